This is an optimization exercise on Yosys and OpenROAD, whose aim is a short achievable clock period and few clock cycles, not a production implementation. At most, simulation tests tie the RTL to the original design; equivalence was not proved. Runs are listed by start time; runs that overlapped did not see each other's results, and the first one shown may already differ from the original design. Not every run is shown, and edits may drop behaviour that the tests do not exercise. Function not checked in runs 2 to 5, 7 and 8: the RTL went through the layout flow alone. No activity file was given, so power comes from the tool's default toggle rates.

===== design/flow/config.mk =====
export PLATFORM = sky130hd
export DESIGN_NAME = cpuCore
export DESIGN_NICKNAME = cpuCore
export VERILOG_FILES = /design/flow/design.v
export SDC_FILE = /design/flow/constraint.sdc
export NUM_CORES = 8
export LEC_CHECK = 0
export CAP_MARGIN = 20
export CORE_MARGIN = 2
export CORE_UTILIZATION = 40
export SLEW_MARGIN = 20

===== design/flow/constraint.sdc =====
create_clock -name core_clock -period 10.0 [get_ports {clk}]
set_input_delay 2.0000 -clock core_clock [delete_from_list [all_inputs] [get_ports {clk}]]
set_output_delay 2.0000 -clock core_clock [all_outputs]
set_load 0.01 [all_outputs]

===== design/flow/design.v =====
`default_nettype none
package rvIsaPkg;
    typedef enum logic [6:0] {
        opcOp     = 7'b0110011,
        opcOpImm  = 7'b0010011,
        opcLoad   = 7'b0000011,
        opcStore  = 7'b0100011,
        opcBranch = 7'b1100011
    } opcode_t;
    localparam logic [2:0] funct3Add = 3'b000;  
    localparam logic [2:0] funct3Xor = 3'b100;
    localparam logic [2:0] funct3Or  = 3'b110;
    localparam logic [2:0] funct3And = 3'b111;
    localparam logic [2:0] funct3Beq = 3'b000;
    localparam logic [2:0] funct3Bne = 3'b001;
    localparam logic [2:0] funct3Ld  = 3'b011;  
    localparam logic [6:0] funct7Sub = 7'b0100000;
    localparam int opcodeLsb = 0;
    localparam int rdLsb     = 7;
    localparam int funct3Lsb = 12;
    localparam int rs1Lsb    = 15;
    localparam int rs2Lsb    = 20;
    localparam int funct7Lsb = 25;
endpackage
`default_nettype wire
`default_nettype none
package corePkg;
    localparam int xlen     = 64;
    localparam int regAddrW = 5;
    localparam int instW    = 32;
    localparam logic [xlen-1:0] resetPc = 64'h0000_0000_8000_0000;
    typedef enum logic [2:0] {aluAdd, aluSub, aluAnd, aluOr, aluXor} aluOp_t;
    typedef enum logic [1:0] {fwdReg, fwdMem, fwdWb} fwdSel_t;
    typedef enum logic {arbFetch, arbData} arbState_t;
    typedef enum logic {sizeWord, sizeDouble} accessSize_t;
endpackage
`default_nettype wire
`timescale 1ns/1ps
`default_nettype none
module instDecoder (
    input  logic [corePkg::instW-1:0]    inst,
    output logic [corePkg::regAddrW-1:0] rs1,
    output logic [corePkg::regAddrW-1:0] rs2,
    output logic [corePkg::regAddrW-1:0] rd,
    output logic [corePkg::xlen-1:0]     imm,
    output corePkg::aluOp_t              aluOp,
    output logic                         useImm,
    output logic                         regWrite,
    output logic                         rs1Read,
    output logic                         rs2Read,
    output logic                         isLoad,
    output logic                         isStore,
    output logic                         isBranch,
    output logic                         branchNe
);
    logic [2:0]               funct3;
    logic [6:0]               funct7;
    logic [corePkg::xlen-1:0] immI;
    logic [corePkg::xlen-1:0] immS;
    logic [corePkg::xlen-1:0] immB;
    assign rs1    = inst[rvIsaPkg::rs1Lsb +: corePkg::regAddrW];
    assign rs2    = inst[rvIsaPkg::rs2Lsb +: corePkg::regAddrW];
    assign rd     = inst[rvIsaPkg::rdLsb +: corePkg::regAddrW];
    assign funct3 = inst[rvIsaPkg::funct3Lsb +: 3];
    assign funct7 = inst[rvIsaPkg::funct7Lsb +: 7];
    assign immI = {{(corePkg::xlen-12){inst[31]}}, inst[31:20]};
    assign immS = {{(corePkg::xlen-12){inst[31]}}, inst[31:25], inst[11:7]};
    assign immB = {{(corePkg::xlen-12){inst[31]}}, inst[7], inst[30:25], inst[11:8], 1'b0};
    assign branchNe = (funct3 == rvIsaPkg::funct3Bne);  
    always_comb begin
        aluOp    = corePkg::aluAdd;
        imm      = immI;
        useImm   = 1'b0;
        regWrite = 1'b0;
        rs1Read  = 1'b0;
        rs2Read  = 1'b0;
        isLoad   = 1'b0;
        isStore  = 1'b0;
        isBranch = 1'b0;
        case (inst[rvIsaPkg::opcodeLsb +: 7])
            rvIsaPkg::opcOp: begin
                rs1Read  = 1'b1;
                rs2Read  = 1'b1;
                regWrite = 1'b1;
                case (funct3)
                    rvIsaPkg::funct3Add: aluOp = (funct7 == rvIsaPkg::funct7Sub) ?
                                                 corePkg::aluSub : corePkg::aluAdd;
                    rvIsaPkg::funct3Xor: aluOp = corePkg::aluXor;
                    rvIsaPkg::funct3Or:  aluOp = corePkg::aluOr;
                    rvIsaPkg::funct3And: aluOp = corePkg::aluAnd;
                    default:             regWrite = 1'b0;  
                endcase
            end
            rvIsaPkg::opcOpImm: begin  
                rs1Read  = 1'b1;
                useImm   = 1'b1;
                regWrite = (funct3 == rvIsaPkg::funct3Add);
            end
            rvIsaPkg::opcLoad: begin
                rs1Read  = 1'b1;
                useImm   = 1'b1;
                isLoad   = (funct3 == rvIsaPkg::funct3Ld);
                regWrite = isLoad;
            end
            rvIsaPkg::opcStore: begin
                rs1Read = 1'b1;
                rs2Read = 1'b1;
                useImm  = 1'b1;
                imm     = immS;
                isStore = (funct3 == rvIsaPkg::funct3Ld);
            end
            rvIsaPkg::opcBranch: begin
                rs1Read  = 1'b1;
                rs2Read  = 1'b1;
                imm      = immB;
                isBranch = (funct3 == rvIsaPkg::funct3Beq) || (funct3 == rvIsaPkg::funct3Bne);
            end
            default: ;  
        endcase
    end
endmodule
`default_nettype wire
`timescale 1ns/1ps
`default_nettype none
module regFile (
    input  logic                         clk,
    input  logic                         rstn,
    input  logic [corePkg::regAddrW-1:0] rdAddr1,
    input  logic [corePkg::regAddrW-1:0] rdAddr2,
    input  logic [corePkg::regAddrW-1:0] wrAddr,
    input  logic [corePkg::xlen-1:0]     wrData,
    input  logic                         wrEn,
    output logic [corePkg::xlen-1:0]     rdData1,
    output logic [corePkg::xlen-1:0]     rdData2
);
    logic [corePkg::xlen-1:0] regs [0:(1 << corePkg::regAddrW)-1];
    always_ff @(posedge clk or negedge rstn) begin
        if (!rstn) begin
            for (int i = 0; i < (1 << corePkg::regAddrW); i++) begin
                regs[i] <= '0;
            end
        end else if (wrEn && wrAddr != '0) begin
            regs[wrAddr] <= wrData;
        end
    end
    assign rdData1 = (rdAddr1 == '0) ? '0 :
                     (wrEn && wrAddr == rdAddr1) ? wrData : regs[rdAddr1];
    assign rdData2 = (rdAddr2 == '0) ? '0 :
                     (wrEn && wrAddr == rdAddr2) ? wrData : regs[rdAddr2];
endmodule
`default_nettype wire
`timescale 1ns/1ps
`default_nettype none
module hazardUnit (
    input  logic [corePkg::regAddrW-1:0] exRs1,
    input  logic [corePkg::regAddrW-1:0] exRs2,
    input  logic                         exRs1Read,
    input  logic                         exRs2Read,
    input  logic [corePkg::regAddrW-1:0] memRd,
    input  logic                         memRegWrite,
    input  logic                         memIsLoad,
    input  logic [corePkg::regAddrW-1:0] wbRd,
    input  logic                         wbRegWrite,
    input  logic [corePkg::regAddrW-1:0] idRs1,
    input  logic [corePkg::regAddrW-1:0] idRs2,
    input  logic                         idRs1Read,
    input  logic                         idRs2Read,
    input  logic [corePkg::regAddrW-1:0] exRd,
    input  logic                         exIsLoad,
    output corePkg::fwdSel_t             fwd1,
    output corePkg::fwdSel_t             fwd2,
    output logic                         loadUseStall
);
    function automatic corePkg::fwdSel_t pickSource(
        input logic [corePkg::regAddrW-1:0] rs,
        input logic                         rsRead
    );
        logic memHit;
        logic wbHit;
        memHit = rsRead && rs != '0 && memRegWrite && memRd == rs;
        wbHit  = rsRead && rs != '0 && wbRegWrite && wbRd == rs;
        if (memHit && !memIsLoad) begin
            pickSource = corePkg::fwdMem;
        end else if (wbHit && !memHit) begin  
            pickSource = corePkg::fwdWb;
        end else begin
            pickSource = corePkg::fwdReg;
        end
    endfunction
    assign fwd1 = pickSource(exRs1, exRs1Read);
    assign fwd2 = pickSource(exRs2, exRs2Read);
    assign loadUseStall = exIsLoad && exRd != '0 &&
                          ((idRs1Read && idRs1 == exRd) || (idRs2Read && idRs2 == exRd));
endmodule
`default_nettype wire
`timescale 1ns/1ps
`default_nettype none
module execUnit (
    input  logic [corePkg::xlen-1:0] rs1Data,
    input  logic [corePkg::xlen-1:0] rs2Data,
    input  logic [corePkg::xlen-1:0] memFwdData,
    input  logic [corePkg::xlen-1:0] wbFwdData,
    input  corePkg::fwdSel_t         fwd1,
    input  corePkg::fwdSel_t         fwd2,
    input  logic [corePkg::xlen-1:0] imm,
    input  logic [corePkg::xlen-1:0] pc,
    input  corePkg::aluOp_t          aluOp,
    input  logic                     useImm,
    input  logic                     isBranch,
    input  logic                     branchNe,
    output logic [corePkg::xlen-1:0] aluResult,
    output logic [corePkg::xlen-1:0] storeData,
    output logic                     branchTaken,
    output logic [corePkg::xlen-1:0] branchTarget
);
    logic [corePkg::xlen-1:0] opA;
    logic [corePkg::xlen-1:0] opB;
    function automatic logic [corePkg::xlen-1:0] pickOperand(
        input corePkg::fwdSel_t         sel,
        input logic [corePkg::xlen-1:0] regVal
    );
        case (sel)
            corePkg::fwdMem: pickOperand = memFwdData;
            corePkg::fwdWb:  pickOperand = wbFwdData;
            default:         pickOperand = regVal;
        endcase
    endfunction
    assign opA       = pickOperand(fwd1, rs1Data);
    assign storeData = pickOperand(fwd2, rs2Data);  
    assign opB       = useImm ? imm : storeData;
    always_comb begin
        case (aluOp)
            corePkg::aluSub: aluResult = opA - opB;
            corePkg::aluAnd: aluResult = opA & opB;
            corePkg::aluOr:  aluResult = opA | opB;
            corePkg::aluXor: aluResult = opA ^ opB;
            default:         aluResult = opA + opB;  
        endcase
    end
    assign branchTaken  = isBranch && ((opA == storeData) != branchNe);
    assign branchTarget = pc + imm;
endmodule
`default_nettype wire
`timescale 1ns/1ps
`default_nettype none
module memArbiter (
    input  logic                     clk,
    input  logic                     rstn,
    input  logic                     memReady,
    input  logic [corePkg::xlen-1:0] pc,
    input  logic [corePkg::xlen-1:0] dataAddr,
    input  logic [corePkg::xlen-1:0] storeData,
    input  logic                     memLoad,
    input  logic                     memStore,
    output logic                     memRdEn,
    output logic                     memWrEn,
    output logic [corePkg::xlen-1:0] memAddr,
    output logic [corePkg::xlen-1:0] memWrData,
    output corePkg::accessSize_t     memSize,
    output logic                     fetchDone,
    output logic                     advance
);
    corePkg::arbState_t state;
    corePkg::arbState_t nextState;
    logic               inData;
    always_ff @(posedge clk or negedge rstn) begin
        if (!rstn) begin
            state <= corePkg::arbFetch;
        end else begin
            state <= nextState;
        end
    end
    always_comb begin
        nextState = state;
        fetchDone = 1'b0;
        advance   = 1'b0;
        case (state)
            corePkg::arbFetch: begin
                if (memReady) begin
                    fetchDone = 1'b1;
                    if (memLoad || memStore) begin
                        nextState = corePkg::arbData;  
                    end else begin
                        advance = 1'b1;
                    end
                end
            end
            default: begin
                if (memReady) begin
                    advance   = 1'b1;
                    nextState = corePkg::arbFetch;
                end
            end
        endcase
    end
    assign inData    = (state == corePkg::arbData);
    assign memRdEn   = inData ? memLoad : 1'b1;
    assign memWrEn   = inData && memStore;
    assign memAddr   = inData ? dataAddr : pc;
    assign memWrData = storeData;
    assign memSize   = inData ? corePkg::sizeDouble : corePkg::sizeWord;
endmodule
`default_nettype wire
`timescale 1ns/1ps
`default_nettype none
module cpuCore (
    input  logic                     clk,
    input  logic                     rstn,
    input  logic                     memReady,
    input  logic [corePkg::xlen-1:0] memRdData,
    output logic                     memRdEn,
    output logic                     memWrEn,
    output logic [corePkg::xlen-1:0] memAddr,
    output logic [corePkg::xlen-1:0] memWrData,
    output logic                     memSize  
);
    logic [corePkg::xlen-1:0]  pc;
    logic                      advance;
    logic                      fetchDone;
    logic [corePkg::instW-1:0] instHold;
    logic [corePkg::instW-1:0] ifInst;
    logic [corePkg::instW-1:0]    idInst;
    logic [corePkg::xlen-1:0]     idPc, idImm, idRs1Data, idRs2Data;
    logic [corePkg::regAddrW-1:0] idRs1, idRs2, idRd;
    corePkg::aluOp_t              idAluOp;
    logic                         idUseImm, idRegWrite, idRs1Read, idRs2Read;
    logic                         idIsLoad, idIsStore, idIsBranch, idBranchNe;
    logic [corePkg::xlen-1:0]     exPc, exImm, exRs1Data, exRs2Data;
    logic [corePkg::regAddrW-1:0] exRs1, exRs2, exRd;
    corePkg::aluOp_t              exAluOp;
    logic                         exUseImm, exBranchNe, exRegWrite, exRs1Read, exRs2Read;
    logic                         exIsLoad, exIsStore, exIsBranch;
    logic [corePkg::xlen-1:0]     aluResult, storeData, branchTarget;
    logic                         branchTaken, loadUseStall, flushEx;
    corePkg::fwdSel_t             fwd1, fwd2;
    logic [corePkg::xlen-1:0]     memAlu, memStoreData, wbAlu, wbLoadData, wbData;
    logic [corePkg::regAddrW-1:0] memRd, wbRd;
    logic                         memRegWrite, memIsLoad, memIsStore, wbRegWrite, wbIsLoad;
    assign ifInst  = fetchDone ? memRdData[corePkg::instW-1:0] : instHold;
    assign flushEx = loadUseStall || branchTaken;
    assign wbData  = wbIsLoad ? wbLoadData : wbAlu;
    always_ff @(posedge clk or negedge rstn) begin
        if (!rstn) begin
            pc          <= corePkg::resetPc;
            idInst      <= '0;
            exRegWrite  <= 1'b0;
            exRs1Read   <= 1'b0;
            exRs2Read   <= 1'b0;
            exIsLoad    <= 1'b0;
            exIsStore   <= 1'b0;
            exIsBranch  <= 1'b0;
            memRegWrite <= 1'b0;
            memIsLoad   <= 1'b0;
            memIsStore  <= 1'b0;
            wbRegWrite  <= 1'b0;
            wbIsLoad    <= 1'b0;
        end else if (advance) begin
            if (branchTaken) begin
                pc     <= branchTarget;
                idInst <= '0;  
            end else if (!loadUseStall) begin
                pc     <= pc + 64'd4;
                idInst <= ifInst;
            end
            exRegWrite  <= idRegWrite && !flushEx;
            exRs1Read   <= idRs1Read && !flushEx;
            exRs2Read   <= idRs2Read && !flushEx;
            exIsLoad    <= idIsLoad && !flushEx;
            exIsStore   <= idIsStore && !flushEx;
            exIsBranch  <= idIsBranch && !flushEx;
            memRegWrite <= exRegWrite;
            memIsLoad   <= exIsLoad;
            memIsStore  <= exIsStore;
            wbRegWrite  <= memRegWrite;
            wbIsLoad    <= memIsLoad;
        end
    end
    always_ff @(posedge clk) begin
        if (fetchDone) begin
            instHold <= memRdData[corePkg::instW-1:0];
        end
        if (advance) begin
            if (!loadUseStall) begin
                idPc <= pc;
            end
            exPc         <= idPc;
            exImm        <= idImm;
            exRs1Data    <= idRs1Data;
            exRs2Data    <= idRs2Data;
            exRs1        <= idRs1;
            exRs2        <= idRs2;
            exRd         <= idRd;
            exAluOp      <= idAluOp;
            exUseImm     <= idUseImm;
            exBranchNe   <= idBranchNe;
            memAlu       <= aluResult;
            memStoreData <= storeData;
            memRd        <= exRd;
            wbAlu        <= memAlu;
            wbLoadData   <= memRdData;  
            wbRd         <= memRd;
        end
    end
    memArbiter u_memArbiter (
        .clk(clk), .rstn(rstn), .memReady(memReady), .pc(pc),
        .dataAddr(memAlu), .storeData(memStoreData),
        .memLoad(memIsLoad), .memStore(memIsStore),
        .memRdEn(memRdEn), .memWrEn(memWrEn), .memAddr(memAddr),
        .memWrData(memWrData), .memSize(memSize),
        .fetchDone(fetchDone), .advance(advance)
    );
    instDecoder u_instDecoder (
        .inst(idInst), .rs1(idRs1), .rs2(idRs2), .rd(idRd), .imm(idImm),
        .aluOp(idAluOp), .useImm(idUseImm), .regWrite(idRegWrite),
        .rs1Read(idRs1Read), .rs2Read(idRs2Read), .isLoad(idIsLoad),
        .isStore(idIsStore), .isBranch(idIsBranch), .branchNe(idBranchNe)
    );
    regFile u_regFile (
        .clk(clk), .rstn(rstn), .rdAddr1(idRs1), .rdAddr2(idRs2),
        .wrAddr(wbRd), .wrData(wbData), .wrEn(wbRegWrite),
        .rdData1(idRs1Data), .rdData2(idRs2Data)
    );
    hazardUnit u_hazardUnit (
        .exRs1(exRs1), .exRs2(exRs2), .exRs1Read(exRs1Read), .exRs2Read(exRs2Read),
        .memRd(memRd), .memRegWrite(memRegWrite), .memIsLoad(memIsLoad),
        .wbRd(wbRd), .wbRegWrite(wbRegWrite),
        .idRs1(idRs1), .idRs2(idRs2), .idRs1Read(idRs1Read), .idRs2Read(idRs2Read),
        .exRd(exRd), .exIsLoad(exIsLoad),
        .fwd1(fwd1), .fwd2(fwd2), .loadUseStall(loadUseStall)
    );
    execUnit u_execUnit (
        .rs1Data(exRs1Data), .rs2Data(exRs2Data),
        .memFwdData(memAlu), .wbFwdData(wbData), .fwd1(fwd1), .fwd2(fwd2),
        .imm(exImm), .pc(exPc), .aluOp(exAluOp), .useImm(exUseImm),
        .isBranch(exIsBranch), .branchNe(exBranchNe),
        .aluResult(aluResult), .storeData(storeData),
        .branchTaken(branchTaken), .branchTarget(branchTarget)
    );
endmodule
`default_nettype wire

===== design/flow/run.sh =====
#!/bin/bash
# synth_recipe.tcl (not shown) runs the flow's synth.tcl, then flattens the netlist and writes it again
# the make line also repeats each setting of config.mk as NAME=value (left out here)
make -C /OpenROAD-flow-scripts/flow DESIGN_CONFIG=/design/flow/config.mk WORK_HOME=/design/flow/orfs CLKGATE_MAP_FILE= SYNTH_SCRIPT=/design/flow/synth_recipe.tcl finish

==> impl_metrics.py, run 1 <==
metrics = {
    "critical_path": {
        "end_kind": "flop",
        "crit_cells": 27,
        "crit_path_max_fanout": 41,
        "crit_slowest_cell": "nor4_4",
        "cp.required_ns": 10.64,
        "critical_path_class": "reg2reg",
        "crit_buf_inv": 2,
        "cp_slowest_stage_delay_ns": 0.94,
        "start_kind": "flop",
        "worstRegToRegCells": 27,
        "cp.arrival_ns": 9.70,
        "path_delay_family": "compound AO/OA/AOI/OAI gates",
    },
    "placement": {
        "gp_congestion": 1.00,
        "dp_worst_setup_slack_ns": 1.14,
        "dp_hpwl_microns": 387000,
        "portBuffers": 197,
    },
    "power_and_ir_drop": {
        "leakage_nw": 63.2,
        "p_seq_share_pct": 43.1,
        "p_clk_share_pct": 39.8,
        "vdd_drop_max_v": 0.000144,
        "comb_power_share_pct": 17.1,
        "p_per_area_nw_per_um2": 191,
        "p_int_mw": 19.9,
        "power_switching_mw": 9.25,
        "switching_share_pct": 31.7,
    },
    "synth": {
        "synth_warnings": 7,
        "syn_avg_cell_area_sq_um": 9.70,
        "ys_seq_elements": 2679,
        "syn_area_sq_um": 134000,
        "synth-async-reset-ratio_pct": 78.1,
        "synth_edf_count": 555,
        "ys_seq_area_share_pct": 51.8,
        "synth-main-ff-cell": "dfrtp_1",
        "syn_nets": 14200,
        "synthDistinctLibCells": 104,
        "postSynthCellCount": 13800,
    },
    "clocking": {
        "cts_tree": "built",
        "cts_buffer_depth": 4,
        "cts.hold.buffers_added": 0,
        "cts-buffers-inserted": 301,
        "postCtsSetupRepairBufs": 0,
        "ctsResizeCount": 0,
        "clock_sinks": 2679,
        "clk_pin_slew_ns": 0.06,
        "root_buffer": "clkbuf_16",
        "htree_num_levels": 5,
        "clock_latency_ns": 0.97,
    },
    "die": {
        "die_y_microns": 584,
        "dieArea_sq_um": 341000,
        "die_w_microns": 584,
        "coreArea_sq_um": 334000,
        "row_count": 212,
        "io_pins": 198,
        "start_util_pct": 40.2,
    },
    "hold_path": {
        "hold-path-cell-count": 0,
        "hold_class": "reg2reg",
    },
    "timing": {
        "rsz0062_at_grt": "false",
        "setup_tns_ns": 0,
        "setup_ws_ns": 0.939,
        "clock-skew-final_ns": 0.0664,
        "slew_headroom_pct": 14.2,
        "maxSlewViolCount": 0,
        "max_freq_ghz": 0.110,
        "worst_slew_pin_slew_ns": 1.29,
        "min_period_ns": 9.06,
        "fin_crit_sh_pct": 90.6,
        "hold_viol_final": 0,
        "setup_viol": 0,
    },
    "route": {
        "wl_microns": 693000,
        "dr.pass1.iters": 13,
        "drtAntennaViolNets": 0,
        "drt-initial-drc-count": 25600,
        "vias": 128000,
        "wire_per_inst_microns": 38.4,
        "drc": 0,
        "via_per_inst": 7.10,
    },
    "run_status": {
        "status": "timing/DRC/antenna clean",
    },
    "run": {
        "maxCapViolCount": 0,
    },
    "grt": {
        "grt_antenna_before_repair": 64,
        "grt_max_degree": 159,
        "track_usage_pct": 39.5,
        "grt_pass1_vias": 118000,
        "gr-total-overflow": 0,
        "grt_pass1_wl_microns": 952000,
    },
    "layout": {
        "drive_gt1_share_pct": 8.86,
        "area_growth_syn_to_layout_pct": 13.3,
        "num-fill-cells": 31400,
        "nNetsFinal": 13700,
    },
}
==> placed cells by master (no fill, tap or decap), drive strengths merged, types with 66 or more instances in the layout <==
cell,instances
a21o,88
a21oi,1489
a221o,128
a221oi,472
a222oi,128
a22o,398
a22oi,899
buf,341
clkbuf,434
clkdlybuf4s50,196
dfrtp,2091
edfxtp,555
ha,259
inv,246
mux2,155
mux2i,127
nand2,1150
nand3,200
nand4,308
nor2,1468
nor3,219
o21ai,1173
xnor2,220
xor2,66
==> registers in the layout, summed over array words and instances (netlist names), 3 cells and up <==
name            flops
u_regFile.regs   1984
exPc               64
exRs1Data          64
exRs2Data          64
idPc               64
memAlu             64
memStoreData       64
pc                 64
wbAlu              64
wbLoadData         64
idInst             32
instHold           32
exImm              13
exRd                5
exRs1               5
exRs2               5
memRd               5
wbRd                5
exAluOp             3
==> cell type report <==
class / instances / area (sq um) / area share (%)
sequential: 2679 / 69700 / 45.7
multi-input combinational: 9652 / 60500 / 39.7
clock buffer: 430 / 8760 / 5.75
timing repair buffer: 541 / 5670 / 3.73
tap: 4387 / 5490 / 3.60
clock inverter: 107 / 1230 / 0.807
inverter: 232 / 881 / 0.578
antenna: 27 / 67.6 / 0.0444
==> metal layers <==
metal | GRT usage (%) | routed length [microns] | up-vias
met5 | 0.170 | 446 | -
met4 | 27.8 | 62200 | 62
met3 | 17.1 | 112000 | 3539
met2 | 54.7 | 275000 | 11900
met1 | 49.0 | 243000 | 62000
li1 | - | - | 50700
==> power by group through the flow <==
stage | registers, mW | logic (mW) | clock network (mW)
after global placement | 12.7 | 4.67 | 0
after global routing | 12.6 | 5.11 | 12.0
after CTS | 12.5 | 4.70 | 11.6
after floorplan | 12.3 | 2.54 | 0
after detailed placement | 12.7 | 4.69 | 0
final | 12.6 | 4.98 | 11.6
==> synthesized netlist by cell type, drive strengths merged, types with 12 or more instances <==
master	instances	area share, %
a22o	398	2.6
a32o	32	0.24
nand3	200	0.75
xor2	66	0.43
nor2b	30	0.14
nor3	219	0.82
a211oi	37	0.21
and3	45	0.21
or3	21	0.10
dfrtp	2091	39
a21o	88	0.49
a221o	128	0.95
buf	147	0.49
edfxtp	555	12
o22ai	49	0.23
nand4	308	1.4
and4	13	0.085
mux2	155	1.3
a22oi	899	5.0
nand2	1150	3.2
o31ai	27	0.15
o21ai	1173	4.4
nand4b	29	0.19
o21bai	27	0.15
or2	12	0.056
and2	58	0.27
nor2	1468	4.1
xnor2	220	1.4
o21a	14	0.078
a221oi	472	3.1
dfxtp	32	0.48
a2bb2oi	16	0.10
a21oi	1489	5.6
a31oi	22	0.10
or4	43	0.24
mux2i	127	0.95
ha	259	2.4
nand2b	35	0.16
clkbuf	1136	3.2
inv	231	0.65
a222oi	128	0.95
nor4	57	0.32
==> worst register-to-register path, cell delays in order (launching register included) <==
cell	delay, ns
edfxtp_1	0.47
xnor2_1	0.22
nand4_1	0.29
nor4_4	0.94
a21oi_4	0.10
buf_4	0.33
a221o_1	0.56
o32ai_1	0.42
o2111ai_1	0.34
or3_4	0.54
nand2b_1	0.22
o21bai_1	0.24
o31ai_1	0.28
xnor2_1	0.19
ha_1	0.30
a21oi_1	0.17
inv_1	0.06
a2111oi_0	0.43
o22ai_1	0.23
a2bb2oi_1	0.49
a21oi_1	0.25
o21ai_0	0.64
nand2b_1	0.12
a21oi_1	0.32
o31a_1	0.27
o21ai_0	0.14
xnor2_1	0.16
o21ai_0	0.09
==> cells by family (layout without fill, tap and decap cells) <==
| kind of cell | Yosys count | in the layout | share of synthesized area, % |
|---|---|---|---|
| other | 0 | 27 | 0 |
| DFF | 2679 | 2679 | 51.8 |
| adders and majority gates | 261 | 261 | 2.44 |
| muxes | 282 | 282 | 2.25 |
| and+or+nand+nor | 3719 | 3719 | 12.3 |
| xor gates and xnor gates | 286 | 286 | 1.86 |
| AOI/OAI and AO/OA | 5104 | 5104 | 25.0 |
| buffers and inverters | 1515 | 1310 | 4.31 |
==> path summary, 6_finish.rpt <==
path                                from                      to  slack, ns
worst max-delay path            exRs2[0]              memAlu[61]       0.94
worst min-delay path            idPc[31]                exPc[31]       0.41
worst max register to register  exRs2[0]              memAlu[61]       0.94
worst min register to register  idPc[31]                exPc[31]       0.41
max in group asynchronous           rstn  u_regFile.regs[18][17]       6.70
min in group asynchronous           rstn   u_regFile.regs[7][62]       0.99
==> per-stage QoR <==
step / utilization [%] / hold WS [ns] / cells / instance area [sq um] / total power [mW]
6_report: 45.6 / 0.410 / 18100 / 152000 / 29.1
2_1_floorplan: - / 0.400 / 13800 / 134000 / 14.8
5_1_grt: 45.6 / 0.423 / 18000 / 152000 / 29.7
3_5_place_dp: 42.5 / 0.405 / 17500 / 142000 / 17.4
4_1_cts: 45.5 / 0.413 / 18000 / 152000 / 28.8
3_3_place_gp: 42.5 / 0.401 / 17500 / 142000 / 17.4
Testbench counts, summed over its fixed seeds: cycles 86,044.
==> run 2, diff against run 1 <==
==> design/flow/design.v (replaced) <==
`default_nettype none
package rvIsaPkg;
    typedef enum logic [6:0] {
        opcOp     = 7'b0110011,
        opcOpImm  = 7'b0010011,
        opcLoad   = 7'b0000011,
        opcStore  = 7'b0100011,
        opcBranch = 7'b1100011
    } opcode_t;
    localparam logic [2:0] funct3Add = 3'b000;  
    localparam logic [2:0] funct3Xor = 3'b100;
    localparam logic [2:0] funct3Or  = 3'b110;
    localparam logic [2:0] funct3And = 3'b111;
    localparam logic [2:0] funct3Beq = 3'b000;
    localparam logic [2:0] funct3Bne = 3'b001;
    localparam logic [2:0] funct3Ld  = 3'b011;  
    localparam logic [6:0] funct7Sub = 7'b0100000;
    localparam int opcodeLsb = 0;
    localparam int rdLsb     = 7;
    localparam int funct3Lsb = 12;
    localparam int rs1Lsb    = 15;
    localparam int rs2Lsb    = 20;
    localparam int funct7Lsb = 25;
endpackage
`default_nettype wire
`default_nettype none
package corePkg;
    localparam int xlen     = 64;
    localparam int regAddrW = 5;
    localparam int instW    = 32;
    localparam logic [xlen-1:0] resetPc = 64'h0000_0000_8000_0000;
    localparam int icIdxW  = 6;                  
    localparam int icTagLo = 3 + icIdxW;         
    localparam int icTagHi = 15;                 
    localparam int icPfWin = 40;                 
    localparam int btbIdxW = 5;
    localparam int btbTagW = 6;
    localparam int dcWays  = 8;
    localparam int dcWayW  = 3;
    localparam int mqDepth = 4;
    localparam int mqPtrW  = 2;
    localparam int iqDepth = 4;
    localparam int fwdM0 = 0;    
    localparam int fwdM1 = 1;    
    localparam int fwdW0 = 2;    
    localparam int fwdW1 = 3;    
endpackage
`default_nettype wire
`timescale 1ns/1ps
`default_nettype none
module instDecoder (
    input  logic [corePkg::instW-1:0]    inst,
    output logic [corePkg::regAddrW-1:0] rs1,
    output logic [corePkg::regAddrW-1:0] rs2,
    output logic [corePkg::regAddrW-1:0] rd,
    output logic [corePkg::xlen-1:0]     immI,
    output logic [corePkg::xlen-1:0]     immS,
    output logic [corePkg::xlen-1:0]     immB,
    output logic                         isAlu,     
    output logic                         useImm,    
    output logic [1:0]                   aluFn,     
    output logic                         aluSub,
    output logic                         isLoad,
    output logic                         isStore,
    output logic                         isBranch,
    output logic                         branchNe,
    output logic                         reads1,
    output logic                         reads2,
    output logic                         writes
);
    logic [6:0] opcode;
    logic [2:0] funct3;
    logic [6:0] funct7;
    logic       isOp;
    logic       isAddi;
    assign opcode = inst[6:0];
    assign funct3 = inst[14:12];
    assign funct7 = inst[31:25];
    assign rs1    = inst[19:15];
    assign rs2    = inst[24:20];
    assign rd     = inst[11:7];
    assign immI = {{52{inst[31]}}, inst[31:20]};
    assign immS = {{52{inst[31]}}, inst[31:25], inst[11:7]};
    assign immB = {{52{inst[31]}}, inst[7], inst[30:25], inst[11:8], 1'b0};
    assign isOp     = opcode == rvIsaPkg::opcOp &&
                      (funct3 == 3'b000 || funct3 == 3'b100 || funct3 == 3'b110 || funct3 == 3'b111);
    assign isAddi   = opcode == rvIsaPkg::opcOpImm && funct3 == 3'b000;
    assign isLoad   = opcode == rvIsaPkg::opcLoad && funct3 == 3'b011 && rd != '0;
    assign isStore  = opcode == rvIsaPkg::opcStore && funct3 == 3'b011;
    assign isBranch = opcode == rvIsaPkg::opcBranch && funct3[2:1] == 2'b00;
    assign branchNe = funct3[0];
    assign isAlu  = (isOp || isAddi) && rd != '0;
    assign useImm = isAddi;
    assign aluSub = funct7 == 7'b0100000 && funct3 == 3'b000 && !isAddi;
    assign aluFn  = isAddi ? 2'd0 :
                    funct3 == 3'b100 ? 2'd1 :
                    funct3 == 3'b110 ? 2'd2 :
                    funct3 == 3'b111 ? 2'd3 : 2'd0;
    assign reads1 = (isAlu || isLoad || isStore || isBranch) && rs1 != '0;
    assign reads2 = ((isOp && rd != '0) || isStore || isBranch) && rs2 != '0;
    assign writes = isAlu || isLoad;
endmodule
`default_nettype wire
`timescale 1ns/1ps
`default_nettype none
module regFile (
    input  logic                         clk,
    input  logic                         rstn,
    input  logic [3:0][4:0]              rdAddr,
    input  logic [2:0]                   wrEn,
    input  logic [2:0][4:0]              wrAddr,
    input  logic [2:0][63:0]             wrData,
    output logic [3:0][63:0]             rdData
);
    logic [63:0] regs [1:31];
    logic [31:1] written;
    always_ff @(posedge clk or negedge rstn) begin
        if (!rstn) begin
            written <= '0;
        end else begin
            for (int i = 1; i < 32; i++) begin
                for (int p = 0; p < 3; p++) begin
                    if (wrEn[p] && wrAddr[p] == 5'(i)) written[i] <= 1'b1;
                end
            end
        end
    end
    always_ff @(posedge clk) begin
        for (int i = 1; i < 32; i++) begin
            for (int p = 0; p < 3; p++) begin
                if (wrEn[p] && wrAddr[p] == 5'(i)) regs[i] <= wrData[p];
            end
        end
    end
    always_comb begin
        for (int r = 0; r < 4; r++) begin
            rdData[r] = '0;
            for (int i = 1; i < 32; i++) begin
                if (rdAddr[r] == 5'(i) && written[i]) rdData[r] = regs[i];
            end
            for (int p = 0; p < 3; p++) begin
                if (rdAddr[r] != '0 && wrEn[p] && wrAddr[p] == rdAddr[r]) rdData[r] = wrData[p];
            end
        end
    end
endmodule
`default_nettype wire
`timescale 1ns/1ps
`default_nettype none
module hazardUnit (
    input  logic [1:0][4:0] dRs1,
    input  logic [1:0][4:0] dRs2,
    input  logic [1:0][4:0] dRd,
    input  logic [1:0] dReads1,
    input  logic [1:0] dReads2,
    input  logic [1:0] dWrites,
    input  logic [1:0] eV,
    input  logic [1:0] eAlu,       
    input  logic [1:0] eLd,
    input  logic [1:0][4:0] eRd,
    input  logic [1:0] mV,
    input  logic [1:0] mWr,        
    input  logic [1:0][4:0] mRd,
    output logic [1:0][3:0] sel1,
    output logic [1:0][3:0] sel2,
    output logic [1:0] loadUse,
    output logic       dep
);
    function automatic logic [3:0] pick(input logic rd, input logic [4:0] rs);
        logic [3:0] s;
        s = '0;
        if (rd) begin
            if (eV[1] && eAlu[1] && eRd[1] == rs) s[corePkg::fwdM1] = 1'b1;
            else if (eV[0] && eAlu[0] && eRd[0] == rs) s[corePkg::fwdM0] = 1'b1;
            else if (mV[1] && mWr[1] && mRd[1] == rs) s[corePkg::fwdW1] = 1'b1;
            else if (mV[0] && mWr[0] && mRd[0] == rs) s[corePkg::fwdW0] = 1'b1;
        end
        pick = s;
    endfunction
    function automatic logic ldHit(input logic [4:0] r);
        ldHit = (eV[0] && eLd[0] && eRd[0] == r) || (eV[1] && eLd[1] && eRd[1] == r);
    endfunction
    for (genvar k = 0; k < 2; k++) begin : g_slot
        assign sel1[k]    = pick(dReads1[k], dRs1[k]);
        assign sel2[k]    = pick(dReads2[k], dRs2[k]);
        assign loadUse[k] = (dReads1[k] && ldHit(dRs1[k])) || (dReads2[k] && ldHit(dRs2[k])) ||
                            (dWrites[k] && ldHit(dRd[k]));
    end
    assign dep = dWrites[0] && ((dReads1[1] && dRs1[1] == dRd[0]) ||
                                (dReads2[1] && dRs2[1] == dRd[0]) ||
                                (dWrites[1] && dRd[1] == dRd[0]));
endmodule
`default_nettype wire
`timescale 1ns/1ps
`default_nettype none
module execUnit (
    input  logic [corePkg::xlen-1:0] opA,
    input  logic [corePkg::xlen-1:0] opB,
    input  logic [1:0]               aluFn,
    input  logic                     aluSub,
    output logic [corePkg::xlen-1:0] result,
    output logic                     equal
);
    logic [corePkg::xlen-1:0] sum;
    assign sum = aluSub ? opA - opB : opA + opB;
    always_comb begin
        case (aluFn)
            2'd1:    result = opA ^ opB;
            2'd2:    result = opA | opB;
            2'd3:    result = opA & opB;
            default: result = sum;
        endcase
    end
    assign equal = opA == opB;
endmodule
`default_nettype wire
`timescale 1ns/1ps
`default_nettype none
module memArbiter (
    input  logic                       clk,
    input  logic                       rstn,
    input  logic                       memReady,
    input  logic [corePkg::xlen-1:0]   memRdData,
    output logic                       memRdEn,
    output logic                       memWrEn,
    output logic [corePkg::xlen-1:0]   memAddr,
    output logic [corePkg::xlen-1:0]   memWrData,
    output logic                       memSize,
    input  logic                       enq,
    input  logic                       enqStore,
    input  logic [corePkg::xlen-1:0]   enqAddr,
    input  logic [corePkg::xlen-1:0]   enqData,
    input  logic [4:0]                 enqRd,
    input  logic                       enqFill,
    input  logic [corePkg::dcWayW-1:0] enqWay,
    output logic                       mqFull,
    input  logic                       fetchWant,
    input  logic                       fetchDemand,
    input  logic [63:3]                fetchLine,
    output logic                       fetchIssued,
    output logic                       fetchBusy,     
    output logic [63:3]                fetchBusyLine,
    output logic                       icFill,        
    output logic                       retValid,
    output logic [4:0]                 retRd,
    output logic [corePkg::xlen-1:0]   retData,
    output logic                       retFill,
    output logic [corePkg::dcWayW-1:0] retWay,
    output logic [4:0]                 nextRetRd      
);
    localparam int D = corePkg::mqDepth;
    localparam int W = corePkg::mqPtrW;
    logic                       qStore [0:D-1];
    logic [corePkg::xlen-1:0]   qAddr  [0:D-1];
    logic [corePkg::xlen-1:0]   qData  [0:D-1];
    logic [4:0]                 qRd    [0:D-1];
    logic                       qFill  [0:D-1];
    logic [corePkg::dcWayW-1:0] qWay   [0:D-1];
    logic [W-1:0]               head, tail;
    logic [W:0]                 count;
    logic                       reqFetch, reqLoad;
    logic [4:0]                 reqRd;
    logic                       reqFill;
    logic [corePkg::dcWayW-1:0] reqWay;
    logic busy, canIssue, headValid, pickFetch, pickQueue, pickBypass, pop, bypass;
    logic dataAvail, dataStore;
    assign busy      = memRdEn || memWrEn;
    assign canIssue  = !busy || memReady;
    assign headValid = count != '0;
    assign mqFull    = count == (W+1)'(D);
    assign dataAvail  = headValid || enq;
    assign dataStore  = headValid ? qStore[head] : enqStore;
    assign pickFetch  = fetchWant && (!dataAvail || (fetchDemand && dataStore && !mqFull));
    assign pickQueue  = headValid && !pickFetch;
    assign pickBypass = !headValid && enq && !pickFetch;
    assign pop         = canIssue && pickQueue;
    assign bypass      = canIssue && pickBypass;
    assign fetchIssued = canIssue && pickFetch;
    assign fetchBusy     = busy && reqFetch;
    assign fetchBusyLine = memAddr[63:3];
    assign icFill        = memReady && reqFetch;
    always_ff @(posedge clk or negedge rstn) begin
        if (!rstn) begin
            memRdEn  <= 1'b0;
            memWrEn  <= 1'b0;
            reqFetch <= 1'b0;
            reqLoad  <= 1'b0;
            head     <= '0;
            tail     <= '0;
            count    <= '0;
            retValid <= 1'b0;
        end else begin
            retValid <= memReady && reqLoad;
            if (canIssue) begin
                memRdEn  <= pickFetch || (pickQueue && !qStore[head]) || (pickBypass && !enqStore);
                memWrEn  <= (pickQueue && qStore[head]) || (pickBypass && enqStore);
                reqFetch <= pickFetch;
                reqLoad  <= (pickQueue && !qStore[head]) || (pickBypass && !enqStore);
            end
            if (pop) head <= head + 1'b1;
            if (enq && !bypass) tail <= tail + 1'b1;
            count <= count + ((enq && !bypass) ? 1'b1 : 1'b0) - (pop ? 1'b1 : 1'b0);
        end
    end
    always_ff @(posedge clk) begin
        if (canIssue) begin
            if (pickFetch) begin
                memAddr <= {fetchLine, 3'b000};
            end else if (pickBypass) begin
                memAddr <= enqAddr;
            end else begin
                memAddr <= qAddr[head];
            end
            memWrData <= pickBypass ? enqData : qData[head];
            reqRd     <= pickBypass ? enqRd : qRd[head];
            reqFill   <= pickBypass ? enqFill : qFill[head];
            reqWay    <= pickBypass ? enqWay : qWay[head];
        end
        if (enq) begin
            qStore[tail] <= enqStore;
            qAddr[tail]  <= enqAddr;
            qData[tail]  <= enqData;
            qRd[tail]    <= enqRd;
            qFill[tail]  <= enqFill;
            qWay[tail]   <= enqWay;
        end
        if (memReady) begin
            retData <= memRdData;
        end
        retRd   <= reqRd;
        retFill <= reqFill;
        retWay  <= reqWay;
    end
    assign memSize   = 1'b1;
    assign nextRetRd = reqRd;
endmodule
`default_nettype wire
`timescale 1ns/1ps
`default_nettype none
module cpuCore (
    input  logic                     clk,
    input  logic                     rstn,
    input  logic                     memReady,
    input  logic [corePkg::xlen-1:0] memRdData,
    output logic                     memRdEn,
    output logic                     memWrEn,
    output logic [corePkg::xlen-1:0] memAddr,
    output logic [corePkg::xlen-1:0] memWrData,
    output logic                     memSize  
);
    localparam int IW  = corePkg::icIdxW;
    localparam int ICE = 1 << IW;
    localparam int TLO = corePkg::icTagLo;
    localparam int THI = corePkg::icTagHi;
    localparam int NW  = corePkg::dcWays;
    localparam int WW  = corePkg::dcWayW;
    localparam int BI  = corePkg::btbIdxW;
    localparam int BE  = 1 << BI;
    localparam int BT  = corePkg::btbTagW;
    localparam int QN  = corePkg::iqDepth;
    localparam int M0  = corePkg::fwdM0;
    localparam int M1  = corePkg::fwdM1;
    localparam int W0  = corePkg::fwdW0;
    localparam int W1  = corePkg::fwdW1;
    logic [63:2]     pc;
    logic [63:0]     icData [0:ICE-1];
    logic [THI:TLO]  icTag  [0:ICE-1];
    logic [ICE-1:0]  icValid;
    logic [63:THI+1] icRegion;
    logic [THI:3]    fL1;         
    logic            fCross;      
    logic [IW-1:0]   fIx0, fIx1;
    logic            fRegionOk, fH0, fH1;
    logic [63:0]     fD0, fD1;
    logic [31:0]     fI0, fI1;
    assign fL1       = pc[THI:3] + 1'b1;
    assign fCross    = &pc[THI:3];
    assign fIx0      = pc[IW+2:3];
    assign fIx1      = fL1[IW+2:3];
    assign fRegionOk = icRegion == pc[63:THI+1];
    assign fH0       = icValid[fIx0] && icTag[fIx0] == pc[THI:TLO] && fRegionOk;
    assign fH1       = icValid[fIx1] && icTag[fIx1] == fL1[THI:TLO] && fRegionOk && !fCross;
    assign fD0       = icData[fIx0];
    assign fD1       = icData[fIx1];
    assign fI0       = pc[2] ? fD0[63:32] : fD0[31:0];
    assign fI1       = pc[2] ? fD1[31:0] : fD0[63:32];
    logic [BE-1:0]    btbV;
    logic [BT-1:0]    btbTag [0:BE-1];
    logic [13:2]      btbTgt [0:BE-1];
    logic [1:0]       btbCtr [0:BE-1];
    logic [BI+BT+1:2] fPcLo1;
    logic [BI-1:0]    fBi0, fBi1;
    logic             fB0Hit, fB0T, fB1Hit, fB1T;
    logic             fV0, fV1;
    logic [63:2]      fNext;
    assign fPcLo1 = pc[BI+BT+1:2] + 1'b1;
    assign fBi0   = pc[BI+1:2];
    assign fBi1   = fPcLo1[BI+1:2];
    assign fB0Hit = btbV[fBi0] && btbTag[fBi0] == pc[BI+BT+1:BI+2];
    assign fB1Hit = btbV[fBi1] && btbTag[fBi1] == fPcLo1[BI+BT+1:BI+2];
    assign fB0T   = fB0Hit && btbCtr[fBi0][1];
    assign fB1T   = fB1Hit && btbCtr[fBi1][1];
    assign fV0    = fH0;
    assign fV1    = fH0 && (pc[2] ? fH1 : 1'b1) && !fB0T;
    assign fNext  = fB0T ? {pc[63:14], btbTgt[fBi0]} :
                    (fV1 && fB1T) ? {pc[63:14], btbTgt[fBi1]} :
                    fV1 ? pc + 62'd2 : pc + 62'd1;
    logic [31:0] qInst [0:QN-1];
    logic [63:2] qPc   [0:QN-1];
    logic        qBHit [0:QN-1];
    logic        qBT   [0:QN-1];
    logic [13:2] qBTgt [0:QN-1];
    logic [1:0]  qBCtr [0:QN-1];
    logic [2:0]  qCount;
    logic [1:0]       dV;
    logic [1:0][4:0] dRs1;
    logic [1:0][4:0] dRs2;
    logic [1:0][4:0] dRd;
    logic [1:0][63:0] dImmI;
    logic [1:0][63:0] dImmS;
    logic [1:0][63:0] dImmB;
    logic [1:0]       dIsAlu, dUseImm, dAluSub, dIsLoad, dIsStore, dIsBranch, dBne;
    logic [1:0]       dReads1, dReads2, dWrites;
    logic [1:0][1:0] dAluFn;
    logic [1:0][63:2] dTarget;
    logic [1:0][63:2] dAlt;
    logic [1:0][63:2] dRedirTgt;
    logic [1:0]       dPredT, dFollowOk, dRedir, dCarry14;
    logic [1:0][13:2] dTgtLow;
    for (genvar k = 0; k < 2; k++) begin : g_dec
        instDecoder u_instDecoder (
            .inst(qInst[k]), .rs1(dRs1[k]), .rs2(dRs2[k]), .rd(dRd[k]),
            .immI(dImmI[k]), .immS(dImmS[k]), .immB(dImmB[k]),
            .isAlu(dIsAlu[k]), .useImm(dUseImm[k]), .aluFn(dAluFn[k]), .aluSub(dAluSub[k]),
            .isLoad(dIsLoad[k]), .isStore(dIsStore[k]), .isBranch(dIsBranch[k]),
            .branchNe(dBne[k]), .reads1(dReads1[k]), .reads2(dReads2[k]), .writes(dWrites[k])
        );
        assign dV[k]       = qCount > 3'(k);
        assign dTarget[k]  = qPc[k] + dImmB[k][63:2];
        assign dPredT[k]   = dIsBranch[k] && (qBHit[k] ? qBCtr[k][1] : dImmB[k][63]);
        assign dAlt[k]     = dPredT[k] ? qPc[k] + 62'd1 : dTarget[k];
        assign {dCarry14[k], dTgtLow[k]} = {1'b0, qPc[k][13:2]} + {1'b0, dImmB[k][13:2]};
        assign dFollowOk[k] = qBT[k] && dTgtLow[k] == qBTgt[k] && dCarry14[k] == dImmB[k][63];
        assign dRedir[k]    = (dPredT[k] && !dFollowOk[k]) || (!dIsBranch[k] && qBT[k]);
        assign dRedirTgt[k] = dPredT[k] ? dTarget[k] : qPc[k] + 62'd1;
    end
    logic [1:0]  eV, eAlu, eLd, eSt, eBr, eBne, ePredT, eSub, eR1, eRB, eRSd, eBHit;
    logic [1:0][1:0] eAluFn;
    logic [1:0][4:0] eRs1;
    logic [1:0][4:0] eRs2;
    logic [1:0][4:0] eRd;
    logic [1:0][63:0] eA;
    logic [1:0][63:0] eB;
    logic [1:0][63:0] eSd;
    logic [1:0][3:0] eSelA;
    logic [1:0][3:0] eSelB;
    logic [1:0][3:0] eSelSd;
    logic [1:0][63:2] eAlt;
    logic [1:0][1:0] eBCtr;
    logic [1:0][BI+BT+1:2] ePcLo;
    logic [1:0][13:2] eTgtLo;
    logic [1:0]  mV, mAlu, mLd;
    logic [1:0][4:0] mRd;
    logic [1:0][63:0] mRes;
    logic        mMemV, mMemLd, mMemSt, mMemSlot;
    logic [4:0]  mMemRd;
    logic [63:0] mSd, mAddr;
    logic [1:0]  wWr;
    logic [1:0][4:0] wRd;
    logic [1:0][63:0] wRes;
    logic          retValid, retFill;
    logic [4:0]    retRd;
    logic [63:0]   retData;
    logic [WW-1:0] retWay;
    logic [31:0] pending;  
    logic [4:0]  nextRetRd;
    logic [1:0]  eRm1, eRm2, eRmD;  
    logic [3:0][4:0]  rfRa;
    logic [3:0][63:0] rfRd;
    logic [2:0]       rfWe;
    logic [2:0][4:0]  rfWa;
    logic [2:0][63:0] rfWd;
    assign rfRa = {dRs2[1], dRs1[1], dRs2[0], dRs1[0]};
    assign rfWe = {retValid, wWr[1], wWr[0]};
    assign rfWa = {retRd, wRd[1], wRd[0]};
    assign rfWd = {retData, wRes[1], wRes[0]};
    regFile u_regFile (
        .clk(clk), .rstn(rstn), .rdAddr(rfRa), .wrEn(rfWe), .wrAddr(rfWa), .wrData(rfWd),
        .rdData(rfRd)
    );
    logic [1:0] dLuse, dMem;
    logic       dDep, iss0, iss1, dRedirect, eAdv;
    logic [63:2] dRedirTarget;
    logic [1:0][3:0] dSel1;
    logic [1:0][3:0] dSel2;
    hazardUnit u_hazardUnit (
        .dRs1(dRs1), .dRs2(dRs2), .dRd(dRd),
        .dReads1(dReads1), .dReads2(dReads2), .dWrites(dWrites),
        .eV(eV), .eAlu(eAlu), .eLd(eLd), .eRd(eRd),
        .mV(mV), .mWr(mAlu | mLd), .mRd(mRd),
        .sel1(dSel1), .sel2(dSel2), .loadUse(dLuse), .dep(dDep)
    );
    assign dMem = dIsLoad | dIsStore;
    assign iss0 = dV[0] && eAdv && !dLuse[0];
    assign iss1 = iss0 && dV[1] && !dLuse[1] && !dDep && !(dMem[0] && dMem[1]) &&
                  !(dIsBranch[0] && dIsBranch[1]) && !dRedir[0];
    assign dRedirect    = (iss0 && dRedir[0]) || (iss1 && dRedir[1]);
    assign dRedirTarget = (iss0 && dRedir[0]) ? dRedirTgt[0] : dRedirTgt[1];
    logic [1:0]  retHit1, retHit2, retHitD, eq, taken, wait_, mis;
    logic [1:0][63:0] opA;
    logic [1:0][63:0] opB;
    logic [1:0][63:0] opSd;
    logic [1:0][63:0] alu;
    logic        eStall, mStall, eRedirect, mqFull;
    logic [63:2] eRedirTarget;
    function automatic logic [63:0] operand(input logic useRet, input logic [3:0] sel,
                                            input logic [63:0] regVal, input logic [63:0] ret,
                                            input logic [63:0] m0, input logic [63:0] m1,
                                            input logic [63:0] w0, input logic [63:0] w1);
        if (useRet) operand = ret;
        else if (sel[corePkg::fwdM0]) operand = m0;
        else if (sel[corePkg::fwdM1]) operand = m1;
        else if (sel[corePkg::fwdW0]) operand = w0;
        else if (sel[corePkg::fwdW1]) operand = w1;
        else operand = regVal;
    endfunction
    for (genvar k = 0; k < 2; k++) begin : g_ex
        assign retHit1[k] = retValid && eRm1[k];
        assign retHit2[k] = retValid && eRm2[k];
        assign retHitD[k] = retValid && eRmD[k];
        assign opA[k]  = operand(eR1[k] && retHit1[k], eSelA[k], eA[k], retData,
                                 mRes[0], mRes[1], wRes[0], wRes[1]);
        assign opB[k]  = operand(eRB[k] && retHit2[k], eSelB[k], eB[k], retData,
                                 mRes[0], mRes[1], wRes[0], wRes[1]);
        assign opSd[k] = operand(eRSd[k] && retHit2[k], eSelSd[k], eSd[k], retData,
                                 mRes[0], mRes[1], wRes[0], wRes[1]);
        execUnit u_execUnit (
            .opA(opA[k]), .opB(opB[k]), .aluFn(eAluFn[k]), .aluSub(eSub[k]),
            .result(alu[k]), .equal(eq[k])
        );
        assign taken[k] = eBne[k] ? !eq[k] : eq[k];
        assign wait_[k] = eV[k] && (
                          (eR1[k] && pending[eRs1[k]] && !retHit1[k]) ||
                          ((eRB[k] || eRSd[k]) && pending[eRs2[k]] && !retHit2[k]) ||
                          ((eAlu[k] || eLd[k]) && pending[eRd[k]] && !retHitD[k]));
        assign mis[k] = eV[k] && eBr[k] && (taken[k] != ePredT[k]);
    end
    assign eStall       = |wait_;
    assign mStall       = mMemV && mqFull;
    assign eAdv         = !mStall && !eStall;
    assign eRedirect    = eAdv && (mis[0] || mis[1]);
    assign eRedirTarget = mis[0] ? eAlt[0] : eAlt[1];
    logic          bSlot, bResolve, bTaken, bHit;
    logic [1:0]    bCtr;
    logic [BI-1:0] bIdx;
    assign bSlot    = !(eV[0] && eBr[0]);
    assign bResolve = eAdv && ((eV[0] && eBr[0]) || (eV[1] && eBr[1] && !mis[0]));
    assign bTaken   = taken[bSlot];
    assign bHit     = eBHit[bSlot];
    assign bCtr     = eBCtr[bSlot];
    assign bIdx     = ePcLo[bSlot][BI+1:2];
    logic          uValid, uTaken, uHit;
    logic [1:0]    uCtr;
    logic [BI-1:0] uIdx;
    logic [BT-1:0] uTag;
    logic [13:2]   uTgt;
    always_ff @(posedge clk or negedge rstn) begin
        if (!rstn) begin
            btbV   <= '0;
            uValid <= 1'b0;
        end else begin
            uValid <= bResolve;
            if (uValid && (uHit || uTaken)) begin
                btbV[uIdx] <= 1'b1;
            end
        end
    end
    always_ff @(posedge clk) begin
        uTaken <= bTaken;
        uHit   <= bHit;
        uCtr   <= bCtr;
        uIdx   <= bIdx;
        uTag   <= ePcLo[bSlot][BI+BT+1:BI+2];
        uTgt   <= eTgtLo[bSlot];
        if (uValid) begin
            if (uHit) begin
                if (uTaken && uCtr != 2'b11) btbCtr[uIdx] <= uCtr + 1'b1;
                if (!uTaken && uCtr != 2'b00) btbCtr[uIdx] <= uCtr - 1'b1;
            end else if (uTaken) begin
                btbCtr[uIdx] <= 2'b10;
                btbTag[uIdx] <= uTag;
                btbTgt[uIdx] <= uTgt;
            end
        end
    end
    logic [63:3]   dcTag  [0:NW-1];
    logic [63:0]   dcData [0:NW-1];
    logic [NW-1:0] dcV, dcP;      
    logic [WW-1:0] dcPtr;
    logic [NW-1:0] dcHitVec;
    logic          dcHitValid, dcHitPend, dcHitAny;
    logic [63:0]   dcRdData;
    logic          mGo, enq;
    assign mAddr = mMemSlot ? mRes[1] : mRes[0];
    always_comb begin
        dcRdData = '0;
        for (int i = 0; i < NW; i++) begin
            dcHitVec[i] = (dcV[i] || dcP[i]) && dcTag[i] == mAddr[63:3];
            if (dcHitVec[i] && dcV[i]) dcRdData = dcRdData | dcData[i];
        end
    end
    assign dcHitValid = |(dcHitVec & dcV);
    assign dcHitPend  = |(dcHitVec & dcP);
    assign dcHitAny   = |dcHitVec;
    assign mGo = !mStall;
    assign enq = mGo && mMemV && (mMemSt || (mMemLd && !dcHitValid));
    always_ff @(posedge clk or negedge rstn) begin
        if (!rstn) begin
            dcV   <= '0;
            dcP   <= '0;
            dcPtr <= '0;
        end else begin
            if (retValid && retFill && dcP[retWay]) begin
                dcV[retWay] <= 1'b1;
                dcP[retWay] <= 1'b0;
            end
            if (mGo && mMemV && mMemSt) begin
                if (dcHitAny) begin
                    dcV <= dcV | dcHitVec;
                    dcP <= dcP & ~dcHitVec;
                end else begin
                    dcV[dcPtr] <= 1'b1;
                    dcP[dcPtr] <= 1'b0;
                    dcPtr      <= dcPtr + 1'b1;
                end
            end else if (mGo && mMemV && mMemLd && !dcHitValid && !dcHitPend) begin
                dcV[dcPtr] <= 1'b0;
                dcP[dcPtr] <= 1'b1;
                dcPtr      <= dcPtr + 1'b1;
            end
        end
    end
    always_ff @(posedge clk) begin
        if (retValid && retFill && dcP[retWay]) begin
            dcData[retWay] <= retData;
        end
        for (int i = 0; i < NW; i++) begin
            if (mGo && mMemV && mMemSt && (dcHitAny ? dcHitVec[i] : dcPtr == WW'(i))) begin
                dcData[i] <= mSd;
            end
            if (mGo && mMemV && ((mMemSt && !dcHitAny) || (mMemLd && !dcHitValid && !dcHitPend)) &&
                dcPtr == WW'(i)) begin
                dcTag[i] <= mAddr[63:3];
            end
        end
    end
    logic        fetchWant, fetchDemand, fetchIssued, fetchBusy, icFill;
    logic [63:3] fetchBusyLine;
    logic [63:3] pfLine;
    memArbiter u_memArbiter (
        .clk(clk), .rstn(rstn), .memReady(memReady), .memRdData(memRdData),
        .memRdEn(memRdEn), .memWrEn(memWrEn), .memAddr(memAddr),
        .memWrData(memWrData), .memSize(memSize),
        .enq(enq), .enqStore(mMemSt), .enqAddr(mAddr), .enqData(mSd), .enqRd(mMemRd),
        .enqFill(!dcHitPend), .enqWay(dcPtr), .mqFull(mqFull),
        .fetchWant(fetchWant), .fetchDemand(fetchDemand), .fetchLine(pfLine),
        .fetchIssued(fetchIssued), .fetchBusy(fetchBusy), .fetchBusyLine(fetchBusyLine),
        .icFill(icFill),
        .retValid(retValid), .retRd(retRd), .retData(retData), .retFill(retFill), .retWay(retWay),
        .nextRetRd(nextRetRd)
    );
    logic [IW-1:0] pfIdx;
    logic          pfPresent, pfInflight, pfInWin, pcInflight;
    logic [7:0]    pfDist, pfDistE, pfDistD;
    logic          pfKeepE, pfKeepD;
    assign pfIdx      = pfLine[IW+2:3];
    assign pfPresent  = icValid[pfIdx] && icTag[pfIdx] == pfLine[THI:TLO] &&
                        icRegion == pfLine[63:THI+1];
    assign pfInflight = fetchBusy && fetchBusyLine == pfLine;
    assign pcInflight = fetchBusy && fetchBusyLine == pc[63:3];
    assign pfDist     = pfLine[10:3] - pc[10:3];
    assign pfInWin    = pfDist < 8'(corePkg::icPfWin);
    assign fetchWant  = pfInWin && !pfPresent && !pfInflight;
    assign fetchDemand = pfLine == pc[63:3];
    assign pfDistE = pfLine[10:3] - eRedirTarget[10:3];
    assign pfDistD = pfLine[10:3] - dRedirTarget[10:3];
    assign pfKeepE = !pfDistE[7];
    assign pfKeepD = !pfDistD[7];
    always_ff @(posedge clk or negedge rstn) begin
        if (!rstn) begin
            pfLine <= corePkg::resetPc[63:3];
        end else if (eRedirect) begin
            if (!pfKeepE) pfLine <= eRedirTarget[63:3];
        end else if (dRedirect) begin
            if (!pfKeepD) pfLine <= dRedirTarget[63:3];
        end else if (fetchIssued || (pfInWin && (pfPresent || pfInflight))) begin
            pfLine <= pfLine + 1'b1;
        end else if (!fH0 && !pcInflight && pfLine != pc[63:3]) begin
            pfLine <= pc[63:3];
        end
    end
    logic [IW-1:0] fillIdx;
    assign fillIdx = fetchBusyLine[IW+2:3];
    always_ff @(posedge clk or negedge rstn) begin
        if (!rstn) begin
            icValid  <= '0;
            icRegion <= corePkg::resetPc[63:THI+1];
        end else if (icFill) begin
            if (icRegion != fetchBusyLine[63:THI+1]) begin
                icRegion <= fetchBusyLine[63:THI+1];
                icValid  <= '0;
            end
            icValid[fillIdx] <= 1'b1;
        end
    end
    always_ff @(posedge clk) begin
        if (icFill) begin
            icData[fillIdx] <= memRdData;
            icTag[fillIdx]  <= fetchBusyLine[THI:TLO];
        end
    end
    logic       fFire;
    logic [1:0] pop, pushN;
    logic [2:0] qLeft;
    assign fFire = fV0 && qCount <= 3'(QN - 2) && !eRedirect && !dRedirect;
    assign pop   = {1'b0, iss0} + {1'b0, iss1};
    assign pushN = fFire ? (fV1 ? 2'd2 : 2'd1) : 2'd0;
    assign qLeft = qCount - {1'b0, pop};
    always_ff @(posedge clk or negedge rstn) begin
        if (!rstn) begin
            pc     <= corePkg::resetPc[63:2];
            qCount <= '0;
        end else if (eRedirect) begin
            pc     <= eRedirTarget;
            qCount <= '0;
        end else if (dRedirect) begin
            pc     <= dRedirTarget;
            qCount <= '0;
        end else begin
            if (fFire) pc <= fNext;
            qCount <= qLeft + {1'b0, pushN};
        end
    end
    always_ff @(posedge clk) begin
        for (int i = 0; i < QN; i++) begin
            if (3'(i) + {1'b0, pop} < qCount) begin
                if (i + 1 < QN && pop == 2'd1) begin
                    qInst[i] <= qInst[(i+1) % QN];
                    qPc[i]   <= qPc[(i+1) % QN];
                    qBHit[i] <= qBHit[(i+1) % QN];
                    qBT[i]   <= qBT[(i+1) % QN];
                    qBTgt[i] <= qBTgt[(i+1) % QN];
                    qBCtr[i] <= qBCtr[(i+1) % QN];
                end else if (i + 2 < QN && pop == 2'd2) begin
                    qInst[i] <= qInst[(i+2) % QN];
                    qPc[i]   <= qPc[(i+2) % QN];
                    qBHit[i] <= qBHit[(i+2) % QN];
                    qBT[i]   <= qBT[(i+2) % QN];
                    qBTgt[i] <= qBTgt[(i+2) % QN];
                    qBCtr[i] <= qBCtr[(i+2) % QN];
                end
            end else if (3'(i) == qLeft) begin
                qInst[i] <= fI0;
                qPc[i]   <= pc;
                qBHit[i] <= fB0Hit;
                qBT[i]   <= fB0T;
                qBTgt[i] <= btbTgt[fBi0];
                qBCtr[i] <= btbCtr[fBi0];
            end else if (3'(i) == qLeft + 3'd1) begin
                qInst[i] <= fI1;
                qPc[i]   <= pc + 62'd1;
                qBHit[i] <= fB1Hit;
                qBT[i]   <= fB1T;
                qBTgt[i] <= btbTgt[fBi1];
                qBCtr[i] <= btbCtr[fBi1];
            end
        end
    end
    logic [1:0] issue;
    logic       memSlotE;
    assign issue    = {iss1, iss0};
    assign memSlotE = !(eV[0] && (eLd[0] || eSt[0]));
    always_ff @(posedge clk or negedge rstn) begin
        if (!rstn) begin
            eV      <= '0;
            mV      <= '0;
            mMemV   <= 1'b0;
            wWr     <= '0;
            pending <= '0;
        end else begin
            if (eAdv) begin
                eV <= eRedirect ? 2'b00 : issue;
            end
            if (!mStall) begin
                mV[0] <= eV[0] && eAdv;
                mV[1] <= eV[1] && eAdv && !mis[0];
                mMemV <= eAdv && ((eV[0] && (eLd[0] || eSt[0])) ||
                                  (eV[1] && (eLd[1] || eSt[1]) && !mis[0]));
            end
            for (int k = 0; k < 2; k++) begin
                wWr[k] <= mGo && mV[k] && (mAlu[k] || (mLd[k] && dcHitValid));
            end
            if (retValid) pending[retRd] <= 1'b0;
            if (mGo && mMemV && mMemLd && !dcHitValid) pending[mMemRd] <= 1'b1;
        end
    end
    always_ff @(posedge clk) begin
        for (int k = 0; k < 2; k++) begin
            if (eAdv) begin
                eAlu[k]   <= dIsAlu[k];
                eLd[k]    <= dIsLoad[k];
                eSt[k]    <= dIsStore[k];
                eBr[k]    <= dIsBranch[k];
                eBne[k]   <= dBne[k];
                ePredT[k] <= dPredT[k];
                eAluFn[k] <= dAluFn[k];
                eSub[k]   <= dAluSub[k];
                eRs1[k]   <= dRs1[k];
                eRs2[k]   <= dRs2[k];
                eRd[k]    <= dRd[k];
                eR1[k]    <= dReads1[k];
                eRB[k]    <= dReads2[k] && !dIsStore[k];
                eRSd[k]   <= dReads2[k] && dIsStore[k];
                eA[k]     <= rfRd[2*k];
                eB[k]     <= dIsStore[k] ? dImmS[k] : (dUseImm[k] || dIsLoad[k]) ? dImmI[k] : rfRd[2*k+1];
                eSd[k]    <= rfRd[2*k+1];
                eSelA[k]  <= dSel1[k];
                eSelB[k]  <= dIsStore[k] ? 4'b0000 : dSel2[k];
                eSelSd[k] <= dIsStore[k] ? dSel2[k] : 4'b0000;
                eAlt[k]   <= dAlt[k];
                eBHit[k]  <= qBHit[k];
                eBCtr[k]  <= qBCtr[k];
                ePcLo[k]  <= qPc[k][BI+BT+1:2];
                eTgtLo[k] <= dTarget[k][13:2];
                eRm1[k]   <= nextRetRd == dRs1[k];
                eRm2[k]   <= nextRetRd == dRs2[k];
                eRmD[k]   <= nextRetRd == dRd[k];
            end else begin
                eRm1[k]   <= nextRetRd == eRs1[k];
                eRm2[k]   <= nextRetRd == eRs2[k];
                eRmD[k]   <= nextRetRd == eRd[k];
                eA[k]     <= opA[k];
                eB[k]     <= opB[k];
                eSd[k]    <= opSd[k];
                eSelA[k]  <= 4'b0000;
                eSelB[k]  <= 4'b0000;
                eSelSd[k] <= 4'b0000;
            end
            if (!mStall) begin
                mAlu[k] <= eAlu[k];
                mLd[k]  <= eLd[k];
                mRd[k]  <= eRd[k];
                mRes[k] <= alu[k];
            end
            wRd[k]  <= mRd[k];
            wRes[k] <= mLd[k] ? dcRdData : mRes[k];
        end
        if (!mStall) begin
            mMemLd   <= memSlotE ? eLd[1] : eLd[0];
            mMemSt   <= memSlotE ? eSt[1] : eSt[0];
            mMemRd   <= memSlotE ? eRd[1] : eRd[0];
            mMemSlot <= memSlotE;
            mSd      <= memSlotE ? opSd[1] : opSd[0];
        end
    end
endmodule
`default_nettype wire
==> design/flow/flow/run.sh (new file) <==
#!/bin/bash
set -euo pipefail
bash standard.sh SETUP_SLACK_MARGIN=6.4 finish > flow_make.log 2>&1
==> design/flow/standard.sh (new file) <==
#!/bin/bash
# synth_recipe.tcl (not shown) runs the flow's synth.tcl, then flattens the netlist and writes it again
# the make line also repeats each setting of config.mk as NAME=value (left out here)
make -C /OpenROAD-flow-scripts/flow DESIGN_CONFIG=/design/flow/config.mk WORK_HOME=/design/flow/orfs CLKGATE_MAP_FILE= SYNTH_SCRIPT=/design/flow/synth_recipe.tcl "${@:-finish}"
--- a/design/flow/config.mk
+++ b/design/flow/config.mk
@@ -7,5 +7,8 @@
 export LEC_CHECK = 0
 export CAP_MARGIN = 20
 export CORE_MARGIN = 2
-export CORE_UTILIZATION = 40
+export CORE_UTILIZATION = 55
+export PLACE_DENSITY = 0.68
+export SETUP_SLACK_MARGIN = 5
 export SLEW_MARGIN = 20
+export TNS_END_PERCENT = 5
removed: design/flow/run.sh
==> impl_metrics.py, run 2 <==
metrics = {
    "die": {
        "row_count": 383,
        "die_y_microns": 1050,
        "die_w_microns": 1050,
        "start_util_pct": 55.2,
        "io_pins": 198,
    },
    "clocking": {
        "postCtsSetupRepairBufs": 421,
        "cts_buffer_depth": 6,
        "clock_sinks": 10800,
        "htree_num_levels": 7,
        "cts.hold.buffers_added": 0,
        "root_buffer": "clkbuf_16",
        "ctsResizeCount": 1416,
        "cts-buffers-inserted": 1251,
    },
    "synth": {
        "ys_seq_area_share_pct": 52.6,
        "yosys.area_share.xor_xnor_pct": 2.45,
        "synth_compound_area_share_pct": 13.7,
        "ys_seq_elements": 10800,
        "synth-async-reset-ratio_pct": 3.46,
        "yosysTopAreaCell": "edfxtp_1",
        "synthDistinctLibCells": 106,
        "synthTopCellsByArea": "edfxtp_1 (49%), mux4_2 (11%), mux2i_1 (5.2%)",
        "synth-main-ff-cell": "edfxtp_1",
        "syn_area_sq_um": 599000,
        "syn_nets": 51000,
        "postSynthCellCount": 50300,
        "synth_comb_area_leader": "multiplexers",
        "synthAdderAreaFrac_pct": 1.24,
        "synthTopCellsByCount": "edfxtp_1 (9805), nor2_1 (5383), a21oi_1 (4472), clkbuf_1 (4017), mux2i_1 (3121)",
        "synth_warnings": 20,
        "yosys.area_share.simple_pct": 8.40,
        "synthMuxAreaShare_pct": 17.8,
        "synthMostInstantiatedCell": "edfxtp_1",
        "synth_edf_count": 9805,
        "syn_avg_cell_area_sq_um": 11.9,
        "netlist.area_leader.share_pct": 49.1,
    },
    "run_status": {
        "lastStage": "clock tree synthesis",
        "status": "aborted with a tool error",
        "firstError": "[ERROR DPL-0033] detailed placement checks failed during check placement.",
    },
    "placement": {
        "portBuffers": 196,
        "dp_cells": 61900,
        "dp_hpwl_microns": 2110000,
        "gp_congestion": 1.08,
    },
}
==> run 2: worst min-delay path by stage <==
stage | startpoint | to | slack, ns | cells past startpoint
2_1_floorplan | u_memArbiter.reqFill | u_memArbiter.retFill | 0.32 | 0
3_3_place_gp | u_memArbiter.reqWay[0] | u_memArbiter.retWay[0] | 0.33 | 0
3_5_place_dp | u_memArbiter.reqWay[1] | u_memArbiter.retWay[1] | 0.33 | 0
==> run 2: power groups by stage <==
stage                     Combinational, mW  Sequential (mW)  Clock, mW
after detailed placement                117             67.6          0
after floorplan                        69.7             63.1          0
after global placement                  114             67.5          0
==> run 2: cells by family after synthesis <==
logic type                 count (synthesis)
AOI/OAI and AO/OA                      13100
and+or+nand+nor                        11500
DFF                                    10800
muxes                                   6904
buffers and inverters                   5756
xor gates and xnor gates                1664
adders and majority gates                587
other                                      1
==> run 2: stage by stage <==
step           worst slack, ns  cell area [sq um]
2_1_floorplan             2.89             600000
3_3_place_gp              1.46             621000
3_5_place_dp              1.62             622000
==> run 3, diff against run 2 <==
--- a/design/flow/config.mk
+++ b/design/flow/config.mk
@@ -7,8 +7,10 @@
 export LEC_CHECK = 0
 export CAP_MARGIN = 20
 export CORE_MARGIN = 2
-export CORE_UTILIZATION = 55
-export PLACE_DENSITY = 0.68
+export CORE_UTILIZATION = 60
+export CTS_CLUSTER_DIAMETER = 150
+export CTS_CLUSTER_SIZE = 50
+export PLACE_DENSITY = 0.72
 export SETUP_SLACK_MARGIN = 5
 export SLEW_MARGIN = 20
 export TNS_END_PERCENT = 5
==> impl_metrics.py, run 3 <==
metrics = {
    "die": {
        "die_w_microns": 1000,
        "io_pins": 198,
        "die_y_microns": 1000,
        "start_util_pct": 60.1,
        "row_count": 367,
    },
    "synth": {
        "ys_seq_elements": 10800,
        "yosysTopAreaCell": "edfxtp_1",
        "syn_nets": 51000,
        "syn_area_sq_um": 599000,
        "postSynthCellCount": 50300,
        "synth-main-ff-cell": "edfxtp_1",
        "synthMostInstantiatedCell": "edfxtp_1",
        "synth_warnings": 20,
        "synthTopCellsByCount": "edfxtp_1 (9805), nor2_1 (5383), a21oi_1 (4472), clkbuf_1 (4017), mux2i_1 (3121)",
        "netlist.area_leader.share_pct": 49.1,
        "syn_avg_cell_area_sq_um": 11.9,
        "synth-async-reset-ratio_pct": 3.46,
        "synthDistinctLibCells": 106,
        "synthTopCellsByArea": "edfxtp_1 (49%), mux4_2 (11%), mux2i_1 (5.2%)",
        "ys_seq_area_share_pct": 52.6,
        "synth_edf_count": 9805,
    },
    "placement": {
        "portBuffers": 196,
        "gp_congestion": 1.13,
        "dp_hpwl_microns": 2190000,
    },
    "run_status": {
        "firstError": "[ERROR DPL-0033] detailed placement checks failed during check placement.",
        "status": "aborted with a tool error",
        "lastStage": "detailed placement",
    },
}
run 3: cell counts after synthesis:
Identical to the previous run, type by type.
run 3: cells by family after synthesis:
family                   after synthesis  synth area share, %
buffers and inverters               5756                 3.68
AND/OR/NAND/NOR                    11500                 8.40
adder cells (fa/ha/maj)              587                 1.24
multiplexers                        6904                 17.8
AO/OA/AOI/OAI                      13100                 13.7
flip-flops                         10800                 52.6
other                                  1             0.000626
XOR/XNOR                            1664                 2.45
run 3: worst min path at each step:
| stage | start | end | slack [ns] |
|---|---|---|---|
| floorplan | u_memArbiter.reqFill | u_memArbiter.retFill | 0.32 |
| global placement | u_memArbiter.reqWay[0] | u_memArbiter.retWay[0] | 0.33 |
run 3: power groups by stage:
stage / clock network [mW] / registers, mW / logic [mW]
floorplan: 0 / 63.1 / 69.7
global placement: 0 / 67.3 / 113
run 3: metrics by stage:
step           instance area, sq um  instances  worst slack, ns  hold WS (ns)
2_1_floorplan                600000      50300             2.89         0.323
3_3_place_gp                 619000      60700            0.426         0.330
==> run 4, diff against run 3 <==
--- a/design/flow/design.v
+++ b/design/flow/design.v
@@ -39,7 +39,7 @@
     localparam int dcWayW  = 3;
     localparam int mqDepth = 4;
     localparam int mqPtrW  = 2;
-    localparam int iqDepth = 4;
+    localparam int iqDepth = 5;
     localparam int fwdM0 = 0;    
     localparam int fwdM1 = 1;    
     localparam int fwdW0 = 2;    
@@ -211,7 +211,7 @@
             default: result = sum;
         endcase
     end
-    assign equal = opA == opB;
+    assign equal = ~|(opA ^ opB);
 endmodule
 `default_nettype wire
 `timescale 1ns/1ps
@@ -405,13 +405,58 @@
     assign fNext  = fB0T ? {pc[63:14], btbTgt[fBi0]} :
                     (fV1 && fB1T) ? {pc[63:14], btbTgt[fBi1]} :
                     fV1 ? pc + 62'd2 : pc + 62'd1;
-    logic [31:0] qInst [0:QN-1];
-    logic [63:2] qPc   [0:QN-1];
-    logic        qBHit [0:QN-1];
-    logic        qBT   [0:QN-1];
-    logic [13:2] qBTgt [0:QN-1];
-    logic [1:0]  qBCtr [0:QN-1];
-    logic [2:0]  qCount;
+    logic [31:0]   iqInst [0:QN-1];
+    logic [63:2]   iqPc   [0:QN-1];
+    logic [QN-1:0] iqBHit, iqBT;
+    logic [13:2]   iqBTgt [0:QN-1];
+    logic [1:0]    iqBCtr [0:QN-1];
+    logic [QN-1:0] iqDone;            
+    logic [QN-1:0] qHead, qTail;      
+    logic [2:0]    qCount;
+    logic [QN-1:0] qHead1, qTail1;
+    function automatic logic [QN-1:0] rotl(input logic [QN-1:0] p, input logic [1:0] n);
+        case (n)
+            2'd1:    rotl = {p[QN-2:0], p[QN-1]};
+            2'd2:    rotl = {p[QN-3:0], p[QN-1:QN-2]};
+            default: rotl = p;
+        endcase
+    endfunction
+    logic [1:0][31:0] qInst;
+    logic [1:0][63:2] qPc;
+    logic [1:0]       qBHit, qBT, qDone;
+    logic [1:0][13:2] qBTgt;
+    logic [1:0][1:0]  qBCtr;
+    assign qHead1 = rotl(qHead, 2'd1);
+    assign qTail1 = rotl(qTail, 2'd1);
+    always_comb begin
+        qInst = '0;
+        qPc   = '0;
+        qBHit = '0;
+        qBT   = '0;
+        qDone = '0;
+        qBTgt = '0;
+        qBCtr = '0;
+        for (int i = 0; i < QN; i++) begin
+            if (qHead[i]) begin
+                qInst[0] = qInst[0] | iqInst[i];
+                qPc[0]   = qPc[0] | iqPc[i];
+                qBHit[0] = qBHit[0] | iqBHit[i];
+                qBT[0]   = qBT[0] | iqBT[i];
+                qDone[0] = qDone[0] | iqDone[i];
+                qBTgt[0] = qBTgt[0] | iqBTgt[i];
+                qBCtr[0] = qBCtr[0] | iqBCtr[i];
+            end
+            if (qHead1[i]) begin
+                qInst[1] = qInst[1] | iqInst[i];
+                qPc[1]   = qPc[1] | iqPc[i];
+                qBHit[1] = qBHit[1] | iqBHit[i];
+                qBT[1]   = qBT[1] | iqBT[i];
+                qDone[1] = qDone[1] | iqDone[i];
+                qBTgt[1] = qBTgt[1] | iqBTgt[i];
+                qBCtr[1] = qBCtr[1] | iqBCtr[i];
+            end
+        end
+    end
     logic [1:0]       dV;
     logic [1:0][4:0] dRs1;
     logic [1:0][4:0] dRs2;
@@ -501,11 +546,14 @@
         .sel1(dSel1), .sel2(dSel2), .loadUse(dLuse), .dep(dDep)
     );
     assign dMem = dIsLoad | dIsStore;
+    logic dRedir0, dRedir1;
+    assign dRedir0      = dV[0] && dRedir[0] && !qDone[0];
+    assign dRedir1      = dV[1] && dRedir[1] && !qDone[1] && !dRedir0;
+    assign dRedirect    = dRedir0 || dRedir1;
+    assign dRedirTarget = dRedir0 ? dRedirTgt[0] : dRedirTgt[1];
     assign iss0 = dV[0] && eAdv && !dLuse[0];
     assign iss1 = iss0 && dV[1] && !dLuse[1] && !dDep && !(dMem[0] && dMem[1]) &&
-                  !(dIsBranch[0] && dIsBranch[1]) && !dRedir[0];
-    assign dRedirect    = (iss0 && dRedir[0]) || (iss1 && dRedir[1]);
-    assign dRedirTarget = (iss0 && dRedir[0]) ? dRedirTgt[0] : dRedirTgt[1];
+                  !(dIsBranch[0] && dIsBranch[1]) && !dRedir0;
     logic [1:0]  retHit1, retHit2, retHitD, eq, taken, wait_, mis;
     logic [1:0][63:0] opA;
     logic [1:0][63:0] opB;
@@ -517,12 +565,11 @@
                                             input logic [63:0] regVal, input logic [63:0] ret,
                                             input logic [63:0] m0, input logic [63:0] m1,
                                             input logic [63:0] w0, input logic [63:0] w1);
-        if (useRet) operand = ret;
-        else if (sel[corePkg::fwdM0]) operand = m0;
-        else if (sel[corePkg::fwdM1]) operand = m1;
-        else if (sel[corePkg::fwdW0]) operand = w0;
-        else if (sel[corePkg::fwdW1]) operand = w1;
-        else operand = regVal;
+        logic [63:0] fwd;
+        fwd = ({64{sel[corePkg::fwdM0]}} & m0) | ({64{sel[corePkg::fwdM1]}} & m1) |
+              ({64{sel[corePkg::fwdW0]}} & w0) | ({64{sel[corePkg::fwdW1]}} & w1) |
+              ({64{sel == 4'b0000}} & regVal);
+        operand = useRet ? ret : fwd;
     endfunction
     for (genvar k = 0; k < 2; k++) begin : g_ex
         assign retHit1[k] = retValid && eRm1[k];
@@ -671,8 +718,8 @@
     );
     logic [IW-1:0] pfIdx;
     logic          pfPresent, pfInflight, pfInWin, pcInflight;
-    logic [7:0]    pfDist, pfDistE, pfDistD;
-    logic          pfKeepE, pfKeepD;
+    logic [7:0]    pfDist;
+    logic          pfKeepE;
     assign pfIdx      = pfLine[IW+2:3];
     assign pfPresent  = icValid[pfIdx] && icTag[pfIdx] == pfLine[THI:TLO] &&
                         icRegion == pfLine[63:THI+1];
@@ -682,17 +729,15 @@
     assign pfInWin    = pfDist < 8'(corePkg::icPfWin);
     assign fetchWant  = pfInWin && !pfPresent && !pfInflight;
     assign fetchDemand = pfLine == pc[63:3];
-    assign pfDistE = pfLine[10:3] - eRedirTarget[10:3];
-    assign pfDistD = pfLine[10:3] - dRedirTarget[10:3];
-    assign pfKeepE = !pfDistE[7];
-    assign pfKeepD = !pfDistD[7];
+    logic [7:0] pfDistE0, pfDistE1;
+    assign pfDistE0 = pfLine[10:3] - eAlt[0][10:3];
+    assign pfDistE1 = pfLine[10:3] - eAlt[1][10:3];
+    assign pfKeepE  = mis[0] ? !pfDistE0[7] : !pfDistE1[7];
     always_ff @(posedge clk or negedge rstn) begin
         if (!rstn) begin
             pfLine <= corePkg::resetPc[63:3];
         end else if (eRedirect) begin
             if (!pfKeepE) pfLine <= eRedirTarget[63:3];
-        end else if (dRedirect) begin
-            if (!pfKeepD) pfLine <= dRedirTarget[63:3];
         end else if (fetchIssued || (pfInWin && (pfPresent || pfInflight))) begin
             pfLine <= pfLine + 1'b1;
         end else if (!fH0 && !pcInflight && pfLine != pc[63:3]) begin
@@ -720,59 +765,57 @@
         end
     end
     logic       fFire;
-    logic [1:0] pop, pushN;
-    logic [2:0] qLeft;
-    assign fFire = fV0 && qCount <= 3'(QN - 2) && !eRedirect && !dRedirect;
-    assign pop   = {1'b0, iss0} + {1'b0, iss1};
-    assign pushN = fFire ? (fV1 ? 2'd2 : 2'd1) : 2'd0;
-    assign qLeft = qCount - {1'b0, pop};
+    logic [1:0] pop, pushN, keep;
+    assign fFire  = fV0 && qCount <= 3'(QN - 2) && !eRedirect && !dRedirect;
+    assign pop    = {1'b0, iss0} + {1'b0, iss1};
+    assign pushN  = fFire ? (fV1 ? 2'd2 : 2'd1) : 2'd0;
+    assign keep   = dRedir0 ? 2'd1 : 2'd2;    
     always_ff @(posedge clk or negedge rstn) begin
         if (!rstn) begin
             pc     <= corePkg::resetPc[63:2];
+            qHead  <= QN'(1);
+            qTail  <= QN'(1);
             qCount <= '0;
+            iqDone <= '0;
         end else if (eRedirect) begin
             pc     <= eRedirTarget;
+            qHead  <= QN'(1);
+            qTail  <= QN'(1);
             qCount <= '0;
         end else if (dRedirect) begin
             pc     <= dRedirTarget;
-            qCount <= '0;
+            qHead  <= rotl(qHead, pop);
+            qTail  <= rotl(qHead, keep);
+            qCount <= {1'b0, keep} - {1'b0, pop};
+            if (dRedir0) iqDone <= iqDone | qHead;
+            else iqDone <= iqDone | qHead1;
         end else begin
             if (fFire) pc <= fNext;
-            qCount <= qLeft + {1'b0, pushN};
+            qHead  <= rotl(qHead, pop);
+            qTail  <= rotl(qTail, pushN);
+            qCount <= qCount - {1'b0, pop} + {1'b0, pushN};
+            if (fWrite) iqDone <= iqDone & ~qTail & ~(fV1 ? qTail1 : '0);
         end
     end
+    logic fWrite;
+    assign fWrite = fV0 && qCount <= 3'(QN - 2);
     always_ff @(posedge clk) begin
         for (int i = 0; i < QN; i++) begin
-            if (3'(i) + {1'b0, pop} < qCount) begin
-                if (i + 1 < QN && pop == 2'd1) begin
-                    qInst[i] <= qInst[(i+1) % QN];
-                    qPc[i]   <= qPc[(i+1) % QN];
-                    qBHit[i] <= qBHit[(i+1) % QN];
-                    qBT[i]   <= qBT[(i+1) % QN];
-                    qBTgt[i] <= qBTgt[(i+1) % QN];
-                    qBCtr[i] <= qBCtr[(i+1) % QN];
-                end else if (i + 2 < QN && pop == 2'd2) begin
-                    qInst[i] <= qInst[(i+2) % QN];
-                    qPc[i]   <= qPc[(i+2) % QN];
-                    qBHit[i] <= qBHit[(i+2) % QN];
-                    qBT[i]   <= qBT[(i+2) % QN];
-                    qBTgt[i] <= qBTgt[(i+2) % QN];
-                    qBCtr[i] <= qBCtr[(i+2) % QN];
-                end
-            end else if (3'(i) == qLeft) begin
-                qInst[i] <= fI0;
-                qPc[i]   <= pc;
-                qBHit[i] <= fB0Hit;
-                qBT[i]   <= fB0T;
-                qBTgt[i] <= btbTgt[fBi0];
-                qBCtr[i] <= btbCtr[fBi0];
-            end else if (3'(i) == qLeft + 3'd1) begin
-                qInst[i] <= fI1;
-                qPc[i]   <= pc + 62'd1;
-                qBHit[i] <= fB1Hit;
-                qBT[i]   <= fB1T;
-                qBTgt[i] <= btbTgt[fBi1];
-                qBCtr[i] <= btbCtr[fBi1];
+            if (fWrite && qTail[i]) begin
+                iqInst[i] <= fI0;
+                iqPc[i]   <= pc;
+                iqBHit[i] <= fB0Hit;
+                iqBT[i]   <= fB0T;
+                iqBTgt[i] <= btbTgt[fBi0];
+                iqBCtr[i] <= btbCtr[fBi0];
+            end
+            if (fWrite && fV1 && qTail1[i]) begin
+                iqInst[i] <= fI1;
+                iqPc[i]   <= pc + 62'd1;
+                iqBHit[i] <= fB1Hit;
+                iqBT[i]   <= fB1T;
+                iqBTgt[i] <= btbTgt[fBi1];
+                iqBCtr[i] <= btbCtr[fBi1];
             end
         end
     end
==> design/flow/config.mk (replaced) <==
export PLATFORM = sky130hd
export DESIGN_NAME = cpuCore
export DESIGN_NICKNAME = cpuCore
export VERILOG_FILES = /design/flow/design.v
export SDC_FILE = /design/flow/constraint.sdc
export NUM_CORES = 8
export LEC_CHECK = 0
export CAP_MARGIN = 20
export CORE_MARGIN = 2
export CORE_UTILIZATION = 45
export SETUP_SLACK_MARGIN = 5
export SLEW_MARGIN = 20
export TNS_END_PERCENT = 5
==> impl_metrics.py, run 4 <==
metrics = {
    "placement": {
        "dp_hpwl_microns": 2240000,
        "gp_congestion": 1.11,
        "portBuffers": 196,
    },
    "synth": {
        "synth_warnings": 11,
        "synth_comb_area_leader": "multiplexers",
        "synthMuxAreaShare_pct": 17.5,
        "synthTopCellsByCount": "edfxtp_1 (9915), nand2_1 (3898), clkbuf_1 (3742), nor2_1 (3029), mux4_2 (3028)",
        "postSynthCellCount": 48200,
        "syn_nets": 48800,
        "yosys.area_share.xor_xnor_pct": 2.53,
        "synth-async-reset-ratio_pct": 3.55,
        "yosys.area_share.simple_pct": 7.91,
        "yosysTopAreaCell": "edfxtp_1",
        "ys_seq_area_share_pct": 53.5,
        "synthDistinctLibCells": 116,
        "synth-main-ff-cell": "edfxtp_1",
        "synth_edf_count": 9915,
        "synthMostInstantiatedCell": "edfxtp_1",
        "ys_seq_elements": 10900,
        "synthTopCellsByArea": "edfxtp_1 (50%), mux4_2 (11%), mux2i_1 (4.6%)",
        "synthAdderAreaFrac_pct": 1.22,
        "syn_area_sq_um": 597000,
        "syn_avg_cell_area_sq_um": 12.4,
        "netlist.area_leader.share_pct": 49.9,
        "synth_compound_area_share_pct": 13.6,
    },
    "grt": {
        "grt_max_degree": 120,
        "gr-total-overflow": 2,
        "track_usage_pct": 49.9,
    },
    "clocking": {
        "htree_num_levels": 7,
        "cts-buffers-inserted": 1315,
        "root_buffer": "clkbuf_16",
        "cts_buffer_depth": 6,
        "clock_sinks": 10900,
    },
    "run_status": {
        "firstError": "[ERROR GRT-0232] Routing congestion too high. Check the congestion heatmap in the GUI.",
        "status": "aborted with a tool error",
        "lastStage": "global routing",
    },
    "die": {
        "row_count": 423,
        "io_pins": 198,
        "die_y_microns": 1160,
        "die_w_microns": 1160,
        "start_util_pct": 45.1,
    },
}
-- run 4: cell count changes after synthesis, sizes merged, moves of 301 or more --
cell    previous run  this run
nor2            5384      3031
a21oi           4472      2571
nand2           2770      3899
a22oi           1287      2038
mux2i           3157      2768
o21ai           2685      3028
nand4            386       701
clkbuf          4048      3747
-- run 4: worst max path at each step --
| stage | end | slack [ns] | depth (start not counted) |
|---|---|---|---|
| after CTS | mRes[126] | 3.26 | 29 |
| after detailed placement | eB[33] | 1.58 | 21 |
| after global placement | pfLine[60] | 1.16 | 20 |
| after floorplan | qCount[2] | 3.37 | 17 |
-- run 4: kinds of logic after synthesis --
family | after synthesis
AND/OR/NAND/NOR | 10500
buffers and inverters | 5610
adder cells (fa/ha/maj) | 579
AO/OA/AOI/OAI | 12400
XOR/XNOR | 1715
other | 1
flip-flops | 10900
multiplexers | 6510
-- run 4: repair_timing --
item                                      CTS
hold buffers                                0
pin swaps                                 523
gates resized for setup                  2795
endpoints found under the setup margin  12000
setup buffers                             967
gates cloned                              201
-- run 4: layer usage --
layer / global-route usage [%] / overflow
met5: 5.80 / 0
met4: 38.2 / 1
met3: 23.2 / 0
met2: 69.4 / 1
met1: 59.5 / 0
-- run 4: power groups by stage --
stage | registers, mW | clock network [mW] | logic (mW)
4_1_cts | 51.0 | 47.5 | 8.90
3_5_place_dp | 52.0 | 0 | 8.43
3_3_place_gp | 52.0 | 0 | 8.31
2_1_floorplan | 51.4 | 0 | 5.08
-- run 4: metrics by stage --
stage               cell area (sq um)  setup slack (ns)  util [%]  total power [mW]  instances
CTS                            694000              3.26      52.4               107      67000
detailed placement             627000              1.58      47.3              60.4      63500
global placement               626000              1.16      47.3              60.3      63500
floorplan                      597000              3.37         -              56.5      48200
==> run 5, diff against run 4 <==
==> design/flow/run.sh (new file) <==
#!/bin/bash
# synth_recipe.tcl (not shown) runs the flow's synth.tcl, then flattens the netlist and writes it again
# the make line also repeats each setting of config.mk as NAME=value (left out here)
make -C /OpenROAD-flow-scripts/flow DESIGN_CONFIG=/design/flow/config.mk WORK_HOME=/design/flow/orfs CLKGATE_MAP_FILE= SYNTH_SCRIPT=/design/flow/synth_recipe.tcl finish
removed: design/flow/flow/run.sh
removed: design/flow/standard.sh
==> impl_metrics.py, run 5 <==
metrics = {
    "placement": {
        "gp_congestion": 1.11,
        "portBuffers": 196,
        "post_dp_cell_area_sq_um": 627000,
        "dp_cells": 63500,
        "dp_hpwl_microns": 2240000,
        "dp_worst_setup_slack_ns": 1.58,
    },
    "grt": {
        "grt_max_degree": 120,
        "track_usage_pct": 49.3,
        "gr-total-overflow": 3,
    },
    "synth": {
        "synthTopCellsByArea": "edfxtp_1 (50%), mux4_2 (11%), mux2i_1 (4.6%)",
        "syn_area_sq_um": 597000,
        "postSynthCellCount": 48200,
        "ys_seq_elements": 10900,
        "synthDistinctLibCells": 116,
        "synth-async-reset-ratio_pct": 3.55,
        "syn_nets": 48800,
        "synthMostInstantiatedCell": "edfxtp_1",
        "syn_avg_cell_area_sq_um": 12.4,
        "yosysTopAreaCell": "edfxtp_1",
        "ys_seq_area_share_pct": 53.5,
        "synthTopCellsByCount": "edfxtp_1 (9915), nand2_1 (3898), clkbuf_1 (3742), nor2_1 (3029), mux4_2 (3028)",
        "synth_warnings": 11,
        "synth-main-ff-cell": "edfxtp_1",
        "netlist.area_leader.share_pct": 49.9,
        "synth_edf_count": 9915,
    },
    "clocking": {
        "clock_sinks": 10900,
        "cts-buffers-inserted": 1315,
        "cts_buffer_depth": 6,
        "cts.hold.buffers_added": 0,
        "root_buffer": "clkbuf_16",
        "htree_num_levels": 7,
    },
    "die": {
        "row_count": 423,
        "start_util_pct": 45.1,
        "die_w_microns": 1160,
        "die_y_microns": 1160,
        "io_pins": 198,
    },
    "run_status": {
        "firstError": "[ERROR GRT-0232] Routing congestion too high. Check the congestion heatmap in the GUI.",
        "status": "aborted with a tool error",
        "lastStage": "global routing",
    },
}
==> run 5: routing by layer <==
metal  overflow  global-route usage [%]
met1          0                    59.3
met2          0                    68.7
met3          2                    22.2
met4          1                    37.8
met5          0                    4.35
==> run 5: how the worst max path moves through the flow <==
stage | from | endpoint | slack, ns
floorplan | u_memArbiter.count[1] | qCount[2] | 3.37
global placement | u_memArbiter.retValid | pfLine[60] | 1.16
detailed placement | qHead[0] | eB[33] | 1.58
CTS | u_memArbiter.retValid | mRes[126] | 3.24
==> run 5: kinds of logic after synthesis <==
family | Yosys count | synth area share, %
multiplexers | 6510 | 17.5
AO/OA/AOI/OAI | 12400 | 13.6
AND/OR/NAND/NOR | 10500 | 7.91
flip-flops | 10900 | 53.5
XOR/XNOR | 1715 | 2.53
adder cells (fa/ha/maj) | 579 | 1.22
buffers and inverters | 5610 | 3.74
other | 1 | 0.000628
==> run 5: power by group through the flow <==
stage | registers (mW) | clock network, mW | logic [mW]
floorplan | 51.4 | 0 | 5.08
global placement | 52.0 | 0 | 8.31
detailed placement | 52.0 | 0 | 8.43
CTS | 51.0 | 47.5 | 8.82
==> run 5: timing repair <==
action                                   CTS
endpoints found under the setup margin  4604
resized for setup                       1989
pin swaps                                364
gates cloned                             129
setup buffers                            737
==> run 6, diff against run 5 <==
--- a/design/flow/design.v
+++ b/design/flow/design.v
@@ -44,6 +44,8 @@
     localparam int fwdM1 = 1;    
     localparam int fwdW0 = 2;    
     localparam int fwdW1 = 3;    
+    localparam int fwdRt = 4;    
+    localparam int fwdRf = 5;    
 endpackage
 `default_nettype wire
 `timescale 1ns/1ps
@@ -246,7 +248,8 @@
     output logic [corePkg::xlen-1:0]   retData,
     output logic                       retFill,
     output logic [corePkg::dcWayW-1:0] retWay,
-    output logic [4:0]                 nextRetRd      
+    output logic [4:0]                 nextRetRd,     
+    output logic                       nextRetValid   
 );
     localparam int D = corePkg::mqDepth;
     localparam int W = corePkg::mqPtrW;
@@ -311,10 +314,10 @@
             end else begin
                 memAddr <= qAddr[head];
             end
-            memWrData <= pickBypass ? enqData : qData[head];
-            reqRd     <= pickBypass ? enqRd : qRd[head];
-            reqFill   <= pickBypass ? enqFill : qFill[head];
-            reqWay    <= pickBypass ? enqWay : qWay[head];
+            memWrData <= headValid ? qData[head] : enqData;
+            reqRd     <= headValid ? qRd[head] : enqRd;
+            reqFill   <= headValid ? qFill[head] : enqFill;
+            reqWay    <= headValid ? qWay[head] : enqWay;
         end
         if (enq) begin
             qStore[tail] <= enqStore;
@@ -332,7 +335,8 @@
         retWay  <= reqWay;
     end
     assign memSize   = 1'b1;
-    assign nextRetRd = reqRd;
+    assign nextRetRd    = reqRd;
+    assign nextRetValid = memReady && reqLoad;
 endmodule
 `default_nettype wire
 `timescale 1ns/1ps
@@ -405,12 +409,27 @@
     assign fNext  = fB0T ? {pc[63:14], btbTgt[fBi0]} :
                     (fV1 && fB1T) ? {pc[63:14], btbTgt[fBi1]} :
                     fV1 ? pc + 62'd2 : pc + 62'd1;
+    logic [1:0][11:0] fCtl;
+    logic [1:0][31:0] fInst2;
+    assign fInst2 = {fI1, fI0};
+    for (genvar k = 0; k < 2; k++) begin : g_fdec
+        logic [4:0]  unusedRs1, unusedRs2, unusedRd;
+        logic [63:0] unusedImmI, unusedImmS, unusedImmB;
+        instDecoder u_instDecoder (
+            .inst(fInst2[k]), .rs1(unusedRs1), .rs2(unusedRs2), .rd(unusedRd),
+            .immI(unusedImmI), .immS(unusedImmS), .immB(unusedImmB),
+            .isAlu(fCtl[k][11]), .useImm(fCtl[k][10]), .aluFn(fCtl[k][9:8]), .aluSub(fCtl[k][7]),
+            .isLoad(fCtl[k][6]), .isStore(fCtl[k][5]), .isBranch(fCtl[k][4]),
+            .branchNe(fCtl[k][3]), .reads1(fCtl[k][2]), .reads2(fCtl[k][1]), .writes(fCtl[k][0])
+        );
+    end
     logic [31:0]   iqInst [0:QN-1];
     logic [63:2]   iqPc   [0:QN-1];
     logic [QN-1:0] iqBHit, iqBT;
     logic [13:2]   iqBTgt [0:QN-1];
     logic [1:0]    iqBCtr [0:QN-1];
     logic [QN-1:0] iqDone;            
+    logic [11:0]   iqCtl  [0:QN-1];   
     logic [QN-1:0] qHead, qTail;      
     logic [2:0]    qCount;
     logic [QN-1:0] qHead1, qTail1;
@@ -426,6 +445,7 @@
     logic [1:0]       qBHit, qBT, qDone;
     logic [1:0][13:2] qBTgt;
     logic [1:0][1:0]  qBCtr;
+    logic [1:0][11:0] qCtl;
     assign qHead1 = rotl(qHead, 2'd1);
     assign qTail1 = rotl(qTail, 2'd1);
     always_comb begin
@@ -436,6 +456,7 @@
         qDone = '0;
         qBTgt = '0;
         qBCtr = '0;
+        qCtl  = '0;
         for (int i = 0; i < QN; i++) begin
             if (qHead[i]) begin
                 qInst[0] = qInst[0] | iqInst[i];
@@ -445,6 +466,7 @@
                 qDone[0] = qDone[0] | iqDone[i];
                 qBTgt[0] = qBTgt[0] | iqBTgt[i];
                 qBCtr[0] = qBCtr[0] | iqBCtr[i];
+                qCtl[0]  = qCtl[0] | iqCtl[i];
             end
             if (qHead1[i]) begin
                 qInst[1] = qInst[1] | iqInst[i];
@@ -454,6 +476,7 @@
                 qDone[1] = qDone[1] | iqDone[i];
                 qBTgt[1] = qBTgt[1] | iqBTgt[i];
                 qBCtr[1] = qBCtr[1] | iqBCtr[i];
+                qCtl[1]  = qCtl[1] | iqCtl[i];
             end
         end
     end
@@ -473,13 +496,14 @@
     logic [1:0]       dPredT, dFollowOk, dRedir, dCarry14;
     logic [1:0][13:2] dTgtLow;
     for (genvar k = 0; k < 2; k++) begin : g_dec
-        instDecoder u_instDecoder (
-            .inst(qInst[k]), .rs1(dRs1[k]), .rs2(dRs2[k]), .rd(dRd[k]),
-            .immI(dImmI[k]), .immS(dImmS[k]), .immB(dImmB[k]),
-            .isAlu(dIsAlu[k]), .useImm(dUseImm[k]), .aluFn(dAluFn[k]), .aluSub(dAluSub[k]),
-            .isLoad(dIsLoad[k]), .isStore(dIsStore[k]), .isBranch(dIsBranch[k]),
-            .branchNe(dBne[k]), .reads1(dReads1[k]), .reads2(dReads2[k]), .writes(dWrites[k])
-        );
+        assign dRs1[k]  = qInst[k][19:15];
+        assign dRs2[k]  = qInst[k][24:20];
+        assign dRd[k]   = qInst[k][11:7];
+        assign dImmI[k] = {{52{qInst[k][31]}}, qInst[k][31:20]};
+        assign dImmS[k] = {{52{qInst[k][31]}}, qInst[k][31:25], qInst[k][11:7]};
+        assign dImmB[k] = {{52{qInst[k][31]}}, qInst[k][7], qInst[k][30:25], qInst[k][11:8], 1'b0};
+        assign {dIsAlu[k], dUseImm[k], dAluFn[k], dAluSub[k], dIsLoad[k], dIsStore[k],
+                dIsBranch[k], dBne[k], dReads1[k], dReads2[k], dWrites[k]} = qCtl[k];
         assign dV[k]       = qCount > 3'(k);
         assign dTarget[k]  = qPc[k] + dImmB[k][63:2];
         assign dPredT[k]   = dIsBranch[k] && (qBHit[k] ? qBCtr[k][1] : dImmB[k][63]);
@@ -489,7 +513,7 @@
         assign dRedir[k]    = (dPredT[k] && !dFollowOk[k]) || (!dIsBranch[k] && qBT[k]);
         assign dRedirTgt[k] = dPredT[k] ? dTarget[k] : qPc[k] + 62'd1;
     end
-    logic [1:0]  eV, eAlu, eLd, eSt, eBr, eBne, ePredT, eSub, eR1, eRB, eRSd, eBHit;
+    logic [1:0]  eVr, eV, eAlu, eLd, eSt, eBr, eBne, ePredT, eSub, eR1, eRB, eRSd, eBHit;
     logic [1:0][1:0] eAluFn;
     logic [1:0][4:0] eRs1;
     logic [1:0][4:0] eRs2;
@@ -497,9 +521,9 @@
     logic [1:0][63:0] eA;
     logic [1:0][63:0] eB;
     logic [1:0][63:0] eSd;
-    logic [1:0][3:0] eSelA;
-    logic [1:0][3:0] eSelB;
-    logic [1:0][3:0] eSelSd;
+    logic [1:0][5:0] eSelA;
+    logic [1:0][5:0] eSelB;
+    logic [1:0][5:0] eSelSd;
     logic [1:0][63:2] eAlt;
     logic [1:0][1:0] eBCtr;
     logic [1:0][BI+BT+1:2] ePcLo;
@@ -519,6 +543,7 @@
     logic [WW-1:0] retWay;
     logic [31:0] pending;  
     logic [4:0]  nextRetRd;
+    logic        nextRetValid;
     logic [1:0]  eRm1, eRm2, eRmD;  
     logic [3:0][4:0]  rfRa;
     logic [3:0][63:0] rfRd;
@@ -553,34 +578,36 @@
     assign dRedirTarget = dRedir0 ? dRedirTgt[0] : dRedirTgt[1];
     assign iss0 = dV[0] && eAdv && !dLuse[0];
     assign iss1 = iss0 && dV[1] && !dLuse[1] && !dDep && !(dMem[0] && dMem[1]) &&
-                  !(dIsBranch[0] && dIsBranch[1]) && !dRedir0;
+                  !(dIsBranch[0] && dIsBranch[1]);
     logic [1:0]  retHit1, retHit2, retHitD, eq, taken, wait_, mis;
     logic [1:0][63:0] opA;
     logic [1:0][63:0] opB;
     logic [1:0][63:0] opSd;
     logic [1:0][63:0] alu;
-    logic        eStall, mStall, eRedirect, mqFull;
+    logic        eStall, mStall, eRedirect, eMispredict, mqFull;
+    logic [63:2] eMisTarget;
     logic [63:2] eRedirTarget;
-    function automatic logic [63:0] operand(input logic useRet, input logic [3:0] sel,
+    function automatic logic [63:0] operand(input logic [5:0] sel,
                                             input logic [63:0] regVal, input logic [63:0] ret,
                                             input logic [63:0] m0, input logic [63:0] m1,
                                             input logic [63:0] w0, input logic [63:0] w1);
-        logic [63:0] fwd;
-        fwd = ({64{sel[corePkg::fwdM0]}} & m0) | ({64{sel[corePkg::fwdM1]}} & m1) |
-              ({64{sel[corePkg::fwdW0]}} & w0) | ({64{sel[corePkg::fwdW1]}} & w1) |
-              ({64{sel == 4'b0000}} & regVal);
-        operand = useRet ? ret : fwd;
+        operand = ({64{sel[corePkg::fwdM0]}} & m0) | ({64{sel[corePkg::fwdM1]}} & m1) |
+                  ({64{sel[corePkg::fwdW0]}} & w0) | ({64{sel[corePkg::fwdW1]}} & w1) |
+                  ({64{sel[corePkg::fwdRt]}} & ret) | ({64{sel[corePkg::fwdRf]}} & regVal);
+    endfunction
+    function automatic logic [5:0] nextSel(input logic reads, input logic [4:0] rs,
+                                           input logic [3:0] fwd);
+        logic ret;
+        ret = reads && nextRetValid && nextRetRd == rs;
+        nextSel = ret ? 6'b010000 : (fwd == 4'b0000) ? 6'b100000 : {2'b00, fwd};
     endfunction
     for (genvar k = 0; k < 2; k++) begin : g_ex
         assign retHit1[k] = retValid && eRm1[k];
         assign retHit2[k] = retValid && eRm2[k];
         assign retHitD[k] = retValid && eRmD[k];
-        assign opA[k]  = operand(eR1[k] && retHit1[k], eSelA[k], eA[k], retData,
-                                 mRes[0], mRes[1], wRes[0], wRes[1]);
-        assign opB[k]  = operand(eRB[k] && retHit2[k], eSelB[k], eB[k], retData,
-                                 mRes[0], mRes[1], wRes[0], wRes[1]);
-        assign opSd[k] = operand(eRSd[k] && retHit2[k], eSelSd[k], eSd[k], retData,
-                                 mRes[0], mRes[1], wRes[0], wRes[1]);
+        assign opA[k]  = operand(eSelA[k], eA[k], retData, mRes[0], mRes[1], wRes[0], wRes[1]);
+        assign opB[k]  = operand(eSelB[k], eB[k], retData, mRes[0], mRes[1], wRes[0], wRes[1]);
+        assign opSd[k] = operand(eSelSd[k], eSd[k], retData, mRes[0], mRes[1], wRes[0], wRes[1]);
         execUnit u_execUnit (
             .opA(opA[k]), .opB(opB[k]), .aluFn(eAluFn[k]), .aluSub(eSub[k]),
             .result(alu[k]), .equal(eq[k])
@@ -595,8 +622,32 @@
     assign eStall       = |wait_;
     assign mStall       = mMemV && mqFull;
     assign eAdv         = !mStall && !eStall;
-    assign eRedirect    = eAdv && (mis[0] || mis[1]);
-    assign eRedirTarget = mis[0] ? eAlt[0] : eAlt[1];
+    assign eMispredict  = eAdv && (mis[0] || mis[1]);
+    assign eMisTarget   = mis[0] ? eAlt[0] : eAlt[1];
+    logic        xRedir, xKeep;
+    logic [63:2] xTarget;
+    always_ff @(posedge clk or negedge rstn) begin
+        if (!rstn) begin
+            xRedir <= 1'b0;
+        end else begin
+            xRedir <= eMispredict;
+        end
+    end
+    always_ff @(posedge clk) begin
+        xTarget <= eMisTarget;
+        xKeep   <= pfKeepE;
+    end
+    logic eKill1;
+    always_ff @(posedge clk or negedge rstn) begin
+        if (!rstn) begin
+            eKill1 <= 1'b0;
+        end else begin
+            eKill1 <= iss1 && dRedir0 && !eRedirect;
+        end
+    end
+    assign eV           = eVr & ~{2{xRedir}} & ~{eKill1, 1'b0};
+    assign eRedirect    = xRedir;
+    assign eRedirTarget = xTarget;
     logic          bSlot, bResolve, bTaken, bHit;
     logic [1:0]    bCtr;
     logic [BI-1:0] bIdx;
@@ -710,16 +761,18 @@
         .memWrData(memWrData), .memSize(memSize),
         .enq(enq), .enqStore(mMemSt), .enqAddr(mAddr), .enqData(mSd), .enqRd(mMemRd),
         .enqFill(!dcHitPend), .enqWay(dcPtr), .mqFull(mqFull),
-        .fetchWant(fetchWant), .fetchDemand(fetchDemand), .fetchLine(pfLine),
+        .fetchWant(fetchWant), .fetchDemand(fetchDemand), .fetchLine(pfReqLine),
         .fetchIssued(fetchIssued), .fetchBusy(fetchBusy), .fetchBusyLine(fetchBusyLine),
         .icFill(icFill),
         .retValid(retValid), .retRd(retRd), .retData(retData), .retFill(retFill), .retWay(retWay),
-        .nextRetRd(nextRetRd)
+        .nextRetRd(nextRetRd), .nextRetValid(nextRetValid)
     );
     logic [IW-1:0] pfIdx;
-    logic          pfPresent, pfInflight, pfInWin, pcInflight;
+    logic          pfPresent, pfInflight, pfInWin, pcInflight, pfSkip, pfTake;
     logic [7:0]    pfDist;
     logic          pfKeepE;
+    logic          pfReq;           
+    logic [63:3]   pfReqLine;
     assign pfIdx      = pfLine[IW+2:3];
     assign pfPresent  = icValid[pfIdx] && icTag[pfIdx] == pfLine[THI:TLO] &&
                         icRegion == pfLine[63:THI+1];
@@ -727,8 +780,10 @@
     assign pcInflight = fetchBusy && fetchBusyLine == pc[63:3];
     assign pfDist     = pfLine[10:3] - pc[10:3];
     assign pfInWin    = pfDist < 8'(corePkg::icPfWin);
-    assign fetchWant  = pfInWin && !pfPresent && !pfInflight;
-    assign fetchDemand = pfLine == pc[63:3];
+    assign pfSkip     = pfInWin && (pfPresent || pfInflight);
+    assign pfTake     = pfInWin && !pfPresent && !pfInflight && (!pfReq || fetchIssued);
+    assign fetchWant  = pfReq;
+    assign fetchDemand = pfReqLine == pc[63:3];
     logic [7:0] pfDistE0, pfDistE1;
     assign pfDistE0 = pfLine[10:3] - eAlt[0][10:3];
     assign pfDistE1 = pfLine[10:3] - eAlt[1][10:3];
@@ -736,14 +791,26 @@
     always_ff @(posedge clk or negedge rstn) begin
         if (!rstn) begin
             pfLine <= corePkg::resetPc[63:3];
+            pfReq  <= 1'b0;
         end else if (eRedirect) begin
-            if (!pfKeepE) pfLine <= eRedirTarget[63:3];
-        end else if (fetchIssued || (pfInWin && (pfPresent || pfInflight))) begin
-            pfLine <= pfLine + 1'b1;
-        end else if (!fH0 && !pcInflight && pfLine != pc[63:3]) begin
+            if (!xKeep) begin
+                pfLine <= eRedirTarget[63:3];
+                pfReq  <= 1'b0;
+            end else if (fetchIssued) begin
+                pfReq  <= 1'b0;
+            end
+        end else if (!fH0 && !pcInflight && pfLine != pc[63:3] && !(pfReq && fetchDemand)) begin
             pfLine <= pc[63:3];
+            pfReq  <= 1'b0;
+        end else begin
+            if (pfSkip || pfTake) pfLine <= pfLine + 1'b1;
+            if (pfTake) pfReq <= 1'b1;
+            else if (fetchIssued) pfReq <= 1'b0;
         end
     end
+    always_ff @(posedge clk) begin
+        if (pfTake) pfReqLine <= pfLine;
+    end
     logic [IW-1:0] fillIdx;
     assign fillIdx = fetchBusyLine[IW+2:3];
     always_ff @(posedge clk or negedge rstn) begin
@@ -765,11 +832,23 @@
         end
     end
     logic       fFire;
-    logic [1:0] pop, pushN, keep;
+    logic [1:0] pop, pushN, keep, popK;
     assign fFire  = fV0 && qCount <= 3'(QN - 2) && !eRedirect && !dRedirect;
     assign pop    = {1'b0, iss0} + {1'b0, iss1};
     assign pushN  = fFire ? (fV1 ? 2'd2 : 2'd1) : 2'd0;
     assign keep   = dRedir0 ? 2'd1 : 2'd2;    
+    assign popK   = dRedir0 ? {1'b0, iss0} : pop;
+    logic [2:0] qCountNext;
+    always_comb begin
+        case ({pop, pushN})
+            4'b0000, 4'b0101, 4'b1010: qCountNext = qCount;
+            4'b0001, 4'b0110:          qCountNext = qCount + 3'd1;
+            4'b0010:                   qCountNext = qCount + 3'd2;
+            4'b0100, 4'b1001:          qCountNext = qCount - 3'd1;
+            4'b1000:                   qCountNext = qCount - 3'd2;
+            default:                   qCountNext = qCount;
+        endcase
+    end
     always_ff @(posedge clk or negedge rstn) begin
         if (!rstn) begin
             pc     <= corePkg::resetPc[63:2];
@@ -784,16 +863,16 @@
             qCount <= '0;
         end else if (dRedirect) begin
             pc     <= dRedirTarget;
-            qHead  <= rotl(qHead, pop);
+            qHead  <= rotl(qHead, popK);
             qTail  <= rotl(qHead, keep);
-            qCount <= {1'b0, keep} - {1'b0, pop};
+            qCount <= {1'b0, keep} - {1'b0, popK};
             if (dRedir0) iqDone <= iqDone | qHead;
             else iqDone <= iqDone | qHead1;
         end else begin
             if (fFire) pc <= fNext;
             qHead  <= rotl(qHead, pop);
             qTail  <= rotl(qTail, pushN);
-            qCount <= qCount - {1'b0, pop} + {1'b0, pushN};
+            qCount <= qCountNext;
             if (fWrite) iqDone <= iqDone & ~qTail & ~(fV1 ? qTail1 : '0);
         end
     end
@@ -808,6 +887,7 @@
                 iqBT[i]   <= fB0T;
                 iqBTgt[i] <= btbTgt[fBi0];
                 iqBCtr[i] <= btbCtr[fBi0];
+                iqCtl[i]  <= fCtl[0];
             end
             if (fWrite && fV1 && qTail1[i]) begin
                 iqInst[i] <= fI1;
@@ -816,6 +896,7 @@
                 iqBT[i]   <= fB1T;
                 iqBTgt[i] <= btbTgt[fBi1];
                 iqBCtr[i] <= btbCtr[fBi1];
+                iqCtl[i]  <= fCtl[1];
             end
         end
     end
@@ -825,14 +906,18 @@
     assign memSlotE = !(eV[0] && (eLd[0] || eSt[0]));
     always_ff @(posedge clk or negedge rstn) begin
         if (!rstn) begin
-            eV      <= '0;
+            eVr     <= '0;
             mV      <= '0;
             mMemV   <= 1'b0;
             wWr     <= '0;
             pending <= '0;
         end else begin
-            if (eAdv) begin
-                eV <= eRedirect ? 2'b00 : issue;
+            if (eRedirect) begin
+                eVr <= 2'b00;
+            end else if (eAdv) begin
+                eVr <= issue;
+            end else if (eKill1) begin
+                eVr[1] <= 1'b0;
             end
             if (!mStall) begin
                 mV[0] <= eV[0] && eAdv;
@@ -867,9 +952,11 @@
                 eA[k]     <= rfRd[2*k];
                 eB[k]     <= dIsStore[k] ? dImmS[k] : (dUseImm[k] || dIsLoad[k]) ? dImmI[k] : rfRd[2*k+1];
                 eSd[k]    <= rfRd[2*k+1];
-                eSelA[k]  <= dSel1[k];
-                eSelB[k]  <= dIsStore[k] ? 4'b0000 : dSel2[k];
-                eSelSd[k] <= dIsStore[k] ? dSel2[k] : 4'b0000;
+                eSelA[k]  <= nextSel(dReads1[k], dRs1[k], dSel1[k]);
+                eSelB[k]  <= nextSel(dReads2[k] && !dIsStore[k], dRs2[k],
+                                     dIsStore[k] ? 4'b0000 : dSel2[k]);
+                eSelSd[k] <= nextSel(dReads2[k] && dIsStore[k], dRs2[k],
+                                     dIsStore[k] ? dSel2[k] : 4'b0000);
                 eAlt[k]   <= dAlt[k];
                 eBHit[k]  <= qBHit[k];
                 eBCtr[k]  <= qBCtr[k];
@@ -885,9 +972,9 @@
                 eA[k]     <= opA[k];
                 eB[k]     <= opB[k];
                 eSd[k]    <= opSd[k];
-                eSelA[k]  <= 4'b0000;
-                eSelB[k]  <= 4'b0000;
-                eSelSd[k] <= 4'b0000;
+                eSelA[k]  <= nextSel(eR1[k], eRs1[k], 4'b0000);
+                eSelB[k]  <= nextSel(eRB[k], eRs2[k], 4'b0000);
+                eSelSd[k] <= nextSel(eRSd[k], eRs2[k], 4'b0000);
             end
             if (!mStall) begin
                 mAlu[k] <= eAlu[k];
--- a/design/flow/config.mk
+++ b/design/flow/config.mk
@@ -7,7 +7,7 @@
 export LEC_CHECK = 0
 export CAP_MARGIN = 20
 export CORE_MARGIN = 2
-export CORE_UTILIZATION = 45
+export CORE_UTILIZATION = 30
 export SETUP_SLACK_MARGIN = 5
 export SLEW_MARGIN = 20
 export TNS_END_PERCENT = 5
==> impl_metrics.py, run 6 <==
metrics = {
    "synth": {
        "syn_area_sq_um": 599000,
        "syn_nets": 49500,
        "synth_edf_count": 9986,
        "synthTopCellsByCount": "edfxtp_1 (9986), nor2_1 (3747), nand2_1 (3500), clkbuf_1 (3474), a21oi_1 (3042)",
        "yosysTopAreaCell": "edfxtp_1",
        "synth_warnings": 12,
        "synthTopCellsByArea": "edfxtp_1 (50%), mux4_2 (10%), mux2i_1 (4.3%)",
        "synth-main-ff-cell": "edfxtp_1",
        "syn_avg_cell_area_sq_um": 12.3,
        "synthMostInstantiatedCell": "edfxtp_1",
        "ys_seq_elements": 11000,
        "postSynthCellCount": 48900,
        "synthDistinctLibCells": 129,
        "synth-async-reset-ratio_pct": 3.53,
        "ys_seq_area_share_pct": 53.9,
        "netlist.area_leader.share_pct": 50.0,
    },
    "run_status": {
        "lastStage": "global routing",
        "firstError": "[ERROR GRT-0232] Routing congestion too high. Check the congestion heatmap in the GUI.",
        "status": "aborted with a tool error",
    },
    "die": {
        "io_pins": 198,
        "start_util_pct": 30.0,
        "die_y_microns": 1420,
        "die_w_microns": 1420,
        "row_count": 519,
    },
    "grt": {
        "grt_max_degree": 145,
        "gr-total-overflow": 2,
        "track_usage_pct": 36.7,
    },
    "placement": {
        "gp_congestion": 1.12,
        "dp_hpwl_microns": 2490000,
        "portBuffers": 196,
        "dp_cells": 73400,
    },
    "clocking": {
        "root_buffer": "clkbuf_16",
        "cts_buffer_depth": 6,
        "htree_num_levels": 7,
        "clock_sinks": 11000,
        "cts.hold.buffers_added": 0,
        "cts-buffers-inserted": 1291,
    },
}
[run 6: repair_timing]
item / CTS
pin swaps: 414
setup endpoints to repair: 5630
gates cloned: 190
gates resized for setup: 2364
setup buffers: 947
[run 6: how the worst min path moves through the flow]
stage                                         to  slack (ns)
after detailed placement  u_memArbiter.retWay[1]        0.33
after CTS                 u_memArbiter.retWay[1]        0.34
after global placement    u_memArbiter.retWay[1]        0.33
after floorplan             u_memArbiter.retFill        0.32
[run 6: cell families after synthesis]
logic type	count (synthesis)	share of synthesized area, %
compound gates	12800	14.1
flops	11000	53.9
simple gates	11000	8.19
mux	6075	16.1
buf+inv	5596	3.89
xor+xnor	1792	2.62
fa+ha+maj	584	1.23
other cells	1	0.000626
[run 6: per-layer routing]
layer | overflow | global-route usage [%]
met3 | 2 | 21.3
met4 | 0 | 29.5
met2 | 0 | 48.6
met5 | 0 | 5.86
met1 | 0 | 42.1
[run 6: power groups by stage]
stage	clock [mW]	combinational, mW	sequential (mW)
3_3_place_gp	0	7.30	53.7
3_5_place_dp	0	7.35	53.7
4_1_cts	47.9	7.49	52.7
2_1_floorplan	0	3.48	52.9
[run 6: metrics by stage]
step           cell area [sq um]  setup slack (ns)
2_1_floorplan             600000              3.63
3_3_place_gp              642000             0.970
3_5_place_dp              642000              2.00
4_1_cts                   708000              3.84
Testbench counts for the RTL of run 6, summed over its fixed seeds: cycles 28,389.
==> run 7, diff against run 6 <==
--- a/design/flow/design.v
+++ b/design/flow/design.v
@@ -108,7 +108,7 @@
 module regFile (
     input  logic                         clk,
     input  logic                         rstn,
-    input  logic [3:0][4:0]              rdAddr,
+    input  logic [3:0][31:0]             rdSel,     
     input  logic [2:0]                   wrEn,
     input  logic [2:0][4:0]              wrAddr,
     input  logic [2:0][63:0]             wrData,
@@ -116,33 +116,40 @@
 );
     logic [63:0] regs [1:31];
     logic [31:1] written;
+    logic [2:0][31:0] wrOH;
+    always_comb begin
+        for (int p = 0; p < 3; p++) begin
+            wrOH[p] = wrEn[p] ? (32'd1 << wrAddr[p]) : 32'd0;
+            wrOH[p][0] = 1'b0;
+        end
+    end
     always_ff @(posedge clk or negedge rstn) begin
         if (!rstn) begin
             written <= '0;
         end else begin
-            for (int i = 1; i < 32; i++) begin
-                for (int p = 0; p < 3; p++) begin
-                    if (wrEn[p] && wrAddr[p] == 5'(i)) written[i] <= 1'b1;
-                end
-            end
+            written <= written | wrOH[0][31:1] | wrOH[1][31:1] | wrOH[2][31:1];
         end
     end
     always_ff @(posedge clk) begin
         for (int i = 1; i < 32; i++) begin
             for (int p = 0; p < 3; p++) begin
-                if (wrEn[p] && wrAddr[p] == 5'(i)) regs[i] <= wrData[p];
+                if (wrOH[p][i]) regs[i] <= wrData[p];
             end
         end
     end
     always_comb begin
         for (int r = 0; r < 4; r++) begin
-            rdData[r] = '0;
+            logic [63:0] v;
+            logic [2:0]  hit;
+            v = '0;
             for (int i = 1; i < 32; i++) begin
-                if (rdAddr[r] == 5'(i) && written[i]) rdData[r] = regs[i];
+                v = v | ({64{rdSel[r][i] && written[i]}} & regs[i]);
             end
             for (int p = 0; p < 3; p++) begin
-                if (rdAddr[r] != '0 && wrEn[p] && wrAddr[p] == rdAddr[r]) rdData[r] = wrData[p];
+                hit[p] = |(rdSel[r] & wrOH[p]);
             end
+            rdData[r] = ({64{hit[0]}} & wrData[0]) | ({64{hit[1]}} & wrData[1]) |
+                        ({64{hit[2]}} & wrData[2]) | ({64{hit == 3'b000}} & v);
         end
     end
 endmodule
@@ -203,18 +210,64 @@
     output logic [corePkg::xlen-1:0] result,
     output logic                     equal
 );
-    logic [corePkg::xlen-1:0] sum;
-    assign sum = aluSub ? opA - opB : opA + opB;
+    logic [63:0] b, sum;
+    assign b = opB ^ {64{aluSub}};
+    logic [63:0] gen [0:6];
+    logic [63:0] prop [0:6];
+    always_comb begin
+        gen[0]  = opA & b;
+        prop[0] = opA ^ b;
+        gen[0][0] = (opA[0] & b[0]) | ((opA[0] ^ b[0]) & aluSub);
+        for (int l = 0; l < 6; l++) begin
+            gen[l+1]  = gen[l];
+            prop[l+1] = prop[l];
+            for (int i = 0; i < 64; i++) begin
+                if (((i >> l) & 1) == 1) begin
+                    gen[l+1][i]  = gen[l][i] | (prop[l][i] & gen[l][((i >> l) << l) - 1]);
+                    prop[l+1][i] = prop[l][i] & prop[l][((i >> l) << l) - 1];
+                end
+            end
+        end
+    end
+    assign sum = (opA ^ b) ^ {gen[6][62:0], aluSub};
+    logic [63:0] logicRes;
     always_comb begin
         case (aluFn)
-            2'd1:    result = opA ^ opB;
-            2'd2:    result = opA | opB;
-            2'd3:    result = opA & opB;
-            default: result = sum;
+            2'd1:    logicRes = opA ^ opB;
+            2'd2:    logicRes = opA | opB;
+            2'd3:    logicRes = opA & opB;
+            default: logicRes = '0;
         endcase
     end
+    assign result = ({64{aluFn == 2'd0}} & sum) | logicRes;
     assign equal = ~|(opA ^ opB);
 endmodule
+module prefixAdd #(
+    parameter int W = 62
+) (
+    input  logic [W-1:0] a,
+    input  logic [W-1:0] b,
+    output logic [W-1:0] sum
+);
+    localparam int L = $clog2(W);
+    logic [W-1:0] gen [0:L];
+    logic [W-1:0] prop [0:L];
+    always_comb begin
+        gen[0]  = a & b;
+        prop[0] = a ^ b;
+        for (int l = 0; l < L; l++) begin
+            gen[l+1]  = gen[l];
+            prop[l+1] = prop[l];
+            for (int i = 0; i < W; i++) begin
+                if (((i >> l) & 1) == 1) begin
+                    gen[l+1][i]  = gen[l][i] | (prop[l][i] & gen[l][((i >> l) << l) - 1]);
+                    prop[l+1][i] = prop[l][i] & prop[l][((i >> l) << l) - 1];
+                end
+            end
+        end
+    end
+    assign sum = (a ^ b) ^ {gen[L][W-2:0], 1'b0};
+endmodule
 `default_nettype wire
 `timescale 1ns/1ps
 `default_nettype none
@@ -267,6 +320,9 @@
     logic [corePkg::dcWayW-1:0] reqWay;
     logic busy, canIssue, headValid, pickFetch, pickQueue, pickBypass, pop, bypass;
     logic dataAvail, dataStore;
+    logic [W:0] countInc, countDec;
+    assign countInc  = count + 1'b1;
+    assign countDec  = count - 1'b1;
     assign busy      = memRdEn || memWrEn;
     assign canIssue  = !busy || memReady;
     assign headValid = count != '0;
@@ -302,7 +358,8 @@
             end
             if (pop) head <= head + 1'b1;
             if (enq && !bypass) tail <= tail + 1'b1;
-            count <= count + ((enq && !bypass) ? 1'b1 : 1'b0) - (pop ? 1'b1 : 1'b0);
+            if (enq && !bypass && !pop) count <= countInc;
+            else if (pop && !(enq && !bypass)) count <= countDec;
         end
     end
     always_ff @(posedge clk) begin
@@ -373,42 +430,81 @@
     logic [63:THI+1] icRegion;
     logic [THI:3]    fL1;         
     logic            fCross;      
-    logic [IW-1:0]   fIx0, fIx1;
     logic            fRegionOk, fH0, fH1;
     logic [63:0]     fD0, fD1;
     logic [31:0]     fI0, fI1;
+    logic [ICE-1:0]  pcIcOH;      
+    logic [ICE-1:0]  fSel, fTagM;
+    logic [63:0]     fEven, fOdd;    
+    logic            fHitEven, fHitOdd;
     assign fL1       = pc[THI:3] + 1'b1;
     assign fCross    = &pc[THI:3];
-    assign fIx0      = pc[IW+2:3];
-    assign fIx1      = fL1[IW+2:3];
     assign fRegionOk = icRegion == pc[63:THI+1];
-    assign fH0       = icValid[fIx0] && icTag[fIx0] == pc[THI:TLO] && fRegionOk;
-    assign fH1       = icValid[fIx1] && icTag[fIx1] == fL1[THI:TLO] && fRegionOk && !fCross;
-    assign fD0       = icData[fIx0];
-    assign fD1       = icData[fIx1];
-    assign fI0       = pc[2] ? fD0[63:32] : fD0[31:0];
-    assign fI1       = pc[2] ? fD1[31:0] : fD0[63:32];
+    assign fSel      = pcIcOH | {pcIcOH[ICE-2:0], pcIcOH[ICE-1]};
+    always_comb begin
+        fEven = '0;
+        fOdd  = '0;
+        for (int i = 0; i < ICE; i++) begin
+            if (i == 0) fTagM[i] = icTag[i] == (pcIcOH[ICE-1] ? fL1[THI:TLO] : pc[THI:TLO]);
+            else fTagM[i] = icTag[i] == pc[THI:TLO];
+            if (i % 2 == 0) fEven = fEven | ({64{fSel[i]}} & icData[i]);
+            else fOdd = fOdd | ({64{fSel[i]}} & icData[i]);
+        end
+    end
+    always_comb begin
+        fHitEven = 1'b0;
+        fHitOdd  = 1'b0;
+        for (int i = 0; i < ICE; i++) begin
+            if (i % 2 == 0) fHitEven = fHitEven | (fSel[i] && icValid[i] && fTagM[i]);
+            else fHitOdd = fHitOdd | (fSel[i] && icValid[i] && fTagM[i]);
+        end
+    end
+    assign fD0 = pc[3] ? fOdd : fEven;
+    assign fD1 = pc[3] ? fEven : fOdd;
+    assign fH0 = (pc[3] ? fHitOdd : fHitEven) && fRegionOk;
+    assign fH1 = (pc[3] ? fHitEven : fHitOdd) && fRegionOk && !fCross;
+    assign fI0 = pc[2] ? fD0[63:32] : fD0[31:0];
+    assign fI1 = pc[2] ? fD1[31:0] : fD0[63:32];
     logic [BE-1:0]    btbV;
     logic [BT-1:0]    btbTag [0:BE-1];
     logic [13:2]      btbTgt [0:BE-1];
     logic [1:0]       btbCtr [0:BE-1];
     logic [BI+BT+1:2] fPcLo1;
-    logic [BI-1:0]    fBi0, fBi1;
+    logic [BE-1:0]    pcBtbOH;     
+    logic [BE-1:0]    fBOH1, fBTagM0, fBTagM1;
     logic             fB0Hit, fB0T, fB1Hit, fB1T;
+    logic [13:2]      fB0Tgt, fB1Tgt;
+    logic [1:0]       fB0Ctr, fB1Ctr;
     logic             fV0, fV1;
     logic [63:2]      fNext;
     assign fPcLo1 = pc[BI+BT+1:2] + 1'b1;
-    assign fBi0   = pc[BI+1:2];
-    assign fBi1   = fPcLo1[BI+1:2];
-    assign fB0Hit = btbV[fBi0] && btbTag[fBi0] == pc[BI+BT+1:BI+2];
-    assign fB1Hit = btbV[fBi1] && btbTag[fBi1] == fPcLo1[BI+BT+1:BI+2];
-    assign fB0T   = fB0Hit && btbCtr[fBi0][1];
-    assign fB1T   = fB1Hit && btbCtr[fBi1][1];
+    assign fBOH1  = {pcBtbOH[BE-2:0], pcBtbOH[BE-1]};
+    always_comb begin
+        fB0Tgt = '0;
+        fB1Tgt = '0;
+        fB0Ctr = '0;
+        fB1Ctr = '0;
+        for (int i = 0; i < BE; i++) begin
+            fBTagM0[i] = btbTag[i] == pc[BI+BT+1:BI+2];
+            fBTagM1[i] = btbTag[i] == fPcLo1[BI+BT+1:BI+2];
+            fB0Tgt = fB0Tgt | ({12{pcBtbOH[i]}} & btbTgt[i]);
+            fB1Tgt = fB1Tgt | ({12{fBOH1[i]}} & btbTgt[i]);
+            fB0Ctr = fB0Ctr | ({2{pcBtbOH[i]}} & btbCtr[i]);
+            fB1Ctr = fB1Ctr | ({2{fBOH1[i]}} & btbCtr[i]);
+        end
+    end
+    assign fB0Hit = |(pcBtbOH & btbV & fBTagM0);
+    assign fB1Hit = |(fBOH1 & btbV & fBTagM1);
+    assign fB0T   = fB0Hit && fB0Ctr[1];
+    assign fB1T   = fB1Hit && fB1Ctr[1];
     assign fV0    = fH0;
     assign fV1    = fH0 && (pc[2] ? fH1 : 1'b1) && !fB0T;
-    assign fNext  = fB0T ? {pc[63:14], btbTgt[fBi0]} :
-                    (fV1 && fB1T) ? {pc[63:14], btbTgt[fBi1]} :
-                    fV1 ? pc + 62'd2 : pc + 62'd1;
+    logic [63:3] pcLineInc;
+    assign pcLineInc = pc[63:3] + 61'd1;
+    assign fNext  = fB0T ? {pc[63:14], fB0Tgt} :
+                    (fV1 && fB1T) ? {pc[63:14], fB1Tgt} :
+                    fV1 ? {pcLineInc, pc[2]} :
+                    pc[2] ? {pcLineInc, 1'b0} : {pc[63:3], 1'b1};
     logic [1:0][11:0] fCtl;
     logic [1:0][31:0] fInst2;
     assign fInst2 = {fI1, fI0};
@@ -430,6 +526,8 @@
     logic [1:0]    iqBCtr [0:QN-1];
     logic [QN-1:0] iqDone;            
     logic [11:0]   iqCtl  [0:QN-1];   
+    logic [31:0]   iqS1OH [0:QN-1];   
+    logic [31:0]   iqS2OH [0:QN-1];
     logic [QN-1:0] qHead, qTail;      
     logic [2:0]    qCount;
     logic [QN-1:0] qHead1, qTail1;
@@ -446,6 +544,7 @@
     logic [1:0][13:2] qBTgt;
     logic [1:0][1:0]  qBCtr;
     logic [1:0][11:0] qCtl;
+    logic [1:0][31:0] qS1OH, qS2OH;
     assign qHead1 = rotl(qHead, 2'd1);
     assign qTail1 = rotl(qTail, 2'd1);
     always_comb begin
@@ -457,6 +556,8 @@
         qBTgt = '0;
         qBCtr = '0;
         qCtl  = '0;
+        qS1OH = '0;
+        qS2OH = '0;
         for (int i = 0; i < QN; i++) begin
             if (qHead[i]) begin
                 qInst[0] = qInst[0] | iqInst[i];
@@ -467,6 +568,8 @@
                 qBTgt[0] = qBTgt[0] | iqBTgt[i];
                 qBCtr[0] = qBCtr[0] | iqBCtr[i];
                 qCtl[0]  = qCtl[0] | iqCtl[i];
+                qS1OH[0] = qS1OH[0] | iqS1OH[i];
+                qS2OH[0] = qS2OH[0] | iqS2OH[i];
             end
             if (qHead1[i]) begin
                 qInst[1] = qInst[1] | iqInst[i];
@@ -477,6 +580,8 @@
                 qBTgt[1] = qBTgt[1] | iqBTgt[i];
                 qBCtr[1] = qBCtr[1] | iqBCtr[i];
                 qCtl[1]  = qCtl[1] | iqCtl[i];
+                qS1OH[1] = qS1OH[1] | iqS1OH[i];
+                qS2OH[1] = qS2OH[1] | iqS2OH[i];
             end
         end
     end
@@ -504,8 +609,8 @@
         assign dImmB[k] = {{52{qInst[k][31]}}, qInst[k][7], qInst[k][30:25], qInst[k][11:8], 1'b0};
         assign {dIsAlu[k], dUseImm[k], dAluFn[k], dAluSub[k], dIsLoad[k], dIsStore[k],
                 dIsBranch[k], dBne[k], dReads1[k], dReads2[k], dWrites[k]} = qCtl[k];
-        assign dV[k]       = qCount > 3'(k);
-        assign dTarget[k]  = qPc[k] + dImmB[k][63:2];
+        assign dV[k]       = yRedir ? yKeep > 2'(k) : qCount > 3'(k);
+        prefixAdd #(.W(62)) u_target (.a(qPc[k]), .b(dImmB[k][63:2]), .sum(dTarget[k]));
         assign dPredT[k]   = dIsBranch[k] && (qBHit[k] ? qBCtr[k][1] : dImmB[k][63]);
         assign dAlt[k]     = dPredT[k] ? qPc[k] + 62'd1 : dTarget[k];
         assign {dCarry14[k], dTgtLow[k]} = {1'b0, qPc[k][13:2]} + {1'b0, dImmB[k][13:2]};
@@ -545,17 +650,17 @@
     logic [4:0]  nextRetRd;
     logic        nextRetValid;
     logic [1:0]  eRm1, eRm2, eRmD;  
-    logic [3:0][4:0]  rfRa;
+    logic [3:0][31:0] rfSel;
     logic [3:0][63:0] rfRd;
     logic [2:0]       rfWe;
     logic [2:0][4:0]  rfWa;
     logic [2:0][63:0] rfWd;
-    assign rfRa = {dRs2[1], dRs1[1], dRs2[0], dRs1[0]};
+    assign rfSel = {qS2OH[1], qS1OH[1], qS2OH[0], qS1OH[0]};
     assign rfWe = {retValid, wWr[1], wWr[0]};
     assign rfWa = {retRd, wRd[1], wRd[0]};
     assign rfWd = {retData, wRes[1], wRes[0]};
     regFile u_regFile (
-        .clk(clk), .rstn(rstn), .rdAddr(rfRa), .wrEn(rfWe), .wrAddr(rfWa), .wrData(rfWd),
+        .clk(clk), .rstn(rstn), .rdSel(rfSel), .wrEn(rfWe), .wrAddr(rfWa), .wrData(rfWd),
         .rdData(rfRd)
     );
     logic [1:0] dLuse, dMem;
@@ -571,9 +676,11 @@
         .sel1(dSel1), .sel2(dSel2), .loadUse(dLuse), .dep(dDep)
     );
     assign dMem = dIsLoad | dIsStore;
-    logic dRedir0, dRedir1;
-    assign dRedir0      = dV[0] && dRedir[0] && !qDone[0];
-    assign dRedir1      = dV[1] && dRedir[1] && !qDone[1] && !dRedir0;
+    logic dRedir0, dRedir1, yRedir, ySlot0;
+    logic [1:0] yKeep;
+    logic [63:2] yTarget, yT0, yT1;
+    assign dRedir0      = dV[0] && dRedir[0] && !qDone[0] && !yRedir && !eRedirect;
+    assign dRedir1      = dV[1] && dRedir[1] && !qDone[1] && !dRedir0 && !yRedir && !eRedirect;
     assign dRedirect    = dRedir0 || dRedir1;
     assign dRedirTarget = dRedir0 ? dRedirTgt[0] : dRedirTgt[1];
     assign iss0 = dV[0] && eAdv && !dLuse[0];
@@ -624,8 +731,9 @@
     assign eAdv         = !mStall && !eStall;
     assign eMispredict  = eAdv && (mis[0] || mis[1]);
     assign eMisTarget   = mis[0] ? eAlt[0] : eAlt[1];
-    logic        xRedir, xKeep;
-    logic [63:2] xTarget;
+    logic        xRedir, xKeep, xSlot0, xK0, xK1;
+    logic [7:0]  pfDistE0, pfDistE1;
+    logic [63:2] xTarget, xAlt0, xAlt1;
     always_ff @(posedge clk or negedge rstn) begin
         if (!rstn) begin
             xRedir <= 1'b0;
@@ -634,8 +742,11 @@
         end
     end
     always_ff @(posedge clk) begin
-        xTarget <= eMisTarget;
-        xKeep   <= pfKeepE;
+        xSlot0  <= mis[0];
+        xAlt0   <= eAlt[0];
+        xAlt1   <= eAlt[1];
+        xK0     <= !pfDistE0[7];
+        xK1     <= !pfDistE1[7];
     end
     logic eKill1;
     always_ff @(posedge clk or negedge rstn) begin
@@ -647,6 +758,8 @@
     end
     assign eV           = eVr & ~{2{xRedir}} & ~{eKill1, 1'b0};
     assign eRedirect    = xRedir;
+    assign xTarget      = xSlot0 ? xAlt0 : xAlt1;
+    assign xKeep        = xSlot0 ? xK0 : xK1;
     assign eRedirTarget = xTarget;
     logic          bSlot, bResolve, bTaken, bHit;
     logic [1:0]    bCtr;
@@ -703,7 +816,8 @@
     always_comb begin
         dcRdData = '0;
         for (int i = 0; i < NW; i++) begin
-            dcHitVec[i] = (dcV[i] || dcP[i]) && dcTag[i] == mAddr[63:3];
+            dcHitVec[i] = (dcV[i] || dcP[i]) &&
+                          (mMemSlot ? dcTag[i] == mRes[1][63:3] : dcTag[i] == mRes[0][63:3]);
             if (dcHitVec[i] && dcV[i]) dcRdData = dcRdData | dcData[i];
         end
     end
@@ -770,7 +884,6 @@
     logic [IW-1:0] pfIdx;
     logic          pfPresent, pfInflight, pfInWin, pcInflight, pfSkip, pfTake;
     logic [7:0]    pfDist;
-    logic          pfKeepE;
     logic          pfReq;           
     logic [63:3]   pfReqLine;
     assign pfIdx      = pfLine[IW+2:3];
@@ -780,19 +893,20 @@
     assign pcInflight = fetchBusy && fetchBusyLine == pc[63:3];
     assign pfDist     = pfLine[10:3] - pc[10:3];
     assign pfInWin    = pfDist < 8'(corePkg::icPfWin);
-    assign pfSkip     = pfInWin && (pfPresent || pfInflight);
-    assign pfTake     = pfInWin && !pfPresent && !pfInflight && (!pfReq || fetchIssued);
+    logic pfPresQ, pfMoved;
+    assign pfSkip     = !pfMoved && pfInWin && (pfPresQ || pfInflight);
+    assign pfTake     = !pfMoved && pfInWin && !pfPresQ && !pfInflight && (!pfReq || fetchIssued);
     assign fetchWant  = pfReq;
     assign fetchDemand = pfReqLine == pc[63:3];
-    logic [7:0] pfDistE0, pfDistE1;
     assign pfDistE0 = pfLine[10:3] - eAlt[0][10:3];
     assign pfDistE1 = pfLine[10:3] - eAlt[1][10:3];
-    assign pfKeepE  = mis[0] ? !pfDistE0[7] : !pfDistE1[7];
     always_ff @(posedge clk or negedge rstn) begin
         if (!rstn) begin
-            pfLine <= corePkg::resetPc[63:3];
-            pfReq  <= 1'b0;
+            pfLine  <= corePkg::resetPc[63:3];
+            pfReq   <= 1'b0;
+            pfMoved <= 1'b1;
         end else if (eRedirect) begin
+            pfMoved <= !xKeep;
             if (!xKeep) begin
                 pfLine <= eRedirTarget[63:3];
                 pfReq  <= 1'b0;
@@ -800,9 +914,11 @@
                 pfReq  <= 1'b0;
             end
         end else if (!fH0 && !pcInflight && pfLine != pc[63:3] && !(pfReq && fetchDemand)) begin
-            pfLine <= pc[63:3];
-            pfReq  <= 1'b0;
+            pfLine  <= pc[63:3];
+            pfReq   <= 1'b0;
+            pfMoved <= 1'b1;
         end else begin
+            pfMoved <= pfSkip || pfTake;
             if (pfSkip || pfTake) pfLine <= pfLine + 1'b1;
             if (pfTake) pfReq <= 1'b1;
             else if (fetchIssued) pfReq <= 1'b0;
@@ -810,6 +926,7 @@
     end
     always_ff @(posedge clk) begin
         if (pfTake) pfReqLine <= pfLine;
+        pfPresQ <= pfPresent || pfInflight;
     end
     logic [IW-1:0] fillIdx;
     assign fillIdx = fetchBusyLine[IW+2:3];
@@ -832,12 +949,25 @@
         end
     end
     logic       fFire;
-    logic [1:0] pop, pushN, keep, popK;
-    assign fFire  = fV0 && qCount <= 3'(QN - 2) && !eRedirect && !dRedirect;
+    logic [1:0] pop, pushN, keep;
+    assign fFire  = fV0 && qCount <= 3'(QN - 2) && !eRedirect && !yRedir;
     assign pop    = {1'b0, iss0} + {1'b0, iss1};
     assign pushN  = fFire ? (fV1 ? 2'd2 : 2'd1) : 2'd0;
-    assign keep   = dRedir0 ? 2'd1 : 2'd2;    
-    assign popK   = dRedir0 ? {1'b0, iss0} : pop;
+    assign keep   = dRedir0 ? (iss0 ? 2'd0 : 2'd1) : (2'd2 - pop);
+    always_ff @(posedge clk or negedge rstn) begin
+        if (!rstn) begin
+            yRedir <= 1'b0;
+        end else begin
+            yRedir <= dRedirect;
+        end
+    end
+    always_ff @(posedge clk) begin
+        yKeep  <= keep;
+        ySlot0 <= dRedir0;
+        yT0    <= dRedirTgt[0];
+        yT1    <= dRedirTgt[1];
+    end
+    assign yTarget = ySlot0 ? yT0 : yT1;
     logic [2:0] qCountNext;
     always_comb begin
         case ({pop, pushN})
@@ -849,6 +979,22 @@
             default:                   qCountNext = qCount;
         endcase
     end
+    logic [63:2] pcNext;
+    always_comb begin
+        if (eRedirect) pcNext = eRedirTarget;
+        else if (yRedir) pcNext = yTarget;
+        else if (fFire) pcNext = fNext;
+        else pcNext = pc;
+    end
+    always_ff @(posedge clk or negedge rstn) begin
+        if (!rstn) begin
+            pcIcOH  <= ICE'(1) << corePkg::resetPc[IW+2:3];
+            pcBtbOH <= BE'(1) << corePkg::resetPc[BI+1:2];
+        end else begin
+            pcIcOH  <= ICE'(1) << pcNext[IW+2:3];
+            pcBtbOH <= BE'(1) << pcNext[BI+1:2];
+        end
+    end
     always_ff @(posedge clk or negedge rstn) begin
         if (!rstn) begin
             pc     <= corePkg::resetPc[63:2];
@@ -861,19 +1007,18 @@
             qHead  <= QN'(1);
             qTail  <= QN'(1);
             qCount <= '0;
-        end else if (dRedirect) begin
-            pc     <= dRedirTarget;
-            qHead  <= rotl(qHead, popK);
-            qTail  <= rotl(qHead, keep);
-            qCount <= {1'b0, keep} - {1'b0, popK};
-            if (dRedir0) iqDone <= iqDone | qHead;
-            else iqDone <= iqDone | qHead1;
+        end else if (yRedir) begin
+            pc     <= yTarget;
+            qHead  <= rotl(qHead, pop);
+            qTail  <= rotl(qHead, yKeep);
+            qCount <= {1'b0, yKeep} - {1'b0, pop};
         end else begin
             if (fFire) pc <= fNext;
             qHead  <= rotl(qHead, pop);
             qTail  <= rotl(qTail, pushN);
             qCount <= qCountNext;
-            if (fWrite) iqDone <= iqDone & ~qTail & ~(fV1 ? qTail1 : '0);
+            iqDone <= (iqDone & ~(fWrite ? (qTail | (fV1 ? qTail1 : '0)) : '0)) |
+                      (dRedir0 ? qHead : '0) | (dRedir1 ? qHead1 : '0);
         end
     end
     logic fWrite;
@@ -885,18 +1030,22 @@
                 iqPc[i]   <= pc;
                 iqBHit[i] <= fB0Hit;
                 iqBT[i]   <= fB0T;
-                iqBTgt[i] <= btbTgt[fBi0];
-                iqBCtr[i] <= btbCtr[fBi0];
+                iqBTgt[i] <= fB0Tgt;
+                iqBCtr[i] <= fB0Ctr;
                 iqCtl[i]  <= fCtl[0];
+                iqS1OH[i] <= 32'd1 << fI0[19:15];
+                iqS2OH[i] <= 32'd1 << fI0[24:20];
             end
             if (fWrite && fV1 && qTail1[i]) begin
                 iqInst[i] <= fI1;
                 iqPc[i]   <= pc + 62'd1;
                 iqBHit[i] <= fB1Hit;
                 iqBT[i]   <= fB1T;
-                iqBTgt[i] <= btbTgt[fBi1];
-                iqBCtr[i] <= btbCtr[fBi1];
+                iqBTgt[i] <= fB1Tgt;
+                iqBCtr[i] <= fB1Ctr;
                 iqCtl[i]  <= fCtl[1];
+                iqS1OH[i] <= 32'd1 << fI1[19:15];
+                iqS2OH[i] <= 32'd1 << fI1[24:20];
             end
         end
     end
--- a/design/flow/config.mk
+++ b/design/flow/config.mk
@@ -8,6 +8,8 @@
 export CAP_MARGIN = 20
 export CORE_MARGIN = 2
 export CORE_UTILIZATION = 30
+export MIN_ROUTING_LAYER = met2
+export PLACE_DENSITY = 0.45
 export SETUP_SLACK_MARGIN = 5
 export SLEW_MARGIN = 20
 export TNS_END_PERCENT = 5
==> impl_metrics.py, run 7 <==
metrics = {
    "run_status": {
        "status": "aborted with a tool error",
        "lastStage": "global routing",
        "firstError": "[ERROR GRT-0116] Global routing finished with congestion. Check the congestion regions in the DRC Viewer.",
    },
    "grt": {
        "grt_pass1_vias": 749000,
        "grt_pass1_wl_microns": 6300000,
        "gr-total-overflow": 714,
        "grt_max_degree": 152,
        "track_usage_pct": 73.3,
    },
    "synth": {
        "synthMostInstantiatedCell": "edfxtp_1",
        "netlist.area_leader.share_pct": 52.9,
        "syn_avg_cell_area_sq_um": 11.9,
        "ys_seq_elements": 11600,
        "synth_edf_count": 10300,
        "syn_area_sq_um": 585000,
        "synthTopCellsByCount": "edfxtp_1 (10300), nand2_1 (3905), clkbuf_1 (3674), a22oi_1 (3639), nor2_1 (3192)",
        "syn_nets": 49800,
        "synth_warnings": 19,
        "yosysTopAreaCell": "edfxtp_1",
        "synthDistinctLibCells": 132,
        "postSynthCellCount": 49100,
        "synth-async-reset-ratio_pct": 4.19,
        "synthTopCellsByArea": "edfxtp_1 (53%), a22oi_1 (4.7%), mux2i_1 (3.2%)",
        "synth-main-ff-cell": "edfxtp_1",
        "ys_seq_area_share_pct": 57.9,
    },
    "clocking": {
        "cts.hold.buffers_added": 0,
        "cts-buffers-inserted": 1418,
        "clock_sinks": 11600,
        "cts_buffer_depth": 6,
        "root_buffer": "clkbuf_16",
        "htree_num_levels": 7,
    },
    "placement": {
        "gp_congestion": 1.16,
        "dp_hpwl_microns": 2910000,
        "dp_worst_setup_slack_ns": 2.30,
        "portBuffers": 196,
    },
    "die": {
        "die_y_microns": 1400,
        "row_count": 513,
        "io_pins": 198,
        "start_util_pct": 30.0,
        "die_w_microns": 1400,
    },
}
run 7: stage by stage:
| step | area (sq um) | power (mW) | hold slack (ns) | cells |
|---|---|---|---|---|
| 2_1_floorplan | 585000 | 59.0 | 0.323 | 49100 |
| 3_3_place_gp | 626000 | 64.8 | 0.325 | 72700 |
| 3_5_place_dp | 627000 | 64.8 | 0.327 | 72700 |
| 4_1_cts | 688000 | 118 | 0.322 | 76100 |
run 7: per-layer routing:
metal  GRT usage [%]  overflow
met5            63.7        99
met1               -         -
met3            82.7       546
met4            52.2        44
met2            76.8        25
run 7: worst min path at each step:
stage / start / to / slack (ns) / cells after the start
after CTS: eAlt[83] / xAlt1[23] / 0.32 / 0
after detailed placement: eAlt[25] / xAlt0[27] / 0.33 / 0
after global placement: eAlt[111] / xAlt1[51] / 0.32 / 0
after floorplan: u_memArbiter.reqFill / u_memArbiter.retFill / 0.32 / 0
run 7: cells by family after synthesis:
family	count (synthesis)	synth area share, %
adder cells (fa/ha/maj)	599	1.31
other	1	0.000641
multiplexers	3138	6.57
AND/OR/NAND/NOR	11400	9.03
buffers and inverters	5709	3.85
XOR/XNOR	2444	3.68
AO/OA/AOI/OAI	14100	17.7
flip-flops	11600	57.9
run 7: power groups by stage:
stage | clock network (mW) | logic, mW | registers [mW]
after global placement | 0 | 8.53 | 56.2
after detailed placement | 0 | 8.55 | 56.2
after CTS | 54.3 | 8.68 | 55.2
after floorplan | 0 | 3.53 | 55.5
run 7: what timing repair did:
action / in CTS
resized for setup: 1139
pin swaps: 211
gates cloned: 76
setup buffers: 682
setup endpoints to repair: 5524
==> run 8, diff against run 7 <==
==> design/flow/flow/run.sh (new file) <==
#!/bin/bash
# The standard layout with a global routing setup of our own
# (flow/fastroute.tcl). The make log goes to flow_make.log; each ORFS step also
# keeps its own log under orfs/logs.
set -euo pipefail
bash standard.sh FASTROUTE_TCL="$(pwd)/flow/fastroute.tcl" finish > flow_make.log 2>&1
==> design/flow/flow/fastroute.tcl (new file) <==
# Global routing capacity: leave more of met1 and met2 free for pin access and
# detailed routing, so that the global routes move up to met3 and met4
set_global_routing_layer_adjustment met1 0.5
set_global_routing_layer_adjustment met2 0.35
set_global_routing_layer_adjustment met3-met5 0.2
set_routing_layers -clock met3-met5
set_routing_layers -signal met1-met5
==> design/flow/standard.sh (new file) <==
#!/bin/bash
# synth_recipe.tcl (not shown) runs the flow's synth.tcl, then flattens the netlist and writes it again
# the make line also repeats each setting of config.mk as NAME=value (left out here)
make -C /OpenROAD-flow-scripts/flow DESIGN_CONFIG=/design/flow/config.mk WORK_HOME=/design/flow/orfs CLKGATE_MAP_FILE= SYNTH_SCRIPT=/design/flow/synth_recipe.tcl "${@:-finish}"
--- a/design/flow/config.mk
+++ b/design/flow/config.mk
@@ -6,10 +6,11 @@
 export NUM_CORES = 8
 export LEC_CHECK = 0
 export CAP_MARGIN = 20
+export CELL_PAD_IN_SITES_DETAIL_PLACEMENT = 1
+export CELL_PAD_IN_SITES_GLOBAL_PLACEMENT = 2
 export CORE_MARGIN = 2
-export CORE_UTILIZATION = 30
-export MIN_ROUTING_LAYER = met2
-export PLACE_DENSITY = 0.45
+export CORE_UTILIZATION = 25
+export PLACE_DENSITY = 0.35
 export SETUP_SLACK_MARGIN = 5
 export SLEW_MARGIN = 20
 export TNS_END_PERCENT = 5
removed: design/flow/run.sh
==> impl_metrics.py, run 8 <==
metrics = {
    "run_status": {
        "status": "finished with violations",
        "so_faults": "antenna rules, slew limit",
    },
    "timing": {
        "setup_ws_ns": 4.25,
        "maxSlewViolCount": 30,
        "clock-skew-final_ns": 0.197,
        "min_period_ns": 5.75,
        "worst_slew_pin_slew_ns": 1.59,
        "max_freq_ghz": 0.174,
        "worst_hold_slack_ns": 0.286,
        "hold_viol_final": 0,
        "fin_crit_sh_pct": 57.5,
        "slew_headroom_pct": -6.07,
        "setup_viol": 0,
        "rsz0062_at_grt": "true",
        "setup_tns_ns": 0,
    },
    "layout": {
        "final_cell_mix": "edfxtp_1 (10300), nand2_1 (3671), a22oi_1 (3607)",
        "seq_area_sq_um": 339000,
        "nNetsFinal": 51100,
        "drive_gt1_share_pct": 20.2,
        "largest_registers": "icData (4096), u_regFile.regs (1984), dcData (512)",
        "stdcell_area_sq_um": 724000,
        "multiInputGateArea_sq_um": 237000,
        "layout_commonest_cell": "edfxtp_1",
        "largest_reg_flops": 4096,
        "num-fill-cells": 249000,
        "top_register": "icData",
        "area_growth_syn_to_layout_pct": 23.9,
    },
    "clocking": {
        "cts-buffers-inserted": 1519,
        "clock_sinks": 11600,
        "cts.hold.buffers_added": 0,
        "clock_latency_ns": 1.66,
        "clk_pin_slew_ns": 0.06,
        "cts_buffer_depth": 6,
        "root_buffer": "clkbuf_16",
        "cts_tree": "built",
        "htree_num_levels": 7,
    },
    "route": {
        "via_per_inst": 6.32,
        "wire_per_inst_microns": 58.9,
        "drt-initial-drc-count": 49100,
        "drtAntennaViolNets": 11,
        "wl_microns": 5010000,
        "drc": 0,
        "dr.pass1.iters": 9,
        "vias": 537000,
    },
    "synth": {
        "synth_edf_count": 10300,
        "syn_avg_cell_area_sq_um": 11.9,
        "netlist.area_leader.share_pct": 52.9,
        "syn_area_sq_um": 585000,
        "synthDistinctLibCells": 132,
        "synthMostInstantiatedCell": "edfxtp_1",
        "synth_warnings": 19,
        "syn_nets": 49800,
        "synth-main-ff-cell": "edfxtp_1",
        "yosysTopAreaCell": "edfxtp_1",
        "postSynthCellCount": 49100,
        "synthTopCellsByArea": "edfxtp_1 (53%), a22oi_1 (4.7%), mux2i_1 (3.2%)",
        "ys_seq_elements": 11600,
        "ys_seq_area_share_pct": 57.9,
        "synth-async-reset-ratio_pct": 4.19,
        "synthTopCellsByCount": "edfxtp_1 (10300), nand2_1 (3905), clkbuf_1 (3674), a22oi_1 (3639), nor2_1 (3192)",
    },
    "power_and_ir_drop": {
        "p_per_area_nw_per_um2": 165,
        "power_mw": 120,
        "vdd_drop_max_v": 0.000193,
        "leakage_nw": 243,
    },
    "grt": {
        "grt_pass1_vias": 535000,
        "grt_antenna_before_repair": 966,
        "grt_max_degree": 140,
        "grt_pass1_wl_microns": 6240000,
        "track_usage_pct": 50.1,
        "gr-total-overflow": 0,
    },
    "critical_path": {
        "start_kind": "flop",
        "cp.required_ns": 11.40,
        "crit_path_max_fanout": 98,
        "critical_path_class": "reg2reg",
        "cp.arrival_ns": 7.15,
        "end_kind": "flop",
        "worst-r2r-setup-slack_ns": 4.25,
    },
    "hold_path": {
        "hold_class": "reg2reg",
    },
    "die": {
        "die_w_microns": 1530,
        "start_util_pct": 25.0,
        "dieArea_sq_um": 2350000,
        "io_pins": 198,
        "coreArea_sq_um": 2340000,
        "die_y_microns": 1530,
        "row_count": 562,
    },
    "placement": {
        "gp_congestion": 1.01,
        "dp_worst_setup_slack_ns": 1.87,
        "dp_hpwl_microns": 3110000,
        "portBuffers": 196,
        "post_dp_cell_area_sq_um": 635000,
    },
    "run": {
        "maxCapViolCount": 0,
    },
}
==> run 8: layout make-up <==
| cell class | count | share of cell area [%] |
|---|---|---|
| Inverter | 629 | 0.337 |
| Timing Repair inverter | 3 | 0.00605 |
| Clock buffer | 2011 | 5.64 |
| Clock inverter | 736 | 1.05 |
| Sequential cell | 11600 | 46.8 |
| Timing Repair Buffer | 4806 | 7.36 |
| Antenna cell | 2288 | 0.790 |
| Tap cell | 31000 | 5.36 |
| Multi-Input combinational cell | 31800 | 32.7 |
==> run 8: repair_timing <==
action	4_1_cts	5_1_grt
pin swaps	448	499
resized for setup	1733	1148
setup buffers	1047	709
setup endpoints to repair	5502	4664
gates cloned	126	62
==> run 8: logic make-up (layout without fill, tap and decap cells) <==
family / after synthesis / after routing / share of synthesized area (%)
multiplexers: 3138 / 3138 / 6.57
AO/OA/AOI/OAI: 14100 / 14100 / 17.7
flip-flops: 11600 / 11600 / 57.9
other: 1 / 2289 / 0.000641
adder cells (fa/ha/maj): 599 / 599 / 1.31
XOR/XNOR: 2444 / 2444 / 3.68
AND/OR/NAND/NOR: 11400 / 11500 / 9.03
buffers and inverters: 5709 / 8185 / 3.85
==> run 8: worst max-delay path: stages (launching register included) <==
cell and delay [ns]:
dfstp_4 0.56, buf_16 0.22, a222oi_1 0.51, nand2_2 0.13, buf_12 0.17, and2_4 0.46, buf_12 0.34, a22o_1 0.58
a221oi_1 0.27, nand4_1 0.37, o21ai_4 1.01, a31oi_1 0.21
==> run 8: power breakdown <==
group	total, mW	internal [mW]	switching (mW)
Sequential	55.3	53.8	1.49
Combinational	8.83	2.64	6.19
Clock	55.8	31.4	24.4
Total	120	87.8	32.1
==> run 8: per-stage QoR <==
stage,util (%),cells
after floorplan,-,49100
after global placement,27.1,77900
after detailed placement,27.2,77900
after CTS,30.2,81900
after global routing,30.9,83900
final,31.0,85000
==> run 8: worst paths after layout <==
path                                 from         end  depth (start not counted)
worst max-delay path             qHead[0]      eA[59]                         11
worst min-delay path            eAlt[107]   xAlt1[47]                          0
worst max register to register   qHead[0]      eA[59]                         11
worst min register to register  eAlt[107]   xAlt1[47]                          0
max in group asynchronous            rstn  pcIcOH[63]                          3
min in group asynchronous            rstn    btbV[15]                          1
==> run 8: metal layers <==
metal	GRT usage, %	vias up	routed length (microns)
met5	6.11	-	14000
met4	40.4	482	533000
met3	30.4	16500	642000
met2	67.1	40600	2020000
met1	64.1	281000	1790000
li1	-	198000	-
==> run 9, diff against run 8 <==
--- a/design/flow/design.v
+++ b/design/flow/design.v
@@ -249,7 +249,7 @@
     input  logic [W-1:0] b,
     output logic [W-1:0] sum
 );
-    localparam int L = $clog2(W);
+    localparam int L = (W > 32) ? 6 : (W > 16) ? 5 : (W > 8) ? 4 : (W > 4) ? 3 : 2;
     logic [W-1:0] gen [0:L];
     logic [W-1:0] prop [0:L];
     always_comb begin
==> impl_metrics.py, run 9 <==
metrics = {
    "placement": {
        "dp_hpwl_microns": 3110000,
        "portBuffers": 196,
        "gp_congestion": 1.01,
        "dp_cells": 77900,
        "post_dp_cell_area_sq_um": 635000,
    },
    "grt": {
        "gr-total-overflow": 0,
        "grt_max_degree": 140,
        "track_usage_pct": 50.1,
        "grt_pass1_wl_microns": 6240000,
        "grt_pass1_vias": 535000,
        "grt_antenna_before_repair": 966,
    },
    "die": {
        "die_w_microns": 1530,
        "coreArea_sq_um": 2340000,
        "io_pins": 198,
        "die_y_microns": 1530,
        "start_util_pct": 25.0,
        "row_count": 562,
        "dieArea_sq_um": 2350000,
    },
    "timing": {
        "slew_headroom_pct": -6.07,
        "hold_viol_final": 0,
        "fin_crit_sh_pct": 57.5,
        "min_period_ns": 5.75,
        "setup_viol": 0,
        "max_freq_ghz": 0.174,
        "clock-skew-final_ns": 0.197,
        "maxSlewViolCount": 30,
        "setup_tns_ns": 0,
        "rsz0062_at_grt": "true",
        "worst_slew_pin_slew_ns": 1.59,
    },
    "critical_path": {
        "timing.rr.start": "qHead[0]",
        "crit_path_max_fanout": 98,
        "critical_path.endpoint": "eA[59]",
        "critical_path_class": "reg2reg",
        "path_cells": "buf_16 > a222oi_1 > nand2_2 > buf_12 > and2_4 > buf_12 > a22o_1 > a221oi_1 > nand4_1 > o21ai_4 > a31oi_1",
        "cp_slowest_stage_delay_ns": 1.01,
        "r2r-end": "eA[59]",
        "worstRegToRegCells": 11,
        "cp.required_ns": 11.40,
        "crit_slowest_cell": "o21ai_4",
        "end_kind": "flop",
        "crit_top_cell": "buf_12",
        "cp.arrival_ns": 7.15,
        "start_kind": "flop",
        "worst-r2r-setup-slack_ns": 4.25,
        "setup.worst_path.start": "qHead[0]",
    },
    "synth": {
        "ys_seq_area_share_pct": 57.9,
        "syn_avg_cell_area_sq_um": 11.9,
        "synth-main-ff-cell": "edfxtp_1",
        "ys_seq_elements": 11600,
        "syn_area_sq_um": 585000,
        "synthTopCellsByCount": "edfxtp_1 (10300), nand2_1 (3905), clkbuf_1 (3674), a22oi_1 (3639), nor2_1 (3192)",
        "postSynthCellCount": 49100,
        "synth_warnings": 19,
        "syn_nets": 49800,
        "synthMostInstantiatedCell": "edfxtp_1",
        "synth_edf_count": 10300,
        "netlist.area_leader.share_pct": 52.9,
        "synthTopCellsByArea": "edfxtp_1 (53%), a22oi_1 (4.7%), mux2i_1 (3.2%)",
        "synthDistinctLibCells": 132,
        "yosysTopAreaCell": "edfxtp_1",
        "synth-async-reset-ratio_pct": 4.19,
    },
    "power_and_ir_drop": {
        "switching_share_pct": 26.8,
        "power_switching_mw": 32.1,
        "p_seq_share_pct": 46.1,
        "vdd_drop_max_v": 0.000193,
        "comb_power_share_pct": 7.4,
        "p_clk_share_pct": 46.5,
        "leakage_nw": 243,
        "p_per_area_nw_per_um2": 165,
        "power_mw": 120,
        "p_int_mw": 87.8,
    },
    "run_status": {
        "so_faults": "antenna rules, slew limit",
        "status": "finished with violations",
    },
    "clocking": {
        "clock_latency_ns": 1.66,
        "cts-buffers-inserted": 1519,
        "cts.hold.buffers_added": 0,
        "cts_tree": "built",
        "htree_num_levels": 7,
        "clock_sinks": 11600,
        "root_buffer": "clkbuf_16",
        "cts_buffer_depth": 6,
        "clk_pin_slew_ns": 0.06,
    },
    "route": {
        "wire_per_inst_microns": 58.9,
        "drt-initial-drc-count": 49100,
        "dr.pass1.iters": 9,
        "drc": 0,
        "wl_microns": 5010000,
        "vias": 537000,
        "via_per_inst": 6.32,
        "drtAntennaViolNets": 11,
    },
    "layout": {
        "final_cell_mix": "edfxtp_1 (10300), nand2_1 (3671), a22oi_1 (3607)",
        "stdcell_area_sq_um": 724000,
        "fin_cells": 85000,
        "layout_commonest_cell": "edfxtp_1",
        "drive_gt1_share_pct": 20.2,
        "largest_reg_flops": 4096,
        "largest_registers": "icData (4096), u_regFile.regs (1984), dcData (512)",
        "top_register": "icData",
        "area_growth_syn_to_layout_pct": 23.9,
        "nNetsFinal": 51100,
    },
    "run": {
        "maxCapViolCount": 0,
    },
    "hold_path": {
        "hold_class": "reg2reg",
    },
}
-- run 9: what timing repair did --
item                       in CTS  in global routing
pin swaps                     448                499
setup buffers                1047                709
setup endpoints to repair    5502               4664
resized for setup            1733               1148
gates cloned                  126                 62
-- run 9: final cells by class --
type / instances / area (sq um)
diodes: 2288 / 5730
clock buffers: 2011 / 40900
clock inverters: 736 / 7580
fillers: 249000 / 1610000
inverters: 629 / 2440
multi-input cells: 31800 / 237000
flip-flops and latches: 11600 / 339000
well taps: 31000 / 38800
repair buffers: 4806 / 53300
repair inverters: 3 / 43.8
-- run 9: through the flow --
| step | hold slack (ns) | worst slack, ns | util (%) |
|---|---|---|---|
| after floorplan | 0.323 | 3.40 | - |
| after global placement | 0.324 | 1.96 | 27.1 |
| after detailed placement | 0.328 | 1.87 | 27.2 |
| after CTS | 0.280 | 4.64 | 30.2 |
| after global routing | 0.285 | 4.49 | 30.9 |
| final | 0.286 | 4.25 | 31.0 |
-- run 9: kinds of logic (layout without fill, tap and decap cells) --
| kind of cell | after synthesis | after routing | share of synthesized area, % |
|---|---|---|---|
| compound gates | 14100 | 14100 | 17.7 |
| xor+xnor | 2444 | 2444 | 3.68 |
| fa+ha+maj | 599 | 599 | 1.31 |
| buf+inv | 5709 | 8185 | 3.85 |
| flops | 11600 | 11600 | 57.9 |
| mux | 3138 | 3138 | 6.57 |
| other cells | 1 | 2289 | 0.000641 |
| simple gates | 11400 | 11500 | 9.03 |
-- run 9: worst min path at each step --
stage | start | endpoint | slack (ns) | cells after the start
floorplan | u_memArbiter.reqFill | u_memArbiter.retFill | 0.32 | 0
global placement | eAlt[109] | xAlt1[49] | 0.32 | 0
detailed placement | eAlt[9] | xAlt0[11] | 0.33 | 0
CTS | eAlt[107] | xAlt1[47] | 0.28 | 0
global route | eAlt[107] | xAlt1[47] | 0.29 | 0
finish | eAlt[107] | xAlt1[47] | 0.29 | 0
-- run 9: worst max-delay path: cells and delay by family (launching register included) --
kind | cells | cell delay (ns)
compound gates | 5 | 2.58
simple gates | 3 | 0.96
buf+inv | 3 | 0.73
flops | 1 | 0.56
-- run 9: per-layer routing --
layer	vias up	routed length (microns)	share of wire [%]	global-route usage, %
met4	482	533000	11	40.4
met3	16500	642000	13	30.4
met1	281000	1790000	36	64.1
met2	40600	2020000	40	67.1
met5	-	14000	0.28	6.11
li1	198000	-	-	-
-- run 9: power by group through the flow --
| stage | Clock (mW) | Combinational [mW] | Sequential [mW] |
|---|---|---|---|
| floorplan | 0 | 3.53 | 55.5 |
| detailed placement | 0 | 8.52 | 56.3 |
| global route | 58.1 | 9.21 | 55.3 |
| CTS | 56.6 | 8.76 | 55.2 |
| global placement | 0 | 8.43 | 56.3 |
| finish | 55.8 | 8.83 | 55.3 |
Testbench counts for the RTL of run 9, summed over its fixed seeds: cycles 28,637.
==> run 10, diff against run 9 <==
--- a/design/flow/design.v
+++ b/design/flow/design.v
@@ -46,6 +46,8 @@
     localparam int fwdW1 = 3;    
     localparam int fwdRt = 4;    
     localparam int fwdRf = 5;    
+    localparam int fwdL0 = 6;    
+    localparam int fwdL1 = 7;    
 endpackage
 `default_nettype wire
 `timescale 1ns/1ps
@@ -207,10 +209,11 @@
     input  logic [corePkg::xlen-1:0] opB,
     input  logic [1:0]               aluFn,
     input  logic                     aluSub,
-    output logic [corePkg::xlen-1:0] result,
+    output logic [corePkg::xlen-1:0] sum,        
+    output logic [corePkg::xlen-1:0] logicRes,   
     output logic                     equal
 );
-    logic [63:0] b, sum;
+    logic [63:0] b;
     assign b = opB ^ {64{aluSub}};
     logic [63:0] gen [0:6];
     logic [63:0] prop [0:6];
@@ -230,7 +233,6 @@
         end
     end
     assign sum = (opA ^ b) ^ {gen[6][62:0], aluSub};
-    logic [63:0] logicRes;
     always_comb begin
         case (aluFn)
             2'd1:    logicRes = opA ^ opB;
@@ -239,7 +241,6 @@
             default: logicRes = '0;
         endcase
     end
-    assign result = ({64{aluFn == 2'd0}} & sum) | logicRes;
     assign equal = ~|(opA ^ opB);
 endmodule
 module prefixAdd #(
@@ -282,6 +283,7 @@
     output logic [corePkg::xlen-1:0]   memWrData,
     output logic                       memSize,
     input  logic                       enq,
+    input  logic                       enqAny,        
     input  logic                       enqStore,
     input  logic [corePkg::xlen-1:0]   enqAddr,
     input  logic [corePkg::xlen-1:0]   enqData,
@@ -327,7 +329,7 @@
     assign canIssue  = !busy || memReady;
     assign headValid = count != '0;
     assign mqFull    = count == (W+1)'(D);
-    assign dataAvail  = headValid || enq;
+    assign dataAvail  = headValid || enqAny;
     assign dataStore  = headValid ? qStore[head] : enqStore;
     assign pickFetch  = fetchWant && (!dataAvail || (fetchDemand && dataStore && !mqFull));
     assign pickQueue  = headValid && !pickFetch;
@@ -366,10 +368,10 @@
         if (canIssue) begin
             if (pickFetch) begin
                 memAddr <= {fetchLine, 3'b000};
-            end else if (pickBypass) begin
-                memAddr <= enqAddr;
-            end else begin
+            end else if (headValid) begin
                 memAddr <= qAddr[head];
+            end else begin
+                memAddr <= enqAddr;
             end
             memWrData <= headValid ? qData[head] : enqData;
             reqRd     <= headValid ? qRd[head] : enqRd;
@@ -626,16 +628,17 @@
     logic [1:0][63:0] eA;
     logic [1:0][63:0] eB;
     logic [1:0][63:0] eSd;
-    logic [1:0][5:0] eSelA;
-    logic [1:0][5:0] eSelB;
-    logic [1:0][5:0] eSelSd;
+    logic [1:0][7:0] eSelA;
+    logic [1:0][7:0] eSelB;
+    logic [1:0][7:0] eSelSd;
     logic [1:0][63:2] eAlt;
     logic [1:0][1:0] eBCtr;
     logic [1:0][BI+BT+1:2] ePcLo;
     logic [1:0][13:2] eTgtLo;
     logic [1:0]  mV, mAlu, mLd;
     logic [1:0][4:0] mRd;
-    logic [1:0][63:0] mRes;
+    logic [1:0][63:0] mRes, mLog;
+    logic [1:0]       mIsLog;
     logic        mMemV, mMemLd, mMemSt, mMemSlot;
     logic [4:0]  mMemRd;
     logic [63:0] mSd, mAddr;
@@ -690,34 +693,53 @@
     logic [1:0][63:0] opA;
     logic [1:0][63:0] opB;
     logic [1:0][63:0] opSd;
-    logic [1:0][63:0] alu;
+    logic [1:0][63:0] alu, aluLog;
     logic        eStall, mStall, eRedirect, eMispredict, mqFull;
     logic [63:2] eMisTarget;
     logic [63:2] eRedirTarget;
-    function automatic logic [63:0] operand(input logic [5:0] sel,
+    function automatic logic [63:0] operand(input logic [7:0] sel,
                                             input logic [63:0] regVal, input logic [63:0] ret,
                                             input logic [63:0] m0, input logic [63:0] m1,
+                                            input logic [63:0] l0, input logic [63:0] l1,
                                             input logic [63:0] w0, input logic [63:0] w1);
         operand = ({64{sel[corePkg::fwdM0]}} & m0) | ({64{sel[corePkg::fwdM1]}} & m1) |
+                  ({64{sel[corePkg::fwdL0]}} & l0) | ({64{sel[corePkg::fwdL1]}} & l1) |
                   ({64{sel[corePkg::fwdW0]}} & w0) | ({64{sel[corePkg::fwdW1]}} & w1) |
                   ({64{sel[corePkg::fwdRt]}} & ret) | ({64{sel[corePkg::fwdRf]}} & regVal);
     endfunction
-    function automatic logic [5:0] nextSel(input logic reads, input logic [4:0] rs,
+    logic [1:0] eIsLog;
+    assign eIsLog = {eAluFn[1] != 2'd0, eAluFn[0] != 2'd0};
+    function automatic logic [7:0] nextSel(input logic reads, input logic [4:0] rs,
                                            input logic [3:0] fwd);
         logic ret;
+        logic [7:0] s;
         ret = reads && nextRetValid && nextRetRd == rs;
-        nextSel = ret ? 6'b010000 : (fwd == 4'b0000) ? 6'b100000 : {2'b00, fwd};
+        s = '0;
+        if (ret) s[corePkg::fwdRt] = 1'b1;
+        else if (fwd == 4'b0000) s[corePkg::fwdRf] = 1'b1;
+        else begin
+            s[corePkg::fwdM0] = fwd[corePkg::fwdM0] && !eIsLog[0];
+            s[corePkg::fwdL0] = fwd[corePkg::fwdM0] && eIsLog[0];
+            s[corePkg::fwdM1] = fwd[corePkg::fwdM1] && !eIsLog[1];
+            s[corePkg::fwdL1] = fwd[corePkg::fwdM1] && eIsLog[1];
+            s[corePkg::fwdW0] = fwd[corePkg::fwdW0];
+            s[corePkg::fwdW1] = fwd[corePkg::fwdW1];
+        end
+        nextSel = s;
     endfunction
     for (genvar k = 0; k < 2; k++) begin : g_ex
         assign retHit1[k] = retValid && eRm1[k];
         assign retHit2[k] = retValid && eRm2[k];
         assign retHitD[k] = retValid && eRmD[k];
-        assign opA[k]  = operand(eSelA[k], eA[k], retData, mRes[0], mRes[1], wRes[0], wRes[1]);
-        assign opB[k]  = operand(eSelB[k], eB[k], retData, mRes[0], mRes[1], wRes[0], wRes[1]);
-        assign opSd[k] = operand(eSelSd[k], eSd[k], retData, mRes[0], mRes[1], wRes[0], wRes[1]);
+        assign opA[k] = operand(eSelA[k], eA[k], retData, mRes[0], mRes[1], mLog[0], mLog[1],
+                                 wRes[0], wRes[1]);
+        assign opB[k] = operand(eSelB[k], eB[k], retData, mRes[0], mRes[1], mLog[0], mLog[1],
+                                 wRes[0], wRes[1]);
+        assign opSd[k] = operand(eSelSd[k], eSd[k], retData, mRes[0], mRes[1], mLog[0], mLog[1],
+                                 wRes[0], wRes[1]);
         execUnit u_execUnit (
             .opA(opA[k]), .opB(opB[k]), .aluFn(eAluFn[k]), .aluSub(eSub[k]),
-            .result(alu[k]), .equal(eq[k])
+            .sum(alu[k]), .logicRes(aluLog[k]), .equal(eq[k])
         );
         assign taken[k] = eBne[k] ? !eq[k] : eq[k];
         assign wait_[k] = eV[k] && (
@@ -826,29 +848,43 @@
     assign dcHitAny   = |dcHitVec;
     assign mGo = !mStall;
     assign enq = mGo && mMemV && (mMemSt || (mMemLd && !dcHitValid));
+    logic [NW-1:0] dcAlias, dcVn, dcPn;
+    always_comb begin
+        for (int i = 0; i < NW; i++) begin
+            dcAlias[i] = (dcV[i] || dcP[i]) && !dcHitVec[i] && dcTag[i][8:3] == mAddr[8:3];
+        end
+        dcVn = dcV;
+        dcPn = dcP;
+        if (retValid && retFill && dcP[retWay]) begin
+            dcVn[retWay] = 1'b1;
+            dcPn[retWay] = 1'b0;
+        end
+        if (mGo && mMemV && mMemSt) begin
+            dcVn = dcVn & ~dcAlias;
+            dcPn = dcPn & ~dcAlias;
+            if (dcHitAny) begin
+                dcVn = dcVn | dcHitVec;
+                dcPn = dcPn & ~dcHitVec;
+            end else begin
+                dcVn[dcPtr] = 1'b1;
+                dcPn[dcPtr] = 1'b0;
+            end
+        end else if (mGo && mMemV && mMemLd && !dcHitValid && !dcHitPend) begin
+            dcVn[dcPtr] = 1'b0;
+            dcPn[dcPtr] = 1'b1;
+        end
+    end
     always_ff @(posedge clk or negedge rstn) begin
         if (!rstn) begin
             dcV   <= '0;
             dcP   <= '0;
             dcPtr <= '0;
         end else begin
-            if (retValid && retFill && dcP[retWay]) begin
-                dcV[retWay] <= 1'b1;
-                dcP[retWay] <= 1'b0;
-            end
-            if (mGo && mMemV && mMemSt) begin
-                if (dcHitAny) begin
-                    dcV <= dcV | dcHitVec;
-                    dcP <= dcP & ~dcHitVec;
-                end else begin
-                    dcV[dcPtr] <= 1'b1;
-                    dcP[dcPtr] <= 1'b0;
-                    dcPtr      <= dcPtr + 1'b1;
-                end
-            end else if (mGo && mMemV && mMemLd && !dcHitValid && !dcHitPend) begin
-                dcV[dcPtr] <= 1'b0;
-                dcP[dcPtr] <= 1'b1;
-                dcPtr      <= dcPtr + 1'b1;
+            dcV <= dcVn;
+            dcP <= dcPn;
+            if (mGo && mMemV && ((mMemSt && !dcHitAny) ||
+                                 (mMemLd && !dcHitValid && !dcHitPend))) begin
+                dcPtr <= dcPtr + 1'b1;
             end
         end
     end
@@ -873,7 +909,7 @@
         .clk(clk), .rstn(rstn), .memReady(memReady), .memRdData(memRdData),
         .memRdEn(memRdEn), .memWrEn(memWrEn), .memAddr(memAddr),
         .memWrData(memWrData), .memSize(memSize),
-        .enq(enq), .enqStore(mMemSt), .enqAddr(mAddr), .enqData(mSd), .enqRd(mMemRd),
+        .enq(enq), .enqAny(mGo && mMemV), .enqStore(mMemSt), .enqAddr(mAddr), .enqData(mSd), .enqRd(mMemRd),
         .enqFill(!dcHitPend), .enqWay(dcPtr), .mqFull(mqFull),
         .fetchWant(fetchWant), .fetchDemand(fetchDemand), .fetchLine(pfReqLine),
         .fetchIssued(fetchIssued), .fetchBusy(fetchBusy), .fetchBusyLine(fetchBusyLine),
@@ -887,8 +923,14 @@
     logic          pfReq;           
     logic [63:3]   pfReqLine;
     assign pfIdx      = pfLine[IW+2:3];
-    assign pfPresent  = icValid[pfIdx] && icTag[pfIdx] == pfLine[THI:TLO] &&
-                        icRegion == pfLine[63:THI+1];
+    logic [ICE-1:0] pfOH, pfTagM;
+    always_comb begin
+        for (int i = 0; i < ICE; i++) begin
+            pfOH[i]   = pfIdx == IW'(i);
+            pfTagM[i] = icTag[i] == pfLine[THI:TLO];
+        end
+    end
+    assign pfPresent  = |(pfOH & icValid & pfTagM) && icRegion == pfLine[63:THI+1];
     assign pfInflight = fetchBusy && fetchBusyLine == pfLine;
     assign pcInflight = fetchBusy && fetchBusyLine == pc[63:3];
     assign pfDist     = pfLine[10:3] - pc[10:3];
@@ -1129,10 +1171,12 @@
                 mAlu[k] <= eAlu[k];
                 mLd[k]  <= eLd[k];
                 mRd[k]  <= eRd[k];
-                mRes[k] <= alu[k];
+                mRes[k]   <= alu[k];
+                mLog[k]   <= aluLog[k];
+                mIsLog[k] <= eIsLog[k];
             end
             wRd[k]  <= mRd[k];
-            wRes[k] <= mLd[k] ? dcRdData : mRes[k];
+            wRes[k] <= mLd[k] ? dcRdData : mIsLog[k] ? mLog[k] : mRes[k];
         end
         if (!mStall) begin
             mMemLd   <= memSlotE ? eLd[1] : eLd[0];
==> design/flow/flow/run.sh (replaced) <==
#!/bin/bash
# The standard layout with a global routing setup of our own
# (flow/fastroute.tcl), stronger port buffers, and more rounds of antenna
# repair after detailed routing. The make log goes to flow_make.log; each ORFS
# step also keeps its own log under orfs/logs.
set -euo pipefail
bash standard.sh FASTROUTE_TCL="$(pwd)/flow/fastroute.tcl" \
    BUFFER_PORTS_ARGS="-buffer_cell sky130_fd_sc_hd__buf_8" \
    MAX_REPAIR_ANTENNAS_ITER_DRT=8 finish > flow_make.log 2>&1
==> design/flow/config.mk (replaced) <==
export PLATFORM = sky130hd
export DESIGN_NAME = cpuCore
export DESIGN_NICKNAME = cpuCore
export VERILOG_FILES = /design/flow/design.v
export SDC_FILE = /design/flow/constraint.sdc
export NUM_CORES = 8
export LEC_CHECK = 0
export CAP_MARGIN = 40
export CELL_PAD_IN_SITES_DETAIL_PLACEMENT = 1
export CELL_PAD_IN_SITES_GLOBAL_PLACEMENT = 2
export CORE_MARGIN = 2
export CORE_UTILIZATION = 30
export PLACE_DENSITY = 0.42
export SETUP_SLACK_MARGIN = 5
export SLEW_MARGIN = 50
export TNS_END_PERCENT = 5
==> impl_metrics.py, run 10 <==
metrics = {
    "run_status": {
        "status": "timing/DRC/antenna clean",
    },
    "grt": {
        "grt_antenna_before_repair": 969,
        "track_usage_pct": 57.6,
        "grt_pass1_wl_microns": 6130000,
        "grt_pass1_vias": 558000,
        "gr-total-overflow": 0,
        "grt_max_degree": 108,
    },
    "synth": {
        "synth_warnings": 19,
        "ys_seq_elements": 11800,
        "synth-main-ff-cell": "edfxtp_1",
        "postSynthCellCount": 50400,
        "synthTopCellsByCount": "edfxtp_1 (10400), a22oi_1 (4442), nand2_1 (3966), clkbuf_1 (3860), o21ai_0 (3282)",
        "synth-async-reset-ratio_pct": 4.14,
        "syn_avg_cell_area_sq_um": 11.8,
        "synthDistinctLibCells": 123,
        "netlist.area_leader.share_pct": 52.6,
        "yosysTopAreaCell": "edfxtp_1",
        "synthMostInstantiatedCell": "edfxtp_1",
        "syn_area_sq_um": 596000,
        "synthTopCellsByArea": "edfxtp_1 (53%), a22oi_1 (5.6%), mux2i_1 (3.6%)",
        "ys_seq_area_share_pct": 57.5,
        "syn_nets": 51000,
        "synth_edf_count": 10400,
    },
    "power_and_ir_drop": {
        "vdd_drop_max_v": 0.000179,
        "power_mw": 122,
        "p_per_area_nw_per_um2": 162,
        "leakage_nw": 249,
    },
    "route": {
        "drtAntennaViolNets": 0,
        "vias": 565000,
        "drt-initial-drc-count": 58400,
        "wl_microns": 5000000,
        "dr.pass1.iters": 13,
        "via_per_inst": 6.89,
        "wire_per_inst_microns": 61.0,
        "drc": 0,
    },
    "die": {
        "start_util_pct": 30.1,
        "die_w_microns": 1410,
        "row_count": 517,
        "die_y_microns": 1410,
        "io_pins": 198,
        "coreArea_sq_um": 1980000,
        "dieArea_sq_um": 2000000,
    },
    "critical_path": {
        "timing.rr.start": "mMemSlot",
        "start_kind": "flop",
        "worstRegToRegCells": 23,
        "cp.required_ns": 11.26,
        "setup.worst_path.start": "mMemSlot",
        "crit_path_max_fanout": 20,
        "critical_path_class": "reg2reg",
        "end_kind": "flop",
        "worst-r2r-setup-slack_ns": 4.21,
        "cp.arrival_ns": 7.04,
        "r2r-end": "u_memArbiter.qData[0][43]",
    },
    "timing": {
        "setup_ws_ns": 4.21,
        "hold_viol_final": 0,
        "fin_crit_sh_pct": 57.9,
        "setup_tns_ns": 0,
        "maxSlewViolCount": 0,
        "max_freq_ghz": 0.173,
        "clock-skew-final_ns": 0.211,
        "worst_slew_pin_slew_ns": 1.27,
        "worst_hold_slack_ns": 0.278,
        "rsz0062_at_grt": "true",
        "min_period_ns": 5.79,
        "setup_viol": 0,
        "slew_headroom_pct": 15.2,
    },
    "layout": {
        "num-fill-cells": 206000,
        "largest_registers": "icData (4096), u_regFile.regs (1984), dcData (512)",
        "top_register": "icData",
        "nNetsFinal": 53000,
        "drive_gt1_share_pct": 21.6,
        "area_growth_syn_to_layout_pct": 26.2,
        "fin_cells": 82000,
        "post-route-util_pct": 38.0,
        "layout_commonest_cell": "edfxtp_1",
        "final_cell_mix": "edfxtp_1 (10400), a22oi_1 (4356), nand2_1 (3757)",
        "stdcell_area_sq_um": 752000,
        "multiInputGateArea_sq_um": 245000,
        "largest_reg_flops": 4096,
        "seq_area_sq_um": 343000,
    },
    "placement": {
        "portBuffers": 196,
        "gp_congestion": 1.04,
        "dp_hpwl_microns": 3140000,
        "post_dp_cell_area_sq_um": 658000,
        "dp_worst_setup_slack_ns": 2.63,
        "dp_cells": 75100,
    },
    "clocking": {
        "cts.hold.buffers_added": 0,
        "clock_latency_ns": 1.68,
        "cts_buffer_depth": 6,
        "cts_tree": "built",
        "cts-buffers-inserted": 1461,
        "root_buffer": "clkbuf_16",
        "htree_num_levels": 7,
        "clock_sinks": 11800,
        "clk_pin_slew_ns": 0.06,
    },
    "hold_path": {
        "hold-path-cell-count": 0,
        "hold_class": "reg2reg",
        "min_from": "eAlt[114]",
        "min_to": "xAlt1[54]",
    },
    "run": {
        "maxCapViolCount": 0,
    },
}
run 10: cell types whose count changed in the layout (fill, tap and decap cells not counted), moves of 341 or more:
| cell | previous run | this run |
|---|---|---|
| xor2_1 | 745 | 1099 |
| nor2_1 | 3012 | 1996 |
| buf_6 | 356 | 790 |
| a21oi_1 | 1398 | 1045 |
| mux2i_1 | 1780 | 2121 |
| a22oi_1 | 3607 | 4356 |
| buf_4 | 3147 | 2673 |
| o21ai_0 | 2150 | 3135 |
run 10: logic make-up (layout without fill, tap and decap cells):
| kind of cell | count (synthesis) | in the layout | synth area share (%) |
|---|---|---|---|
| AOI/OAI and AO/OA | 14800 | 14800 | 17.8 |
| xor gates and xnor gates | 3000 | 3000 | 4.44 |
| adders and majority gates | 600 | 600 | 1.29 |
| buffers and inverters | 5758 | 8922 | 3.78 |
| DFF | 11800 | 11800 | 57.5 |
| muxes | 3295 | 3295 | 6.17 |
| other | 1 | 1953 | 0.000629 |
| and+or+nand+nor | 11200 | 11200 | 8.99 |
run 10: worst max-delay path, stage by stage, from the launching register on:
cell and delay [ns]:
edfxtp_1 0.42, buf_12 0.18, buf_16 0.16, buf_12 0.22, mux2i_4 0.59, buf_16 0.23, buf_12 0.12, xnor2_2 0.11
nor4_2 0.07, nand4_1 0.22, nor4_4 0.09, buf_4 0.16, and2_4 0.16, or4_4 0.48, or3_4 0.52, buf_12 0.18
nor2_4 0.17, nor2_4 0.11, buf_12 0.14, nor2b_4 0.12, buf_12 0.15, buf_16 0.20, buf_16 0.20, buf_16 0.20
run 10: layout make-up:
class	instances	area share (%)
sequential	11800	45.7
multi-input combinational	32800	32.6
timing repair buffer	5633	9.98
clock buffer	1945	5.26
tap	26500	4.40
clock inverter	730	1.09
antenna	1952	0.650
inverter	614	0.319
run 10: metal layers:
layer	up-vias	wire (microns)	global-route usage [%]
met5	-	25700	11.6
met4	832	605000	50.3
met3	21000	840000	42.2
met2	52500	1890000	71.9
met1	287000	1640000	69.0
li1	204000	-	-
run 10: how the worst max path moves through the flow:
stage | cells past startpoint | to | slack (ns)
2_1_floorplan | 14 | qCount[2] | 1.96
4_1_cts | 15 | iqCtl[4][7] | 4.41
5_1_grt | 24 | u_memArbiter.qData[0][7] | 4.30
6_report | 23 | u_memArbiter.qData[0][43] | 4.21
3_5_place_dp | 19 | u_memArbiter.qData[1][27] | 2.63
3_3_place_gp | 14 | u_memArbiter.qData[2][23] | 1.22
run 10: timing repair:
| item | in CTS | in global routing |
|---|---|---|
| cloned | 75 | 231 |
| pin swaps | 161 | 786 |
| endpoints found under the hold margin | 0 | 0 |
| setup buffers | 452 | 1317 |
| resized for setup | 787 | 2146 |
| endpoints found under the setup margin | 5068 | 4685 |
run 10: where the power goes:
part           internal [mW]  total (mW)  switching, mW
logic                   3.06        10.2           7.13
clock network           30.8        55.0           24.3
registers               54.7        56.3           1.57
Testbench counts for the RTL of run 10, summed over its fixed seeds: cycles 28,725.
==> run 11, diff against run 10 <==
==> design/flow/design.v (replaced) <==
`default_nettype none
package rvIsaPkg;
    typedef enum logic [6:0] {
        opcOp     = 7'b0110011,
        opcOpImm  = 7'b0010011,
        opcLoad   = 7'b0000011,
        opcStore  = 7'b0100011,
        opcBranch = 7'b1100011
    } opcode_t;
    localparam logic [2:0] funct3Add = 3'b000;  
    localparam logic [2:0] funct3Xor = 3'b100;
    localparam logic [2:0] funct3Or  = 3'b110;
    localparam logic [2:0] funct3And = 3'b111;
    localparam logic [2:0] funct3Beq = 3'b000;
    localparam logic [2:0] funct3Bne = 3'b001;
    localparam logic [2:0] funct3Ld  = 3'b011;  
    localparam logic [6:0] funct7Sub = 7'b0100000;
    localparam int opcodeLsb = 0;
    localparam int rdLsb     = 7;
    localparam int funct3Lsb = 12;
    localparam int rs1Lsb    = 15;
    localparam int rs2Lsb    = 20;
    localparam int funct7Lsb = 25;
endpackage
`default_nettype wire
`default_nettype none
package corePkg;
    localparam int xlen     = 64;
    localparam int regAddrW = 5;
    localparam int instW    = 32;
    localparam logic [xlen-1:0] resetPc = 64'h0000_0000_8000_0000;
    localparam int icIdxW  = 6;                  
    localparam int icTagLo = 3 + icIdxW;         
    localparam int icTagHi = 15;                 
    localparam int icPfWin = 40;                 
    localparam int btbIdxW = 5;
    localparam int btbTagW = 6;
    localparam int dcWays  = 8;
    localparam int dcWayW  = 3;
    localparam int mqDepth = 4;
    localparam int mqPtrW  = 2;
    localparam logic [1:0] fwdReg = 2'd0;
    localparam logic [1:0] fwdMem = 2'd1;    
    localparam logic [1:0] fwdWb  = 2'd2;    
endpackage
`default_nettype wire
`timescale 1ns/1ps
`default_nettype none
module instDecoder (
    input  logic [corePkg::instW-1:0]    inst,
    output logic [corePkg::regAddrW-1:0] rs1,
    output logic [corePkg::regAddrW-1:0] rs2,
    output logic [corePkg::regAddrW-1:0] rd,
    output logic [corePkg::xlen-1:0]     immI,
    output logic [corePkg::xlen-1:0]     immS,
    output logic [corePkg::xlen-1:0]     immB,
    output logic                         isAlu,     
    output logic                         useImm,    
    output logic [1:0]                   aluFn,     
    output logic                         aluSub,
    output logic                         isLoad,
    output logic                         isStore,
    output logic                         isBranch,
    output logic                         branchNe,
    output logic                         reads1,
    output logic                         reads2,
    output logic                         writes
);
    logic [6:0] opcode;
    logic [2:0] funct3;
    logic [6:0] funct7;
    logic       isOp;
    logic       isAddi;
    assign opcode = inst[6:0];
    assign funct3 = inst[14:12];
    assign funct7 = inst[31:25];
    assign rs1    = inst[19:15];
    assign rs2    = inst[24:20];
    assign rd     = inst[11:7];
    assign immI = {{52{inst[31]}}, inst[31:20]};
    assign immS = {{52{inst[31]}}, inst[31:25], inst[11:7]};
    assign immB = {{52{inst[31]}}, inst[7], inst[30:25], inst[11:8], 1'b0};
    assign isOp     = opcode == rvIsaPkg::opcOp &&
                      (funct3 == 3'b000 || funct3 == 3'b100 || funct3 == 3'b110 || funct3 == 3'b111);
    assign isAddi   = opcode == rvIsaPkg::opcOpImm && funct3 == 3'b000;
    assign isLoad   = opcode == rvIsaPkg::opcLoad && funct3 == 3'b011 && rd != '0;
    assign isStore  = opcode == rvIsaPkg::opcStore && funct3 == 3'b011;
    assign isBranch = opcode == rvIsaPkg::opcBranch && funct3[2:1] == 2'b00;
    assign branchNe = funct3[0];
    assign isAlu  = (isOp || isAddi) && rd != '0;
    assign useImm = isAddi;
    assign aluSub = funct7 == 7'b0100000 && funct3 == 3'b000 && !isAddi;
    assign aluFn  = isAddi ? 2'd0 :
                    funct3 == 3'b100 ? 2'd1 :
                    funct3 == 3'b110 ? 2'd2 :
                    funct3 == 3'b111 ? 2'd3 : 2'd0;
    assign reads1 = (isAlu || isLoad || isStore || isBranch) && rs1 != '0;
    assign reads2 = ((isOp && rd != '0) || isStore || isBranch) && rs2 != '0;
    assign writes = isAlu || isLoad;
endmodule
`default_nettype wire
`timescale 1ns/1ps
`default_nettype none
module regFile (
    input  logic                         clk,
    input  logic                         rstn,
    input  logic [corePkg::regAddrW-1:0] rdAddr1,
    input  logic [corePkg::regAddrW-1:0] rdAddr2,
    input  logic                         wrEnA,
    input  logic [corePkg::regAddrW-1:0] wrAddrA,
    input  logic [corePkg::xlen-1:0]     wrDataA,
    input  logic                         wrEnB,
    input  logic [corePkg::regAddrW-1:0] wrAddrB,
    input  logic [corePkg::xlen-1:0]     wrDataB,
    output logic [corePkg::xlen-1:0]     rdData1,
    output logic [corePkg::xlen-1:0]     rdData2
);
    logic [corePkg::xlen-1:0] regs [1:31];
    logic [31:1]              written;
    always_ff @(posedge clk or negedge rstn) begin
        if (!rstn) begin
            written <= '0;
        end else begin
            for (int i = 1; i < 32; i++) begin
                if ((wrEnA && wrAddrA == 5'(i)) || (wrEnB && wrAddrB == 5'(i))) begin
                    written[i] <= 1'b1;
                end
            end
        end
    end
    always_ff @(posedge clk) begin
        for (int i = 1; i < 32; i++) begin
            if (wrEnB && wrAddrB == 5'(i)) begin
                regs[i] <= wrDataB;
            end else if (wrEnA && wrAddrA == 5'(i)) begin
                regs[i] <= wrDataA;
            end
        end
    end
    function automatic logic [corePkg::xlen-1:0] readPort(input logic [corePkg::regAddrW-1:0] a);
        logic [corePkg::xlen-1:0] v;
        v = '0;
        for (int i = 1; i < 32; i++) begin
            if (a == 5'(i) && written[i]) v = regs[i];
        end
        if (a != '0 && wrEnA && wrAddrA == a) v = wrDataA;
        if (a != '0 && wrEnB && wrAddrB == a) v = wrDataB;
        readPort = v;
    endfunction
    assign rdData1 = readPort(rdAddr1);
    assign rdData2 = readPort(rdAddr2);
endmodule
`default_nettype wire
`timescale 1ns/1ps
`default_nettype none
module hazardUnit (
    input  logic       dValid,
    input  logic [4:0] dRs1,
    input  logic [4:0] dRs2,
    input  logic [4:0] dRd,
    input  logic       dReads1,
    input  logic       dReads2,
    input  logic       dWrites,
    input  logic       eValid,
    input  logic       eWrites,    
    input  logic       eIsLoad,
    input  logic [4:0] eRd,
    input  logic       mValid,
    input  logic       mWritesAny,  
    input  logic [4:0] mRd,
    output logic [1:0] sel1,
    output logic [1:0] sel2,
    output logic       loadUseStall
);
    function automatic logic [1:0] pick(input logic [4:0] rs);
        if (eValid && eWrites && eRd == rs) pick = corePkg::fwdMem;
        else if (mValid && mWritesAny && mRd == rs) pick = corePkg::fwdWb;
        else pick = corePkg::fwdReg;
    endfunction
    assign sel1 = dReads1 ? pick(dRs1) : corePkg::fwdReg;
    assign sel2 = dReads2 ? pick(dRs2) : corePkg::fwdReg;
    assign loadUseStall = dValid && eValid && eIsLoad &&
                          ((dReads1 && dRs1 == eRd) || (dReads2 && dRs2 == eRd) ||
                           (dWrites && dRd == eRd));
endmodule
`default_nettype wire
`timescale 1ns/1ps
`default_nettype none
module execUnit (
    input  logic [corePkg::xlen-1:0] opA,
    input  logic [corePkg::xlen-1:0] opB,
    input  logic [1:0]               aluFn,
    input  logic                     aluSub,
    output logic [corePkg::xlen-1:0] result,
    output logic                     equal
);
    logic [corePkg::xlen-1:0] sum;
    assign sum = aluSub ? opA - opB : opA + opB;
    always_comb begin
        case (aluFn)
            2'd1:    result = opA ^ opB;
            2'd2:    result = opA | opB;
            2'd3:    result = opA & opB;
            default: result = sum;
        endcase
    end
    assign equal = opA == opB;
endmodule
`default_nettype wire
`timescale 1ns/1ps
`default_nettype none
module memArbiter (
    input  logic                       clk,
    input  logic                       rstn,
    input  logic                       memReady,
    input  logic [corePkg::xlen-1:0]   memRdData,
    output logic                       memRdEn,
    output logic                       memWrEn,
    output logic [corePkg::xlen-1:0]   memAddr,
    output logic [corePkg::xlen-1:0]   memWrData,
    output logic                       memSize,
    input  logic                       enq,
    input  logic                       enqStore,
    input  logic [corePkg::xlen-1:0]   enqAddr,
    input  logic [corePkg::xlen-1:0]   enqData,
    input  logic [4:0]                 enqRd,
    input  logic                       enqFill,
    input  logic [corePkg::dcWayW-1:0] enqWay,
    output logic                       mqFull,
    input  logic                       fetchWant,
    input  logic                       fetchDemand,
    input  logic [63:3]                fetchLine,
    output logic                       fetchIssued,
    output logic                       fetchBusy,     
    output logic [63:3]                fetchBusyLine,
    output logic                       icFill,        
    output logic                       retValid,
    output logic [4:0]                 retRd,
    output logic [corePkg::xlen-1:0]   retData,
    output logic                       retFill,
    output logic [corePkg::dcWayW-1:0] retWay
);
    localparam int D = corePkg::mqDepth;
    localparam int W = corePkg::mqPtrW;
    logic                       qStore [0:D-1];
    logic [corePkg::xlen-1:0]   qAddr  [0:D-1];
    logic [corePkg::xlen-1:0]   qData  [0:D-1];
    logic [4:0]                 qRd    [0:D-1];
    logic                       qFill  [0:D-1];
    logic [corePkg::dcWayW-1:0] qWay   [0:D-1];
    logic [W-1:0]               head, tail;
    logic [W:0]                 count;
    logic                       reqFetch, reqLoad;
    logic [4:0]                 reqRd;
    logic                       reqFill;
    logic [corePkg::dcWayW-1:0] reqWay;
    logic busy, canIssue, headValid, pickFetch, pickQueue, pop;
    assign busy      = memRdEn || memWrEn;
    assign canIssue  = !busy || memReady;
    assign headValid = count != '0;
    assign mqFull    = count == (W+1)'(D);
    assign pickFetch = fetchWant && (!headValid || (fetchDemand && qStore[head] && !mqFull));
    assign pickQueue = headValid && !pickFetch;
    assign pop         = canIssue && pickQueue;
    assign fetchIssued = canIssue && pickFetch;
    assign fetchBusy     = busy && reqFetch;
    assign fetchBusyLine = memAddr[63:3];
    assign icFill        = memReady && reqFetch;
    always_ff @(posedge clk or negedge rstn) begin
        if (!rstn) begin
            memRdEn  <= 1'b0;
            memWrEn  <= 1'b0;
            reqFetch <= 1'b0;
            reqLoad  <= 1'b0;
            head     <= '0;
            tail     <= '0;
            count    <= '0;
            retValid <= 1'b0;
        end else begin
            retValid <= memReady && reqLoad;
            if (canIssue) begin
                memRdEn  <= pickFetch || (pickQueue && !qStore[head]);
                memWrEn  <= pickQueue && qStore[head];
                reqFetch <= pickFetch;
                reqLoad  <= pickQueue && !qStore[head];
            end
            if (pop) head <= head + 1'b1;
            if (enq) tail <= tail + 1'b1;
            count <= count + (enq ? 1'b1 : 1'b0) - (pop ? 1'b1 : 1'b0);
        end
    end
    always_ff @(posedge clk) begin
        if (canIssue) begin
            if (pickFetch) begin
                memAddr <= {fetchLine, 3'b000};
            end else begin
                memAddr <= qAddr[head];
            end
            memWrData <= qData[head];
            reqRd     <= qRd[head];
            reqFill   <= qFill[head];
            reqWay    <= qWay[head];
        end
        if (enq) begin
            qStore[tail] <= enqStore;
            qAddr[tail]  <= enqAddr;
            qData[tail]  <= enqData;
            qRd[tail]    <= enqRd;
            qFill[tail]  <= enqFill;
            qWay[tail]   <= enqWay;
        end
        if (memReady) begin
            retData <= memRdData;
        end
        retRd   <= reqRd;
        retFill <= reqFill;
        retWay  <= reqWay;
    end
    assign memSize = 1'b1;
endmodule
`default_nettype wire
`timescale 1ns/1ps
`default_nettype none
module cpuCore (
    input  logic                     clk,
    input  logic                     rstn,
    input  logic                     memReady,
    input  logic [corePkg::xlen-1:0] memRdData,
    output logic                     memRdEn,
    output logic                     memWrEn,
    output logic [corePkg::xlen-1:0] memAddr,
    output logic [corePkg::xlen-1:0] memWrData,
    output logic                     memSize  
);
    localparam int IW  = corePkg::icIdxW;
    localparam int ICE = 1 << IW;
    localparam int TLO = corePkg::icTagLo;
    localparam int THI = corePkg::icTagHi;
    localparam int NW  = corePkg::dcWays;
    localparam int WW  = corePkg::dcWayW;
    logic [63:2]    pc;
    logic [63:0]    icData [0:ICE-1];
    logic [THI:TLO] icTag  [0:ICE-1];
    logic [ICE-1:0] icValid;
    logic [63:THI+1] icRegion;
    logic [IW-1:0]  fIdx;
    logic           fHit;
    logic [63:0]    fLine;
    logic [31:0]    fInst;
    localparam int BI  = corePkg::btbIdxW;
    localparam int BE  = 1 << BI;
    localparam int BT  = corePkg::btbTagW;
    logic [BE-1:0]  btbV;
    logic [BT-1:0]  btbTag [0:BE-1];
    logic [13:2]    btbTgt [0:BE-1];
    logic [1:0]     btbCtr [0:BE-1];
    logic [BI-1:0]  fBi;
    logic           fBtbHit, fBtbT;
    logic [63:2]    fNext;
    assign fBi     = pc[BI+1:2];
    assign fBtbHit = btbV[fBi] && btbTag[fBi] == pc[BI+BT+1:BI+2];
    assign fBtbT   = fBtbHit && btbCtr[fBi][1];
    assign fNext   = fBtbT ? {pc[63:14], btbTgt[fBi]} : pc + 62'd1;
    assign fIdx  = pc[IW+2:3];
    assign fHit  = icValid[fIdx] && icTag[fIdx] == pc[THI:TLO] && icRegion == pc[63:THI+1];
    assign fLine = icData[fIdx];
    assign fInst = pc[2] ? fLine[63:32] : fLine[31:0];
    logic        dValid;
    logic [31:0] dInst;
    logic [63:2] dPc;
    logic [4:0]  dRs1, dRs2, dRd;
    logic [63:0] dImmI, dImmS, dImmB;
    logic        dIsAlu, dUseImm, dAluSub, dIsLoad, dIsStore, dIsBranch, dBne;
    logic [1:0]  dAluFn;
    logic        dReads1, dReads2, dWrites;
    logic [63:0] dRf1, dRf2;
    logic [1:0]  dSel1, dSel2;
    logic        loadUseStall;
    logic        dPredT;
    logic [63:2] dTarget, dAlt;
    logic        dBtbHit, dBtbT;
    logic [13:2] dBtbTgt;
    logic [1:0]  dBtbCtr;
    logic        dFollowOk, dRedirect, dCarry14;
    logic [13:2] dTgtLow;
    logic [63:2] dRedirTarget;
    instDecoder u_instDecoder (
        .inst(dInst), .rs1(dRs1), .rs2(dRs2), .rd(dRd),
        .immI(dImmI), .immS(dImmS), .immB(dImmB),
        .isAlu(dIsAlu), .useImm(dUseImm), .aluFn(dAluFn), .aluSub(dAluSub),
        .isLoad(dIsLoad), .isStore(dIsStore), .isBranch(dIsBranch), .branchNe(dBne),
        .reads1(dReads1), .reads2(dReads2), .writes(dWrites)
    );
    assign dTarget = dPc + dImmB[63:2];
    assign dPredT  = dIsBranch && (dBtbHit ? dBtbCtr[1] : dImmB[63]);
    assign dAlt    = dPredT ? dPc + 62'd1 : dTarget;
    assign {dCarry14, dTgtLow} = {1'b0, dPc[13:2]} + {1'b0, dImmB[13:2]};
    assign dFollowOk    = dBtbT && dTgtLow == dBtbTgt && dCarry14 == dImmB[63];
    assign dRedirect    = dValid && ((dPredT && !dFollowOk) || (!dIsBranch && dBtbT));
    assign dRedirTarget = dPredT ? dTarget : dPc + 62'd1;
    logic        eValid, eIsAlu, eIsLoad, eIsStore, eIsBranch, eBne, ePredT, eAluSub;
    logic [1:0]  eAluFn;
    logic [4:0]  eRs1, eRs2, eRd;
    logic        eReads1, eReadsB, eReadsSd;
    logic [63:0] eA, eB, eSd;
    logic [1:0]  eSelA, eSelB, eSelSd;
    logic [63:2] eAlt;
    logic        eBtbHit;
    logic [1:0]  eBtbCtr;
    logic [BI+BT+1:2] ePcLow;
    logic [13:2] eTgtLow;
    logic        mValid, mIsLoad, mIsStore, mWrites;
    logic [4:0]  mRd;
    logic [63:0] mRes, mSd;
    logic        wWrites;
    logic [4:0]  wRd;
    logic [63:0] wRes;
    logic        retValid, retFill;
    logic [4:0]  retRd;
    logic [63:0] retData;
    logic [WW-1:0] retWay;
    logic [31:0] pending;  
    hazardUnit u_hazardUnit (
        .dValid(dValid), .dRs1(dRs1), .dRs2(dRs2), .dRd(dRd),
        .dReads1(dReads1), .dReads2(dReads2), .dWrites(dWrites),
        .eValid(eValid), .eWrites(eIsAlu), .eIsLoad(eIsLoad), .eRd(eRd),
        .mValid(mValid), .mWritesAny(mWrites || mIsLoad), .mRd(mRd),
        .sel1(dSel1), .sel2(dSel2), .loadUseStall(loadUseStall)
    );
    regFile u_regFile (
        .clk(clk), .rstn(rstn), .rdAddr1(dRs1), .rdAddr2(dRs2),
        .wrEnA(wWrites), .wrAddrA(wRd), .wrDataA(wRes),
        .wrEnB(retValid), .wrAddrB(retRd), .wrDataB(retData),
        .rdData1(dRf1), .rdData2(dRf2)
    );
    logic        retHit1, retHit2, retHitD;
    logic [63:0] opA, opB, opSd, aluResult;
    logic        equal, taken;
    logic        eStall, mStall, eAdv, dAdv, dLoad, eRedirect;
    assign retHit1 = retValid && retRd == eRs1;
    assign retHit2 = retValid && retRd == eRs2;
    assign retHitD = retValid && retRd == eRd;
    function automatic logic [63:0] operand(input logic use_ret, input logic [1:0] sel,
                                            input logic [63:0] regVal);
        if (use_ret) operand = retData;
        else if (sel == corePkg::fwdMem) operand = mRes;
        else if (sel == corePkg::fwdWb) operand = wRes;
        else operand = regVal;
    endfunction
    assign opA  = operand(eReads1 && retHit1, eSelA, eA);
    assign opB  = operand(eReadsB && retHit2, eSelB, eB);
    assign opSd = operand(eReadsSd && retHit2, eSelSd, eSd);
    execUnit u_execUnit (
        .opA(opA), .opB(opB), .aluFn(eAluFn), .aluSub(eAluSub),
        .result(aluResult), .equal(equal)
    );
    assign taken  = eBne ? !equal : equal;
    assign eStall = eValid && (
                    (eReads1 && pending[eRs1] && !retHit1) ||
                    ((eReadsB || eReadsSd) && pending[eRs2] && !retHit2) ||
                    ((eIsAlu || eIsLoad) && pending[eRd] && !retHitD));
    logic mqFull;
    assign mStall    = mValid && (mIsLoad || mIsStore) && mqFull;
    assign eAdv      = !mStall && !eStall;
    assign eRedirect = eValid && eIsBranch && eAdv && (taken != ePredT);
    assign dAdv      = eAdv && !loadUseStall;
    assign dLoad     = !dValid || dAdv;
    logic [BI-1:0] eBi;
    logic          eResolve;
    assign eBi      = ePcLow[BI+1:2];
    assign eResolve = eValid && eIsBranch && eAdv;
    always_ff @(posedge clk or negedge rstn) begin
        if (!rstn) begin
            btbV <= '0;
        end else if (eResolve && (eBtbHit || taken)) begin
            btbV[eBi] <= 1'b1;
        end
    end
    always_ff @(posedge clk) begin
        if (eResolve) begin
            if (eBtbHit) begin
                if (taken && eBtbCtr != 2'b11) btbCtr[eBi] <= eBtbCtr + 1'b1;
                if (!taken && eBtbCtr != 2'b00) btbCtr[eBi] <= eBtbCtr - 1'b1;
            end else if (taken) begin
                btbCtr[eBi] <= 2'b10;
                btbTag[eBi] <= ePcLow[BI+BT+1:BI+2];
                btbTgt[eBi] <= eTgtLow;
            end
        end
    end
    logic [63:3]   dcTag  [0:NW-1];
    logic [63:0]   dcData [0:NW-1];
    logic [NW-1:0] dcV, dcP;      
    logic [WW-1:0] dcPtr;
    logic [NW-1:0] dcHitVec;
    logic          dcHitValid, dcHitPend, dcHitAny;
    logic [63:0]   dcRdData;
    logic          mGo, enq;
    always_comb begin
        dcRdData = '0;
        for (int i = 0; i < NW; i++) begin
            dcHitVec[i] = (dcV[i] || dcP[i]) && dcTag[i] == mRes[63:3];
            if (dcHitVec[i] && dcV[i]) dcRdData = dcRdData | dcData[i];
        end
    end
    assign dcHitValid = |(dcHitVec & dcV);
    assign dcHitPend  = |(dcHitVec & dcP);
    assign dcHitAny   = |dcHitVec;
    assign mGo = mValid && !mStall;
    assign enq = mGo && (mIsStore || (mIsLoad && !dcHitValid));
    logic [NW-1:0] dcAlias, dcVn, dcPn;
    always_comb begin
        for (int i = 0; i < NW; i++) begin
            dcAlias[i] = (dcV[i] || dcP[i]) && !dcHitVec[i] && dcTag[i][8:3] == mRes[8:3];
        end
        dcVn = dcV;
        dcPn = dcP;
        if (retValid && retFill && dcP[retWay]) begin
            dcVn[retWay] = 1'b1;
            dcPn[retWay] = 1'b0;
        end
        if (mGo && mIsStore) begin
            dcVn = dcVn & ~dcAlias;
            dcPn = dcPn & ~dcAlias;
            if (dcHitAny) begin
                dcVn = dcVn | dcHitVec;
                dcPn = dcPn & ~dcHitVec;
            end else begin
                dcVn[dcPtr] = 1'b1;
                dcPn[dcPtr] = 1'b0;
            end
        end else if (mGo && mIsLoad && !dcHitValid && !dcHitPend) begin
            dcVn[dcPtr] = 1'b0;
            dcPn[dcPtr] = 1'b1;
        end
    end
    always_ff @(posedge clk or negedge rstn) begin
        if (!rstn) begin
            dcV   <= '0;
            dcP   <= '0;
            dcPtr <= '0;
        end else begin
            dcV <= dcVn;
            dcP <= dcPn;
            if (mGo && ((mIsStore && !dcHitAny) || (mIsLoad && !dcHitValid && !dcHitPend))) begin
                dcPtr <= dcPtr + 1'b1;
            end
        end
    end
    always_ff @(posedge clk) begin
        if (retValid && retFill && dcP[retWay]) begin
            dcData[retWay] <= retData;
        end
        for (int i = 0; i < NW; i++) begin
            if (mGo && mIsStore && (dcHitAny ? dcHitVec[i] : dcPtr == WW'(i))) begin
                dcData[i] <= mSd;
            end
            if (mGo && ((mIsStore && !dcHitAny) || (mIsLoad && !dcHitValid && !dcHitPend)) &&
                dcPtr == WW'(i)) begin
                dcTag[i] <= mRes[63:3];
            end
        end
    end
    logic        fetchWant, fetchDemand, fetchIssued, fetchBusy, icFill;
    logic [63:3] fetchBusyLine;
    logic [63:3] pfLine;
    memArbiter u_memArbiter (
        .clk(clk), .rstn(rstn), .memReady(memReady), .memRdData(memRdData),
        .memRdEn(memRdEn), .memWrEn(memWrEn), .memAddr(memAddr),
        .memWrData(memWrData), .memSize(memSize),
        .enq(enq), .enqStore(mIsStore), .enqAddr(mRes), .enqData(mSd), .enqRd(mRd),
        .enqFill(!dcHitPend), .enqWay(dcPtr), .mqFull(mqFull),
        .fetchWant(fetchWant), .fetchDemand(fetchDemand), .fetchLine(pfLine),
        .fetchIssued(fetchIssued), .fetchBusy(fetchBusy), .fetchBusyLine(fetchBusyLine),
        .icFill(icFill),
        .retValid(retValid), .retRd(retRd), .retData(retData), .retFill(retFill), .retWay(retWay)
    );
    logic [IW-1:0] pfIdx;
    logic          pfPresent, pfInflight, pfInWin, pcInflight;
    logic [7:0]    pfDist;
    assign pfIdx      = pfLine[IW+2:3];
    assign pfPresent  = icValid[pfIdx] && icTag[pfIdx] == pfLine[THI:TLO] &&
                        icRegion == pfLine[63:THI+1];
    assign pfInflight = fetchBusy && fetchBusyLine == pfLine;
    assign pcInflight = fetchBusy && fetchBusyLine == pc[63:3];
    assign pfDist     = pfLine[10:3] - pc[10:3];
    assign pfInWin    = pfDist < 8'(corePkg::icPfWin);
    assign fetchWant  = pfInWin && !pfPresent && !pfInflight;
    assign fetchDemand = pfLine == pc[63:3];
    logic [7:0] pfDistE, pfDistD;
    logic       pfKeepE, pfKeepD;
    assign pfDistE = pfLine[10:3] - eAlt[10:3];
    assign pfDistD = pfLine[10:3] - dRedirTarget[10:3];
    assign pfKeepE = !pfDistE[7];
    assign pfKeepD = !pfDistD[7];
    always_ff @(posedge clk or negedge rstn) begin
        if (!rstn) begin
            pfLine <= corePkg::resetPc[63:3];
        end else if (eRedirect) begin
            if (!pfKeepE) pfLine <= eAlt[63:3];
        end else if (dLoad && dRedirect) begin
            if (!pfKeepD) pfLine <= dRedirTarget[63:3];
        end else if (fetchIssued || (pfInWin && (pfPresent || pfInflight))) begin
            pfLine <= pfLine + 1'b1;
        end else if (!fHit && !pcInflight && pfLine != pc[63:3]) begin
            pfLine <= pc[63:3];
        end
    end
    logic [IW-1:0] fillIdx;
    assign fillIdx = fetchBusyLine[IW+2:3];
    always_ff @(posedge clk or negedge rstn) begin
        if (!rstn) begin
            icValid  <= '0;
            icRegion <= corePkg::resetPc[63:THI+1];
        end else if (icFill) begin
            if (icRegion != fetchBusyLine[63:THI+1]) begin
                icRegion <= fetchBusyLine[63:THI+1];
                icValid  <= '0;
            end
            icValid[fillIdx] <= 1'b1;
        end
    end
    always_ff @(posedge clk) begin
        if (icFill) begin
            icData[fillIdx] <= memRdData;
            icTag[fillIdx]  <= fetchBusyLine[THI:TLO];
        end
    end
    always_ff @(posedge clk or negedge rstn) begin
        if (!rstn) begin
            pc      <= corePkg::resetPc[63:2];
            dValid  <= 1'b0;
            eValid  <= 1'b0;
            mValid  <= 1'b0;
            wWrites <= 1'b0;
            pending <= '0;
        end else begin
            if (eRedirect) begin
                pc     <= eAlt;
                dValid <= 1'b0;
            end else if (dLoad) begin
                if (dRedirect) begin
                    pc     <= dRedirTarget;
                    dValid <= 1'b0;
                end else if (fHit) begin
                    pc     <= fNext;
                    dValid <= 1'b1;
                end else begin
                    dValid <= 1'b0;
                end
            end
            if (eAdv) begin
                eValid <= dValid && dAdv && !eRedirect;
            end
            if (!mStall) begin
                mValid <= eValid && !eStall;
            end
            wWrites <= mGo && (mWrites || (mIsLoad && dcHitValid));
            if (retValid) pending[retRd] <= 1'b0;
            if (mGo && mIsLoad && !dcHitValid) pending[mRd] <= 1'b1;
        end
    end
    always_ff @(posedge clk) begin
        if (!eRedirect && dLoad && !dRedirect && fHit) begin
            dInst   <= fInst;
            dPc     <= pc;
            dBtbHit <= fBtbHit;
            dBtbT   <= fBtbT;
            dBtbTgt <= btbTgt[fBi];
            dBtbCtr <= btbCtr[fBi];
        end
        if (eAdv) begin
            eIsAlu    <= dIsAlu;
            eIsLoad   <= dIsLoad;
            eIsStore  <= dIsStore;
            eIsBranch <= dIsBranch;
            eBne      <= dBne;
            ePredT    <= dPredT;
            eAluFn    <= dAluFn;
            eAluSub   <= dAluSub;
            eRs1      <= dRs1;
            eRs2      <= dRs2;
            eRd       <= dRd;
            eReads1   <= dReads1;
            eReadsB   <= dReads2 && !dIsStore;
            eReadsSd  <= dReads2 && dIsStore;
            eA        <= dRf1;
            eB        <= dIsStore ? dImmS : (dUseImm || dIsLoad) ? dImmI : dRf2;
            eSd       <= dRf2;
            eSelA     <= dSel1;
            eSelB     <= dIsStore ? corePkg::fwdReg : dSel2;
            eSelSd    <= dIsStore ? dSel2 : corePkg::fwdReg;
            eAlt      <= dAlt;
            eBtbHit   <= dBtbHit;
            eBtbCtr   <= dBtbCtr;
            ePcLow    <= dPc[BI+BT+1:2];
            eTgtLow   <= dTarget[13:2];
        end else begin
            eA     <= opA;
            eB     <= opB;
            eSd    <= opSd;
            eSelA  <= corePkg::fwdReg;
            eSelB  <= corePkg::fwdReg;
            eSelSd <= corePkg::fwdReg;
        end
        if (!mStall) begin
            mIsLoad  <= eIsLoad;
            mIsStore <= eIsStore;
            mWrites  <= eIsAlu;
            mRd      <= eRd;
            mRes     <= aluResult;
            mSd      <= opSd;
        end
        wRd  <= mRd;
        wRes <= mIsLoad ? dcRdData : mRes;
    end
endmodule
`default_nettype wire
--- a/design/flow/config.mk
+++ b/design/flow/config.mk
@@ -9,8 +9,8 @@
 export CELL_PAD_IN_SITES_DETAIL_PLACEMENT = 1
 export CELL_PAD_IN_SITES_GLOBAL_PLACEMENT = 2
 export CORE_MARGIN = 2
-export CORE_UTILIZATION = 30
-export PLACE_DENSITY = 0.42
+export CORE_UTILIZATION = 35
+export PLACE_DENSITY = 0.45
 export SETUP_SLACK_MARGIN = 5
 export SLEW_MARGIN = 50
 export TNS_END_PERCENT = 5
==> impl_metrics.py, run 11 <==
metrics = {
    "critical_path": {
        "critical_path_class": "reg2reg",
        "crit_path_max_fanout": 10,
        "start_kind": "flop",
        "cp.arrival_ns": 7.16,
        "cp.required_ns": 11.15,
        "end_kind": "flop",
        "worstRegToRegCells": 26,
    },
    "grt": {
        "track_usage_pct": 38.2,
        "grt_use_met1_pct": 61.1,
        "grt_use_met2_pct": 55.1,
        "grt_max_degree": 122,
        "met3_usage_pct": 18.5,
        "grt-busiest-layer": "met1",
        "grt_pass1_vias": 308000,
        "grt_antenna_before_repair": 212,
        "gr-total-overflow": 0,
        "grt_pass1_wl_microns": 2810000,
    },
    "placement": {
        "dp_cells": 45400,
        "dp_hpwl_microns": 1350000,
        "gp_congestion": 0.941,
        "dp_worst_setup_slack_ns": 1.87,
        "post_dp_cell_area_sq_um": 487000,
        "portBuffers": 196,
    },
    "synth": {
        "syn_avg_cell_area_sq_um": 15.6,
        "postSynthCellCount": 29100,
        "synthTopCellsByCount": "edfxtp_1 (9282), mux2_2 (2849), clkbuf_1 (2048), mux4_2 (1900), nor2_1 (1342)",
        "synth-async-reset-ratio_pct": 3.68,
        "synthTopCellsByArea": "edfxtp_1 (61%), mux4_2 (9.4%), mux2_2 (7.1%)",
        "synth-main-ff-cell": "edfxtp_1",
        "netlist.area_leader.share_pct": 61.4,
        "synth_edf_count": 9282,
        "ys_seq_area_share_pct": 64.6,
        "synthMostInstantiatedCell": "edfxtp_1",
        "ys_seq_elements": 9923,
        "synthDistinctLibCells": 103,
        "synth_warnings": 7,
        "yosysTopAreaCell": "edfxtp_1",
        "syn_nets": 29400,
        "syn_area_sq_um": 454000,
    },
    "clocking": {
        "clock_sinks": 9923,
        "root_buffer": "clkbuf_16",
        "cts-buffers-inserted": 1262,
        "clock_latency_ns": 1.37,
        "clk_pin_slew_ns": 0.06,
        "cts_tree": "built",
        "htree_num_levels": 7,
        "cts.hold.buffers_added": 0,
        "cts_buffer_depth": 6,
    },
    "layout": {
        "final_cell_mix": "edfxtp_1 (9282), mux2_2 (2837), mux4_2 (1900)",
        "fin_cells": 48000,
        "largest_registers": "icData (4096), u_regFile.regs (1984), dcData (512)",
        "nNetsFinal": 30100,
        "area_growth_syn_to_layout_pct": 17.3,
        "largest_reg_flops": 4096,
        "top_register": "icData",
        "multiInputGateArea_sq_um": 156000,
        "post-route-util_pct": 41.2,
        "drive_gt1_share_pct": 30.4,
        "seq_area_sq_um": 294000,
        "num-fill-cells": 126000,
        "layout_commonest_cell": "edfxtp_1",
        "stdcell_area_sq_um": 533000,
    },
    "route": {
        "via_per_inst": 6.01,
        "drtAntennaViolNets": 0,
        "wl_microns": 2090000,
        "dr.pass1.iters": 7,
        "drc": 0,
        "wire_per_inst_microns": 43.6,
        "drt-initial-drc-count": 23200,
        "vias": 288000,
    },
    "timing": {
        "setup_tns_ns": 0,
        "rsz0062_at_grt": "true",
        "setup_viol": 0,
        "fin_crit_sh_pct": 60.2,
        "worst_hold_slack_ns": 0.350,
        "clock-skew-final_ns": 0.178,
        "hold_viol_final": 0,
        "worst_slew_pin_slew_ns": 0.892,
        "max_freq_ghz": 0.166,
        "setup_ws_ns": 3.98,
        "slew_headroom_pct": 40.6,
        "min_period_ns": 6.02,
        "maxSlewViolCount": 0,
    },
    "power_and_ir_drop": {
        "p_per_area_nw_per_um2": 223,
        "leakage_nw": 173,
        "power_mw": 119,
        "vdd_drop_max_v": 0.000242,
    },
    "die": {
        "die_y_microns": 1140,
        "start_util_pct": 35.1,
        "row_count": 418,
        "die_w_microns": 1140,
        "coreArea_sq_um": 1290000,
        "io_pins": 198,
        "dieArea_sq_um": 1310000,
    },
    "run": {
        "maxCapViolCount": 0,
    },
    "hold_path": {
        "hold-path-cell-count": 0,
        "hold_class": "reg2reg",
    },
    "run_status": {
        "status": "timing/DRC/antenna clean",
    },
}
-- run 11: per-layer routing --
metal / share of wire, % / wire [microns]
met4: 5.4 / 113000
met3: 13 / 278000
met5: 0.089 / 1860
met1: 40 / 837000
met2: 41 / 863000
-- run 11: cell families (layout without fill, tap and decap cells) --
group / after synthesis / count (layout) / synth area share, %
buffers and inverters: 2844 / 4366 / 2.43
XOR/XNOR: 1214 / 1214 / 2.34
AO/OA/AOI/OAI: 5290 / 5294 / 7.81
other: 1 / 152 / 0.000826
AND/OR/NAND/NOR: 4247 / 4260 / 4.45
flip-flops: 9923 / 9923 / 64.6
multiplexers: 5220 / 5220 / 17.5
adder cells (fa/ha/maj): 313 / 313 / 0.869
-- run 11: worst paths after layout --
check | start | end | slack (ns)
min in group asynchronous | rstn | pc[62] | 0.68
min reg2reg | u_memArbiter.reqWay[0] | u_memArbiter.retWay[0] | 0.35
min | u_memArbiter.reqWay[0] | u_memArbiter.retWay[0] | 0.35
max | u_memArbiter.retRd[2] | pfLine[41] | 3.98
max reg2reg | u_memArbiter.retRd[2] | pfLine[41] | 3.98
max in group asynchronous | rstn | u_regFile.written[12] | 7.38
-- run 11: repair_timing --
item | in CTS | in global routing
cloned | 25 | 25
pin swaps | 46 | 83
hold endpoints to repair | 0 | 0
gates resized for setup | 237 | 369
endpoints found under the setup margin | 3131 | 3294
setup buffers | 111 | 78
-- run 11: power by group --
| group | leakage [nW] | total (mW) | internal (mW) | switching, mW |
|---|---|---|---|---|
| sequential | 91.3 | 50.7 | 48.7 | 1.96 |
| clock | 18.7 | 43.6 | 25.3 | 18.3 |
| combinational | 63.2 | 24.2 | 8.97 | 15.3 |
-- run 11: area by class of cell --
class	count	share of cell area, %
flip-flops and latches	9923	55.1
multi-input cells	16300	29.2
clock buffers	1608	6.32
repair buffers	1903	4.22
well taps	17200	4.04
clock inverters	560	0.826
inverters	295	0.220
diodes	151	0.0709
-- run 11: worst max-delay path: stages (launching register included) --
cell and delay (ns):
dfxtp_4 0.35, buf_12 0.13, xor2_2 0.17, nor4_2 0.32
nand4_1 0.16, buf_6 0.18, buf_12 0.15, buf_12 0.16
mux2_4 0.33, inv_4 0.07, ha_4 0.20, or4_4 0.52
nor3_4 0.24, nand4b_1 0.27, nor4_4 0.52, buf_6 0.27
xnor2_4 0.18, xnor2_4 0.17, buf_6 0.15, nand2_8 0.09
nand3_4 0.14, o22ai_4 0.12, a31o_4 0.24, buf_12 0.16
buf_12 0.16, buf_4 0.15, o31ai_4 0.23
Testbench counts for the RTL of run 11, summed over its fixed seeds: cycles 36,887.
==> run 12, diff against run 11 <==
==> design/flow/design.v: back to that of run 10 <==
==> design/flow/flow/run.sh (replaced) <==
#!/bin/bash
# The standard layout with a global routing setup of our own
# (flow/fastroute.tcl), stronger port buffers, an extra antenna repair with a
# margin after global routing (flow/postgrt.tcl) and more rounds of antenna
# repair after detailed routing. The make log goes to flow_make.log; each ORFS
# step also keeps its own log under orfs/logs.
set -euo pipefail
bash standard.sh FASTROUTE_TCL="$(pwd)/flow/fastroute.tcl" \
    BUFFER_PORTS_ARGS="-buffer_cell sky130_fd_sc_hd__buf_8" \
    POST_GLOBAL_ROUTE_TCL="$(pwd)/flow/postgrt.tcl" \
    MAX_REPAIR_ANTENNAS_ITER_DRT=8 finish > flow_make.log 2>&1
==> design/flow/flow/postgrt.tcl (new file) <==
# After global routing and its own antenna repair: repair again with a margin,
# so that the detailed routes, which come out longer, stay within the rules
repair_antennas -iterations 5 -ratio_margin 40
check_placement -verbose
--- a/design/flow/config.mk
+++ b/design/flow/config.mk
@@ -9,8 +9,8 @@
 export CELL_PAD_IN_SITES_DETAIL_PLACEMENT = 1
 export CELL_PAD_IN_SITES_GLOBAL_PLACEMENT = 2
 export CORE_MARGIN = 2
-export CORE_UTILIZATION = 35
-export PLACE_DENSITY = 0.45
+export CORE_UTILIZATION = 27
+export PLACE_DENSITY = 0.38
 export SETUP_SLACK_MARGIN = 5
 export SLEW_MARGIN = 50
 export TNS_END_PERCENT = 5
==> impl_metrics.py, run 12 <==
metrics = {
    "run_status": {
        "status": "timing/DRC/antenna clean",
    },
    "grt": {
        "grt_antenna_before_repair": 1000,
        "track_usage_pct": 53.4,
        "grt_max_degree": 120,
        "grt_pass1_wl_microns": 6290000,
        "grt_pass1_vias": 554000,
        "gr-total-overflow": 0,
    },
    "synth": {
        "yosys.area_share.xor_xnor_pct": 4.44,
        "synth_comb_area_leader": "compound AO/OA/AOI/OAI gates",
        "synth_edf_count": 10400,
        "netlist.area_leader.share_pct": 52.6,
        "yosysTopAreaCell": "edfxtp_1",
        "synth_warnings": 19,
        "synth-async-reset-ratio_pct": 4.14,
        "synthDistinctLibCells": 123,
        "synthAdderAreaFrac_pct": 1.29,
        "synth_compound_area_share_pct": 17.8,
        "synth-main-ff-cell": "edfxtp_1",
        "synthMuxAreaShare_pct": 6.17,
        "syn_area_sq_um": 596000,
        "syn_avg_cell_area_sq_um": 11.8,
        "synthTopCellsByCount": "edfxtp_1 (10400), a22oi_1 (4442), nand2_1 (3966), clkbuf_1 (3860), o21ai_0 (3282)",
        "postSynthCellCount": 50400,
        "syn_nets": 51000,
        "synthTopCellsByArea": "edfxtp_1 (53%), a22oi_1 (5.6%), mux2i_1 (3.6%)",
        "synthMostInstantiatedCell": "edfxtp_1",
        "ys_seq_elements": 11800,
        "yosys.area_share.simple_pct": 8.99,
        "ys_seq_area_share_pct": 57.5,
    },
    "placement": {
        "post_dp_cell_area_sq_um": 661000,
        "portBuffers": 196,
        "dp_worst_setup_slack_ns": 2.59,
        "dp_hpwl_microns": 3250000,
        "gp_congestion": 1.01,
    },
    "clocking": {
        "postCtsSetupRepairBufs": 567,
        "ctsResizeCount": 1223,
        "cts.hold.buffers_added": 0,
        "cts-buffers-inserted": 1514,
        "cts_buffer_depth": 6,
        "cts_tree": "built",
        "htree_num_levels": 7,
        "root_buffer": "clkbuf_16",
        "clock_sinks": 11800,
        "clk_pin_slew_ns": 0.06,
        "clock_latency_ns": 1.66,
    },
    "timing": {
        "max_freq_ghz": 0.176,
        "worst_slew_pin_slew_ns": 1.20,
        "worst_hold_slack_ns": 0.283,
        "setup_tns_ns": 0,
        "hold_viol_final": 0,
        "slew_headroom_pct": 19.8,
        "fin_crit_sh_pct": 56.9,
        "maxSlewViolCount": 0,
        "clock-skew-final_ns": 0.196,
        "min_period_ns": 5.69,
        "setup_viol": 0,
        "setup_ws_ns": 4.31,
    },
    "route": {
        "drt-initial-drc-count": 59800,
        "drtAntennaViolNets": 0,
        "wl_microns": 5090000,
        "drc": 0,
        "wire_per_inst_microns": 57.9,
        "vias": 555000,
        "dr.pass1.iters": 13,
        "via_per_inst": 6.32,
    },
    "hold_path": {
        "min_to": "xAlt0[19]",
        "hold_class": "reg2reg",
        "min_from": "eAlt[17]",
        "hold-path-cell-count": 0,
    },
    "die": {
        "dieArea_sq_um": 2220000,
        "io_pins": 198,
        "die_w_microns": 1490,
        "start_util_pct": 27.1,
        "coreArea_sq_um": 2200000,
        "die_y_microns": 1490,
        "row_count": 545,
    },
    "critical_path": {
        "start_kind": "flop",
        "timing.rr.start": "qHead[3]",
        "critical_path_class": "reg2reg",
        "cp.arrival_ns": 7.08,
        "setup.worst_path.start": "qHead[3]",
        "end_kind": "flop",
        "cp.required_ns": 11.40,
        "worstRegToRegCells": 21,
        "worst-r2r-setup-slack_ns": 4.31,
        "crit_path_max_fanout": 21,
        "r2r-end": "eB[13]",
    },
    "layout": {
        "nNetsFinal": 52800,
        "final_cell_mix": "edfxtp_1 (10400), a22oi_1 (4384), nand2_1 (3754)",
        "num-fill-cells": 234000,
        "multiInputGateArea_sq_um": 244000,
        "seq_area_sq_um": 343000,
        "layout_commonest_cell": "edfxtp_1",
        "drive_gt1_share_pct": 20.9,
        "top_register": "icData",
        "post-route-util_pct": 34.4,
        "area_growth_syn_to_layout_pct": 27.2,
        "largest_reg_flops": 4096,
        "stdcell_area_sq_um": 758000,
        "largest_registers": "icData (4096), u_regFile.regs (1984), dcData (512)",
    },
    "power_and_ir_drop": {
        "p_per_area_nw_per_um2": 163,
        "leakage_nw": 247,
        "vdd_drop_max_v": 0.000209,
    },
    "run": {
        "maxCapViolCount": 0,
    },
}
run 12: metal layers:
layer / track usage, % / vias to the layer above / wire, microns
met5: 7.13 / - / 20200
met4: 45.3 / 703 / 602000
met3: 35.8 / 18300 / 832000
met2: 68.6 / 46700 / 1940000
met1: 66.6 / 282000 / 1690000
li1: - / 208000 / -
run 12: cells by family (layout without fill, tap and decap cells):
kind of cell | after synthesis | in the layout
flops | 11800 | 11800
fa+ha+maj | 600 | 600
other cells | 1 | 5351
simple gates | 11200 | 11200
buf+inv | 5758 | 8741
compound gates | 14800 | 14800
mux | 3295 | 3295
xor+xnor | 3000 | 3000
run 12: power breakdown:
| group | switching (mW) | internal, mW |
|---|---|---|
| combinational | 7.63 | 3.24 |
| sequential | 1.56 | 54.7 |
| clock | 24.6 | 31.5 |
| total | 33.8 | 89.5 |
run 12: worst max-delay path by stage:
stage                                       end  slack (ns)
final                                    eB[13]        4.31
after CTS                                eA[38]        4.63
after global placement    u_memArbiter.count[1]        1.42
after detailed placement             pcIcOH[19]        2.59
after floorplan                       qCount[2]        1.96
run 12: area by class of cell:
| type | instances | area share (%) |
|---|---|---|
| well taps | 29300 | 4.83 |
| multi-input cells | 32800 | 32.2 |
| repair buffers | 5360 | 9.18 |
| diodes | 5350 | 1.77 |
| flip-flops and latches | 11800 | 45.3 |
| clock inverters | 783 | 1.06 |
| clock buffers | 1984 | 5.36 |
| inverters | 614 | 0.313 |
run 12: critical path: stages (launching register included):
cell and delay (ns):
dfrtp_4 0.53, buf_16 0.18, buf_8 0.14, clkbuf_16 0.16, buf_12 0.14, buf_4 0.14, buf_12 0.17, a22oi_1 0.20
nand2_2 0.09, buf_12 0.16, and2_4 0.31, buf_6 0.29, buf_4 0.42, a22o_1 0.33, a221oi_1 0.21, nand4_1 0.17
nor3_2 0.45, buf_4 0.56, o21a_1 0.32, a21oi_1 0.11, nor2_1 0.13, a21oi_1 0.05
run 12: per-stage QoR:
stage / cells / total power [mW]
2_1_floorplan: 50400 / 59.8
3_3_place_gp: 77300 / 67.0
3_5_place_dp: 77900 / 67.7
4_1_cts: 81400 / 123
6_report: 88000 / 123
Testbench counts for the RTL of run 12, summed over its fixed seeds: cycles 28,725.

## what the ideal ports hide
No port has a modelled driver above. Below, the same layouts with a new extraction and two added sets of constraints. Step 1 sets driving cells, clkbuf_16 on the clock port and buf_2 on the other inputs (assumed; they add their load-dependent delay and slew). Step 2, shift: input delay + t, output delay - t, t = (earliest + latest rising clock arrival at the registers) / 2. This alone moves slack from input paths to output paths. a / b / c = ideal / step 1 / step 2; a / b = the first two.
| run | t (ns) | setup WS [ns] | hold slack, ns | latest minus earliest clock arrival (ns) | worst slew at a driven data input, ns |
|---|---|---|---|---|---|
| run 1 | 1.022 | 0.939 / 0.939 / 0.939 | 0.410 / 0.410 / 0.410 | 0.081 / 0.080 | 0.11 |
| run 8 | 1.787 | 4.252 / 4.252 / 3.225 | 0.286 / 0.286 / 0.286 | 0.209 / 0.208 | 0.27 |
| run 9 | 1.787 | 4.252 / 4.252 / 3.225 | 0.286 / 0.286 / 0.286 | 0.209 / 0.208 | 0.27 |
| run 10 | 1.833 | 4.213 / 4.213 / 4.127 | 0.278 / 0.249 / 0.278 | 0.228 / 0.227 | 0.24 |
| run 11 | 1.456 | 3.984 / 3.984 / 3.984 | 0.350 / 0.350 / 0.350 | 0.182 / 0.183 | 0.45 |
| run 12 | 1.794 | 4.313 / 4.313 / 4.072 | 0.283 / 0.283 / 0.283 | 0.214 / 0.213 | 0.41 |
